Background: an optimization exercise with open tools, aiming at small area. Do not read the settings as production practice. At most, simulation tests tie the RTL to the original design; equivalence was not proved. The runs stand in the order in which they began. Some may have run side by side, so a run need not build on the results above it, and the first need not be the original design. Some runs may be left out. An edit can pass the tests and still lose a function that they never use. The RTL of runs 3, 4 and 11 to 13 was laid out without a check of its function. The flow treats the clock pin as an ideal source, which a real chip does not have.

==> flow/run.sh <==
#!/bin/bash
# synth_recipe.tcl (not shown) runs the flow's synth.tcl, then flattens the netlist and writes it again
# the make line also repeats each setting of config.mk as NAME=value (left out here)
make -C /OpenROAD-flow-scripts/flow DESIGN_CONFIG=/design/flow/config.mk WORK_HOME=/design/flow/orfs CLKGATE_MAP_FILE= SYNTH_SCRIPT=/design/flow/synth_recipe.tcl finish
==> flow/config.mk <==
export PLATFORM = sky130hd
export DESIGN_NAME = multicycle_datapath
export DESIGN_NICKNAME = multicycle_datapath
export VERILOG_FILES = /design/flow/design.v
export SDC_FILE = /design/flow/constraint.sdc
export NUM_CORES = 4
export LEC_CHECK = 0
export CAP_MARGIN = 20
export CORE_MARGIN = 2
export CORE_UTILIZATION = 40
export SLEW_MARGIN = 20
==> flow/constraint.sdc <==
create_clock -name core_clock -period 15.0 [get_ports {clk}]
set_input_delay 3.0000 -clock core_clock [delete_from_list [all_inputs] [get_ports {clk}]]
set_output_delay 3.0000 -clock core_clock [all_outputs]
set_load 0.01 [all_outputs]
==> flow/design.v <==
module multicycle_datapath #(
  parameter int PC_W       = 9,
  parameter int INS_W      = 32,
  parameter int RF_ADDRESS = 5,
  parameter int DATA_W     = 64,
  parameter int DM_ADDRESS = 9,
  parameter int ALU_CC_W   = 4
) (
  input  logic                  clk,
  input  logic                  reset,
  output logic                  imem_req,
  output logic [PC_W-1:0]       imem_addr,
  input  logic                  imem_ready,
  input  logic [INS_W-1:0]      imem_rdata,
  output logic                  dmem_req,
  output logic                  dmem_we,
  output logic [DM_ADDRESS-1:0] dmem_addr,
  output logic [DATA_W-1:0]     dmem_wdata,
  input  logic                  dmem_ready,
  input  logic [DATA_W-1:0]     dmem_rdata,
  output logic                  retire,
  output logic                  illegal,
  output logic [PC_W-1:0]       pc_out
);
  typedef enum logic [2:0] {
    S_FETCH, S_DECODE, S_EXEC, S_MEM, S_WB, S_HALT
  } state_t;
  localparam logic [6:0] OP_R   = 7'b0110011;
  localparam logic [6:0] OP_IMM = 7'b0010011;
  localparam logic [6:0] OP_LD  = 7'b0000011;
  localparam logic [6:0] OP_ST  = 7'b0100011;
  localparam logic [6:0] OP_BR  = 7'b1100011;
  localparam logic [ALU_CC_W-1:0] ALU_AND = ALU_CC_W'(0);
  localparam logic [ALU_CC_W-1:0] ALU_OR  = ALU_CC_W'(1);
  localparam logic [ALU_CC_W-1:0] ALU_ADD = ALU_CC_W'(2);
  localparam logic [ALU_CC_W-1:0] ALU_SUB = ALU_CC_W'(6);
  localparam logic [ALU_CC_W-1:0] ALU_SLT = ALU_CC_W'(7);
  localparam int NREG = 2 ** RF_ADDRESS;
  state_t state_q, state_d;
  logic [PC_W-1:0]   pc_q, pc_d;
  logic [INS_W-1:0]  ir_q, ir_d;
  logic [DATA_W-1:0] a_q, a_d, b_q, b_d;
  logic [DATA_W-1:0] imm_q, imm_d;
  logic [DATA_W-1:0] aluout_q, aluout_d;
  logic [DATA_W-1:0] mdr_q, mdr_d;
  logic              illegal_q, illegal_d;
  logic              imem_req_q, imem_req_d;
  logic              dmem_req_q, dmem_req_d;
  logic              dmem_we_q, dmem_we_d;
  logic [PC_W-1:0]   old_pc_q, old_pc_d;
  logic              is_beq;
  logic [DATA_W-1:0] rf_q [NREG];
  logic [6:0] opc, f7;
  logic [2:0] f3;
  logic [RF_ADDRESS-1:0] rs1, rs2, rd;
  logic r_base, r_alt;
  logic is_r, is_addi, is_ld, is_sd, legal;
  logic [ALU_CC_W-1:0] alu_cc;
  logic [DATA_W-1:0] rs1_val, rs2_val, imm_sel;
  logic [DATA_W-1:0] alu_b, alu_res, wb_data;
  assign opc = ir_q[6:0];
  assign f3  = ir_q[14:12];
  assign f7  = ir_q[31:25];
  assign rd  = RF_ADDRESS'(ir_q[11:7]);
  assign rs1 = RF_ADDRESS'(ir_q[19:15]);
  assign rs2 = RF_ADDRESS'(ir_q[24:20]);
  assign r_base = (opc == OP_R) && (f7 == 7'b0000000);
  assign r_alt  = (opc == OP_R) && (f7 == 7'b0100000);
  always_comb begin
    is_r    = 1'b0;
    is_addi = 1'b0;
    is_ld   = 1'b0;
    is_sd   = 1'b0;
    is_beq  = 1'b0;
    alu_cc  = ALU_ADD;
    unique case (1'b1)
      r_base && f3 == 3'b000: is_r = 1'b1;
      r_alt && f3 == 3'b000: begin
        is_r = 1'b1; alu_cc = ALU_SUB;
      end
      r_base && f3 == 3'b111: begin
        is_r = 1'b1; alu_cc = ALU_AND;
      end
      r_base && f3 == 3'b110: begin
        is_r = 1'b1; alu_cc = ALU_OR;
      end
      r_base && f3 == 3'b010: begin
        is_r = 1'b1; alu_cc = ALU_SLT;
      end
      opc == OP_IMM && f3 == 3'b000: is_addi = 1'b1;
      opc == OP_LD && f3 == 3'b011: is_ld = 1'b1;
      opc == OP_ST && f3 == 3'b011: is_sd = 1'b1;
      opc == OP_BR && f3 == 3'b000: begin
        is_beq = 1'b1; alu_cc = ALU_SUB;
      end
      default: ;
    endcase
  end
  assign legal = is_r | is_addi | is_ld | is_sd | is_beq;
  assign rs1_val = (rs1 == '0) ? '0 : rf_q[rs1];
  assign rs2_val = (rs2 == '0) ? '0 : rf_q[rs2];
  always_comb begin
    imm_sel = {{(DATA_W-12){ir_q[31]}}, ir_q[31:20]};
    if (is_sd)
      imm_sel = {{(DATA_W-12){ir_q[31]}}, ir_q[31:25], ir_q[11:7]};
    if (is_beq)
      imm_sel = {{(DATA_W-13){ir_q[31]}}, ir_q[31], ir_q[7],
                 ir_q[30:25], ir_q[11:8], 1'b0};
  end
  assign alu_b = (is_addi | is_ld | is_sd) ? imm_q : b_q;
  always_comb begin
    alu_res = '0;
    unique case (alu_cc)
      ALU_AND: alu_res = a_q & alu_b;
      ALU_OR:  alu_res = a_q | alu_b;
      ALU_ADD: alu_res = a_q + alu_b;
      ALU_SUB: alu_res = a_q - alu_b;
      ALU_SLT: alu_res = {{(DATA_W-1){1'b0}},
                          $signed(a_q) < $signed(alu_b)};
      default: alu_res = '0;
    endcase
  end
  assign wb_data = is_ld ? mdr_q : aluout_q;
  always_comb begin
    state_d   = state_q;
    pc_d      = pc_q;
    ir_d      = ir_q;
    a_d       = a_q;
    b_d       = b_q;
    imm_d     = imm_q;
    aluout_d  = aluout_q;
    mdr_d     = mdr_q;
    illegal_d = illegal_q;
    retire    = 1'b0;
    old_pc_d  = old_pc_q;
    unique case (state_q)
      S_FETCH: begin
        if (imem_req_q && imem_ready) begin
          ir_d    = imem_rdata;
          pc_d    = pc_q + PC_W'(4);
          state_d = S_DECODE;
          old_pc_d = pc_q;
        end
      end
      S_DECODE: begin
        a_d   = rs1_val;
        b_d   = rs2_val;
        imm_d = imm_sel;
        if (legal) begin
          state_d = S_EXEC;
        end else begin
          state_d   = S_HALT;
          illegal_d = 1'b1;
        end
      end
      S_EXEC: begin
        aluout_d = alu_res;
        state_d  = S_WB;
        if (is_ld || is_sd)
          state_d = S_MEM;
        if (is_beq) begin
          if (a_q == b_q)
            pc_d = old_pc_q + imm_q[PC_W-1:0];
          state_d = S_FETCH;
          retire  = 1'b1;
        end
      end
      S_MEM: begin
        if (dmem_req_q && dmem_ready) begin
          if (is_ld) begin
            mdr_d   = dmem_rdata;
            state_d = S_WB;
          end else begin
            state_d = S_FETCH;
            retire  = 1'b1;
          end
        end
      end
      S_WB: begin
        state_d = S_FETCH;
        retire  = 1'b1;
      end
      S_HALT: ;
      default: state_d = S_HALT;
    endcase
  end
  assign imem_req_d = (state_d == S_FETCH);
  assign dmem_req_d = (state_d == S_MEM);
  assign dmem_we_d  = (state_d == S_MEM) && is_sd;
  always_ff @(posedge clk) begin
    if (reset) begin
      state_q    <= S_FETCH;
      pc_q       <= '0;
      ir_q       <= '0;
      a_q        <= '0;
      b_q        <= '0;
      imm_q      <= '0;
      aluout_q   <= '0;
      mdr_q      <= '0;
      illegal_q  <= 1'b0;
      imem_req_q <= 1'b0;
      dmem_req_q <= 1'b0;
      dmem_we_q  <= 1'b0;
      old_pc_q   <= '0;
    end else begin
      state_q    <= state_d;
      pc_q       <= pc_d;
      ir_q       <= ir_d;
      a_q        <= a_d;
      b_q        <= b_d;
      imm_q      <= imm_d;
      aluout_q   <= aluout_d;
      mdr_q      <= mdr_d;
      illegal_q  <= illegal_d;
      imem_req_q <= imem_req_d;
      dmem_req_q <= dmem_req_d;
      dmem_we_q  <= dmem_we_d;
      old_pc_q   <= old_pc_d;
    end
  end
  always_ff @(posedge clk) begin
    if (reset) begin
      for (int i = 0; i < NREG; i++)
        rf_q[i] <= '0;
    end else if (state_q == S_WB && rd != '0) begin
      rf_q[rd] <= wb_data;
    end
  end
  assign imem_req   = imem_req_q;
  assign imem_addr  = pc_q;
  assign dmem_req   = dmem_req_q;
  assign dmem_we    = dmem_we_q;
  assign dmem_addr  = aluout_q[DM_ADDRESS-1:0];
  assign dmem_wdata = b_q;
  assign illegal    = illegal_q;
  assign pc_out     = pc_q;
endmodule
==> results.yml, run 1 <==
worst_setup_path:
  end_kind: "output pin"
  cp_slowest_stage_delay_ns: 0.54
  worst-path-stages: 6
  path_cells: "clkdlybuf4s50_1 -> and2_1 -> nand2_1 -> o22ai_1 -> a22o_1 -> clkdlybuf4s50_1"
  worstRegToRegCells: 19
  r2r_setup_slack_ns: 8.08
  critPathBufInv: 2
  cp_max_fo: 4
  crit_top_cell: "clkdlybuf4s50_1"
  regToRegStartpoint: "ir_q[5]"
  start_kind: "input port"
  crit_path_top_delay_cell: "clkdlybuf4s50_1"
  cpLargestDelayFamily: "buffers and inverters"
  worst_ep_arrival_time_ns: 4.64
  worstSetupPathType: "input port to output pin"
  startpoint: "dmem_ready"
  crit_required_ns: 12.00
drt:
  num_vias: 87800
  firstDrtPassIters: 8
  vias_per_cell: 6.37
  wl_per_cell_um: 33.6
  drtAntennaViolNets: 0
  drcViolationCount: 0
  drtIter0Drc: 12500
  routed_wirelength_um: 464000
yosys:
  synth_area_per_cell_sq_um: 13.1
  syn_area_sq_um: 127000
  yosysWarnings: 1
  synth.distinct_cells: 95
  ys_seq_elements: 2384
  synth_ff_type: "edfxtp_1"
  synth-async-reset-ratio_pct: 0
  seq_area_frac_synth_pct: 53.9
  synth-edff-count: 2048
  netlist_instances: 9633
worst_hold_path:
  min_from: "ir_q[1]"
  min_path_type: "register to register"
  whs_path_depth: 2
run:
  maxCapViolations: 0
sta:
  setup_violations: 0
  period_share_pct: 50.9
  grt_setup_unrepaired: "no"
  setup_tns_ns: 0
  fin_skew_ns: 0.0443
  slew_headroom_pct: 16.9
  max_freq_ghz: 0.131
  fin_crit_ns: 7.64
  worst_slew_pin_slew_ns: 1.25
  hold_viol_final: 0
  report.final.slew_viol_count: 0
cells_and_area:
  seq_area_sq_um: 68300
  drive_gt1_share_pct: 21.5
  nFillCells: 27900
  multiInputGateArea_sq_um: 55200
  syn_to_final_growth_pct: 12.0
  final_nets: 9748
  final_cell_mix: "nor2_1, edfxtp_1, mux4_2, a21oi_1, nand2_1"
  layout_commonest_cell: "nor2_1"
cts:
  clock_latency_ns: 0.86
  cts_buffers: 269
  post_cts_buffers: 0
  ctsHoldBuffers: 0
  ctsRootBufferMaster: "clkbuf_16"
  tritoncts: "done"
  ctsResizeCount: 0
  cts_buffer_depth: 4
  htreeDepth: 5
  clkSinkCount: 2384
  clk_pin_slew_worst_paths_ns: 0.06
global_route:
  grt_max_degree: 190
  antenna_found_initial: 16
  grt_usage_pct: 28.4
  grt_pass1_wl_um: 653000
  grt_pass1_vias: 87700
  overflow: 0
die:
  ios: 196
  dieArea_sq_um: 321000
  fp.dieH_um: 566
  die_w_um: 566
  initial_utilization_pct: 40.2
  core_sq_um: 315000
  row_count: 206
run_status:
  status: "no timing/DRC/antenna violations"
placement:
  dp_hpwl_um: 294000
  port_buffers: 195
  gp_congestion: 0.941
-- cells by family after synthesis --
| logic type | Yosys count | share of synthesized area [%] |
|---|---|---|
| AOI/OAI and AO/OA | 992 | 4.91 |
| muxes | 1485 | 24.4 |
| adders and majority gates | 211 | 2.10 |
| xor gates and xnor gates | 104 | 0.720 |
| and+or+nand+nor | 3301 | 10.4 |
| buffers and inverters | 1155 | 3.52 |
| DFF | 2384 | 53.9 |
| other | 1 | 0.00296 |
-- routing by layer --
metal  global-route usage [%]  wire, um  part of all wire, %  up-vias
met5                        0        55                0.012        -
met4                     10.4     18600                  4.0        8
met3                     7.51     54700                   12      975
met2                     45.7    219000                   47     5467
met1                     36.9    171000                   37    45700
li1                         -         -                    -    35700
-- worst reg2reg max path, cell delays in order (launching register included) --
cell       delay, ns
dfxtp_1         0.39
nor4b_1         0.61
o21ai_4         0.07
buf_4           0.31
inv_1           0.40
nand2_2         0.67
nand2_1         0.37
inv_1           0.09
ha_1            0.48
nor4_2          0.54
nand3_2         0.19
nor2_1          0.27
nand3_1         0.13
o211ai_2        0.52
a31oi_1         0.39
o31a_1          0.49
nor4_2          0.32
nor3_1          0.10
o2111a_1        0.25
a2111oi_2       0.19
-- state kept, by name, summed over array words and instances, names as in the netlist, 13 cells and up, named ones only --
register	count
b_q	64
mdr_q	64
aluout_q	64
a_q	64
rf_q	2048
imm_q	13
ir_q	32
-- per-stage QoR --
step	util, %	std cells	hold WS (ns)	instance area (sq um)	worst slack, ns
global placement	42.3	13300	0.446	133000	7.36
global route	45.0	13800	0.483	142000	7.36
CTS	45.0	13800	0.462	142000	7.39
floorplan	-	9696	0.436	127000	8.45
detailed placement	42.3	13300	0.453	133000	7.39
finish	45.0	13800	0.466	142000	7.36
-- cells in the mapped netlist, drive strengths merged (26+ instances only) --
cell type | number | area (sq um)
a311oi | 36 | 315
a21o | 31 | 233
nor4 | 44 | 303
nand3 | 40 | 205
nor3 | 70 | 355
edfxtp | 2048 | 61500
mux4 | 1280 | 28800
mux2i | 205 | 2050
o21bai | 34 | 255
nor2 | 2473 | 9280
xor2 | 52 | 455
xnor2 | 52 | 455
nand2 | 522 | 1960
nand2b | 48 | 300
inv | 201 | 754
buf | 179 | 791
dfxtp | 336 | 6730
ha | 208 | 2600
o21ai | 135 | 687
a21oi | 505 | 2530
clkbuf | 772 | 2900
o31ai | 32 | 245
a211oi | 26 | 195
-- worst paths after layout --
| kind | endpoint |
|---|---|
| max | retire |
| min reg2reg | ir_q[1] |
| max reg2reg | aluout_q[62] |
| min | ir_q[1] |
-- area by class of cell --
cell class              count  area share (%)
well taps                4160            3.67
clock inverters           114           0.640
repair buffers            421            2.77
diodes                      3         0.00530
inverters                 204           0.541
flip-flops and latches   2384            48.2
multi-input cells        6157            39.0
clock buffers             356            5.21
Power of run 1 is not shown: the default activity estimate is doubtful for this run.
==> run 2: changes to the inputs <==
==> flow/design.v (replaced) <==
module multicycle_datapath #(
  parameter int PC_W       = 9,
  parameter int INS_W      = 32,
  parameter int RF_ADDRESS = 5,
  parameter int DATA_W     = 64,
  parameter int DM_ADDRESS = 9,
  parameter int ALU_CC_W   = 4
) (
  input  logic                  clk,
  input  logic                  reset,
  output logic                  imem_req,
  output logic [PC_W-1:0]       imem_addr,
  input  logic                  imem_ready,
  input  logic [INS_W-1:0]      imem_rdata,
  output logic                  dmem_req,
  output logic                  dmem_we,
  output logic [DM_ADDRESS-1:0] dmem_addr,
  output logic [DATA_W-1:0]     dmem_wdata,
  input  logic                  dmem_ready,
  input  logic [DATA_W-1:0]     dmem_rdata,
  output logic                  retire,
  output logic                  illegal,
  output logic [PC_W-1:0]       pc_out
);
  localparam logic [3:0] S_CLEAR = 4'd0;   
  localparam logic [3:0] S_FETCH = 4'd1;   
  localparam logic [3:0] S_WAITX = 4'd2;   
  localparam logic [3:0] S_EXEC  = 4'd3;   
  localparam logic [3:0] S_MEM   = 4'd4;   
  localparam logic [3:0] S_WAITW = 4'd5;   
  localparam logic [3:0] S_WB    = 4'd6;   
  localparam logic [3:0] S_RET   = 4'd7;   
  localparam logic [3:0] S_UPD   = 4'd8;   
  localparam logic [3:0] S_HALT  = 4'd9;   
  localparam logic [3:0] K_ADD  = 4'd0;
  localparam logic [3:0] K_SUB  = 4'd1;
  localparam logic [3:0] K_AND  = 4'd2;
  localparam logic [3:0] K_OR   = 4'd3;
  localparam logic [3:0] K_SLT  = 4'd4;
  localparam logic [3:0] K_ADDI = 4'd5;
  localparam logic [3:0] K_LD   = 4'd6;
  localparam logic [3:0] K_SD   = 4'd7;
  localparam logic [3:0] K_BEQ  = 4'd8;
  logic [3:0]  state_q;
  logic [5:0]  cnt_q;
  logic [8:1]  pc_q;
  logic [3:0]  kind_q;
  logic [4:0]  rs1_q, rs2_q, rdf_q;
  logic [6:0]  hi_q;
  logic [8:0]  addr_q;
  logic [63:0] w_q;
  logic        c_q;
  logic [6:0] i_opc, i_f7;
  logic [2:0] i_f3;
  logic       i_legal;
  logic [3:0] i_kind;
  assign i_opc = imem_rdata[6:0];
  assign i_f3  = imem_rdata[14:12];
  assign i_f7  = imem_rdata[31:25];
  always_comb begin
    i_legal = 1'b1;
    i_kind  = K_ADD;
    if (i_opc == 7'b0110011 && i_f7 == 7'b0000000 && i_f3 == 3'b000) i_kind = K_ADD;
    else if (i_opc == 7'b0110011 && i_f7 == 7'b0100000 && i_f3 == 3'b000) i_kind = K_SUB;
    else if (i_opc == 7'b0110011 && i_f7 == 7'b0000000 && i_f3 == 3'b111) i_kind = K_AND;
    else if (i_opc == 7'b0110011 && i_f7 == 7'b0000000 && i_f3 == 3'b110) i_kind = K_OR;
    else if (i_opc == 7'b0110011 && i_f7 == 7'b0000000 && i_f3 == 3'b010) i_kind = K_SLT;
    else if (i_opc == 7'b0010011 && i_f3 == 3'b000) i_kind = K_ADDI;
    else if (i_opc == 7'b0000011 && i_f3 == 3'b011) i_kind = K_LD;
    else if (i_opc == 7'b0100011 && i_f3 == 3'b011) i_kind = K_SD;
    else if (i_opc == 7'b1100011 && i_f3 == 3'b000) i_kind = K_BEQ;
    else i_legal = 1'b0;
  end
  logic k_sub, k_and, k_or, k_slt, k_ld, k_sd, k_beq, k_imm, k_wr;
  assign k_sub = (kind_q == K_SUB) | (kind_q == K_SLT);
  assign k_and = (kind_q == K_AND);
  assign k_or  = (kind_q == K_OR);
  assign k_slt = (kind_q == K_SLT);
  assign k_ld  = (kind_q == K_LD);
  assign k_sd  = (kind_q == K_SD);
  assign k_beq = (kind_q == K_BEQ);
  assign k_imm = (kind_q == K_ADDI) | k_ld | k_sd;
  assign k_wr  = (kind_q <= K_ADDI);
  logic [31:0] head;
  logic [31:1] wen;
  logic        wbit;
  logic        rs1_bit, rs2_bit;
  assign head[0] = 1'b0;
  genvar gi;
  generate
    for (gi = 1; gi < 32; gi++) begin : g_rf
      logic [63:0] r_q;
      always_ff @(posedge clk)
        r_q <= {wen[gi] ? wbit : r_q[0], r_q[63:1]};
      assign head[gi] = r_q[0];
    end
  endgenerate
  assign rs1_bit = head[rs1_q];
  assign rs2_bit = head[rs2_q];
  logic [11:0] imm12;
  logic        imm_bit, a, b, bx, cin, sum, cout, lt, alu_bit;
  assign imm12   = {hi_q, k_sd ? rdf_q : rs2_q};
  assign imm_bit = (cnt_q >= 6'd11) ? imm12[11] : imm12[cnt_q[3:0]];
  assign a    = rs1_bit;
  assign b    = k_imm ? imm_bit : rs2_bit;
  assign bx   = b ^ k_sub;
  assign cin  = (cnt_q == 6'd0) ? k_sub : c_q;
  assign sum  = a ^ bx ^ cin;
  assign cout = (a & bx) | (a & cin) | (bx & cin);
  assign lt   = a ^ bx ^ cout;
  always_comb begin
    if (k_and)      alu_bit = a & b;
    else if (k_or)  alu_bit = a | b;
    else if (k_slt) alu_bit = 1'b0;
    else            alu_bit = sum;
  end
  logic c_d;
  always_comb begin
    if (k_beq)               c_d = ((cnt_q != 6'd0) & c_q) | (a ^ b);
    else if (cnt_q == 6'd63) c_d = lt;
    else                     c_d = cout;
  end
  logic rd_nz;
  assign rd_nz = (rdf_q != 5'd0);
  always_comb begin
    wbit = alu_bit;
    if (state_q == S_CLEAR)   wbit = 1'b0;
    else if (state_q == S_WB) wbit = w_q[0];
    else if (state_q == S_RET) wbit = c_q;
  end
  logic we_any;
  assign we_any = ((state_q == S_EXEC) & k_wr) | ((state_q == S_WB) & k_ld) |
                  ((state_q == S_RET) & k_slt);
  always_comb begin
    for (int i = 1; i < 32; i++)
      wen[i] = (state_q == S_CLEAR) | (we_any & (rdf_q == 5'(i)));
  end
  logic [8:1] pc_add_b, pc_sum;
  assign pc_add_b = (state_q == S_UPD) ? {hi_q[3:0], rdf_q[4:1]} : 8'd2;
  assign pc_sum   = pc_q + pc_add_b;
  logic cnt_end;
  assign cnt_end = (cnt_q == 6'd63);
  logic fetch_hs, mem_hs;
  assign fetch_hs = (state_q == S_FETCH) & imem_ready;
  assign mem_hs   = (state_q == S_MEM) & dmem_ready;
  always_ff @(posedge clk) begin
    if (reset) begin
      state_q <= S_CLEAR;
      cnt_q   <= 6'd0;
      pc_q    <= '0;
    end else begin
      cnt_q <= cnt_q + 6'd1;
      unique case (state_q)
        S_CLEAR: if (cnt_end) state_q <= S_FETCH;
        S_FETCH: if (imem_ready) state_q <= i_legal ? S_WAITX : S_HALT;
        S_WAITX: if (cnt_end) state_q <= S_EXEC;
        S_EXEC:  if (cnt_end) state_q <= (k_ld | k_sd) ? S_MEM : S_RET;
        S_MEM:   if (dmem_ready) state_q <= k_ld ? S_WAITW : S_RET;
        S_WAITW: if (cnt_end) state_q <= S_WB;
        S_WB:    if (cnt_end) state_q <= S_RET;
        S_RET: begin
          if (k_beq & ~c_q) state_q <= S_UPD;
          else begin
            state_q <= S_FETCH;
            pc_q    <= pc_sum;
          end
        end
        S_UPD: begin
          state_q <= S_FETCH;
          pc_q    <= pc_sum;
        end
        default: state_q <= S_HALT;
      endcase
    end
  end
  always_ff @(posedge clk) begin
    if (fetch_hs) begin
      kind_q <= i_kind;
      rs1_q  <= imem_rdata[19:15];
      rs2_q  <= imem_rdata[24:20];
      rdf_q  <= imem_rdata[11:7];
      hi_q   <= imem_rdata[31:25];
    end
  end
  always_ff @(posedge clk) c_q <= c_d;
  always_ff @(posedge clk) begin
    if ((state_q == S_EXEC) && (cnt_q < 6'd9))
      addr_q <= {sum, addr_q[8:1]};
  end
  always_ff @(posedge clk) begin
    if (mem_hs)
      w_q <= dmem_rdata;
    else if ((state_q == S_EXEC) || (state_q == S_WB))
      w_q <= {rs2_bit, w_q[63:1]};
  end
  assign imem_req   = (state_q == S_FETCH);
  assign imem_addr  = {pc_q, 1'b0};
  assign dmem_req   = (state_q == S_MEM);
  assign dmem_we    = k_sd;
  assign dmem_addr  = addr_q;
  assign dmem_wdata = w_q;
  assign retire     = (state_q == S_RET);
  assign illegal    = (state_q == S_HALT);
  assign pc_out     = {pc_sum, 1'b0};
endmodule
==> run 2 against run 1 <==
  * Critical path depth grew 3
  * Die area shrank 63%
  * First-iteration DRC count shrank 93%
  * Utilization grew 3.9 points
  * Critical path type is now register to output pin
==> results.yml, run 2 <==
global_route:
  grt_max_degree: 65
  overflow: 0
  grt_usage_pct: 11.0
  antenna_found_initial: 9
  grt_pass1_wl_um: 103000
  grt_pass1_vias: 18200
drt:
  firstDrtPassIters: 5
  num_vias: 18200
  vias_per_cell: 3.98
  drtIter0Drc: 901
  routed_wirelength_um: 65100
  drtAntennaViolNets: 0
  drcViolationCount: 0
  wl_per_cell_um: 14.2
yosys:
  synth_area_per_cell_sq_um: 18.2
  yosys.area.top_type: "dfxtp_1"
  synth_top_area_share_pct: 85.8
  seq_area_frac_synth_pct: 92.2
  synth-async-reset-ratio_pct: 0
  netlist_instances: 2573
  post-synth-top-count-cell: "dfxtp_1"
  ys_seq_elements: 2102
  synth_common_cells: "dfxtp_1, edfxtp_1, nand2_1"
  yosysWarnings: 1
  synthTopCellsByArea: "dfxtp_1, edfxtp_1, mux2_2"
  synth-edff-count: 99
  synth.distinct_cells: 70
  syn_area_sq_um: 46700
  synth_ff_type: "dfxtp_1"
sta:
  slew_headroom_pct: 40.4
  worst_slew_pin_slew_ns: 0.893
  hold_ws_ns: 0.300
  setup_tns_ns: 0
  report.final.slew_viol_count: 0
  setup_violations: 0
  hold_viol_final: 0
  grt_setup_unrepaired: "no"
  period_share_pct: 48.4
  fin_crit_ns: 7.26
  fin_skew_ns: 0.0249
  max_freq_ghz: 0.138
die:
  fp.dieH_um: 346
  row_count: 125
  ios: 196
  die_w_um: 346
  initial_utilization_pct: 40.3
  dieArea_sq_um: 120000
  core_sq_um: 116000
placement:
  port_buffers: 193
  dp_hpwl_um: 38600
  place_inst: 4250
  place_area_sq_um: 50400
  gp_congestion: 0.816
cells_and_area:
  drive_gt1_share_pct: 12.3
  final_cell_mix: "dfxtp_1, clkdlybuf4s50_1, clkbuf_16, edfxtp_1"
  syn_to_final_growth_pct: 21.5
  largest_register_ffs: 1984
  top_register: "g_rf.r_q"
  instances_no_fill: 4585
  design_area_sq_um: 56800
  final_nets: 3023
  top_regs: "g_rf.r_q x1984, w_q x64, addr_q x9"
  antenna_cells: 0
  layout_commonest_cell: "dfxtp_1"
cts:
  htreeDepth: 4
  clock_latency_ns: 0.76
  clkSinkCount: 2102
  post_cts_buffers: 0
  clk_pin_slew_worst_paths_ns: 0.06
  tritoncts: "done"
  ctsHoldBuffers: 0
  ctsResizeCount: 0
  ctsRootBufferMaster: "clkbuf_16"
  cts_buffers: 181
  cts_buffer_depth: 3
run:
  maxCapViolations: 0
run_status:
  status: "no timing/DRC/antenna violations"
worst_setup_path:
  end_kind: "output pin"
  worst_ep_arrival_time_ns: 4.26
  start_kind: "register"
  cp_max_fo: 13
  crit_required_ns: 12.00
  worstSetupPathType: "register to output pin"
worst_hold_path:
  min_path_type: "register to register"
-- run 2: worst max-delay path, cell delays in order, from the launching register on --
cell             delay, ns
dfxtp_1               0.59
nor4b_2               0.67
nand2b_1              0.22
ha_1                  0.32
a21oi_1               0.20
o21ai_0               0.17
a2111oi_2             0.44
nor2_1                0.12
xnor2_1               0.16
clkdlybuf4s50_1       0.63
-- run 2: kinds of logic (layout without fill, tap and decap cells) --
logic type,count (synthesis),count (layout),share of synthesized area (%)
fa+ha+maj,14,14,0.423
other cells,1,2,0.00802
compound gates,101,101,1.56
simple gates,168,168,1.95
mux,112,112,3.09
xor+xnor,12,12,0.225
buf+inv,63,550,0.581
flops,2102,2102,92.2
-- run 2: metrics by stage --
stage	util [%]	worst slack (ns)
after detailed placement	43.5	8.42
after floorplan	-	8.62
after CTS	48.9	7.56
after global placement	43.5	8.45
final	48.9	7.74
after global routing	48.9	7.33
-- run 2: area by class of cell --
type                            count  area (sq um)
Tap cell                         1524          1910
Fill cell                        9655         59300
Timing Repair Buffer              198          1970
Sequential cell                  2102         43100
Multi-Input combinational cell    409          3430
Clock inverter                     72          1050
Inverter                           17          63.8
Clock buffer                      263          5280
-- run 2: final timing paths --
| path | from | endpoint | slack [ns] | depth (start not counted) |
|---|---|---|---|---|
| setup / recovery | state_q[3] | pc_out[8] | 7.74 | 9 |
| hold reg to reg | g_rf[22].r_q[28] | g_rf[22].r_q[27] | 0.30 | 0 |
| hold / removal | g_rf[22].r_q[28] | g_rf[22].r_q[27] | 0.30 | 0 |
| setup reg to reg | rs1_q[0] | g_rf[16].r_q[63] | 10.29 | 10 |
-- run 2: metal layers --
layer  up-vias  global-route usage, %  part of all wire [%]
li1       9076                      -                     -
met1      8714                   16.6                    53
met2       316                   14.5                    39
met3       121                   3.40                   5.2
met4         6                   4.46                   2.3
met5         -                      0                 0.051
Power of run 2 is not shown: the default activity estimate is doubtful for this run.
==> run 3: changes to the inputs <==
--- a/flow/design.v
+++ b/flow/design.v
@@ -25,26 +25,26 @@
   localparam logic [3:0] S_CLEAR = 4'd0;   
   localparam logic [3:0] S_FETCH = 4'd1;   
   localparam logic [3:0] S_WAITX = 4'd2;   
-  localparam logic [3:0] S_EXEC  = 4'd3;   
-  localparam logic [3:0] S_MEM   = 4'd4;   
-  localparam logic [3:0] S_WAITW = 4'd5;   
-  localparam logic [3:0] S_WB    = 4'd6;   
-  localparam logic [3:0] S_RET   = 4'd7;   
-  localparam logic [3:0] S_UPD   = 4'd8;   
-  localparam logic [3:0] S_HALT  = 4'd9;   
-  localparam logic [3:0] K_ADD  = 4'd0;
-  localparam logic [3:0] K_SUB  = 4'd1;
-  localparam logic [3:0] K_AND  = 4'd2;
-  localparam logic [3:0] K_OR   = 4'd3;
-  localparam logic [3:0] K_SLT  = 4'd4;
-  localparam logic [3:0] K_ADDI = 4'd5;
-  localparam logic [3:0] K_LD   = 4'd6;
-  localparam logic [3:0] K_SD   = 4'd7;
-  localparam logic [3:0] K_BEQ  = 4'd8;
+  localparam logic [3:0] S_P1    = 4'd3;   
+  localparam logic [3:0] S_P2    = 4'd4;   
+  localparam logic [3:0] S_MEM   = 4'd5;   
+  localparam logic [3:0] S_WAITW = 4'd6;   
+  localparam logic [3:0] S_WB    = 4'd7;   
+  localparam logic [3:0] S_RET   = 4'd8;   
+  localparam logic [3:0] S_UPD   = 4'd9;   
+  localparam logic [3:0] S_HALT  = 4'd10;  
+  localparam logic [2:0] K_ADD  = 3'd0;
+  localparam logic [2:0] K_AND  = 3'd1;
+  localparam logic [2:0] K_OR   = 3'd2;
+  localparam logic [2:0] K_SLT  = 3'd3;
+  localparam logic [2:0] K_ADDI = 3'd4;
+  localparam logic [2:0] K_LD   = 3'd5;
+  localparam logic [2:0] K_SD   = 3'd6;
+  localparam logic [2:0] K_BEQ  = 3'd7;
   logic [3:0]  state_q;
   logic [5:0]  cnt_q;
   logic [8:1]  pc_q;
-  logic [3:0]  kind_q;
+  logic [2:0]  kind_q;
   logic [4:0]  rs1_q, rs2_q, rdf_q;
   logic [6:0]  hi_q;
   logic [8:0]  addr_q;
@@ -53,7 +53,7 @@
   logic [6:0] i_opc, i_f7;
   logic [2:0] i_f3;
   logic       i_legal;
-  logic [3:0] i_kind;
+  logic [2:0] i_kind;
   assign i_opc = imem_rdata[6:0];
   assign i_f3  = imem_rdata[14:12];
   assign i_f7  = imem_rdata[31:25];
@@ -61,7 +61,7 @@
     i_legal = 1'b1;
     i_kind  = K_ADD;
     if (i_opc == 7'b0110011 && i_f7 == 7'b0000000 && i_f3 == 3'b000) i_kind = K_ADD;
-    else if (i_opc == 7'b0110011 && i_f7 == 7'b0100000 && i_f3 == 3'b000) i_kind = K_SUB;
+    else if (i_opc == 7'b0110011 && i_f7 == 7'b0100000 && i_f3 == 3'b000) i_kind = K_ADD;
     else if (i_opc == 7'b0110011 && i_f7 == 7'b0000000 && i_f3 == 3'b111) i_kind = K_AND;
     else if (i_opc == 7'b0110011 && i_f7 == 7'b0000000 && i_f3 == 3'b110) i_kind = K_OR;
     else if (i_opc == 7'b0110011 && i_f7 == 7'b0000000 && i_f3 == 3'b010) i_kind = K_SLT;
@@ -72,7 +72,7 @@
     else i_legal = 1'b0;
   end
   logic k_sub, k_and, k_or, k_slt, k_ld, k_sd, k_beq, k_imm, k_wr;
-  assign k_sub = (kind_q == K_SUB) | (kind_q == K_SLT);
+  assign k_sub = ((kind_q == K_ADD) & hi_q[5]) | (kind_q == K_SLT);
   assign k_and = (kind_q == K_AND);
   assign k_or  = (kind_q == K_OR);
   assign k_slt = (kind_q == K_SLT);
@@ -84,7 +84,8 @@
   logic [31:0] head;
   logic [31:1] wen;
   logic        wbit;
-  logic        rs1_bit, rs2_bit;
+  logic [4:0]  rsel;
+  logic        r_bit;
   assign head[0] = 1'b0;
   genvar gi;
   generate
@@ -95,14 +96,14 @@
       assign head[gi] = r_q[0];
     end
   endgenerate
-  assign rs1_bit = head[rs1_q];
-  assign rs2_bit = head[rs2_q];
+  assign rsel  = (state_q == S_P1) ? rs2_q : rs1_q;
+  assign r_bit = head[rsel];
   logic [11:0] imm12;
   logic        imm_bit, a, b, bx, cin, sum, cout, lt, alu_bit;
   assign imm12   = {hi_q, k_sd ? rdf_q : rs2_q};
   assign imm_bit = (cnt_q >= 6'd11) ? imm12[11] : imm12[cnt_q[3:0]];
-  assign a    = rs1_bit;
-  assign b    = k_imm ? imm_bit : rs2_bit;
+  assign a    = r_bit;
+  assign b    = k_imm ? imm_bit : w_q[0];
   assign bx   = b ^ k_sub;
   assign cin  = (cnt_q == 6'd0) ? k_sub : c_q;
   assign sum  = a ^ bx ^ cin;
@@ -120,16 +121,14 @@
     else if (cnt_q == 6'd63) c_d = lt;
     else                     c_d = cout;
   end
-  logic rd_nz;
-  assign rd_nz = (rdf_q != 5'd0);
   always_comb begin
     wbit = alu_bit;
-    if (state_q == S_CLEAR)   wbit = 1'b0;
-    else if (state_q == S_WB) wbit = w_q[0];
+    if (state_q == S_CLEAR)    wbit = 1'b0;
+    else if (state_q == S_WB)  wbit = w_q[0];
     else if (state_q == S_RET) wbit = c_q;
   end
   logic we_any;
-  assign we_any = ((state_q == S_EXEC) & k_wr) | ((state_q == S_WB) & k_ld) |
+  assign we_any = ((state_q == S_P2) & k_wr) | ((state_q == S_WB) & k_ld) |
                   ((state_q == S_RET) & k_slt);
   always_comb begin
     for (int i = 1; i < 32; i++)
@@ -138,11 +137,9 @@
   logic [8:1] pc_add_b, pc_sum;
   assign pc_add_b = (state_q == S_UPD) ? {hi_q[3:0], rdf_q[4:1]} : 8'd2;
   assign pc_sum   = pc_q + pc_add_b;
-  logic cnt_end;
+  logic cnt_end, mem_hs;
   assign cnt_end = (cnt_q == 6'd63);
-  logic fetch_hs, mem_hs;
-  assign fetch_hs = (state_q == S_FETCH) & imem_ready;
-  assign mem_hs   = (state_q == S_MEM) & dmem_ready;
+  assign mem_hs  = (state_q == S_MEM) & dmem_ready;
   always_ff @(posedge clk) begin
     if (reset) begin
       state_q <= S_CLEAR;
@@ -153,8 +150,9 @@
       unique case (state_q)
         S_CLEAR: if (cnt_end) state_q <= S_FETCH;
         S_FETCH: if (imem_ready) state_q <= i_legal ? S_WAITX : S_HALT;
-        S_WAITX: if (cnt_end) state_q <= S_EXEC;
-        S_EXEC:  if (cnt_end) state_q <= (k_ld | k_sd) ? S_MEM : S_RET;
+        S_WAITX: if (cnt_end) state_q <= S_P1;
+        S_P1:    if (cnt_end) state_q <= S_P2;
+        S_P2:    if (cnt_end) state_q <= (k_ld | k_sd) ? S_MEM : S_RET;
         S_MEM:   if (dmem_ready) state_q <= k_ld ? S_WAITW : S_RET;
         S_WAITW: if (cnt_end) state_q <= S_WB;
         S_WB:    if (cnt_end) state_q <= S_RET;
@@ -174,7 +172,7 @@
     end
   end
   always_ff @(posedge clk) begin
-    if (fetch_hs) begin
+    if ((state_q == S_FETCH) && imem_ready) begin
       kind_q <= i_kind;
       rs1_q  <= imem_rdata[19:15];
       rs2_q  <= imem_rdata[24:20];
@@ -184,14 +182,14 @@
   end
   always_ff @(posedge clk) c_q <= c_d;
   always_ff @(posedge clk) begin
-    if ((state_q == S_EXEC) && (cnt_q < 6'd9))
+    if ((state_q == S_P2) && (cnt_q < 6'd9))
       addr_q <= {sum, addr_q[8:1]};
   end
   always_ff @(posedge clk) begin
     if (mem_hs)
       w_q <= dmem_rdata;
-    else if ((state_q == S_EXEC) || (state_q == S_WB))
-      w_q <= {rs2_bit, w_q[63:1]};
+    else if ((state_q == S_P1) || ((state_q == S_P2) && !k_sd) || (state_q == S_WB))
+      w_q <= {r_bit, w_q[63:1]};
   end
   assign imem_req   = (state_q == S_FETCH);
   assign imem_addr  = {pc_q, 1'b0};
==> flow/flow/run.sh (new file) <==
#!/bin/bash
# Standard ORFS layout (standard.sh), with smaller port buffers and a
# clock tree built without dummy loads from smaller clock buffers.
set -euo pipefail
export BUFFER_PORTS_ARGS="-buffer_cell sky130_fd_sc_hd__buf_1"
export CTS_ARGS="-sink_clustering_enable -repair_clock_nets -dont_use_dummy_load -buf_list sky130_fd_sc_hd__clkbuf_4 -root_buf sky130_fd_sc_hd__clkbuf_16 -sink_clustering_size 10 -sink_clustering_max_diameter 40"
bash standard.sh > standard_flow.log 2>&1
==> flow/standard.sh (new file) <==
#!/bin/bash
# synth_recipe.tcl (not shown) runs the flow's synth.tcl, then flattens the netlist and writes it again
# the make line also repeats each setting of config.mk as NAME=value (left out here)
make -C /OpenROAD-flow-scripts/flow DESIGN_CONFIG=/design/flow/config.mk WORK_HOME=/design/flow/orfs CLKGATE_MAP_FILE= SYNTH_SCRIPT=/design/flow/synth_recipe.tcl "${@:-finish}"
--- a/flow/config.mk
+++ b/flow/config.mk
@@ -7,5 +7,5 @@
 export LEC_CHECK = 0
 export CAP_MARGIN = 20
 export CORE_MARGIN = 2
-export CORE_UTILIZATION = 40
+export CORE_UTILIZATION = 60
 export SLEW_MARGIN = 20
removed: flow/run.sh
==> run 3 against run 2 <==
  * Via count rose by 0.97%
  * Hold slack got worse by 0.053 ns
  * Wire length fell by 13%
  * Critical path depth rose by 3
  * Clock skew rose by 0.094 ns
  * Fmax rose by 0.89%
  * Cell count fell by 11%
  * Clock-buffer cell count fell by 25
  * Non-clock buffer count rose by 1
  * Register-to-register slack got worse by 0.25 ns
  * Final area fell by 12%
  * Global-route usage rose by 3.5 points
  * Largest cell class unchanged
==> results.yml, run 3 <==
worst_setup_path:
  end_kind: "output pin"
  r2r_setup_slack_ns: 10.04
  worstSetupPathType: "register to output pin"
  reg2reg_to: "g_rf[11].r_q[63]"
  worst_ep_arrival_time_ns: 4.20
  regToRegStartpoint: "state_q[1]"
  start_kind: "register"
  worstRegToRegCells: 15
  crit_required_ns: 12.00
  cp_max_fo: 18
cells_and_area:
  layout_commonest_cell: "dfxtp_1"
  multiInputGateArea_sq_um: 3250
  final_nets: 3133
  final_cell_mix: "dfxtp_1, clkbuf_4, buf_1, edfxtp_1, mux2_2"
  largest_register_ffs: 1984
  drive_gt1_share_pct: 11.1
  nFillCells: 5597
  top_register: "g_rf.r_q"
  top_regs: "g_rf.r_q x1984, w_q x64, addr_q x9"
  seq_area_sq_um: 43000
  syn_to_final_growth_pct: 8.05
run_status:
  status: "no timing/DRC/antenna violations"
sta:
  setup_tns_ns: 0
  report.final.slew_viol_count: 0
  setup_violations: 0
  worst_slack_ns: 7.80
  hold_viol_final: 0
  fin_skew_ns: 0.119
  period_share_pct: 48.0
  slew_headroom_pct: 31.1
  fin_crit_ns: 7.20
  grt_setup_unrepaired: "no"
  worst_slew_pin_slew_ns: 1.03
  max_freq_ghz: 0.139
yosys:
  ys_seq_elements: 2101
  yosys.area.top_type: "dfxtp_1"
  post-synth-top-count-cell: "dfxtp_1"
  netlist_instances: 2613
  synthTopCellsByArea: "dfxtp_1, edfxtp_1, mux2_2"
  synth_ff_type: "dfxtp_1"
  synth-edff-count: 98
  synth-async-reset-ratio_pct: 0
  synth_top_area_share_pct: 86.2
  syn_area_sq_um: 46500
  synth_common_cells: "dfxtp_1, edfxtp_1, mux2_2"
  synth.distinct_cells: 68
  synth_area_per_cell_sq_um: 17.8
  seq_area_frac_synth_pct: 92.6
  yosysWarnings: 1
worst_hold_path:
  min_path_type: "register to register"
  whs_path_depth: 0
  hold_end: "g_rf[9].r_q[20]"
  min_from: "g_rf[9].r_q[21]"
placement:
  dp_slack_ns: 8.57
  dp_hpwl_um: 31800
  gp_congestion: 0.767
  port_buffers: 193
cts:
  clk_pin_slew_worst_paths_ns: 0.10
  clkSinkCount: 2101
  cts_buffers: 238
  tritoncts: "done"
  ctsResizeCount: 0
  clock_latency_ns: 0.75
  cts_buffer_depth: 3
  htreeDepth: 4
  post_cts_buffers: 0
  ctsHoldBuffers: 0
  ctsRootBufferMaster: "clkbuf_16"
drt:
  firstDrtPassIters: 5
  vias_per_cell: 4.54
  routed_wirelength_um: 56800
  drtIter0Drc: 825
  drtAntennaViolNets: 0
  wl_per_cell_um: 14.0
  drcViolationCount: 0
  num_vias: 18400
global_route:
  met2_usage_pct: 19.1
  grt_usage_pct: 14.5
  grt_pass1_wl_um: 91100
  top_usage_layer: "met1"
  use_met3_pct: 4.14
  antenna_found_initial: 0
  grt_pass1_vias: 18100
  grt_max_degree: 65
  met1_usage_pct: 21.7
  overflow: 0
die:
  dieArea_sq_um: 79700
  initial_utilization_pct: 60.3
  core_sq_um: 77100
  die_w_um: 282
  row_count: 102
  ios: 196
  fp.dieH_um: 282
run:
  maxCapViolations: 0
## run 3: cell types whose count changed after synthesis, moves of 6 or more
cell      before  now
a21oi_1       16   56
nor2_1        37   63
a211oi_1       1    7
o31ai_1       11    1
mux4_2        19    4
o211ai_1      13    2
mux2_1        29    0
nand2_1       43   63
o41ai_1        8    1
mux2_2        41   68
o21ai_0       15   45
## run 3: cell families after synthesis
family	after synthesis	share of synthesized area, %
fa+ha+maj	14	0.425
simple gates	192	2.00
buf+inv	51	0.490
mux	99	2.44
compound gates	144	1.86
xor+xnor	11	0.207
other cells	1	0.00807
flops	2101	92.6
## run 3: worst max-delay path by stage
stage,from,slack (ns),cells after the start,end
floorplan,dmem_ready,8.60,3,w_q[0]
global placement,state_q[3],8.49,12,pc_out[8]
detailed placement,state_q[3],8.57,12,pc_out[8]
CTS,state_q[3],7.77,12,pc_out[8]
global route,state_q[3],7.36,12,pc_out[8]
finish,state_q[3],7.80,12,pc_out[8]
## run 3: cell type report
cell class              count  share of cell area (%)
flip-flops and latches   2101                    85.7
multi-input cells         462                    6.47
clock buffers             238                    3.59
well taps                1040                    2.59
repair buffers            199                    1.54
inverters                  17                   0.127
diodes                      1                 0.00498
## run 3: worst max-delay path: stages (launching register included)
cell,delay [ns]
dfxtp_1,0.70
nand2_1,0.32
nor2_1,0.38
nand2b_1,0.19
ha_1,0.31
a21o_1,0.17
a21oi_1,0.23
o21bai_1,0.13
a2111oi_0,0.43
nor3_1,0.16
xor2_1,0.20
xnor2_1,0.14
buf_1,0.17
## run 3: through the flow
stage | util (%) | area, sq um | cells | hold slack, ns
2_1_floorplan | - | 46500 | 2614 | 0.310
3_3_place_gp | 62.8 | 48400 | 3818 | 0.310
5_1_grt | 65.2 | 50200 | 4057 | 0.244
6_report | 65.2 | 50200 | 4058 | 0.247
3_5_place_dp | 62.8 | 48400 | 3818 | 0.312
4_1_cts | 65.2 | 50200 | 4056 | 0.249
## run 3: per-layer routing
| metal | vias to the layer above | wire, um |
|---|---|---|
| met5 | - | 0 |
| met1 | 8654 | 29400 |
| li1 | 9170 | - |
| met2 | 441 | 22400 |
| met4 | 0 | 1580 |
| met3 | 145 | 3360 |
Power of run 3 is not shown: the default activity estimate is doubtful for this run.
==> run 4: changes to the inputs <==
==> flow/flow/run.sh (replaced) <==
#!/bin/bash
# Standard ORFS layout (standard.sh), with smaller port buffers and a
# clock tree built without dummy loads from smaller clock buffers.
set -euo pipefail
export BUFFER_PORTS_ARGS="-buffer_cell sky130_fd_sc_hd__buf_1"
export CTS_ARGS="-sink_clustering_enable -repair_clock_nets -dont_use_dummy_load -buf_list sky130_fd_sc_hd__clkbuf_8 -root_buf sky130_fd_sc_hd__clkbuf_16 -sink_clustering_size 16 -sink_clustering_max_diameter 50"
bash standard.sh > standard_flow.log 2>&1
==> run 4 against run 3 <==
  * Worst setup slack better by 0.074 ns
  * Final area up 0.79%
  * Non-clock buffer count is the same
  * Utilization up 0.52 points
  * Clock skew down 0.016 ns
  * Fmax grew 1.0%
==> results.yml, run 4 <==
cts:
  tritoncts: "done"
  ctsResizeCount: 0
  post_cts_buffers: 0
  clkSinkCount: 2101
  clock_latency_ns: 0.69
  ctsRootBufferMaster: "clkbuf_16"
  cts_buffer_depth: 3
  ctsHoldBuffers: 0
  clk_pin_slew_worst_paths_ns: 0.09
  cts_buffers: 159
  htreeDepth: 4
worst_hold_path:
  min_path_type: "register to register"
  min_from: "g_rf[19].r_q[60]"
  hold_end: "g_rf[19].r_q[59]"
  whs_path_depth: 0
worst_setup_path:
  crit_required_ns: 12.00
  start_kind: "register"
  path_cells: "nand2_1 -> nor2_1 -> nand2b_1 -> ha_1 -> a21o_1 -> a21oi_1 -> o21bai_1 -> a2111oi_0 -> nor3_1 -> xor2_1 -> xnor2_1 -> buf_1"
  worst_ep_arrival_time_ns: 4.12
  cp_max_fo: 18
  r2r_setup_slack_ns: 10.00
  crit_path_top_delay_cell: "dfxtp_1"
  worstSetupPathType: "register to output pin"
  cp_slowest_stage_delay_ns: 0.68
  end_kind: "output pin"
  reg2reg_to: "g_rf[11].r_q[63]"
  worstRegToRegCells: 15
  regToRegStartpoint: "state_q[1]"
sta:
  worst_slack_ns: 7.88
  fin_crit_ns: 7.12
  worst_slew_pin_slew_ns: 1.04
  fin_skew_ns: 0.103
  max_freq_ghz: 0.140
  hold_viol_final: 0
  grt_setup_unrepaired: "no"
  slew_headroom_pct: 30.4
  setup_tns_ns: 0
  report.final.slew_viol_count: 0
  setup_violations: 0
  period_share_pct: 47.5
drt:
  firstDrtPassIters: 5
  routed_wirelength_um: 56100
  drtAntennaViolNets: 0
  drcViolationCount: 0
  vias_per_cell: 4.49
  num_vias: 17900
  wl_per_cell_um: 14.1
  drtIter0Drc: 867
placement:
  gp_congestion: 0.767
  dp_hpwl_um: 31800
  place_inst: 3818
  dp_slack_ns: 8.57
  port_buffers: 193
die:
  die_w_um: 282
  dieArea_sq_um: 79700
  initial_utilization_pct: 60.3
  core_sq_um: 77100
  row_count: 102
  ios: 196
  fp.dieH_um: 282
global_route:
  grt_pass1_wl_um: 89000
  grt_max_degree: 65
  grt_pass1_vias: 17400
  overflow: 0
  antenna_found_initial: 2
  grt_usage_pct: 14.2
yosys:
  synth_ff_type: "dfxtp_1"
  synth_common_cells: "dfxtp_1, edfxtp_1, mux2_2"
  syn_area_sq_um: 46500
  ys_seq_elements: 2101
  yosysWarnings: 1
  synth_top_area_share_pct: 86.2
  yosys.area.top_type: "dfxtp_1"
  synth-edff-count: 98
  synthTopCellsByArea: "dfxtp_1, edfxtp_1, mux2_2"
  synth.distinct_cells: 68
  synth_area_per_cell_sq_um: 17.8
  seq_area_frac_synth_pct: 92.6
  synth-async-reset-ratio_pct: 0
  netlist_instances: 2613
  post-synth-top-count-cell: "dfxtp_1"
run:
  maxCapViolations: 0
cells_and_area:
  top_regs: "g_rf.r_q x1984, w_q x64, addr_q x9"
  instances_no_fill: 3980
  syn_to_final_growth_pct: 8.90
  drive_gt1_share_pct: 8.75
  top_register: "g_rf.r_q"
  layout_commonest_cell: "dfxtp_1"
  largest_register_ffs: 1984
  final_nets: 3054
  final_cell_mix: "dfxtp_1, buf_1, clkbuf_8, edfxtp_1, mux2_2"
run_status:
  status: "no timing/DRC/antenna violations"
## run 4: cell type report
cell class | count | area [sq um]
fillers | 5485 | 26500
flip-flops and latches | 2101 | 43000
repair buffers | 199 | 773
multi-input cells | 462 | 3250
clock buffers | 159 | 2200
inverters | 17 | 63.8
diodes | 2 | 5.00
well taps | 1040 | 1300
## run 4: worst max path at each step
stage	from	endpoint	slack, ns	depth (start not counted)
2_1_floorplan	dmem_ready	w_q[0]	8.60	3
3_3_place_gp	state_q[3]	pc_out[8]	8.49	12
3_5_place_dp	state_q[3]	pc_out[8]	8.57	12
4_1_cts	state_q[3]	pc_out[8]	7.88	12
5_1_grt	state_q[3]	pc_out[8]	7.45	12
6_report	state_q[3]	pc_out[8]	7.88	12
## run 4: per-stage QoR
stage          utilization (%)  instance area [sq um]  hold slack (ns)
6_report                  65.7                  50600            0.268
5_1_grt                   65.7                  50600            0.262
4_1_cts                   65.7                  50600            0.251
3_5_place_dp              62.8                  48400            0.312
3_3_place_gp              62.8                  48400            0.310
2_1_floorplan                -                  46500            0.310
## run 4: metal layers
layer | vias to the layer above | global-route usage, % | part of all wire (%)
met1 | 8388 | 21.5 | 53
met3 | 140 | 3.74 | 5.8
li1 | 8932 | - | -
met2 | 400 | 18.8 | 39
met4 | 2 | 6.70 | 2.9
met5 | - | 0 | 0.016
## run 4: cells by family (layout without fill, tap and decap cells)
kind of cell / after synthesis / in the layout / share of synthesized area [%]
compound gates: 144 / 144 / 1.86
xor+xnor: 11 / 11 / 0.207
fa+ha+maj: 14 / 14 / 0.425
buf+inv: 51 / 375 / 0.490
flops: 2101 / 2101 / 92.6
mux: 99 / 99 / 2.44
other cells: 1 / 4 / 0.00807
simple gates: 192 / 192 / 2.00
## run 4: worst max-delay path, delay by kind of cell (launching register included)
kind / cells / cell delay (ns)
AOI/OAI and AO/OA: 4 / 0.96
xor gates and xnor gates: 2 / 0.34
and+or+nand+nor: 4 / 1.06
DFF: 1 / 0.68
adders and majority gates: 1 / 0.31
buffers and inverters: 1 / 0.17
Power of run 4 is not shown: the default activity estimate is doubtful for this run.
==> run 5: changes to the inputs <==
--- a/flow/design.v
+++ b/flow/design.v
@@ -185,11 +185,12 @@
     if ((state_q == S_P2) && (cnt_q < 6'd9))
       addr_q <= {sum, addr_q[8:1]};
   end
-  always_ff @(posedge clk) begin
-    if (mem_hs)
-      w_q <= dmem_rdata;
-    else if ((state_q == S_P1) || ((state_q == S_P2) && !k_sd) || (state_q == S_WB))
-      w_q <= {r_bit, w_q[63:1]};
+  logic w_shift, w_in;
+  assign w_shift = (state_q == S_P1) || ((state_q == S_P2) && !k_sd) || (state_q == S_WB);
+  assign w_in    = r_bit & (state_q == S_P1);
+  always_ff @(posedge clk) begin
+    if (mem_hs || w_shift)
+      w_q <= (dmem_rdata & {64{state_q == S_MEM}}) | {w_in, w_q[63:1]};
   end
   assign imem_req   = (state_q == S_FETCH);
   assign imem_addr  = {pc_q, 1'b0};
==> flow/flow/run.sh (replaced) <==
#!/bin/bash
# Standard ORFS layout (standard.sh), with smaller port buffers and a
# clock tree built without dummy loads from smaller clock buffers.
set -euo pipefail
export BUFFER_PORTS_ARGS="-buffer_cell sky130_fd_sc_hd__buf_1"
export CTS_ARGS="-sink_clustering_enable -repair_clock_nets -dont_use_dummy_load -buf_list sky130_fd_sc_hd__clkbuf_4 -root_buf sky130_fd_sc_hd__clkbuf_16 -sink_clustering_size 10 -sink_clustering_max_diameter 40"
bash standard.sh > standard_flow.log 2>&1
--- a/flow/config.mk
+++ b/flow/config.mk
@@ -5,6 +5,7 @@
 export SDC_FILE = /design/flow/constraint.sdc
 export NUM_CORES = 4
 export LEC_CHECK = 0
+export ABC_AREA = 1
 export CAP_MARGIN = 20
 export CORE_MARGIN = 2
 export CORE_UTILIZATION = 60
==> run 5 against run 4 <==
  * Still clean
  * Sequential share of layout area up 1.1 points
  * Clock skew up 0.066 ns
  * Area after synthesis down 0.51%
  * Wire length up 9.3%
  * Cell count up 3.5%
  * First-iteration DRC count up 3.3%
  * Synthesized cell count up 2.8%
  * Final area down 1.3%
  * Register-to-register slack better by 1.1 ns
  * Via count up 4.4%
  * Worst setup slack better by 0.33 ns
  * Sequential cell count unchanged
  * Critical path type unchanged
  * Highest routed layer unchanged
==> results.yml, run 5 <==
cells_and_area:
  final_cell_mix: "dfxtp_1, clkbuf_4, buf_1, nand2_1, edfxtp_1"
  top_register: "g_rf.r_q"
  instances_no_fill: 4120
  drive_gt1_share_pct: 10.7
  final_nets: 3206
  antenna_cells: 0
  design_area_sq_um: 50000
  top_regs: "g_rf.r_q x1984, w_q x64, addr_q x9"
  largest_register_ffs: 1984
  syn_to_final_growth_pct: 8.01
  layout_commonest_cell: "dfxtp_1"
placement:
  gp_congestion: 0.864
  port_buffers: 193
  dp_hpwl_um: 37300
  dp_slack_ns: 8.85
  place_area_sq_um: 48200
  place_inst: 3886
die:
  initial_utilization_pct: 60.8
  core_sq_um: 76100
  fp.dieH_um: 282
  die_w_um: 282
  row_count: 101
  dieArea_sq_um: 79300
  ios: 196
global_route:
  grt_max_degree: 67
  grt_usage_pct: 15.7
  grt_pass1_wl_um: 97000
  overflow: 0
  antenna_found_initial: 4
  grt_pass1_vias: 19000
sta:
  fin_crit_ns: 6.79
  grt_setup_unrepaired: "no"
  report.final.slew_viol_count: 0
  period_share_pct: 45.3
  max_freq_ghz: 0.147
  hold_viol_final: 0
  fin_skew_ns: 0.169
  setup_violations: 0
  worst_slack_ns: 8.21
  worst_slew_pin_slew_ns: 0.890
  setup_tns_ns: 0
  slew_headroom_pct: 40.6
run_status:
  status: "no timing/DRC/antenna violations"
yosys:
  syn_area_sq_um: 46300
  synth_area_per_cell_sq_um: 17.2
  synth_top_area_share_pct: 86.7
  synth_ff_type: "dfxtp_1"
  synth_common_cells: "dfxtp_1, edfxtp_1, nand2_1"
  yosysWarnings: 1
  ys_seq_elements: 2101
  synthTopCellsByArea: "dfxtp_1, edfxtp_1, a31o_2"
  seq_area_frac_synth_pct: 93.1
  yosys.area.top_type: "dfxtp_1"
  post-synth-top-count-cell: "dfxtp_1"
  netlist_instances: 2685
  synth.distinct_cells: 48
  synth-edff-count: 98
  synth-async-reset-ratio_pct: 0
drt:
  vias_per_cell: 4.53
  drtAntennaViolNets: 0
  dr_wl_met3_um: 3300
  wl_met2_um: 25900
  drt-met1-wl_um: 30600
  num_vias: 18700
  drtIter0Drc: 896
  wl_per_cell_um: 14.9
  routed_wirelength_um: 61300
  drcViolationCount: 0
  highest_layer: "met5"
  firstDrtPassIters: 5
worst_setup_path:
  worst_ep_arrival_time_ns: 3.79
  worstSetupPathType: "register to output pin"
  path_cells: "inv_1 -> nor2_4 -> buf_4 -> inv_1 -> nor2_1 -> inv_1 -> nor2_1 -> ha_1 -> a21oi_1 -> o21ai_0 -> a41oi_1 -> xor2_1 -> buf_1"
  crit_required_ns: 12.00
  end_kind: "output pin"
  crit_path_top_delay_cell: "buf_4"
  start_kind: "register"
  r2r_setup_slack_ns: 11.12
  cp_slowest_stage_delay_ns: 0.53
  crit_top_cell: "inv_1"
  cp_max_fo: 66
cts:
  post_cts_buffers: 0
  ctsResizeCount: 0
  cts_buffers: 234
  tritoncts: "done"
  cts_buffer_depth: 3
  ctsHoldBuffers: 0
  htreeDepth: 4
  clkSinkCount: 2101
  ctsRootBufferMaster: "clkbuf_16"
  clock_latency_ns: 0.80
  clk_pin_slew_worst_paths_ns: 0.09
worst_hold_path:
  min_path_type: "register to register"
run:
  maxCapViolations: 0
==> run 5: changes by cell type after synthesis, moves of 10 or more <==
cell	previous run	this run
o21ai_1	0	31
inv_1	16	63
o21ai_0	45	25
a31o_2	1	63
nand3_1	7	83
a21oi_1	56	18
mux2_2	68	0
nand2b_1	11	0
mux2i_1	25	0
nand2_1	63	98
nand4_1	1	24
clkbuf_1	22	12
==> run 5: final timing paths <==
path / start / end / cells after the start
worst max-delay path: state_q[0] / pc_out[6] / 13
worst min-delay path: g_rf[14].r_q[62] / g_rf[14].r_q[61] / 0
worst max register to register: state_q[1] / g_rf[8].r_q[63] / 21
worst min register to register: g_rf[14].r_q[62] / g_rf[14].r_q[61] / 0
==> run 5: critical path: cells and delay by family (launching register included) <==
| kind | cells | cell delay (ns) |
|---|---|---|
| XOR/XNOR | 1 | 0.28 |
| AND/OR/NAND/NOR | 3 | 0.41 |
| buffers and inverters | 5 | 1.13 |
| AO/OA/AOI/OAI | 3 | 0.62 |
| flip-flops | 1 | 0.39 |
| adder cells (fa/ha/maj) | 1 | 0.29 |
==> run 5: through the flow <==
step | utilization [%] | hold slack (ns)
after floorplan | - | 0.310
after global placement | 63.3 | 0.310
after detailed placement | 63.3 | 0.312
after CTS | 65.7 | 0.177
after global routing | 65.7 | 0.184
final | 65.7 | 0.216
==> run 5: layout make-up <==
class	instances	area, sq um
Clock buffer	234	1770
Inverter	72	274
Multi-Input combinational cell	483	2810
Sequential cell	2101	43000
Tap cell	1030	1290
Timing Repair Buffer	200	777
Fill cell	5439	26100
==> run 5: logic make-up after synthesis <==
group | Yosys count | synth area share [%]
buffers and inverters | 102 | 0.925
flip-flops | 2101 | 93.1
XOR/XNOR | 7 | 0.133
AO/OA/AOI/OAI | 163 | 2.47
other | 1 | 0.00811
AND/OR/NAND/NOR | 297 | 2.98
adder cells (fa/ha/maj) | 14 | 0.427
==> run 5: routing by layer <==
layer / GRT usage (%) / vias to the layer above
met5: 0 / -
met4: 7.01 / 2
met3: 4.77 / 145
met2: 22.2 / 415
met1: 22.5 / 8690
li1: - / 9401
Power of run 5 is not shown: the default activity estimate is doubtful for this run.
==> run 6: changes to the inputs <==
--- a/flow/design.v
+++ b/flow/design.v
@@ -45,9 +45,8 @@
   logic [5:0]  cnt_q;
   logic [8:1]  pc_q;
   logic [2:0]  kind_q;
-  logic [4:0]  rs1_q, rs2_q, rdf_q;
+  logic [4:0]  rs1_q, lo_q, rdf_q;
   logic [6:0]  hi_q;
-  logic [8:0]  addr_q;
   logic [63:0] w_q;
   logic        c_q;
   logic [6:0] i_opc, i_f7;
@@ -96,12 +95,16 @@
       assign head[gi] = r_q[0];
     end
   endgenerate
-  assign rsel  = (state_q == S_P1) ? rs2_q : rs1_q;
+  logic k_sfmt;
+  assign k_sfmt = k_sd | k_beq;
+  assign rsel  = (state_q == S_P1) ? (k_sfmt ? rdf_q : lo_q) : rs1_q;
   assign r_bit = head[rsel];
-  logic [11:0] imm12;
   logic        imm_bit, a, b, bx, cin, sum, cout, lt, alu_bit;
-  assign imm12   = {hi_q, k_sd ? rdf_q : rs2_q};
-  assign imm_bit = (cnt_q >= 6'd11) ? imm12[11] : imm12[cnt_q[3:0]];
+  always_comb begin
+    if (cnt_q < 6'd9)        imm_bit = lo_q[0];
+    else if (cnt_q < 6'd11)  imm_bit = cnt_q[0] ? hi_q[4] : hi_q[5];
+    else                     imm_bit = hi_q[6];
+  end
   assign a    = r_bit;
   assign b    = k_imm ? imm_bit : w_q[0];
   assign bx   = b ^ k_sub;
@@ -135,7 +138,7 @@
       wen[i] = (state_q == S_CLEAR) | (we_any & (rdf_q == 5'(i)));
   end
   logic [8:1] pc_add_b, pc_sum;
-  assign pc_add_b = (state_q == S_UPD) ? {hi_q[3:0], rdf_q[4:1]} : 8'd2;
+  assign pc_add_b = (state_q == S_UPD) ? {hi_q[3:0], lo_q[4:1]} : 8'd2;
   assign pc_sum   = pc_q + pc_add_b;
   logic cnt_end, mem_hs;
   assign cnt_end = (cnt_q == 6'd63);
@@ -171,20 +174,25 @@
       endcase
     end
   end
+  logic i_sfmt, fetch_hs, a_shift;
+  assign i_sfmt   = imem_rdata[5] & ~imem_rdata[4];
+  assign fetch_hs = (state_q == S_FETCH) & imem_ready;
+  assign a_shift  = (state_q == S_P2) & k_imm & (cnt_q < 6'd9);
   always_ff @(posedge clk) begin
-    if ((state_q == S_FETCH) && imem_ready) begin
+    if (fetch_hs) begin
       kind_q <= i_kind;
       rs1_q  <= imem_rdata[19:15];
-      rs2_q  <= imem_rdata[24:20];
-      rdf_q  <= imem_rdata[11:7];
-      hi_q   <= imem_rdata[31:25];
+      rdf_q  <= i_sfmt ? imem_rdata[24:20] : imem_rdata[11:7];
+      hi_q[6:4] <= imem_rdata[31:29];
+    end
+    if (fetch_hs) begin
+      lo_q      <= i_sfmt ? imem_rdata[11:7] : imem_rdata[24:20];
+      hi_q[3:0] <= imem_rdata[28:25];
+    end else if (a_shift) begin
+      {hi_q[3:0], lo_q} <= {sum, hi_q[3:0], lo_q[4:1]};
     end
   end
   always_ff @(posedge clk) c_q <= c_d;
-  always_ff @(posedge clk) begin
-    if ((state_q == S_P2) && (cnt_q < 6'd9))
-      addr_q <= {sum, addr_q[8:1]};
-  end
   logic w_shift, w_in;
   assign w_shift = (state_q == S_P1) || ((state_q == S_P2) && !k_sd) || (state_q == S_WB);
   assign w_in    = r_bit & (state_q == S_P1);
@@ -196,7 +204,7 @@
   assign imem_addr  = {pc_q, 1'b0};
   assign dmem_req   = (state_q == S_MEM);
   assign dmem_we    = k_sd;
-  assign dmem_addr  = addr_q;
+  assign dmem_addr  = {hi_q[3:0], lo_q};
   assign dmem_wdata = w_q;
   assign retire     = (state_q == S_RET);
   assign illegal    = (state_q == S_HALT);
==> run 6 against run 5 <==
  * Clock-buffer cell count decreased by 1
  * Fmax increased by 7.3%
  * Utilization decreased by 0.20 points
  * Synthesized cell count increased by 0.97%
  * Cell count increased by 0.39%
  * Clock skew decreased by 0.041 ns
  * Sequential cell count decreased by 9
  * Wire length decreased by 1.5%
==> results.yml, run 6 <==
sta:
  setup_tns_ns: 0
  fin_skew_ns: 0.128
  max_freq_ghz: 0.158
  period_share_pct: 42.2
  setup_violations: 0
  hold_viol_final: 0
  worst_slack_ns: 8.67
  hold_ws_ns: 0.225
  grt_setup_unrepaired: "no"
  report.final.slew_viol_count: 0
  slew_headroom_pct: 37.2
  fin_crit_ns: 6.33
  worst_slew_pin_slew_ns: 0.943
cts:
  tritoncts: "done"
  post_cts_buffers: 0
  cts_buffer_depth: 3
  ctsResizeCount: 0
  ctsHoldBuffers: 0
  ctsRootBufferMaster: "clkbuf_16"
  clkSinkCount: 2092
  cts_buffers: 233
  clock_latency_ns: 0.75
  htreeDepth: 4
  clk_pin_slew_worst_paths_ns: 0.10
cells_and_area:
  syn_to_final_growth_pct: 7.88
  multiInputGateArea_sq_um: 2910
  final_nets: 3220
  final_cell_mix: "dfxtp_1, clkbuf_4, buf_1, nand2_1, nand3_1"
  nFillCells: 5566
  layout_commonest_cell: "dfxtp_1"
  top_register: "g_rf.r_q"
  drive_gt1_share_pct: 10.6
  largest_register_ffs: 1984
  top_regs: "g_rf.r_q x1984, w_q x64, pc_q x8"
  seq_area_sq_um: 42800
drt:
  num_vias: 19000
  vias_per_cell: 4.58
  drtIter0Drc: 927
  routed_wirelength_um: 60400
  drtAntennaViolNets: 0
  wl_per_cell_um: 14.6
  drcViolationCount: 0
  firstDrtPassIters: 8
yosys:
  synth_top_area_share_pct: 86.8
  yosys.area.top_type: "dfxtp_1"
  seq_area_frac_synth_pct: 92.6
  synth_ff_type: "dfxtp_1"
  synth.distinct_cells: 49
  synthTopCellsByArea: "dfxtp_1, edfxtp_1, a31o_2"
  synth_common_cells: "dfxtp_1, nand2_1, nand3_1"
  netlist_instances: 2711
  post-synth-top-count-cell: "dfxtp_1"
  synth-edff-count: 89
  synth-async-reset-ratio_pct: 0
  yosysWarnings: 1
  ys_seq_elements: 2092
  synth_area_per_cell_sq_um: 17.0
  syn_area_sq_um: 46200
run_status:
  status: "no timing/DRC/antenna violations"
worst_setup_path:
  regToRegStartpoint: "cnt_q[0]"
  start_kind: "register"
  reg2reg_to: "g_rf[17].r_q[63]"
  r2r_setup_slack_ns: 11.15
  worstRegToRegCells: 17
  crit_required_ns: 12.00
  startpoint: "state_q[0]"
  end_kind: "output pin"
  worst_ep_arrival_time_ns: 3.33
  worstSetupPathType: "register to output pin"
  cp-endpoint: "pc_out[6]"
  cp_max_fo: 6
run:
  maxCapViolations: 0
global_route:
  grt_usage_pct: 15.7
  grt_max_degree: 66
  antenna_found_initial: 2
  grt_pass1_wl_um: 97200
  overflow: 0
  grt_pass1_vias: 19300
placement:
  port_buffers: 193
  dp_hpwl_um: 35300
  dp_slack_ns: 9.37
  gp_congestion: 0.828
worst_hold_path:
  min_path_type: "register to register"
die:
  die_w_um: 281
  fp.dieH_um: 281
  row_count: 101
  initial_utilization_pct: 60.7
  dieArea_sq_um: 79200
  core_sq_um: 76100
  ios: 196
-- run 6: cell types whose count changed in the layout (fill, tap and decap cells not counted), moves of 3 or more --
cell	before	now
nand3_1	83	96
nand2_4	2	5
o21ai_0	25	48
edfxtp_1	98	89
nor3_1	8	5
o21ai_1	31	18
inv_1	63	70
-- run 6: worst min path at each step --
stage | endpoint | startpoint | cells after the start | slack [ns]
global route | g_rf[12].r_q[34] | g_rf[12].r_q[35] | 0 | 0.23
CTS | g_rf[30].r_q[47] | g_rf[30].r_q[48] | 0 | 0.21
detailed placement | g_rf[11].r_q[3] | g_rf[11].r_q[4] | 0 | 0.31
floorplan | g_rf[10].r_q[0] | g_rf[10].r_q[1] | 0 | 0.31
finish | g_rf[30].r_q[47] | g_rf[30].r_q[48] | 0 | 0.23
global placement | g_rf[28].r_q[38] | g_rf[28].r_q[39] | 0 | 0.31
-- run 6: logic make-up after synthesis --
family,share of synthesized area [%]
xor+xnor,0.152
compound gates,2.61
other cells,0.00812
fa+ha+maj,0.428
buf+inv,1.09
flops,92.6
simple gates,3.07
-- run 6: metal layers --
layer  global-route usage, %  up-vias  part of all wire [%]
met5                       0        -                     0
met4                    9.06        0                   3.9
met3                    4.52      191                   5.4
met2                    21.6      458                    41
met1                    22.3     8875                    49
li1                        -     9437                     -
-- run 6: final cells by class --
cell class | count | area share (%)
Antenna cell | 2 | 0.0100
Sequential cell | 2092 | 85.9
Clock buffer | 233 | 3.55
Tap cell | 1030 | 2.59
Inverter | 80 | 0.613
Multi-Input combinational cell | 501 | 5.84
Timing Repair Buffer | 198 | 1.53
-- run 6: worst max-delay path, cell delays in order, from the launching register on --
cell and delay, ns:
dfxtp_1 0.42, inv_1 0.12, nor2_4 0.10, inv_1 0.07
nor2_2 0.26, inv_1 0.18, nor2_1 0.12, ha_1 0.28
a21oi_1 0.19, nand2_1 0.13, a21oi_1 0.14, nor2_1 0.05
nor2_1 0.11, xor2_1 0.28, buf_1 0.19
-- run 6: stage by stage --
stage | utilization, % | cells | instance area, sq um
global route | 65.5 | 4136 | 49800
detailed placement | 63.1 | 3901 | 48000
CTS | 65.5 | 4134 | 49800
global placement | 63.1 | 3901 | 48000
finish | 65.5 | 4136 | 49800
floorplan | - | 2712 | 46200
Power of run 6 is not shown: the default activity estimate is doubtful for this run.
==> run 7: changes to the inputs <==
==> flow/flow/run.sh (replaced) <==
#!/bin/bash
# Standard ORFS layout (standard.sh) with three changes:
#  - synthesis maps logic with an area-oriented ABC script (flow/abc_area.script);
#  - ports are buffered with buf_1;
#  - the clock tree uses clkbuf_4 leaves and no dummy loads.
set -euo pipefail
W=$(pwd)
export FLOW_ABC_SCRIPT=$W/flow/abc_area.script
export FLOW_SYNTH_TCL=$W/synth_recipe.tcl
export BUFFER_PORTS_ARGS="-buffer_cell sky130_fd_sc_hd__buf_1"
export CTS_ARGS="-sink_clustering_enable -repair_clock_nets -dont_use_dummy_load -buf_list sky130_fd_sc_hd__clkbuf_4 -root_buf sky130_fd_sc_hd__clkbuf_16 -sink_clustering_size 10 -sink_clustering_max_diameter 40"
sed "s#SYNTH_SCRIPT=[^ ]*synth_recipe.tcl#SYNTH_SCRIPT=$W/flow/synth_abc.tcl#" standard.sh > standard_abc.sh
grep -q "SYNTH_SCRIPT=$W/flow/synth_abc.tcl" standard_abc.sh
bash standard_abc.sh > standard_flow.log 2>&1
==> flow/flow/abc_area.script (new file) <==
strash
ifraig
dc2
strash
dch -f
amap
topo
==> flow/flow/synth_abc.tcl (new file) <==
# The standard flow's synthesis script, with ABC's technology mapping run from the
# area-oriented script in flow/abc_area.script (no buffering or sizing).
proc abc {args} {
  set i [lsearch -exact $args -script]
  if {$i >= 0} { lset args [expr {$i + 1}] $::env(FLOW_ABC_SCRIPT) }
  yosys abc {*}$args
}
source $::env(FLOW_SYNTH_TCL)
==> run 7 against run 6 <==
  * Hold slack worse by 0.020 ns
  * Sequential share of layout area up 0.78 points
  * Global-route usage rose by 1.4 points
  * Critical path depth stayed put
  * Final area fell by 0.90%
  * Synthesized cell count decreased by 5.4%
  * Sequential cell count stayed put
  * Highest routed layer unchanged
==> results.yml, run 7 <==
run_status:
  status: "no timing/DRC/antenna violations"
die:
  row_count: 101
  initial_utilization_pct: 60.3
  die_w_um: 280
  fp.dieH_um: 280
  core_sq_um: 75600
  ios: 196
  dieArea_sq_um: 78100
yosys:
  seq_area_frac_synth_pct: 93.9
  synthSimpleGateAreaFrac_pct: 1.95
  synthMuxAreaShare_pct: 0
  synth_comb_area_leader: "compound AO/OA/AOI/OAI gates"
  synthTopCellsByArea: "dfxtp_1, edfxtp_1, a21o_1"
  synth-adder-area-share_pct: 0.434
  syn_area_sq_um: 45600
  synth-async-reset-ratio_pct: 0
  synth_ff_type: "dfxtp_1"
  ys_seq_elements: 2092
  synth.distinct_cells: 42
  yosysWarnings: 1
  synth_area_per_cell_sq_um: 17.8
  synth_top_area_share_pct: 88.0
  post-synth-top-count-cell: "dfxtp_1"
  synthXorXnorAreaFrac_pct: 0
  netlist_instances: 2565
  synth-edff-count: 89
  synth_common_cells: "dfxtp_1, nor2_1, edfxtp_1"
  synth_compound_area_share_pct: 3.24
  yosys.area.top_type: "dfxtp_1"
worst_setup_path:
  worstRegToRegCells: 18
  cp_max_fo: 8
  start_kind: "register"
  worst_ep_arrival_time_ns: 3.67
  startpoint: "state_q[1]"
  r2r_setup_slack_ns: 8.76
  crit_required_ns: 12.00
  cp-endpoint: "pc_out[7]"
  worstSetupPathType: "register to output pin"
  end_kind: "output pin"
  reg2reg_to: "g_rf[15].r_q[63]"
  regToRegStartpoint: "state_q[0]"
drt:
  drtIter0Drc: 772
  routed_wirelength_um: 64400
  drcViolationCount: 0
  firstDrtPassIters: 5
  drtAntennaViolNets: 0
  vias_per_cell: 4.55
  num_vias: 18100
  wl_per_cell_um: 16.2
global_route:
  overflow: 0
  grt_max_degree: 68
  grt_pass1_wl_um: 103000
  antenna_found_initial: 1
  grt_usage_pct: 17.1
  grt_pass1_vias: 19000
sta:
  slew_headroom_pct: 33.8
  setup_tns_ns: 0
  period_share_pct: 44.5
  fin_crit_ns: 6.67
  hold_viol_final: 0
  setup_violations: 0
  report.final.slew_viol_count: 0
  max_freq_ghz: 0.150
  grt_setup_unrepaired: "no"
  fin_skew_ns: 0.158
  worst_slew_pin_slew_ns: 0.987
cts:
  ctsHoldBuffers: 0
  clkSinkCount: 2092
  ctsRootBufferMaster: "clkbuf_16"
  post_cts_buffers: 0
  cts_buffers: 239
  clk_pin_slew_worst_paths_ns: 0.10
  tritoncts: "done"
  clock_latency_ns: 0.80
  htreeDepth: 4
  ctsResizeCount: 0
  cts_buffer_depth: 3
cells_and_area:
  syn_to_final_growth_pct: 8.35
  top_register: "g_rf.r_q"
  layout_commonest_cell: "dfxtp_1"
  final_cell_mix: "dfxtp_1, clkbuf_4, buf_1, nor2_1, edfxtp_1"
  drive_gt1_share_pct: 8.37
  largest_register_ffs: 1984
  top_regs: "g_rf.r_q x1984, w_q x64, pc_q x8"
  nFillCells: 5084
  final_nets: 3116
placement:
  gp_congestion: 0.886
  dp_hpwl_um: 39800
  port_buffers: 193
worst_hold_path:
  min_path_type: "register to register"
run:
  maxCapViolations: 0
## run 7: critical path: stages (launching register included)
cell and delay [ns]:
dfxtp_1 0.36, nor2_1 0.16, clkinv_1 0.18, nor2_1 0.30, nand2_1 0.28, nor2_1 0.17
ha_1 0.23, fa_1 0.23, a21oi_1 0.08, o21ai_0 0.21, and2_0 0.19, o21a_1 0.12
nor2_1 0.04, o21ai_0 0.21, buf_1 0.20
## run 7: cells by family after synthesis
kind of cell,Yosys count
compound gates,206
fa+ha+maj,14
simple gates,200
other cells,1
flops,2092
buf+inv,52
## run 7: layer usage
metal	part of all wire, %	up-vias	track usage (%)	wire length [um]
met4	2.9	0	8.06	1890
met2	45	331	25.7	29100
met5	0	-	0	0
met1	48	8516	23.8	31100
met3	3.6	131	3.93	2310
li1	-	9139	-	-
## run 7: how the worst min path moves through the flow
stage | start | endpoint | slack, ns | cells after the start
after floorplan | g_rf[10].r_q[1] | g_rf[10].r_q[0] | 0.31 | 0
final | g_rf[15].r_q[61] | g_rf[15].r_q[60] | 0.21 | 0
after global placement | g_rf[8].r_q[63] | g_rf[8].r_q[62] | 0.31 | 0
after global routing | g_rf[15].r_q[61] | g_rf[15].r_q[60] | 0.19 | 0
after CTS | g_rf[15].r_q[61] | g_rf[15].r_q[60] | 0.19 | 0
after detailed placement | g_rf[11].r_q[36] | g_rf[11].r_q[35] | 0.31 | 0
## run 7: layout make-up
| cell class | instances | area (sq um) | area share [%] |
|---|---|---|---|
| Tap cell | 978 | 1220 | 2.48 |
| Inverter | 46 | 173 | 0.350 |
| Clock buffer | 239 | 1810 | 3.67 |
| Antenna cell | 3 | 7.51 | 0.0152 |
| Timing Repair Buffer | 201 | 785 | 1.59 |
| Multi-Input combinational cell | 422 | 2590 | 5.24 |
| Sequential cell | 2092 | 42800 | 86.7 |
## run 7: per-stage QoR
stage / hold WS [ns] / utilization [%] / std cells / setup WS (ns) / instance area (sq um)
6_report: 0.206 / 65.3 / 3981 / 8.33 / 49400
3_3_place_gp: 0.310 / 62.9 / 3739 / 8.57 / 47500
5_1_grt: 0.195 / 65.3 / 3979 / 7.87 / 49400
4_1_cts: 0.192 / 65.3 / 3978 / 8.25 / 49400
2_1_floorplan: 0.310 / - / 2566 / 9.16 / 45600
3_5_place_dp: 0.312 / 62.9 / 3739 / 8.73 / 47500
Power of run 7 is not shown: the default activity estimate is doubtful for this run.
==> run 8: changes to the inputs <==
==> flow/flow/abc_area.script (replaced) <==
strash
ifraig
dc2
strash
&get -n
&deepsyn -T 120
&put
dch -f
amap
topo
==> run 8 against run 7 <==
  * Still clean
  * Hold slack worse by 0.020 ns
  * Non-clock buffer count down 2
  * Cell count grew 0.70%
  * Clock skew shrank 0.011 ns
  * Fmax is 1.1% higher
  * Worst setup slack improved by 0.069 ns
==> results.yml, run 8 <==
run_status:
  status: "no timing/DRC/antenna violations"
cells_and_area:
  top_regs: "g_rf.r_q x1984, w_q x64, pc_q x8"
  syn_to_final_growth_pct: 8.32
  largest_register_ffs: 1984
  instances_no_fill: 4009
  nFillCells: 5236
  top_register: "g_rf.r_q"
  final_nets: 3142
  drive_gt1_share_pct: 8.13
  layout_commonest_cell: "dfxtp_1"
  final_cell_mix: "dfxtp_1, clkbuf_4, buf_1, clkinv_1, nor2_1"
yosys:
  synth_ff_type: "dfxtp_1"
  syn_area_sq_um: 45500
  seq_area_frac_synth_pct: 93.9
  yosysWarnings: 1
  synthTopCellsByArea: "dfxtp_1, edfxtp_1, a21o_1"
  synth.distinct_cells: 41
  netlist_instances: 2594
  synth-async-reset-ratio_pct: 0
  synth_top_area_share_pct: 88.0
  post-synth-top-count-cell: "dfxtp_1"
  synth_area_per_cell_sq_um: 17.6
  synth-edff-count: 89
  yosys.area.top_type: "dfxtp_1"
  synth_common_cells: "dfxtp_1, clkinv_1, nor2_1"
  ys_seq_elements: 2092
cts:
  clk_pin_slew_worst_paths_ns: 0.11
  tritoncts: "done"
  cts_buffers: 238
  ctsRootBufferMaster: "clkbuf_16"
  htreeDepth: 4
  ctsResizeCount: 0
  ctsHoldBuffers: 0
  post_cts_buffers: 0
  clock_latency_ns: 0.82
  cts_buffer_depth: 3
  clkSinkCount: 2092
drt:
  firstDrtPassIters: 5
  drtIter0Drc: 798
  drtAntennaViolNets: 0
  vias_per_cell: 4.55
  routed_wirelength_um: 63100
  num_vias: 18200
  drcViolationCount: 0
  wl_per_cell_um: 15.7
sta:
  fin_crit_ns: 6.60
  slew_headroom_pct: 42.0
  worst_slew_pin_slew_ns: 0.869
  fin_skew_ns: 0.147
  report.final.slew_viol_count: 0
  hold_viol_final: 0
  period_share_pct: 44.0
  grt_setup_unrepaired: "no"
  max_freq_ghz: 0.151
  setup_tns_ns: 0
  setup_violations: 0
global_route:
  grt_pass1_wl_um: 101000
  grt_pass1_vias: 19100
  antenna_found_initial: 3
  overflow: 0
  grt_usage_pct: 16.7
  grt_max_degree: 66
worst_hold_path:
  whs_path_depth: 0
  min_path_type: "register to register"
worst_setup_path:
  worstSetupPathType: "register to output pin"
  start_kind: "register"
  crit_required_ns: 12.00
  end_kind: "output pin"
  cp_slowest_stage_delay_ns: 0.39
  critPathBufInv: 1
  path_cells: "nor2_1 -> nand3_1 -> or2_0 -> ha_1 -> a21oi_1 -> o21bai_1 -> nand2_1 -> nand2_1 -> a21o_1 -> nand2_1 -> nand2b_1 -> a21oi_1 -> nor2_1 -> a21oi_1 -> buf_1"
  worst_ep_arrival_time_ns: 3.60
  cpLargestDelayFamily: "simple AND/OR/NAND/NOR gates"
  worstRegToRegCells: 21
  cp_max_fo: 8
  worst-path-stages: 15
  crit_path_top_delay_cell: "dfxtp_1"
die:
  initial_utilization_pct: 60.3
  ios: 196
  row_count: 101
  fp.dieH_um: 280
  die_w_um: 280
  core_sq_um: 75600
  dieArea_sq_um: 78100
placement:
  dp_hpwl_um: 38300
  place_inst: 3766
  port_buffers: 193
  gp_congestion: 0.903
run:
  maxCapViolations: 0
[run 8: metal layers]
metal / GRT usage [%] / vias to the layer above / wire length (um)
met3: 4.16 / 135 / 2650
met1: 23.9 / 8625 / 31500
li1: - / 9141 / -
met2: 24.5 / 348 / 27400
met5: 0 / - / 0
met4: 7.25 / 0 / 1620
[run 8: cell type report]
cell class,instances,area [sq um],area share [%]
Clock buffer,238,1800,3.66
Multi-Input combinational cell,405,2410,4.88
Inverter,92,345,0.700
Tap cell,978,1220,2.48
Timing Repair Buffer,199,769,1.56
Antenna cell,5,12.5,0.0254
Sequential cell,2092,42800,86.7
[run 8: worst reg2reg max path: stages (launching register included)]
cell and delay [ns]:
dfxtp_1 0.44, clkinv_1 0.16, nor2_1 0.14, clkinv_1 0.22
nor3_1 0.22, buf_4 0.21, nand2_1 0.14, o22a_1 0.18
o21ai_0 0.08, buf_4 0.19, clkinv_1 0.18, nor2_1 0.33
a32o_1 0.18, a211oi_1 0.05, o41a_1 0.44, a31oi_1 0.62
fa_1 0.56, o221ai_1 0.19, a31oi_1 0.10, a21oi_1 0.68
nand2b_1 0.50, o21ai_0 0.16
[run 8: cells by family after synthesis]
| logic type | count (synthesis) | synth area share (%) |
|---|---|---|
| other | 1 | 0.00823 |
| adders and majority gates | 14 | 0.434 |
| buffers and inverters | 98 | 0.857 |
| DFF | 2092 | 93.9 |
| AOI/OAI and AO/OA | 221 | 3.24 |
| and+or+nand+nor | 168 | 1.55 |
[run 8: per-stage QoR]
stage | setup WS [ns] | hold WS, ns | cell area [sq um] | utilization [%]
3_5_place_dp | 8.79 | 0.312 | 47500 | 62.9
4_1_cts | 8.30 | 0.195 | 49300 | 65.3
2_1_floorplan | 7.92 | 0.310 | 45600 | -
3_3_place_gp | 8.86 | 0.310 | 47500 | 62.9
5_1_grt | 8.04 | 0.204 | 49300 | 65.3
6_report | 8.40 | 0.185 | 49300 | 65.3
[run 8: worst paths after layout]
| kind | from | endpoint | slack, ns |
|---|---|---|---|
| setup reg to reg | state_q[0] | g_rf[9].r_q[63] | 8.81 |
| hold reg to reg | g_rf[19].r_q[44] | g_rf[19].r_q[43] | 0.19 |
| setup / recovery | state_q[1] | pc_out[8] | 8.40 |
| hold / removal | g_rf[19].r_q[44] | g_rf[19].r_q[43] | 0.19 |
Power of run 8 is not shown: the default activity estimate is doubtful for this run.
==> run 9: changes to the inputs <==
==> flow/flow/abc_area.script (replaced) <==
strash
ifraig
dc2
strash
dch -f
amap
topo
--- a/flow/flow/synth_abc.tcl
+++ b/flow/flow/synth_abc.tcl
@@ -3,6 +3,7 @@
 proc abc {args} {
   set i [lsearch -exact $args -script]
   if {$i >= 0} { lset args [expr {$i + 1}] $::env(FLOW_ABC_SCRIPT) }
+  puts "abc: mapping with $::env(FLOW_ABC_SCRIPT)"
   yosys abc {*}$args
 }
 source $::env(FLOW_SYNTH_TCL)
==> run 9 against run 8 <==
  * Largest cell class unchanged
  * Utilization is essentially flat
  * Synthesized cell count shrank 1.1%
  * Still clean
  * Hold slack gained 0.020 ns
  * Area after synthesis is essentially flat
  * Register-to-register slack lost 0.05 ns
  * Worst setup slack lost 0.069 ns
==> results.yml, run 9 <==
cells_and_area:
  instances_no_fill: 3981
  top_regs: "g_rf.r_q x1984, w_q x64, pc_q x8"
  layout_commonest_cell: "dfxtp_1"
  top_register: "g_rf.r_q"
  final_cell_mix: "dfxtp_1, clkbuf_4, buf_1, nor2_1, edfxtp_1"
  drive_gt1_share_pct: 8.37
  largest_register_ffs: 1984
  final_nets: 3116
  design_area_sq_um: 49400
  syn_to_final_growth_pct: 8.35
worst_setup_path:
  crit_path_top_delay_cell: "dfxtp_1"
  worstSetupPathType: "register to output pin"
  cp_slowest_stage_delay_ns: 0.36
  worstRegToRegCells: 18
  regToRegStartpoint: "state_q[0]"
  reg2reg_to: "g_rf[15].r_q[63]"
  cp_max_fo: 8
  crit_top_cell: "nor2_1"
  start_kind: "register"
  end_kind: "output pin"
  worst_ep_arrival_time_ns: 3.67
  crit_required_ns: 12.00
  r2r_setup_slack_ns: 8.76
  path_cells: "nor2_1 -> clkinv_1 -> nor2_1 -> nand2_1 -> nor2_1 -> ha_1 -> fa_1 -> a21oi_1 -> o21ai_0 -> and2_0 -> o21a_1 -> nor2_1 -> o21ai_0 -> buf_1"
sta:
  worst_slew_pin_slew_ns: 0.987
  setup_violations: 0
  hold_viol_final: 0
  setup_tns_ns: 0
  fin_skew_ns: 0.158
  period_share_pct: 44.5
  report.final.slew_viol_count: 0
  slew_headroom_pct: 33.8
  grt_setup_unrepaired: "no"
  max_freq_ghz: 0.150
  worst_slack_ns: 8.33
  fin_crit_ns: 6.67
die:
  die_w_um: 280
  dieArea_sq_um: 78100
  initial_utilization_pct: 60.3
  ios: 196
  core_sq_um: 75600
  row_count: 101
  fp.dieH_um: 280
placement:
  place_area_sq_um: 47500
  port_buffers: 193
  gp_congestion: 0.886
  place_inst: 3739
  dp_hpwl_um: 39800
  dp_slack_ns: 8.73
yosys:
  syn_area_sq_um: 45600
  synth_area_per_cell_sq_um: 17.8
  seq_area_frac_synth_pct: 93.9
  synth-edff-count: 89
  post-synth-top-count-cell: "dfxtp_1"
  yosys.area.top_type: "dfxtp_1"
  yosysWarnings: 1
  ys_seq_elements: 2092
  synth_top_area_share_pct: 88.0
  synth-async-reset-ratio_pct: 0
  synth_ff_type: "dfxtp_1"
  synthTopCellsByArea: "dfxtp_1, edfxtp_1, a21o_1"
  synth_common_cells: "dfxtp_1, nor2_1, edfxtp_1"
  synth.distinct_cells: 42
  netlist_instances: 2565
worst_hold_path:
  min_path_type: "register to register"
  whs_path_depth: 0
  hold_end: "g_rf[15].r_q[60]"
  min_from: "g_rf[15].r_q[61]"
drt:
  wl_per_cell_um: 16.2
  firstDrtPassIters: 5
  drtIter0Drc: 772
  drcViolationCount: 0
  num_vias: 18100
  vias_per_cell: 4.55
  routed_wirelength_um: 64400
  drtAntennaViolNets: 0
cts:
  clkSinkCount: 2092
  ctsResizeCount: 0
  clk_pin_slew_worst_paths_ns: 0.10
  tritoncts: "done"
  clock_latency_ns: 0.80
  cts_buffer_depth: 3
  ctsRootBufferMaster: "clkbuf_16"
  ctsHoldBuffers: 0
  htreeDepth: 4
  cts_buffers: 239
  post_cts_buffers: 0
run_status:
  status: "no timing/DRC/antenna violations"
global_route:
  antenna_found_initial: 1
  grt_pass1_wl_um: 103000
  overflow: 0
  grt_max_degree: 68
  grt_usage_pct: 17.1
  grt_pass1_vias: 19000
run:
  maxCapViolations: 0
## run 9: worst max path at each step
stage                           from                to  slack, ns  cells past startpoint
final                     state_q[1]         pc_out[7]       8.33                     14
after global placement     kind_q[2]  g_rf[16].r_q[63]       8.57                     20
after CTS                 state_q[1]         pc_out[7]       8.25                     14
after global routing      state_q[1]         pc_out[7]       7.87                     14
after detailed placement   kind_q[2]  g_rf[30].r_q[63]       8.73                     20
after floorplan           state_q[0]  g_rf[10].r_q[63]       9.16                     17
## run 9: layout make-up
cell class,instances,area [sq um]
Multi-Input combinational cell,422,2590
Fill cell,5084,26200
Tap cell,978,1220
Inverter,46,173
Antenna cell,3,7.51
Clock buffer,239,1810
Timing Repair Buffer,201,785
Sequential cell,2092,42800
## run 9: logic make-up (layout without fill, tap and decap cells)
family                     after synthesis  after routing  share of synthesized area, %
other                                    1              5                       0.00823
DFF                                   2092           2092                          93.9
adders and majority gates               14             14                         0.434
and+or+nand+nor                        200            200                          1.95
AOI/OAI and AO/OA                      206            206                          3.24
buffers and inverters                   52            486                         0.478
## run 9: worst max-delay path, delay by kind of cell (launching register included)
family                     cells  cell delay, ns
buffers and inverters          2            0.38
DFF                            1            0.36
adders and majority gates      2            0.46
and+or+nand+nor                6            1.14
AOI/OAI and AO/OA              4            0.62
## run 9: per-stage QoR
stage          hold slack, ns  util [%]
4_1_cts                 0.192      65.3
2_1_floorplan           0.310         -
3_3_place_gp            0.310      62.9
6_report                0.206      65.3
5_1_grt                 0.195      65.3
3_5_place_dp            0.312      62.9
## run 9: per-layer routing
layer,vias up,part of all wire (%),track usage (%)
met2,331,45,25.7
met5,-,0,0
met1,8516,48,23.8
met3,131,3.6,3.93
li1,9139,-,-
met4,0,2.9,8.06
Power of run 9 is not shown: the default activity estimate is doubtful for this run.
==> run 10: changes to the inputs <==
--- a/flow/design.v
+++ b/flow/design.v
@@ -24,15 +24,16 @@
 );
   localparam logic [3:0] S_CLEAR = 4'd0;   
   localparam logic [3:0] S_FETCH = 4'd1;   
-  localparam logic [3:0] S_WAITX = 4'd2;   
+  localparam logic [3:0] S_Q1    = 4'd2;   
   localparam logic [3:0] S_P1    = 4'd3;   
-  localparam logic [3:0] S_P2    = 4'd4;   
-  localparam logic [3:0] S_MEM   = 4'd5;   
-  localparam logic [3:0] S_WAITW = 4'd6;   
-  localparam logic [3:0] S_WB    = 4'd7;   
-  localparam logic [3:0] S_RET   = 4'd8;   
-  localparam logic [3:0] S_UPD   = 4'd9;   
-  localparam logic [3:0] S_HALT  = 4'd10;  
+  localparam logic [3:0] S_Q2    = 4'd4;   
+  localparam logic [3:0] S_P2    = 4'd5;   
+  localparam logic [3:0] S_MEM   = 4'd6;   
+  localparam logic [3:0] S_Q3    = 4'd7;   
+  localparam logic [3:0] S_P3    = 4'd8;   
+  localparam logic [3:0] S_RET   = 4'd9;   
+  localparam logic [3:0] S_UPD   = 4'd10;  
+  localparam logic [3:0] S_HALT  = 4'd11;  
   localparam logic [2:0] K_ADD  = 3'd0;
   localparam logic [2:0] K_AND  = 3'd1;
   localparam logic [2:0] K_OR   = 3'd2;
@@ -42,7 +43,7 @@
   localparam logic [2:0] K_SD   = 3'd6;
   localparam logic [2:0] K_BEQ  = 3'd7;
   logic [3:0]  state_q;
-  logic [5:0]  cnt_q;
+  logic [6:0]  cnt_q;
   logic [8:1]  pc_q;
   logic [2:0]  kind_q;
   logic [4:0]  rs1_q, lo_q, rdf_q;
@@ -70,7 +71,7 @@
     else if (i_opc == 7'b1100011 && i_f3 == 3'b000) i_kind = K_BEQ;
     else i_legal = 1'b0;
   end
-  logic k_sub, k_and, k_or, k_slt, k_ld, k_sd, k_beq, k_imm, k_wr;
+  logic k_sub, k_and, k_or, k_slt, k_ld, k_sd, k_beq, k_imm, k_wr, k_rr;
   assign k_sub = ((kind_q == K_ADD) & hi_q[5]) | (kind_q == K_SLT);
   assign k_and = (kind_q == K_AND);
   assign k_or  = (kind_q == K_OR);
@@ -79,36 +80,46 @@
   assign k_sd  = (kind_q == K_SD);
   assign k_beq = (kind_q == K_BEQ);
   assign k_imm = (kind_q == K_ADDI) | k_ld | k_sd;
-  assign k_wr  = (kind_q <= K_ADDI);
-  logic [31:0] head;
-  logic [31:1] wen;
+  assign k_wr  = (kind_q <= K_ADDI);          
+  assign k_rr  = (kind_q <= K_SLT) | k_sd | k_beq;   
+  logic [15:0] head;      
+  logic [15:0] wen;
   logic        wbit;
-  logic [4:0]  rsel;
+  logic [4:0]  ridx;      
   logic        r_bit;
-  assign head[0] = 1'b0;
   genvar gi;
   generate
-    for (gi = 1; gi < 32; gi++) begin : g_rf
-      logic [63:0] r_q;
+    for (gi = 1; gi < 16; gi++) begin : g_rf
+      logic [127:0] r_q;
       always_ff @(posedge clk)
-        r_q <= {wen[gi] ? wbit : r_q[0], r_q[63:1]};
+        r_q <= {wen[gi] ? wbit : r_q[0], r_q[127:1]};
       assign head[gi] = r_q[0];
     end
   endgenerate
-  logic k_sfmt;
-  assign k_sfmt = k_sd | k_beq;
-  assign rsel  = (state_q == S_P1) ? (k_sfmt ? rdf_q : lo_q) : rs1_q;
-  assign r_bit = head[rsel];
+  logic [63:0] x1_q;
+  always_ff @(posedge clk)
+    x1_q <= {wen[0] ? wbit : x1_q[0], x1_q[63:1]};
+  assign head[0] = x1_q[0];
+  logic k_sfmt, sel_rs2, sel_rd;
+  assign k_sfmt  = k_sd | k_beq;
+  assign sel_rs2 = (state_q == S_Q1) | (state_q == S_P1);
+  assign sel_rd  = (state_q == S_Q3) | (state_q == S_P3);
+  assign ridx  = sel_rs2 ? (k_sfmt ? rdf_q : lo_q) : sel_rd ? rdf_q : rs1_q;
+  assign r_bit = (ridx[4:1] == 4'd0) ? (ridx[0] & head[0]) : head[ridx[4:1]];
+  logic go;
+  assign go = (cnt_q[5:0] == 6'd63) & ((ridx[4:1] == 4'd0) | (cnt_q[6] ^ ridx[0]));
+  logic [5:0]  bit_n;
+  assign bit_n = cnt_q[5:0];
   logic        imm_bit, a, b, bx, cin, sum, cout, lt, alu_bit;
   always_comb begin
-    if (cnt_q < 6'd9)        imm_bit = lo_q[0];
-    else if (cnt_q < 6'd11)  imm_bit = cnt_q[0] ? hi_q[4] : hi_q[5];
+    if (bit_n < 6'd9)        imm_bit = lo_q[0];
+    else if (bit_n < 6'd11)  imm_bit = bit_n[0] ? hi_q[4] : hi_q[5];
     else                     imm_bit = hi_q[6];
   end
   assign a    = r_bit;
   assign b    = k_imm ? imm_bit : w_q[0];
   assign bx   = b ^ k_sub;
-  assign cin  = (cnt_q == 6'd0) ? k_sub : c_q;
+  assign cin  = (bit_n == 6'd0) ? k_sub : c_q;
   assign sum  = a ^ bx ^ cin;
   assign cout = (a & bx) | (a & cin) | (bx & cin);
   assign lt   = a ^ bx ^ cout;
@@ -120,45 +131,47 @@
   end
   logic c_d;
   always_comb begin
-    if (k_beq)               c_d = ((cnt_q != 6'd0) & c_q) | (a ^ b);
-    else if (cnt_q == 6'd63) c_d = lt;
-    else                     c_d = cout;
-  end
-  always_comb begin
-    wbit = alu_bit;
-    if (state_q == S_CLEAR)    wbit = 1'b0;
-    else if (state_q == S_WB)  wbit = w_q[0];
-    else if (state_q == S_RET) wbit = c_q;
-  end
-  logic we_any;
-  assign we_any = ((state_q == S_P2) & k_wr) | ((state_q == S_WB) & k_ld) |
-                  ((state_q == S_RET) & k_slt);
-  always_comb begin
-    for (int i = 1; i < 32; i++)
-      wen[i] = (state_q == S_CLEAR) | (we_any & (rdf_q == 5'(i)));
+    if (state_q == S_Q3)      c_d = c_q;
+    else if (k_beq)           c_d = ((bit_n != 6'd0) & c_q) | (a ^ b);
+    else if (bit_n == 6'd63)  c_d = lt;
+    else                      c_d = cout;
+  end
+  always_comb begin
+    wbit = w_q[0];
+    if (state_q == S_CLEAR)              wbit = 1'b0;
+    else if (k_slt && (bit_n == 6'd0))   wbit = c_q;
+  end
+  logic we_p3;
+  assign we_p3 = (state_q == S_P3);
+  always_comb begin
+    wen[0] = (state_q == S_CLEAR) | (we_p3 & (rdf_q == 5'd1));
+    for (int k = 1; k < 16; k++)
+      wen[k] = (state_q == S_CLEAR) | (we_p3 & (rdf_q[4:1] == 4'(k)));
   end
   logic [8:1] pc_add_b, pc_sum;
   assign pc_add_b = (state_q == S_UPD) ? {hi_q[3:0], lo_q[4:1]} : 8'd2;
   assign pc_sum   = pc_q + pc_add_b;
-  logic cnt_end, mem_hs;
-  assign cnt_end = (cnt_q == 6'd63);
-  assign mem_hs  = (state_q == S_MEM) & dmem_ready;
+  logic pass_end, mem_hs;
+  assign pass_end = (bit_n == 6'd63);
+  assign mem_hs   = (state_q == S_MEM) & dmem_ready;
   always_ff @(posedge clk) begin
     if (reset) begin
       state_q <= S_CLEAR;
-      cnt_q   <= 6'd0;
+      cnt_q   <= 7'd0;
       pc_q    <= '0;
     end else begin
-      cnt_q <= cnt_q + 6'd1;
+      cnt_q <= cnt_q + 7'd1;
       unique case (state_q)
-        S_CLEAR: if (cnt_end) state_q <= S_FETCH;
-        S_FETCH: if (imem_ready) state_q <= i_legal ? S_WAITX : S_HALT;
-        S_WAITX: if (cnt_end) state_q <= S_P1;
-        S_P1:    if (cnt_end) state_q <= S_P2;
-        S_P2:    if (cnt_end) state_q <= (k_ld | k_sd) ? S_MEM : S_RET;
-        S_MEM:   if (dmem_ready) state_q <= k_ld ? S_WAITW : S_RET;
-        S_WAITW: if (cnt_end) state_q <= S_WB;
-        S_WB:    if (cnt_end) state_q <= S_RET;
+        S_CLEAR: if (cnt_q == 7'd127) state_q <= S_FETCH;
+        S_FETCH: if (imem_ready) state_q <= i_legal ? S_Q1 : S_HALT;
+        S_Q1:    if (!k_rr) state_q <= S_Q2;
+                 else if (go) state_q <= S_P1;
+        S_P1:    if (pass_end) state_q <= S_Q2;
+        S_Q2:    if (go) state_q <= S_P2;
+        S_P2:    if (pass_end) state_q <= (k_ld | k_sd) ? S_MEM : k_beq ? S_RET : S_Q3;
+        S_MEM:   if (dmem_ready) state_q <= k_ld ? S_Q3 : S_RET;
+        S_Q3:    if (go) state_q <= S_P3;
+        S_P3:    if (pass_end) state_q <= S_RET;
         S_RET: begin
           if (k_beq & ~c_q) state_q <= S_UPD;
           else begin
@@ -177,7 +190,7 @@
   logic i_sfmt, fetch_hs, a_shift;
   assign i_sfmt   = imem_rdata[5] & ~imem_rdata[4];
   assign fetch_hs = (state_q == S_FETCH) & imem_ready;
-  assign a_shift  = (state_q == S_P2) & k_imm & (cnt_q < 6'd9);
+  assign a_shift  = (state_q == S_P2) & k_imm & (bit_n < 6'd9);
   always_ff @(posedge clk) begin
     if (fetch_hs) begin
       kind_q <= i_kind;
@@ -194,8 +207,8 @@
   end
   always_ff @(posedge clk) c_q <= c_d;
   logic w_shift, w_in;
-  assign w_shift = (state_q == S_P1) || ((state_q == S_P2) && !k_sd) || (state_q == S_WB);
-  assign w_in    = r_bit & (state_q == S_P1);
+  assign w_shift = (state_q == S_P1) || ((state_q == S_P2) && !k_sd) || (state_q == S_P3);
+  assign w_in    = ((state_q == S_P1) & r_bit) | ((state_q == S_P2) & k_wr & alu_bit);
   always_ff @(posedge clk) begin
     if (mem_hs || w_shift)
       w_q <= (dmem_rdata & {64{state_q == S_MEM}}) | {w_in, w_q[63:1]};
==> run 10 against run 9 <==
  * Global-route usage shrank 1.9 points
  * Synthesized cell count shrank 0.78%
  * Register-to-register slack gained 0.62 ns
  * Cell count shrank 1.1%
  * First-iteration DRC count shrank 5.7%
  * Non-clock buffer count shrank 4
  * Critical path type unchanged
  * Critical endpoint is now pc_out[8]
==> results.yml, run 10 <==
run_status:
  status: "no timing/DRC/antenna violations"
drt:
  drtIter0Drc: 728
  drcViolationCount: 0
  num_vias: 17900
  firstDrtPassIters: 5
  drtAntennaViolNets: 0
  wl_per_cell_um: 14.5
  routed_wirelength_um: 57300
  vias_per_cell: 4.55
cts:
  clk_pin_slew_worst_paths_ns: 0.09
  post_cts_buffers: 0
  ctsRootBufferMaster: "clkbuf_16"
  ctsResizeCount: 0
  htreeDepth: 4
  tritoncts: "done"
  clkSinkCount: 2093
  clock_latency_ns: 0.75
  ctsHoldBuffers: 0
  cts_buffer_depth: 3
  cts_buffers: 232
worst_hold_path:
  min_path_type: "register to register"
  whs_path_depth: 0
  min_from: "g_rf[12].r_q[127]"
sta:
  fin_crit_ns: 6.80
  fin_skew_ns: 0.128
  worst_slew_pin_slew_ns: 0.953
  hold_viol_final: 0
  report.final.slew_viol_count: 0
  setup_tns_ns: 0
  slew_headroom_pct: 36.3
  setup_violations: 0
  grt_setup_unrepaired: "no"
  period_share_pct: 45.4
  max_freq_ghz: 0.147
cells_and_area:
  final_cell_mix: "dfxtp_1, clkbuf_4, buf_1, nor2_1, edfxtp_1"
  final_nets: 3085
  largest_register_ffs: 1920
  top_regs: "g_rf.r_q x1920, w_q x64, x1_q x64"
  syn_to_final_growth_pct: 8.14
  top_register: "g_rf.r_q"
  drive_gt1_share_pct: 8.05
  layout_commonest_cell: "dfxtp_1"
yosys:
  syn_area_sq_um: 45400
  synth_common_cells: "dfxtp_1, nor2_1, edfxtp_1"
  seq_area_frac_synth_pct: 94.3
  synthTopCellsByArea: "dfxtp_1, edfxtp_1, a21o_1"
  synth_top_area_share_pct: 88.4
  yosys.area.top_type: "dfxtp_1"
  synth.distinct_cells: 45
  post-synth-top-count-cell: "dfxtp_1"
  netlist_instances: 2545
  synth_area_per_cell_sq_um: 17.8
  synth-edff-count: 90
  synth_ff_type: "dfxtp_1"
  synth-async-reset-ratio_pct: 0
  ys_seq_elements: 2093
  yosysWarnings: 1
global_route:
  grt_pass1_vias: 18300
  grt_usage_pct: 15.2
  grt_pass1_wl_um: 93800
  overflow: 0
  grt_max_degree: 68
  antenna_found_initial: 3
placement:
  port_buffers: 193
  dp_hpwl_um: 32900
  gp_congestion: 0.776
worst_setup_path:
  regToRegStartpoint: "kind_q[1]"
  start_kind: "register"
  end_kind: "output pin"
  crit_required_ns: 12.00
  startpoint: "state_q[2]"
  worst_ep_arrival_time_ns: 3.80
  cp_max_fo: 9
  worstRegToRegCells: 20
  worstSetupPathType: "register to output pin"
die:
  row_count: 100
  initial_utilization_pct: 60.8
  fp.dieH_um: 279
  ios: 196
  dieArea_sq_um: 77900
  core_sq_um: 74700
  die_w_um: 279
run:
  maxCapViolations: 0
[run 10: area by class of cell]
cell class / count / area, sq um
flip-flops and latches: 2093 / 42800
fillers: 5277 / 25600
multi-input cells: 388 / 2330
clock buffers: 232 / 1760
well taps: 969 / 1210
repair buffers: 197 / 754
inverters: 59 / 221
diodes: 1 / 2.50
[run 10: per-stage QoR]
stage | setup slack (ns) | std cells | area (sq um) | util, % | hold WS, ns
after global routing | 7.72 | 3939 | 49100 | 65.7 | 0.216
after floorplan | 8.00 | 2546 | 45400 | - | 0.310
after global placement | 8.90 | 3706 | 47300 | 63.3 | 0.310
after CTS | 8.13 | 3938 | 49100 | 65.7 | 0.216
final | 8.20 | 3939 | 49100 | 65.7 | 0.221
after detailed placement | 8.93 | 3706 | 47300 | 63.3 | 0.312
[run 10: critical path, cell delays in order, from the launching register on]
cell	delay, ns
dfxtp_1	0.34
clkinv_1	0.11
nand2_1	0.14
nor3_1	0.32
clkinv_1	0.32
or2_0	0.33
ha_1	0.28
a21oi_1	0.15
o21bai_1	0.09
nand2_1	0.09
nand2_1	0.06
a21o_1	0.18
nand2_1	0.10
nand2b_1	0.06
a21oi_1	0.18
nand2_1	0.06
o21ai_0	0.11
buf_1	0.19
[run 10: path summary, 6_finish.rpt]
kind | endpoint | slack (ns)
worst max-delay path | pc_out[8] | 8.20
worst min-delay path | g_rf[12].r_q[126] | 0.22
worst max register to register | w_q[63] | 9.38
worst min register to register | g_rf[12].r_q[126] | 0.22
[run 10: cells by family (layout without fill, tap and decap cells)]
| logic type | Yosys count | in the layout | synth area share [%] |
|---|---|---|---|
| AND/OR/NAND/NOR | 201 | 201 | 1.94 |
| adder cells (fa/ha/maj) | 14 | 14 | 0.436 |
| AO/OA/AOI/OAI | 171 | 171 | 2.72 |
| buffers and inverters | 65 | 488 | 0.587 |
| other | 1 | 3 | 0.00826 |
| flip-flops | 2093 | 2093 | 94.3 |
[run 10: layer usage]
metal | GRT usage, % | up-vias | part of all wire, %
met3 | 4.21 | 134 | 4.7
met2 | 21.3 | 395 | 42
met4 | 6.81 | 0 | 2.4
li1 | - | 9000 | -
met5 | 0 | - | 0
met1 | 22.2 | 8394 | 51
Power of run 10 is not shown: the default activity estimate is doubtful for this run.
==> run 11: changes to the inputs <==
--- a/flow/design.v
+++ b/flow/design.v
@@ -32,16 +32,14 @@
   localparam logic [3:0] S_Q3    = 4'd7;   
   localparam logic [3:0] S_P3    = 4'd8;   
   localparam logic [3:0] S_RET   = 4'd9;   
-  localparam logic [3:0] S_UPD   = 4'd10;  
-  localparam logic [3:0] S_HALT  = 4'd11;  
-  localparam logic [2:0] K_ADD  = 3'd0;
-  localparam logic [2:0] K_AND  = 3'd1;
-  localparam logic [2:0] K_OR   = 3'd2;
-  localparam logic [2:0] K_SLT  = 3'd3;
-  localparam logic [2:0] K_ADDI = 3'd4;
-  localparam logic [2:0] K_LD   = 3'd5;
-  localparam logic [2:0] K_SD   = 3'd6;
-  localparam logic [2:0] K_BEQ  = 3'd7;
+  localparam logic [3:0] S_QU    = 4'd10;  
+  localparam logic [3:0] S_PU    = 4'd11;  
+  localparam logic [3:0] S_HALT  = 4'd12;  
+  localparam logic [2:0] K_R    = 3'b011;
+  localparam logic [2:0] K_ADDI = 3'b001;
+  localparam logic [2:0] K_LD   = 3'b000;
+  localparam logic [2:0] K_SD   = 3'b010;
+  localparam logic [2:0] K_BEQ  = 3'b110;
   logic [3:0]  state_q;
   logic [6:0]  cnt_q;
   logic [8:1]  pc_q;
@@ -52,36 +50,34 @@
   logic        c_q;
   logic [6:0] i_opc, i_f7;
   logic [2:0] i_f3;
-  logic       i_legal;
-  logic [2:0] i_kind;
+  logic       i_legal, i_r;
   assign i_opc = imem_rdata[6:0];
   assign i_f3  = imem_rdata[14:12];
   assign i_f7  = imem_rdata[31:25];
-  always_comb begin
-    i_legal = 1'b1;
-    i_kind  = K_ADD;
-    if (i_opc == 7'b0110011 && i_f7 == 7'b0000000 && i_f3 == 3'b000) i_kind = K_ADD;
-    else if (i_opc == 7'b0110011 && i_f7 == 7'b0100000 && i_f3 == 3'b000) i_kind = K_ADD;
-    else if (i_opc == 7'b0110011 && i_f7 == 7'b0000000 && i_f3 == 3'b111) i_kind = K_AND;
-    else if (i_opc == 7'b0110011 && i_f7 == 7'b0000000 && i_f3 == 3'b110) i_kind = K_OR;
-    else if (i_opc == 7'b0110011 && i_f7 == 7'b0000000 && i_f3 == 3'b010) i_kind = K_SLT;
-    else if (i_opc == 7'b0010011 && i_f3 == 3'b000) i_kind = K_ADDI;
-    else if (i_opc == 7'b0000011 && i_f3 == 3'b011) i_kind = K_LD;
-    else if (i_opc == 7'b0100011 && i_f3 == 3'b011) i_kind = K_SD;
-    else if (i_opc == 7'b1100011 && i_f3 == 3'b000) i_kind = K_BEQ;
-    else i_legal = 1'b0;
+  assign i_r = (i_opc == 7'b0110011);
+  always_comb begin
+    i_legal = 1'b0;
+    if (i_r && i_f7 == 7'b0000000 && (i_f3 == 3'b000 || i_f3 == 3'b111 ||
+                                      i_f3 == 3'b110 || i_f3 == 3'b010)) i_legal = 1'b1;
+    if (i_r && i_f7 == 7'b0100000 && i_f3 == 3'b000) i_legal = 1'b1;
+    if (i_opc == 7'b0010011 && i_f3 == 3'b000) i_legal = 1'b1;
+    if (i_opc == 7'b0000011 && i_f3 == 3'b011) i_legal = 1'b1;
+    if (i_opc == 7'b0100011 && i_f3 == 3'b011) i_legal = 1'b1;
+    if (i_opc == 7'b1100011 && i_f3 == 3'b000) i_legal = 1'b1;
   end
   logic k_sub, k_and, k_or, k_slt, k_ld, k_sd, k_beq, k_imm, k_wr, k_rr;
-  assign k_sub = ((kind_q == K_ADD) & hi_q[5]) | (kind_q == K_SLT);
-  assign k_and = (kind_q == K_AND);
-  assign k_or  = (kind_q == K_OR);
-  assign k_slt = (kind_q == K_SLT);
+  logic k_r;
+  assign k_r   = (kind_q == K_R);
+  assign k_slt = k_r & (hi_q[2:1] == 2'b01);
+  assign k_sub = (k_r & hi_q[5]) | k_slt;
+  assign k_and = k_r & (hi_q[2:0] == 3'b111);
+  assign k_or  = k_r & (hi_q[2:0] == 3'b110);
   assign k_ld  = (kind_q == K_LD);
   assign k_sd  = (kind_q == K_SD);
   assign k_beq = (kind_q == K_BEQ);
-  assign k_imm = (kind_q == K_ADDI) | k_ld | k_sd;
-  assign k_wr  = (kind_q <= K_ADDI);          
-  assign k_rr  = (kind_q <= K_SLT) | k_sd | k_beq;   
+  assign k_imm = ~kind_q[2] & ~(kind_q[1] & kind_q[0]);   
+  assign k_wr  = k_r | (kind_q == K_ADDI);    
+  assign k_rr  = kind_q[1];                   
   logic [15:0] head;      
   logic [15:0] wen;
   logic        wbit;
@@ -148,9 +144,23 @@
     for (int k = 1; k < 16; k++)
       wen[k] = (state_q == S_CLEAR) | (we_p3 & (rdf_q[4:1] == 4'(k)));
   end
-  logic [8:1] pc_add_b, pc_sum;
-  assign pc_add_b = (state_q == S_UPD) ? {hi_q[3:0], lo_q[4:1]} : 8'd2;
-  assign pc_sum   = pc_q + pc_add_b;
+  logic pc_sh, pc_op, pcc_in, pc_s, pcc_q;
+  always_comb begin
+    if (state_q == S_PU)
+      pc_op = bit_n[3] ? (k_beq & (bit_n[2:0] != 3'd0))
+                       : (k_beq ? lo_q[1] : (bit_n[2:0] == 3'd1));
+    else
+      pc_op = (bit_n[2:0] == 3'd1);
+  end
+  assign pc_sh  = (state_q == S_CLEAR) | ((state_q == S_P2) & (bit_n < 6'd8)) |
+                  ((state_q == S_PU) & (bit_n < 6'd16));
+  assign pcc_in = (bit_n[2:0] != 3'd0) & pcc_q;
+  assign pc_s   = pc_q[1] ^ pc_op ^ pcc_in;
+  always_ff @(posedge clk) begin
+    pcc_q <= (pc_q[1] & pc_op) | (pc_q[1] & pcc_in) | (pc_op & pcc_in);
+    if (pc_sh)
+      pc_q <= {pc_s & (state_q != S_CLEAR), pc_q[8:2]};
+  end
   logic pass_end, mem_hs;
   assign pass_end = (bit_n == 6'd63);
   assign mem_hs   = (state_q == S_MEM) & dmem_ready;
@@ -158,12 +168,11 @@
     if (reset) begin
       state_q <= S_CLEAR;
       cnt_q   <= 7'd0;
-      pc_q    <= '0;
     end else begin
       cnt_q <= cnt_q + 7'd1;
       unique case (state_q)
         S_CLEAR: if (cnt_q == 7'd127) state_q <= S_FETCH;
-        S_FETCH: if (imem_ready) state_q <= i_legal ? S_Q1 : S_HALT;
+        S_FETCH: if (imem_ready) state_q <= i_legal ? S_Q1 : S_QU;
         S_Q1:    if (!k_rr) state_q <= S_Q2;
                  else if (go) state_q <= S_P1;
         S_P1:    if (pass_end) state_q <= S_Q2;
@@ -172,17 +181,9 @@
         S_MEM:   if (dmem_ready) state_q <= k_ld ? S_Q3 : S_RET;
         S_Q3:    if (go) state_q <= S_P3;
         S_P3:    if (pass_end) state_q <= S_RET;
-        S_RET: begin
-          if (k_beq & ~c_q) state_q <= S_UPD;
-          else begin
-            state_q <= S_FETCH;
-            pc_q    <= pc_sum;
-          end
-        end
-        S_UPD: begin
-          state_q <= S_FETCH;
-          pc_q    <= pc_sum;
-        end
+        S_RET:   state_q <= (k_beq & ~c_q) ? S_QU : S_FETCH;
+        S_QU:    if (pass_end) state_q <= S_PU;
+        S_PU:    if (bit_n == 6'd15) state_q <= k_beq ? S_FETCH : S_HALT;
         default: state_q <= S_HALT;
       endcase
     end
@@ -190,17 +191,19 @@
   logic i_sfmt, fetch_hs, a_shift;
   assign i_sfmt   = imem_rdata[5] & ~imem_rdata[4];
   assign fetch_hs = (state_q == S_FETCH) & imem_ready;
-  assign a_shift  = (state_q == S_P2) & k_imm & (bit_n < 6'd9);
+  assign a_shift  = ((state_q == S_P2) & k_imm & (bit_n < 6'd9)) |
+                    ((state_q == S_PU) & (bit_n < 6'd8));
   always_ff @(posedge clk) begin
     if (fetch_hs) begin
-      kind_q <= i_kind;
+      kind_q <= imem_rdata[6:4] | {3{~i_legal}};
       rs1_q  <= imem_rdata[19:15];
       rdf_q  <= i_sfmt ? imem_rdata[24:20] : imem_rdata[11:7];
       hi_q[6:4] <= imem_rdata[31:29];
     end
     if (fetch_hs) begin
       lo_q      <= i_sfmt ? imem_rdata[11:7] : imem_rdata[24:20];
-      hi_q[3:0] <= imem_rdata[28:25];
+      hi_q[3]   <= imem_rdata[28];
+      hi_q[2:0] <= i_r ? imem_rdata[14:12] : imem_rdata[27:25];
     end else if (a_shift) begin
       {hi_q[3:0], lo_q} <= {sum, hi_q[3:0], lo_q[4:1]};
     end
@@ -221,5 +224,5 @@
   assign dmem_wdata = w_q;
   assign retire     = (state_q == S_RET);
   assign illegal    = (state_q == S_HALT);
-  assign pc_out     = {pc_sum, 1'b0};
+  assign pc_out     = {pc_q, 1'b0};
 endmodule
==> run 11 against run 10 <==
  * Worst setup slack better by 1.5 ns
  * Critical endpoint is now dmem_we
  * Hold slack worse by 0.0049 ns
  * Via count down 1.7%
  * Still clean on timing, DRC and antenna
  * Utilization about the same
  * Critical path depth down 12
==> results.yml, run 11 <==
run_status:
  status: "no timing/DRC/antenna violations"
cts:
  ctsResizeCount: 0
  cts_buffers: 234
  clock_latency_ns: 0.79
  tritoncts: "done"
  cts_buffer_depth: 3
  ctsRootBufferMaster: "clkbuf_16"
  ctsHoldBuffers: 0
  post_cts_buffers: 0
  htreeDepth: 4
  clk_pin_slew_worst_paths_ns: 0.10
  clkSinkCount: 2094
die:
  row_count: 100
  dieArea_sq_um: 77700
  core_sq_um: 74600
  die_w_um: 279
  ios: 196
  initial_utilization_pct: 60.8
  fp.dieH_um: 279
cells_and_area:
  top_regs: "g_rf.r_q x1920, w_q x64, x1_q x64"
  drive_gt1_share_pct: 8.25
  final_nets: 3043
  layout_commonest_cell: "dfxtp_1"
  syn_to_final_growth_pct: 8.12
  final_cell_mix: "dfxtp_1, clkbuf_4, buf_1, edfxtp_1, clkinv_1"
  largest_register_ffs: 1920
  top_register: "g_rf.r_q"
sta:
  grt_setup_unrepaired: "no"
  max_freq_ghz: 0.188
  slew_headroom_pct: 29.3
  period_share_pct: 35.4
  hold_viol_final: 0
  setup_tns_ns: 0
  setup_violations: 0
  fin_crit_ns: 5.32
  worst_slew_pin_slew_ns: 1.06
  fin_skew_ns: 0.169
  report.final.slew_viol_count: 0
placement:
  port_buffers: 193
  dp_hpwl_um: 35600
  gp_congestion: 0.880
yosys:
  synth-async-reset-ratio_pct: 0
  yosysWarnings: 1
  synthTopCellsByArea: "dfxtp_1, edfxtp_1, a21o_1"
  netlist_instances: 2513
  synth_common_cells: "dfxtp_1, edfxtp_1, clkinv_1"
  syn_area_sq_um: 45300
  synthSimpleGateAreaFrac_pct: 1.32
  synth-edff-count: 98
  seq_area_frac_synth_pct: 94.7
  synth_top_area_share_pct: 88.2
  synth.distinct_cells: 38
  yosys.area.top_type: "dfxtp_1"
  synth-adder-area-share_pct: 0.271
  synth_compound_area_share_pct: 2.82
  synth_ff_type: "dfxtp_1"
  synth_comb_area_leader: "compound AO/OA/AOI/OAI gates"
  synthMuxAreaShare_pct: 0
  synthXorXnorAreaFrac_pct: 0
  ys_seq_elements: 2094
  post-synth-top-count-cell: "dfxtp_1"
  synth_area_per_cell_sq_um: 18.0
drt:
  drcViolationCount: 0
  drtIter0Drc: 786
  drtAntennaViolNets: 0
  firstDrtPassIters: 5
  num_vias: 17600
  wl_per_cell_um: 15.3
  routed_wirelength_um: 59700
  vias_per_cell: 4.51
worst_setup_path:
  cp_max_fo: 7
  end_kind: "output pin"
  critPathBufInv: 3
  worstSetupPathType: "register to output pin"
  start_kind: "register"
  cpLargestDelayFamily: "buffers and inverters"
  path_cells: "clkinv_1 -> nor2_1 -> clkinv_1 -> nor2_1 -> buf_1"
  worst_ep_arrival_time_ns: 2.32
  crit_required_ns: 12.00
  worstRegToRegCells: 20
  crit_path_top_delay_cell: "edfxtp_1"
  cp_slowest_stage_delay_ns: 0.43
  worst-path-stages: 5
worst_hold_path:
  whs_path_depth: 0
  min_path_type: "register to register"
run:
  maxCapViolations: 0
global_route:
  antenna_found_initial: 1
  grt_pass1_wl_um: 96700
  grt_max_degree: 68
  overflow: 0
  grt_usage_pct: 15.9
  grt_pass1_vias: 18400
==> run 11: cell types whose count changed after synthesis, moves of 6 or more <==
| cell | previous run | this run |
|---|---|---|
| edfxtp_1 | 90 | 98 |
| o221a_1 | 8 | 0 |
| o32ai_1 | 5 | 14 |
| ha_1 | 11 | 5 |
| dfxtp_1 | 2003 | 1996 |
| nor3_1 | 47 | 16 |
| clkinv_1 | 59 | 82 |
| buf_4 | 6 | 14 |
| nor2_1 | 95 | 57 |
==> run 11: logic make-up (layout without fill, tap and decap cells) <==
family	count (synthesis)	count (layout)
buffers and inverters	96	515
other	1	7
AND/OR/NAND/NOR	135	135
adder cells (fa/ha/maj)	8	8
flip-flops	2094	2094
AO/OA/AOI/OAI	179	179
==> run 11: per-stage QoR <==
stage	setup slack, ns	util, %	hold WS, ns	cells	cell area, sq um
2_1_floorplan	7.96	-	0.310	2514	45300
3_3_place_gp	9.60	63.3	0.310	3668	47200
3_5_place_dp	9.54	63.3	0.312	3668	47200
4_1_cts	9.59	65.7	0.213	3902	49000
5_1_grt	9.16	65.7	0.218	3907	49000
6_report	9.68	65.7	0.216	3907	49000
==> run 11: layout make-up <==
type / count / area, sq um
Clock buffer: 234 / 1770
Multi-Input combinational cell: 324 / 2020
Inverter: 82 / 308
Tap cell: 969 / 1210
Timing Repair Buffer: 199 / 769
Sequential cell: 2094 / 42900
Antenna cell: 5 / 12.5
Fill cell: 5228 / 25600
==> run 11: worst reg2reg max path: stages, from the launching register on <==
cell	delay, ns
dfxtp_1	0.52
clkinv_1	0.22
nor3_1	0.25
clkinv_1	0.16
o21ai_0	0.10
buf_4	0.20
or2_0	0.13
a21oi_1	0.06
a21oi_1	0.53
clkinv_1	0.36
o22ai_1	0.20
a22oi_1	0.11
o21ai_0	0.20
a22oi_1	0.10
o21ai_0	0.32
clkinv_1	0.29
fa_1	0.60
clkinv_1	0.12
a2111oi_0	0.42
a222oi_1	0.16
clkinv_1	0.08
==> run 11: metal layers <==
| metal | vias up | track usage, % | routed length [um] |
|---|---|---|---|
| li1 | 8842 | - | - |
| met1 | 8265 | 22.9 | 29600 |
| met2 | 408 | 23.2 | 26000 |
| met3 | 112 | 4.26 | 2920 |
| met4 | 0 | 6.51 | 1190 |
| met5 | - | 0 | 0 |
==> run 11: final timing paths <==
check | startpoint | end | slack, ns
worst max-delay path | kind_q[1] | dmem_we | 9.68
worst min-delay path | g_rf[1].r_q[27] | g_rf[1].r_q[26] | 0.22
worst max register to register | state_q[0] | w_q[63] | 9.75
worst min register to register | g_rf[1].r_q[27] | g_rf[1].r_q[26] | 0.22
Power of run 11 is not shown: the default activity estimate is doubtful for this run.
==> run 12: changes to the inputs <==
==> flow/flow/run.sh (replaced) <==
#!/bin/bash
# Standard ORFS layout (standard.sh) with three changes:
#  - synthesis maps logic with an area-oriented ABC script (flow/abc_area.script);
#  - ports are buffered with buf_1;
#  - the clock tree uses clkbuf_4 leaves and no dummy loads.
set -euo pipefail
W=$(pwd)
export FLOW_ABC_SCRIPT=$W/flow/abc_area.script
export FLOW_SYNTH_TCL=$W/synth_recipe.tcl
export BUFFER_PORTS_ARGS="-buffer_cell sky130_fd_sc_hd__buf_1"
export CTS_ARGS="-sink_clustering_enable -repair_clock_nets -dont_use_dummy_load -buf_list sky130_fd_sc_hd__clkbuf_4 -root_buf sky130_fd_sc_hd__clkbuf_16 -sink_clustering_size 12 -sink_clustering_max_diameter 40"
sed "s#SYNTH_SCRIPT=[^ ]*synth_recipe.tcl#SYNTH_SCRIPT=$W/flow/synth_abc.tcl#" standard.sh > standard_abc.sh
grep -q "SYNTH_SCRIPT=$W/flow/synth_abc.tcl" standard_abc.sh
bash standard_abc.sh > standard_flow.log 2>&1
==> run 12 against run 11 <==
  * Still clean
  * Hold slack worse by 0.0098 ns
  * Clock-buffer cell count down 33
  * Fmax up 0.20%
  * Critical path type is now register to register
  * Largest cell class unchanged
==> results.yml, run 12 <==
global_route:
  antenna_found_initial: 1
  grt_max_degree: 68
  grt_usage_pct: 15.9
  grt_pass1_vias: 18100
  grt_pass1_wl_um: 96200
  overflow: 0
yosys:
  seq_area_frac_synth_pct: 94.7
  netlist_instances: 2513
  yosys.area.top_type: "dfxtp_1"
  synth.distinct_cells: 38
  syn_area_sq_um: 45300
  ys_seq_elements: 2094
  synth_area_per_cell_sq_um: 18.0
  synthTopCellsByArea: "dfxtp_1, edfxtp_1, a21o_1"
  synth_top_area_share_pct: 88.2
  synth-async-reset-ratio_pct: 0
  synth-edff-count: 98
  synth_common_cells: "dfxtp_1, edfxtp_1, clkinv_1"
  post-synth-top-count-cell: "dfxtp_1"
  synth_ff_type: "dfxtp_1"
  yosysWarnings: 1
cts:
  clk_pin_slew_worst_paths_ns: 0.11
  cts_buffer_depth: 3
  clock_latency_ns: 0.77
  cts_buffers: 201
  htreeDepth: 4
  ctsHoldBuffers: 0
  tritoncts: "done"
  clkSinkCount: 2094
  ctsResizeCount: 0
  post_cts_buffers: 0
  ctsRootBufferMaster: "clkbuf_16"
run_status:
  status: "no timing/DRC/antenna violations"
cells_and_area:
  nFillCells: 5242
  top_register: "g_rf.r_q"
  syn_to_final_growth_pct: 7.55
  drive_gt1_share_pct: 7.21
  top_regs: "g_rf.r_q x1920, w_q x64, x1_q x64"
  final_nets: 3010
  final_cell_mix: "dfxtp_1, clkbuf_4, buf_1, edfxtp_1, clkinv_1"
  largest_register_ffs: 1920
  layout_commonest_cell: "dfxtp_1"
worst_setup_path:
  worstSetupPathType: "register to register"
  cpLargestDelayFamily: "compound AO/OA/AOI/OAI gates"
  worstRegToRegCells: 20
  r2r_setup_slack_ns: 9.70
  startpoint: "state_q[0]"
  reg2reg_to: "w_q[63]"
  start_kind: "register"
  path_cells: "clkinv_1 -> nor3_1 -> clkinv_1 -> o21ai_0 -> buf_4 -> or2_0 -> a21oi_1 -> a21oi_1 -> clkinv_1 -> o22ai_1 -> a22oi_1 -> o21ai_0 -> a22oi_1 -> o21ai_0 -> clkinv_1 -> fa_1 -> clkinv_1 -> a2111oi_0 -> a222oi_1 -> clkinv_1"
  crit_top_cell: "clkinv_1"
  end_kind: "register"
  crit_required_ns: 15.52
  cp_slowest_stage_delay_ns: 0.60
  regToRegStartpoint: "state_q[0]"
  worst_ep_arrival_time_ns: 5.82
  crit_path_top_delay_cell: "fa_1"
  cp_max_fo: 11
  critPathBufInv: 7
drt:
  drcViolationCount: 0
  drtAntennaViolNets: 0
  firstDrtPassIters: 5
  vias_per_cell: 4.53
  routed_wirelength_um: 59400
  dr_wl_met3_um: 2800
  num_vias: 17500
  drt-met1-wl_um: 29600
  wl_met2_um: 25600
  wl_per_cell_um: 15.4
  highest_layer: "met4"
  drtIter0Drc: 798
sta:
  period_share_pct: 35.4
  fin_skew_ns: 0.168
  setup_tns_ns: 0
  slew_headroom_pct: 28.8
  setup_violations: 0
  hold_viol_final: 0
  worst_slack_ns: 9.70
  report.final.slew_viol_count: 0
  fin_crit_ns: 5.30
  grt_setup_unrepaired: "no"
  worst_slew_pin_slew_ns: 1.07
  max_freq_ghz: 0.189
die:
  dieArea_sq_um: 77700
  fp.dieH_um: 279
  core_sq_um: 74600
  ios: 196
  die_w_um: 279
  initial_utilization_pct: 60.8
  row_count: 100
placement:
  port_buffers: 193
  dp_slack_ns: 9.54
  gp_congestion: 0.880
  dp_hpwl_um: 35600
worst_hold_path:
  hold_end: "x1_q[0]"
  min_path_type: "register to register"
  min_from: "x1_q[1]"
  whs_path_depth: 0
run:
  maxCapViolations: 0
[run 12: changes by cell type in the layout (fill, tap and decap cells not counted)]
| cell | delta |
|---|---|
| clkbuf_4 | -33 |
| diode_2 | -3 |
[run 12: cell families (layout without fill, tap and decap cells)]
family	count (synthesis)	after routing	synth area share, %
AO/OA/AOI/OAI	179	179	2.82
adder cells (fa/ha/maj)	8	8	0.271
buffers and inverters	96	482	0.911
flip-flops	2094	2094	94.7
other	1	4	0.00828
AND/OR/NAND/NOR	135	135	1.32
[run 12: final cells by class]
type                       instances  area [sq um]  share of cell area [%]
inverter                          82           308                   0.631
tap                              969          1210                    2.49
clock buffer                     201          1530                    3.13
multi-input combinational        324          2020                    4.14
sequential                      2094         42900                    88.0
timing repair buffer             199           769                    1.58
antenna                            2          5.00                  0.0103
[run 12: worst max path at each step]
stage | end | slack [ns] | cells after the start
final | w_q[63] | 9.70 | 20
after CTS | dmem_we | 9.61 | 5
after global placement | state_q[3] | 9.60 | 8
after global routing | w_q[63] | 9.16 | 21
after floorplan | dmem_req | 7.96 | 2
after detailed placement | state_q[3] | 9.54 | 8
[run 12: routing by layer]
layer	vias up	track usage, %
met5	-	0
met4	0	6.96
met3	135	3.74
met2	402	23.0
met1	8219	23.0
li1	8768	-
[run 12: worst reg2reg max path, stage by stage (launching register included)]
cell,delay [ns]
dfxtp_1,0.52
clkinv_1,0.23
nor3_1,0.25
clkinv_1,0.16
o21ai_0,0.10
buf_4,0.20
or2_0,0.13
a21oi_1,0.07
a21oi_1,0.53
clkinv_1,0.37
o22ai_1,0.21
a22oi_1,0.11
o21ai_0,0.20
a22oi_1,0.10
o21ai_0,0.32
clkinv_1,0.29
fa_1,0.60
clkinv_1,0.12
a2111oi_0,0.42
a222oi_1,0.16
clkinv_1,0.08
[run 12: through the flow]
| step | std cells | util, % | instance area, sq um | hold WS [ns] |
|---|---|---|---|---|
| finish | 3871 | 65.4 | 48700 | 0.206 |
| global route | 3871 | 65.4 | 48700 | 0.194 |
| floorplan | 2514 | - | 45300 | 0.310 |
| detailed placement | 3668 | 63.3 | 47200 | 0.312 |
| CTS | 3869 | 65.4 | 48700 | 0.208 |
| global placement | 3668 | 63.3 | 47200 | 0.310 |
Power of run 12 is not shown: the default activity estimate is doubtful for this run.
==> run 13: changes to the inputs <==
==> flow/flow/run.sh (replaced) <==
#!/bin/bash
# Standard ORFS layout (standard.sh) with three changes:
#  - synthesis maps logic with an area-oriented ABC script (flow/abc_area.script);
#  - ports are buffered with buf_1;
#  - the clock tree uses clkbuf_4 leaves and no dummy loads.
set -euo pipefail
W=$(pwd)
export FLOW_ABC_SCRIPT=$W/flow/abc_area.script
export FLOW_SYNTH_TCL=$W/synth_recipe.tcl
export BUFFER_PORTS_ARGS="-buffer_cell sky130_fd_sc_hd__buf_1"
export CTS_ARGS="-sink_clustering_enable -repair_clock_nets -dont_use_dummy_load -buf_list sky130_fd_sc_hd__clkbuf_4 -root_buf sky130_fd_sc_hd__clkbuf_16 -sink_clustering_size 11 -sink_clustering_max_diameter 40"
sed "s#SYNTH_SCRIPT=[^ ]*synth_recipe.tcl#SYNTH_SCRIPT=$W/flow/synth_abc.tcl#" standard.sh > standard_abc.sh
grep -q "SYNTH_SCRIPT=$W/flow/synth_abc.tcl" standard_abc.sh
bash standard_abc.sh > standard_flow.log 2>&1
==> run 13 against run 12 <==
  * Still clean on timing, DRC and antenna
  * Hold slack improved by 0.0016 ns
  * Worst setup slack got worse by 0.017 ns
  * Clock-buffer cell count rose by 17
  * Sequential cell count did not move
  * First-iteration DRC count fell by 5.1%
  * Cell count rose by 0.49%
  * Global-route usage barely moved
==> results.yml, run 13 <==
sta:
  fin_crit_ns: 5.32
  report.final.slew_viol_count: 0
  setup_violations: 0
  fin_skew_ns: 0.177
  max_freq_ghz: 0.188
  grt_setup_unrepaired: "no"
  slew_headroom_pct: 26.3
  worst_slew_pin_slew_ns: 1.11
  hold_viol_final: 0
  hold_ws_ns: 0.208
  setup_tns_ns: 0
  period_share_pct: 35.5
yosys:
  synthTopCellsByArea: "dfxtp_1, edfxtp_1, a21o_1"
  yosysWarnings: 1
  syn_area_sq_um: 45300
  synth.distinct_cells: 38
  ys_seq_elements: 2094
  synth_ff_type: "dfxtp_1"
  synth_area_per_cell_sq_um: 18.0
  synth-edff-count: 98
  seq_area_frac_synth_pct: 94.7
  yosys.area.top_type: "dfxtp_1"
  synth_top_area_share_pct: 88.2
  post-synth-top-count-cell: "dfxtp_1"
  synth-async-reset-ratio_pct: 0
  netlist_instances: 2513
  synth_common_cells: "dfxtp_1, edfxtp_1, clkinv_1"
die:
  row_count: 100
  die_w_um: 279
  core_sq_um: 74600
  fp.dieH_um: 279
  initial_utilization_pct: 60.8
  dieArea_sq_um: 77700
  ios: 196
drt:
  vias_per_cell: 4.53
  firstDrtPassIters: 5
  num_vias: 17600
  drcViolationCount: 0
  drtIter0Drc: 757
  wl_per_cell_um: 15.4
  drtAntennaViolNets: 0
  routed_wirelength_um: 59700
global_route:
  overflow: 0
  antenna_found_initial: 1
  grt_max_degree: 68
  top_usage_layer: "met2"
  use_met3_pct: 4.10
  grt_pass1_wl_um: 96400
  grt_pass1_vias: 18300
  met2_usage_pct: 23.1
  met1_usage_pct: 22.8
  grt_usage_pct: 15.9
cts:
  cts_buffer_depth: 3
  clk_pin_slew_worst_paths_ns: 0.10
  ctsResizeCount: 0
  clkSinkCount: 2094
  ctsHoldBuffers: 0
  ctsRootBufferMaster: "clkbuf_16"
  tritoncts: "done"
  htreeDepth: 4
  post_cts_buffers: 0
  cts_buffers: 218
  clock_latency_ns: 0.78
worst_setup_path:
  cp_max_fo: 7
  cpLargestDelayFamily: "buffers and inverters"
  worstSetupPathType: "register to output pin"
  worst_ep_arrival_time_ns: 2.32
  crit_path_top_delay_cell: "edfxtp_1"
  startpoint: "kind_q[1]"
  critPathBufInv: 3
  start_kind: "register"
  cp_slowest_stage_delay_ns: 0.43
  crit_required_ns: 12.00
  path_cells: "clkinv_1 -> nor2_1 -> clkinv_1 -> nor2_1 -> buf_1"
  regToRegStartpoint: "state_q[0]"
  end_kind: "output pin"
cells_and_area:
  largest_register_ffs: 1920
  multiInputGateArea_sq_um: 2020
  syn_to_final_growth_pct: 7.85
  drive_gt1_share_pct: 7.75
  layout_commonest_cell: "dfxtp_1"
  fin_util_pct: 65.5
  final_nets: 3027
  seq_area_sq_um: 42900
  top_register: "g_rf.r_q"
  top_regs: "g_rf.r_q x1920, w_q x64, x1_q x64"
  final_cell_mix: "dfxtp_1, clkbuf_4, buf_1, edfxtp_1, clkinv_1"
  nFillCells: 5239
  instances_no_fill: 3890
placement:
  place_inst: 3668
  port_buffers: 193
  gp_congestion: 0.880
  dp_hpwl_um: 35600
worst_hold_path:
  min_path_type: "register to register"
  min_from: "x1_q[1]"
run:
  maxCapViolations: 0
run_status:
  status: "no timing/DRC/antenna violations"
run 13: cells by family after synthesis:
kind of cell	synth area share (%)
flops	94.7
buf+inv	0.911
simple gates	1.32
compound gates	2.82
other cells	0.00828
fa+ha+maj	0.271
run 13: final cells by class:
class | count | area share [%]
Antenna cell | 4 | 0.0205
Timing Repair Buffer | 199 | 1.57
Clock buffer | 218 | 3.38
Multi-Input combinational cell | 324 | 4.13
Sequential cell | 2094 | 87.8
Inverter | 82 | 0.630
Tap cell | 969 | 2.48
run 13: layer usage:
layer	vias up	routed length, um
met4	0	1420
met2	422	25700
met1	8257	29700
met5	-	0
li1	8801	-
met3	138	2900
run 13: final timing paths:
path / slack (ns) / to / depth (start not counted)
setup reg to reg: 9.76 / w_q[63] / 20
hold reg to reg: 0.21 / x1_q[0] / 0
setup / recovery: 9.68 / dmem_we / 5
hold / removal: 0.21 / x1_q[0] / 0
run 13: per-stage QoR:
| stage | worst slack, ns | area [sq um] |
|---|---|---|
| 2_1_floorplan | 7.96 | 45300 |
| 3_3_place_gp | 9.60 | 47200 |
| 3_5_place_dp | 9.54 | 47200 |
| 4_1_cts | 9.61 | 48900 |
| 5_1_grt | 9.19 | 48900 |
| 6_report | 9.68 | 48900 |
Power of run 13 is not shown: the default activity estimate is doubtful for this run.
==> run 14: changes to the inputs <==
--- a/flow/design.v
+++ b/flow/design.v
@@ -44,7 +44,7 @@
   logic [6:0]  cnt_q;
   logic [8:1]  pc_q;
   logic [2:0]  kind_q;
-  logic [4:0]  rs1_q, lo_q, rdf_q;
+  logic [4:0]  rs1_q, ra_q, rd_q;
   logic [6:0]  hi_q;
   logic [63:0] w_q;
   logic        c_q;
@@ -96,11 +96,10 @@
   always_ff @(posedge clk)
     x1_q <= {wen[0] ? wbit : x1_q[0], x1_q[63:1]};
   assign head[0] = x1_q[0];
-  logic k_sfmt, sel_rs2, sel_rd;
-  assign k_sfmt  = k_sd | k_beq;
+  logic sel_rs2, sel_rd;
   assign sel_rs2 = (state_q == S_Q1) | (state_q == S_P1);
   assign sel_rd  = (state_q == S_Q3) | (state_q == S_P3);
-  assign ridx  = sel_rs2 ? (k_sfmt ? rdf_q : lo_q) : sel_rd ? rdf_q : rs1_q;
+  assign ridx  = sel_rs2 ? ra_q : sel_rd ? rd_q : rs1_q;
   assign r_bit = (ridx[4:1] == 4'd0) ? (ridx[0] & head[0]) : head[ridx[4:1]];
   logic go;
   assign go = (cnt_q[5:0] == 6'd63) & ((ridx[4:1] == 4'd0) | (cnt_q[6] ^ ridx[0]));
@@ -108,7 +107,8 @@
   assign bit_n = cnt_q[5:0];
   logic        imm_bit, a, b, bx, cin, sum, cout, lt, alu_bit;
   always_comb begin
-    if (bit_n < 6'd9)        imm_bit = lo_q[0];
+    if ((bit_n < 6'd5) && k_sd) imm_bit = rd_q[0];
+    else if (bit_n < 6'd9)   imm_bit = ra_q[0];
     else if (bit_n < 6'd11)  imm_bit = bit_n[0] ? hi_q[4] : hi_q[5];
     else                     imm_bit = hi_q[6];
   end
@@ -140,15 +140,15 @@
   logic we_p3;
   assign we_p3 = (state_q == S_P3);
   always_comb begin
-    wen[0] = (state_q == S_CLEAR) | (we_p3 & (rdf_q == 5'd1));
+    wen[0] = (state_q == S_CLEAR) | (we_p3 & (rd_q == 5'd1));
     for (int k = 1; k < 16; k++)
-      wen[k] = (state_q == S_CLEAR) | (we_p3 & (rdf_q[4:1] == 4'(k)));
+      wen[k] = (state_q == S_CLEAR) | (we_p3 & (rd_q[4:1] == 4'(k)));
   end
   logic pc_sh, pc_op, pcc_in, pc_s, pcc_q;
   always_comb begin
     if (state_q == S_PU)
       pc_op = bit_n[3] ? (k_beq & (bit_n[2:0] != 3'd0))
-                       : (k_beq ? lo_q[1] : (bit_n[2:0] == 3'd1));
+                       : (k_beq ? rd_q[1] : (bit_n[2:0] == 3'd1));
     else
       pc_op = (bit_n[2:0] == 3'd1);
   end
@@ -188,25 +188,30 @@
       endcase
     end
   end
-  logic i_sfmt, fetch_hs, a_shift;
-  assign i_sfmt   = imem_rdata[5] & ~imem_rdata[4];
+  logic fetch_hs, ra_shift, rd_shift, hi_shift;
   assign fetch_hs = (state_q == S_FETCH) & imem_ready;
-  assign a_shift  = ((state_q == S_P2) & k_imm & (bit_n < 6'd9)) |
+  assign ra_shift = (state_q == S_P2) & k_imm & (bit_n < 6'd9);
+  assign rd_shift = ((state_q == S_P2) & k_sd & (bit_n < 6'd5)) |
                     ((state_q == S_PU) & (bit_n < 6'd8));
+  assign hi_shift = ra_shift | ((state_q == S_PU) & (bit_n < 6'd8));
   always_ff @(posedge clk) begin
     if (fetch_hs) begin
       kind_q <= imem_rdata[6:4] | {3{~i_legal}};
       rs1_q  <= imem_rdata[19:15];
-      rdf_q  <= i_sfmt ? imem_rdata[24:20] : imem_rdata[11:7];
       hi_q[6:4] <= imem_rdata[31:29];
     end
     if (fetch_hs) begin
-      lo_q      <= i_sfmt ? imem_rdata[11:7] : imem_rdata[24:20];
+      ra_q      <= imem_rdata[24:20];
       hi_q[3]   <= imem_rdata[28];
       hi_q[2:0] <= i_r ? imem_rdata[14:12] : imem_rdata[27:25];
-    end else if (a_shift) begin
-      {hi_q[3:0], lo_q} <= {sum, hi_q[3:0], lo_q[4:1]};
-    end
+    end else begin
+      if (ra_shift) ra_q <= {hi_q[0], ra_q[4:1]};
+      if (hi_shift) hi_q[3:0] <= {sum, hi_q[3:1]};
+    end
+    if (fetch_hs)
+      rd_q <= imem_rdata[11:7];
+    else if (rd_shift)
+      rd_q <= {hi_q[0], rd_q[4:1]};
   end
   always_ff @(posedge clk) c_q <= c_d;
   logic w_shift, w_in;
@@ -220,7 +225,7 @@
   assign imem_addr  = {pc_q, 1'b0};
   assign dmem_req   = (state_q == S_MEM);
   assign dmem_we    = k_sd;
-  assign dmem_addr  = {hi_q[3:0], lo_q};
+  assign dmem_addr  = {hi_q[3:0], ra_q};
   assign dmem_wdata = w_q;
   assign retire     = (state_q == S_RET);
   assign illegal    = (state_q == S_HALT);
==> flow/flow/run.sh (replaced) <==
#!/bin/bash
# Standard ORFS layout (standard.sh) with three changes:
#  - synthesis maps logic with an area-oriented ABC script (flow/abc_area.script);
#  - ports are buffered with buf_1;
#  - the clock tree uses clkbuf_4 leaves and no dummy loads.
set -euo pipefail
W=$(pwd)
export FLOW_ABC_SCRIPT=$W/flow/abc_area.script
export FLOW_SYNTH_TCL=$W/synth_recipe.tcl
export BUFFER_PORTS_ARGS="-buffer_cell sky130_fd_sc_hd__buf_1"
export CTS_ARGS="-sink_clustering_enable -repair_clock_nets -dont_use_dummy_load -buf_list sky130_fd_sc_hd__clkbuf_4 -root_buf sky130_fd_sc_hd__clkbuf_16 -sink_clustering_size 13 -sink_clustering_max_diameter 40"
sed "s#SYNTH_SCRIPT=[^ ]*synth_recipe.tcl#SYNTH_SCRIPT=$W/flow/synth_abc.tcl#" standard.sh > standard_abc.sh
grep -q "SYNTH_SCRIPT=$W/flow/synth_abc.tcl" standard_abc.sh
bash standard_abc.sh > standard_flow.log 2>&1
==> flow/flow/abc_area.script (replaced) <==
strash
ifraig
dc2
strash
dc2
strash
dch -f
amap -m
topo
==> run 14 against run 13 <==
  * Fmax is 2.3% higher
  * Via count decreased by 2.3%
  * Critical path depth rose by 17
  * Critical path type is now register to register
==> results.yml, run 14 <==
run_status:
  status: "no timing/DRC/antenna violations"
yosys:
  synth.distinct_cells: 34
  synth-async-reset-ratio_pct: 0
  synth_top_area_share_pct: 88.4
  yosysWarnings: 1
  synth_ff_type: "dfxtp_1"
  yosys.area.top_type: "dfxtp_1"
  post-synth-top-count-cell: "dfxtp_1"
  syn_area_sq_um: 45200
  synthTopCellsByArea: "dfxtp_1, edfxtp_1, a21o_1"
  synth_common_cells: "dfxtp_1, edfxtp_1, clkinv_1"
  synth-edff-count: 98
  synth_area_per_cell_sq_um: 18.1
  seq_area_frac_synth_pct: 94.9
  ys_seq_elements: 2094
  netlist_instances: 2495
cts:
  clkSinkCount: 2094
  cts_buffer_depth: 3
  post_cts_buffers: 0
  cts_buffers: 188
  ctsResizeCount: 0
  ctsHoldBuffers: 0
  htreeDepth: 4
  tritoncts: "done"
  clk_pin_slew_worst_paths_ns: 0.11
  ctsRootBufferMaster: "clkbuf_16"
  clock_latency_ns: 0.73
cells_and_area:
  top_register: "g_rf.r_q"
  layout_commonest_cell: "dfxtp_1"
  drive_gt1_share_pct: 6.77
  top_regs: "g_rf.r_q x1920, w_q x64, x1_q x64"
  final_cell_mix: "dfxtp_1, buf_1, clkbuf_4, edfxtp_1, clkinv_1"
  largest_register_ffs: 1920
  final_nets: 2977
  syn_to_final_growth_pct: 7.34
global_route:
  grt_max_degree: 66
  grt_usage_pct: 14.6
  antenna_found_initial: 2
  grt_pass1_vias: 17500
  overflow: 0
  grt_pass1_wl_um: 89700
worst_setup_path:
  critPathBufInv: 5
  cp_slowest_stage_delay_ns: 0.62
  crit_path_top_delay_cell: "fa_1"
  crit_top_cell: "nor2_1"
  cpLargestDelayFamily: "simple AND/OR/NAND/NOR gates"
  end_kind: "register"
  worst_ep_arrival_time_ns: 5.59
  regToRegStartpoint: "state_q[0]"
  start_kind: "register"
  startpoint: "state_q[0]"
  path_cells: "clkinv_1 -> nand2_1 -> nor2_1 -> nor2_1 -> clkinv_1 -> nor2_1 -> a21oi_1 -> o22ai_1 -> clkinv_1 -> nand2_1 -> nor2_1 -> nor3_1 -> a31oi_1 -> nor2_1 -> a31oi_1 -> a31oi_1 -> clkinv_1 -> fa_1 -> o211ai_1 -> nor2_1 -> a222oi_1 -> clkinv_1"
  cp_max_fo: 7
  worstSetupPathType: "register to register"
  crit_required_ns: 15.38
die:
  die_w_um: 278
  dieArea_sq_um: 77500
  fp.dieH_um: 278
  row_count: 100
  core_sq_um: 74400
  initial_utilization_pct: 60.7
  ios: 196
placement:
  gp_congestion: 0.845
  dp_hpwl_um: 31400
  port_buffers: 193
sta:
  report.final.slew_viol_count: 0
  hold_viol_final: 0
  period_share_pct: 34.7
  max_freq_ghz: 0.192
  setup_violations: 0
  grt_setup_unrepaired: "no"
  fin_crit_ns: 5.20
  fin_skew_ns: 0.124
  slew_headroom_pct: 35.0
  worst_slew_pin_slew_ns: 0.966
  setup_tns_ns: 0
drt:
  firstDrtPassIters: 5
  wl_per_cell_um: 14.3
  drcViolationCount: 0
  vias_per_cell: 4.49
  num_vias: 17200
  drtIter0Drc: 814
  routed_wirelength_um: 54800
  drtAntennaViolNets: 0
worst_hold_path:
  min_from: "g_rf[13].r_q[5]"
  min_path_type: "register to register"
run:
  maxCapViolations: 0
run 14: final timing paths:
kind	to	slack (ns)	cells after the start
hold reg to reg	g_rf[13].r_q[4]	0.26	0
setup / recovery	w_q[63]	9.80	22
hold / removal	g_rf[13].r_q[4]	0.26	0
setup reg to reg	w_q[63]	9.80	22
run 14: cell families after synthesis:
| group | Yosys count | synth area share (%) |
|---|---|---|
| flip-flops | 2094 | 94.9 |
| AO/OA/AOI/OAI | 177 | 2.75 |
| AND/OR/NAND/NOR | 127 | 1.19 |
| buffers and inverters | 88 | 0.847 |
| adder cells (fa/ha/maj) | 8 | 0.271 |
| other | 1 | 0.00830 |
run 14: area by class of cell:
cell class	count	area, sq um
multi-input cells	314	1920
flip-flops and latches	2094	42900
diodes	3	7.51
clock buffers	188	1430
inverters	74	278
repair buffers	197	754
fillers	5234	25900
well taps	969	1210
run 14: per-layer routing:
metal | track usage (%) | vias up | routed length [um]
met4 | 6.57 | 0 | 1580
met5 | 0 | - | 0
met2 | 19.1 | 360 | 21100
met1 | 22.6 | 8042 | 29400
li1 | - | 8681 | -
met3 | 3.84 | 137 | 2790
run 14: through the flow:
stage	worst slack, ns	instance area [sq um]	std cells	util (%)	hold slack, ns
global placement	9.91	47100	3648	63.2	0.310
finish	9.80	48500	3839	65.2	0.255
CTS	9.85	48500	3836	65.1	0.244
detailed placement	9.79	47100	3648	63.2	0.312
global route	9.26	48500	3839	65.2	0.244
floorplan	9.41	45200	2496	-	0.310
run 14: worst register-to-register path, stage by stage, from the launching register on:
cell,delay [ns]
dfxtp_1,0.43
clkinv_1,0.20
nand2_1,0.16
nor2_1,0.15
nor2_1,0.32
clkinv_1,0.29
nor2_1,0.16
a21oi_1,0.07
o22ai_1,0.41
clkinv_1,0.26
nand2_1,0.18
nor2_1,0.06
nor3_1,0.19
a31oi_1,0.08
nor2_1,0.12
a31oi_1,0.05
a31oi_1,0.22
clkinv_1,0.24
fa_1,0.62
o211ai_1,0.22
nor2_1,0.06
a222oi_1,0.34
clkinv_1,0.11
Power of run 14 is not shown: the default activity estimate is doubtful for this run.
==> run 15: changes to the inputs <==
==> flow/flow/run.sh (replaced) <==
#!/bin/bash
# Standard ORFS layout (standard.sh) with three changes:
#  - synthesis maps logic with an area-oriented ABC script (flow/abc_area.script);
#  - ports are buffered with buf_1;
#  - the clock tree uses clkbuf_4 leaves and no dummy loads.
set -euo pipefail
W=$(pwd)
export FLOW_ABC_SCRIPT=$W/flow/abc_area.script
export FLOW_SYNTH_TCL=$W/synth_recipe.tcl
export BUFFER_PORTS_ARGS="-buffer_cell sky130_fd_sc_hd__buf_1"
export CTS_ARGS="-sink_clustering_enable -repair_clock_nets -dont_use_dummy_load -buf_list sky130_fd_sc_hd__clkbuf_4 -root_buf sky130_fd_sc_hd__clkbuf_16 -sink_clustering_size 12 -sink_clustering_max_diameter 40"
sed "s#SYNTH_SCRIPT=[^ ]*synth_recipe.tcl#SYNTH_SCRIPT=$W/flow/synth_abc.tcl#" standard.sh > standard_abc.sh
grep -q "SYNTH_SCRIPT=$W/flow/synth_abc.tcl" standard_abc.sh
bash standard_abc.sh > standard_flow.log 2>&1
==> run 15 against run 14 <==
  * Final area grew 0.19%
  * Cell count grew 0.31%
  * Utilization grew 0.12 points
  * First-iteration DRC count shrank 11%
  * Via count grew 0.55%
  * Worst setup slack lost 0.026 ns
  * Sequential share of layout area shrank 0.16 points
  * Clock-buffer cell count grew 12
  * Area after synthesis is the same
  * Critical path type unchanged
  * Largest cell class unchanged
==> results.yml, run 15 <==
global_route:
  grt_usage_pct: 14.7
  grt_pass1_wl_um: 90700
  grt_max_degree: 66
  met1_usage_pct: 22.6
  overflow: 0
  use_met3_pct: 4.33
  grt_pass1_vias: 17700
  met2_usage_pct: 19.2
  top_usage_layer: "met1"
  antenna_found_initial: 2
sta:
  period_share_pct: 34.9
  report.final.slew_viol_count: 0
  hold_ws_ns: 0.255
  fin_skew_ns: 0.104
  worst_slew_pin_slew_ns: 0.966
  setup_violations: 0
  setup_tns_ns: 0
  grt_setup_unrepaired: "no"
  max_freq_ghz: 0.191
  fin_crit_ns: 5.23
  slew_headroom_pct: 35.0
  worst_slack_ns: 9.77
  hold_viol_final: 0
cts:
  clk_pin_slew_worst_paths_ns: 0.11
  ctsHoldBuffers: 0
  cts_buffer_depth: 3
  ctsResizeCount: 0
  clock_latency_ns: 0.74
  cts_buffers: 200
  tritoncts: "done"
  clkSinkCount: 2094
  ctsRootBufferMaster: "clkbuf_16"
  post_cts_buffers: 0
  htreeDepth: 4
die:
  core_sq_um: 74400
  die_w_um: 278
  fp.dieH_um: 278
  ios: 196
  row_count: 100
  initial_utilization_pct: 60.7
  dieArea_sq_um: 77500
yosys:
  synth-edff-count: 98
  syn_area_sq_um: 45200
  synth_area_per_cell_sq_um: 18.1
  netlist_instances: 2495
  seq_area_frac_synth_pct: 94.9
  synth_ff_type: "dfxtp_1"
  synth-async-reset-ratio_pct: 0
  post-synth-top-count-cell: "dfxtp_1"
  synth_common_cells: "dfxtp_1, edfxtp_1, clkinv_1"
  ys_seq_elements: 2094
  yosys.area.top_type: "dfxtp_1"
  yosysWarnings: 1
  synthTopCellsByArea: "dfxtp_1, edfxtp_1, a21o_1"
  synth_top_area_share_pct: 88.4
  synth.distinct_cells: 34
drt:
  num_vias: 17300
  wl_per_cell_um: 14.3
  vias_per_cell: 4.50
  routed_wirelength_um: 55200
  firstDrtPassIters: 5
  drtAntennaViolNets: 0
  drtIter0Drc: 725
  drcViolationCount: 0
worst_setup_path:
  startpoint: "state_q[0]"
  cp_slowest_stage_delay_ns: 0.62
  crit_top_cell: "nor2_1"
  path_cells: "clkinv_1 -> nand2_1 -> nor2_1 -> nor2_1 -> clkinv_1 -> nor2_1 -> a21oi_1 -> o22ai_1 -> clkinv_1 -> nand2_1 -> nor2_1 -> nor3_1 -> a31oi_1 -> nor2_1 -> a31oi_1 -> a31oi_1 -> clkinv_1 -> fa_1 -> o211ai_1 -> nor2_1 -> a222oi_1 -> clkinv_1"
  regToRegStartpoint: "state_q[0]"
  start_kind: "register"
  end_kind: "register"
  crit_path_top_delay_cell: "fa_1"
  worstSetupPathType: "register to register"
  cpLargestDelayFamily: "compound AO/OA/AOI/OAI gates"
  critPathBufInv: 5
  worst_ep_arrival_time_ns: 5.62
  cp_max_fo: 7
  crit_required_ns: 15.39
worst_hold_path:
  min_from: "g_rf[7].r_q[64]"
  min_path_type: "register to register"
cells_and_area:
  syn_to_final_growth_pct: 7.54
  seq_area_sq_um: 42900
  largest_register_ffs: 1920
  drive_gt1_share_pct: 7.16
  multiInputGateArea_sq_um: 1920
  final_nets: 2989
  layout_commonest_cell: "dfxtp_1"
  nFillCells: 5258
  top_register: "g_rf.r_q"
  final_cell_mix: "dfxtp_1, clkbuf_4, buf_1, edfxtp_1, clkinv_1"
  fin_util_pct: 65.3
  top_regs: "g_rf.r_q x1920, w_q x64, x1_q x64"
placement:
  gp_congestion: 0.845
  dp_hpwl_um: 31400
  port_buffers: 193
  dp_slack_ns: 9.79
run_status:
  status: "no timing/DRC/antenna violations"
run:
  maxCapViolations: 0
-- run 15: routing by layer --
metal,up-vias,share of wire (%),wire length (um)
li1,8709,-,-
met1,8084,53,29400
met2,390,39,21400
met3,132,5.4,2980
met4,0,2.7,1480
met5,-,0,0
-- run 15: worst paths after layout --
kind	endpoint	slack [ns]	cells past startpoint
hold / removal	g_rf[7].r_q[63]	0.25	0
setup reg to reg	w_q[63]	9.77	22
setup / recovery	w_q[63]	9.77	22
hold reg to reg	g_rf[7].r_q[63]	0.25	0
-- run 15: worst register-to-register path: stages (launching register included) --
cell      delay (ns)
dfxtp_1         0.45
clkinv_1        0.20
nand2_1         0.16
nor2_1          0.14
nor2_1          0.32
clkinv_1        0.28
nor2_1          0.16
a21oi_1         0.06
o22ai_1         0.42
clkinv_1        0.27
nand2_1         0.18
nor2_1          0.06
nor3_1          0.19
a31oi_1         0.07
nor2_1          0.11
a31oi_1         0.05
a31oi_1         0.22
clkinv_1        0.24
fa_1            0.62
o211ai_1        0.22
nor2_1          0.06
a222oi_1        0.34
clkinv_1        0.11
-- run 15: cell type report --
| type | instances | area share (%) |
|---|---|---|
| well taps | 969 | 2.49 |
| flip-flops and latches | 2094 | 88.3 |
| repair buffers | 197 | 1.55 |
| multi-input cells | 314 | 3.96 |
| inverters | 74 | 0.572 |
| diodes | 3 | 0.0154 |
| clock buffers | 200 | 3.13 |
-- run 15: metrics by stage --
stage | std cells | cell area, sq um
final | 3851 | 48600
after global routing | 3851 | 48600
after CTS | 3848 | 48600
after detailed placement | 3648 | 47100
after global placement | 3648 | 47100
after floorplan | 2496 | 45200
-- run 15: logic make-up after synthesis --
family,share of synthesized area (%)
buf+inv,0.847
compound gates,2.75
other cells,0.00830
simple gates,1.19
flops,94.9
fa+ha+maj,0.271
Power of run 15 is not shown: the default activity estimate is doubtful for this run.
==> run 16: changes to the inputs <==
==> flow/flow/run.sh (replaced) <==
#!/bin/bash
# Standard ORFS layout (standard.sh) with three changes:
#  - synthesis maps logic with an area-oriented ABC script (flow/abc_area.script);
#  - ports are buffered with buf_1;
#  - the clock tree uses clkbuf_4 leaves and no dummy loads; leaves whose
#    flip-flops see a slow clock edge are upsized afterwards (flow/post_cts.tcl).
set -euo pipefail
W=$(pwd)
export FLOW_ABC_SCRIPT=$W/flow/abc_area.script
export FLOW_SYNTH_TCL=$W/synth_recipe.tcl
export BUFFER_PORTS_ARGS="-buffer_cell sky130_fd_sc_hd__buf_1"
export POST_CTS_TCL=$W/flow/post_cts.tcl
export FLOW_CLK_SLEW_PS=110
export CTS_ARGS="-sink_clustering_enable -repair_clock_nets -dont_use_dummy_load -buf_list sky130_fd_sc_hd__clkbuf_4 -root_buf sky130_fd_sc_hd__clkbuf_16 -sink_clustering_size 13 -sink_clustering_max_diameter 40"
sed "s#SYNTH_SCRIPT=[^ ]*synth_recipe.tcl#SYNTH_SCRIPT=$W/flow/synth_abc.tcl#" standard.sh > standard_abc.sh
grep -q "SYNTH_SCRIPT=$W/flow/synth_abc.tcl" standard_abc.sh
bash standard_abc.sh > standard_flow.log 2>&1
==> flow/flow/post_cts.tcl (new file) <==
# After clock tree synthesis: upsize the clock buffers (clkbuf_4 -> clkbuf_8)
# that drive a flip-flop clock pin whose estimated slew is over a threshold,
# then legalize the placement again.
proc my_clk_pin_slew_ps {pin} {
  set w 0
  foreach edge {rise fall} {
    foreach mm {min max} {
      set s [expr {[sta::time_ui_sta [get_property $pin slew_${mm}_${edge}]] * 1e12}]
      if {$s > $w} { set w $s }
    }
  }
  return $w
}
proc my_fix_clk_slew {thresh} {
  estimate_parasitics -placement
  set drivers [dict create]
  foreach pin [all_registers -clock_pins -edge_triggered] {
    if {[my_clk_pin_slew_ps $pin] > $thresh} {
      set net [get_nets -of_objects $pin]
      foreach dp [get_pins -of_objects $net -filter "direction==output"] {
        dict set drivers [get_full_name [get_cells -of_objects $dp]] 1
      }
    }
  }
  set n 0
  foreach inst [dict keys $drivers] {
    set cell [get_cells $inst]
    if {[get_property $cell ref_name] eq "sky130_fd_sc_hd__clkbuf_4"} {
      replace_cell $cell sky130_fd_sc_hd__clkbuf_8
      incr n
    }
  }
  puts "post_cts: upsized $n clock buffers (slew over $thresh ps)"
  return $n
}
for {set i 0} {$i < 3} {incr i} {
  if {[my_fix_clk_slew $::env(FLOW_CLK_SLEW_PS)] == 0} { break }
  detailed_placement
}
estimate_parasitics -placement
==> run 16 against run 15 <==
  * Sequential cell count did not move
  * Fmax increased by 0.70%
  * Utilization is 1.1 points higher
  * Clock skew is 0.084 ns higher
  * Area after synthesis did not move
  * Hold slack worse by 0.029 ns
  * Global-route usage decreased by 0.088 points
  * Synthesized cell count is the same
  * Die area is the same
  * Worst setup slack gained 0.036 ns
  * Register-to-register slack gained 0.04 ns
  * Via count shrank 0.72%
  * Critical path type unchanged
==> results.yml, run 16 <==
cts:
  clock_latency_ns: 0.80
  tritoncts: "done"
  clk_pin_slew_worst_paths_ns: 0.08
  clkSinkCount: 2094
worst_setup_path:
  end_kind: "register"
  r2r_setup_slack_ns: 9.81
  regToRegStartpoint: "state_q[0]"
  worst_ep_arrival_time_ns: 5.59
  start_kind: "register"
  crit_required_ns: 15.40
  worstRegToRegCells: 22
  worstSetupPathType: "register to register"
  cp_max_fo: 7
  reg2reg_to: "w_q[63]"
global_route:
  grt_pass1_wl_um: 90200
  overflow: 0
  grt_max_degree: 66
  antenna_found_initial: 2
  grt_pass1_vias: 17500
  grt_usage_pct: 14.6
placement:
  gp_congestion: 0.845
  dp_slack_ns: 9.79
  port_buffers: 193
  dp_hpwl_um: 31400
yosys:
  synth_common_cells: "dfxtp_1, edfxtp_1, clkinv_1"
  synth-edff-count: 98
  synth.distinct_cells: 34
  yosysWarnings: 1
  post-synth-top-count-cell: "dfxtp_1"
  syn_area_sq_um: 45200
  netlist_instances: 2495
  synth-async-reset-ratio_pct: 0
  synth_area_per_cell_sq_um: 18.1
  synth_ff_type: "dfxtp_1"
  seq_area_frac_synth_pct: 94.9
  ys_seq_elements: 2094
  yosys.area.top_type: "dfxtp_1"
  synthTopCellsByArea: "dfxtp_1, edfxtp_1, a21o_1"
  synth_top_area_share_pct: 88.4
cells_and_area:
  syn_to_final_growth_pct: 9.27
  final_nets: 2977
  top_register: "g_rf.r_q"
  largest_register_ffs: 1920
  drive_gt1_share_pct: 6.77
  layout_commonest_cell: "dfxtp_1"
  final_cell_mix: "dfxtp_1, buf_1, clkbuf_8, edfxtp_1, clkinv_1"
  top_regs: "g_rf.r_q x1920, w_q x64, x1_q x64"
sta:
  report.final.slew_viol_count: 0
  slew_headroom_pct: 35.2
  period_share_pct: 34.6
  fin_skew_ns: 0.188
  worst_slack_ns: 9.81
  hold_viol_final: 0
  max_freq_ghz: 0.193
  grt_setup_unrepaired: "no"
  worst_slew_pin_slew_ns: 0.964
  fin_crit_ns: 5.19
  setup_tns_ns: 0
  setup_violations: 0
die:
  initial_utilization_pct: 60.7
  core_sq_um: 74400
  dieArea_sq_um: 77500
  fp.dieH_um: 278
  ios: 196
  row_count: 100
  die_w_um: 278
drt:
  vias_per_cell: 4.48
  drcViolationCount: 0
  num_vias: 17200
  firstDrtPassIters: 5
  drtIter0Drc: 873
  wl_per_cell_um: 14.3
  routed_wirelength_um: 55000
  drtAntennaViolNets: 0
run:
  maxCapViolations: 0
worst_hold_path:
  min_path_type: "register to register"
  whs_path_depth: 0
  hold_end: "g_rf[14].r_q[121]"
  min_from: "g_rf[14].r_q[122]"
run_status:
  status: "no timing/DRC/antenna violations"
run 16: cell counts after synthesis:
No cell type changed its count.
run 16: logic make-up (layout without fill, tap and decap cells):
group	count (synthesis)	after routing	share of synthesized area (%)
simple gates	127	127	1.19
flops	2094	2094	94.9
other cells	1	4	0.00830
compound gates	177	177	2.75
buf+inv	88	459	0.847
fa+ha+maj	8	8	0.271
run 16: worst max-delay path, stage by stage (launching register included):
cell,delay [ns]
dfxtp_1,0.43
clkinv_1,0.20
nand2_1,0.16
nor2_1,0.14
nor2_1,0.32
clkinv_1,0.28
nor2_1,0.15
a21oi_1,0.07
o22ai_1,0.41
clkinv_1,0.26
nand2_1,0.18
nor2_1,0.06
nor3_1,0.20
a31oi_1,0.08
nor2_1,0.11
a31oi_1,0.05
a31oi_1,0.22
clkinv_1,0.24
fa_1,0.62
o211ai_1,0.22
nor2_1,0.06
a222oi_1,0.34
clkinv_1,0.11
run 16: per-layer routing:
| metal | track usage [%] | wire length (um) | up-vias |
|---|---|---|---|
| met5 | 0 | 0 | - |
| met4 | 6.61 | 1520 | 0 |
| li1 | - | - | 8629 |
| met3 | 3.84 | 2820 | 126 |
| met1 | 22.6 | 29400 | 8055 |
| met2 | 19.3 | 21200 | 381 |
run 16: final cells by class:
type / instances / area (sq um)
Inverter: 74 / 278
Multi-Input combinational cell: 314 / 1920
Antenna cell: 2 / 5.00
Fill cell: 5121 / 25100
Sequential cell: 2094 / 42900
Clock buffer: 188 / 2300
Timing Repair Buffer: 197 / 754
Tap cell: 969 / 1210
run 16: worst max path at each step:
stage          startpoint        to  slack (ns)
6_report       state_q[0]   w_q[63]        9.81
5_1_grt        state_q[0]   w_q[63]        9.26
3_5_place_dp   imem_ready   rd_q[1]        9.79
3_3_place_gp   imem_ready   rd_q[2]        9.91
2_1_floorplan  state_q[0]  dmem_req        9.41
run 16: stage by stage:
step	cell area [sq um]	util, %	hold WS (ns)	instances
2_1_floorplan	45200	-	0.310	2496
3_5_place_dp	47100	63.2	0.312	3648
3_3_place_gp	47100	63.2	0.310	3648
5_1_grt	49400	66.3	0.224	3838
6_report	49400	66.3	0.226	3838
Power of run 16 is not shown: the default activity estimate is doubtful for this run.
==> run 17: changes to the inputs <==
==> flow/flow/run.sh (replaced) <==
#!/bin/bash
# Standard ORFS layout (standard.sh) with three changes:
#  - synthesis maps logic with an area-oriented ABC script (flow/abc_area.script);
#  - ports are buffered with buf_1;
#  - the clock tree uses clkbuf_4 leaves and no dummy loads.
set -euo pipefail
W=$(pwd)
export FLOW_ABC_SCRIPT=$W/flow/abc_area.script
export FLOW_SYNTH_TCL=$W/synth_recipe.tcl
export BUFFER_PORTS_ARGS="-buffer_cell sky130_fd_sc_hd__buf_1"
export CTS_ARGS="-sink_clustering_enable -repair_clock_nets -dont_use_dummy_load -buf_list sky130_fd_sc_hd__clkbuf_16 -root_buf sky130_fd_sc_hd__clkbuf_16 -sink_clustering_size 40 -sink_clustering_max_diameter 60"
sed "s#SYNTH_SCRIPT=[^ ]*synth_recipe.tcl#SYNTH_SCRIPT=$W/flow/synth_abc.tcl#" standard.sh > standard_abc.sh
grep -q "SYNTH_SCRIPT=$W/flow/synth_abc.tcl" standard_abc.sh
bash standard_abc.sh > standard_flow.log 2>&1
removed: flow/flow/post_cts.tcl
==> run 17 against run 16 <==
  * Utilization fell by 0.38 points
  * Fmax fell by 0.28%
  * Final area fell by 0.57%
  * Hold slack improved by 0.0037 ns
  * Die area did not move
  * Cell count fell by 2.8%
  * Worst setup slack got worse by 0.014 ns
  * Sequential cell count did not move
  * Area after synthesis did not move
  * Clock skew fell by 0.072 ns
  * Non-clock buffer count did not move
  * Register-to-register slack barely moved
  * Critical path type unchanged
==> results.yml, run 17 <==
placement:
  port_buffers: 193
  gp_congestion: 0.845
  dp_hpwl_um: 31400
cells_and_area:
  drive_gt1_share_pct: 3.15
  antenna_cells: 0
  final_cell_mix: "dfxtp_1, buf_1, edfxtp_1, clkbuf_16, clkinv_1"
  largest_register_ffs: 1920
  syn_to_final_growth_pct: 8.64
  layout_commonest_cell: "dfxtp_1"
  top_register: "g_rf.r_q"
  nFillCells: 5141
  final_nets: 2870
  top_regs: "g_rf.r_q x1920, w_q x64, x1_q x64"
  seq_area_sq_um: 42900
  multiInputGateArea_sq_um: 1920
global_route:
  grt_pass1_wl_um: 87500
  grt_max_degree: 66
  overflow: 0
  antenna_found_initial: 1
  grt_pass1_vias: 16400
  grt_usage_pct: 14.1
cts:
  ctsRootBufferMaster: "clkbuf_16"
  post_cts_buffers: 0
  cts_buffers: 81
  clock_latency_ns: 0.66
  ctsResizeCount: 0
  htreeDepth: 3
  clk_pin_slew_worst_paths_ns: 0.13
  clkSinkCount: 2094
  tritoncts: "done"
  cts_buffer_depth: 3
  ctsHoldBuffers: 0
die:
  initial_utilization_pct: 60.7
  die_w_um: 278
  core_sq_um: 74400
  row_count: 100
  dieArea_sq_um: 77500
  ios: 196
  fp.dieH_um: 278
run_status:
  status: "no timing/DRC/antenna violations"
drt:
  drtAntennaViolNets: 0
  drtIter0Drc: 845
  wl_per_cell_um: 14.6
  num_vias: 16500
  routed_wirelength_um: 54400
  vias_per_cell: 4.43
  firstDrtPassIters: 5
  drcViolationCount: 0
worst_setup_path:
  worst_ep_arrival_time_ns: 5.49
  cp_max_fo: 7
  r2r_setup_slack_ns: 9.79
  end_kind: "register"
  start_kind: "register"
  crit_required_ns: 15.28
  worstSetupPathType: "register to register"
sta:
  period_share_pct: 34.7
  report.final.slew_viol_count: 0
  hold_viol_final: 0
  setup_violations: 0
  fin_crit_ns: 5.21
  max_freq_ghz: 0.192
  slew_headroom_pct: 33.4
  grt_setup_unrepaired: "no"
  worst_slew_pin_slew_ns: 0.990
  setup_tns_ns: 0
  fin_skew_ns: 0.116
yosys:
  synth_comb_area_leader: "compound AO/OA/AOI/OAI gates"
  yosysWarnings: 1
  syn_area_sq_um: 45200
  synth-adder-area-share_pct: 0.271
  synth_common_cells: "dfxtp_1, edfxtp_1, clkinv_1"
  netlist_instances: 2495
  synth-edff-count: 98
  synth.distinct_cells: 34
  synth-async-reset-ratio_pct: 0
  synthXorXnorAreaFrac_pct: 0
  post-synth-top-count-cell: "dfxtp_1"
  synthMuxAreaShare_pct: 0
  synth_ff_type: "dfxtp_1"
  synth_area_per_cell_sq_um: 18.1
  seq_area_frac_synth_pct: 94.9
  synthTopCellsByArea: "dfxtp_1, edfxtp_1, a21o_1"
  synth_top_area_share_pct: 88.4
  synthSimpleGateAreaFrac_pct: 1.19
  ys_seq_elements: 2094
  yosys.area.top_type: "dfxtp_1"
  synth_compound_area_share_pct: 2.75
worst_hold_path:
  min_path_type: "register to register"
run:
  maxCapViolations: 0
==> run 17: cell types whose count changed in the layout (fill, tap and decap cells not counted) <==
| cell | previous run | this run |
|---|---|---|
| clkbuf_4 | 47 | 0 |
| diode_2 | 2 | 0 |
| clkbuf_16 | 1 | 81 |
| clkbuf_8 | 140 | 0 |
==> run 17: cells by family (layout without fill, tap and decap cells) <==
group | Yosys count | in the layout
DFF | 2094 | 2094
AOI/OAI and AO/OA | 177 | 177
and+or+nand+nor | 127 | 127
buffers and inverters | 88 | 352
adders and majority gates | 8 | 8
other | 1 | 2
==> run 17: stage by stage <==
step	instance area [sq um]	util (%)	hold slack, ns	std cells	setup slack, ns
6_report	49100	65.9	0.229	3729	9.79
5_1_grt	49100	65.9	0.243	3729	9.22
4_1_cts	49100	65.9	0.241	3729	9.82
3_5_place_dp	47100	63.2	0.312	3648	9.79
3_3_place_gp	47100	63.2	0.310	3648	9.91
2_1_floorplan	45200	-	0.310	2496	9.41
==> run 17: area by class of cell <==
class	count	share of cell area [%]
Sequential cell	2094	87.4
Clock buffer	81	4.13
Multi-Input combinational cell	314	3.92
Tap cell	969	2.47
Timing Repair Buffer	197	1.54
Inverter	74	0.566
==> run 17: worst paths after layout <==
kind / start / endpoint / depth (start not counted)
hold reg to reg: g_rf[8].r_q[116] / g_rf[8].r_q[115] / 0
setup / recovery: state_q[0] / w_q[63] / 22
setup reg to reg: state_q[0] / w_q[63] / 22
hold / removal: g_rf[8].r_q[116] / g_rf[8].r_q[115] / 0
==> run 17: worst max-delay path, cell delays in order (launching register included) <==
cell and delay, ns:
dfxtp_1 0.43, clkinv_1 0.20, nand2_1 0.16, nor2_1 0.14, nor2_1 0.31, clkinv_1 0.28
nor2_1 0.16, a21oi_1 0.06, o22ai_1 0.42, clkinv_1 0.26, nand2_1 0.18, nor2_1 0.06
nor3_1 0.19, a31oi_1 0.07, nor2_1 0.12, a31oi_1 0.06, a31oi_1 0.22, clkinv_1 0.24
fa_1 0.62, o211ai_1 0.22, nor2_1 0.06, a222oi_1 0.34, clkinv_1 0.11
==> run 17: metal layers <==
metal | global-route usage [%] | vias to the layer above | wire length [um]
met5 | 0 | - | 10
met4 | 4.59 | 2 | 1510
met2 | 19.0 | 291 | 20700
met1 | 22.5 | 7740 | 29600
met3 | 3.10 | 92 | 2600
li1 | - | 8392 | -
Power of run 17 is not shown: the default activity estimate is doubtful for this run.
==> run 18: changes to the inputs <==
==> flow/flow/run.sh (replaced) <==
#!/bin/bash
# Standard ORFS layout (standard.sh) with three changes:
#  - synthesis maps logic with an area-oriented ABC script (flow/abc_area.script);
#  - ports are buffered with buf_1;
#  - the clock tree uses clkbuf_4 leaves and no dummy loads.
set -euo pipefail
W=$(pwd)
export FLOW_ABC_SCRIPT=$W/flow/abc_area.script
export FLOW_SYNTH_TCL=$W/synth_recipe.tcl
export BUFFER_PORTS_ARGS="-buffer_cell sky130_fd_sc_hd__buf_1"
export CTS_ARGS="-sink_clustering_enable -repair_clock_nets -dont_use_dummy_load -buf_list sky130_fd_sc_hd__clkbuf_8 -root_buf sky130_fd_sc_hd__clkbuf_16 -sink_clustering_size 22 -sink_clustering_max_diameter 50"
sed "s#SYNTH_SCRIPT=[^ ]*synth_recipe.tcl#SYNTH_SCRIPT=$W/flow/synth_abc.tcl#" standard.sh > standard_abc.sh
grep -q "SYNTH_SCRIPT=$W/flow/synth_abc.tcl" standard_abc.sh
bash standard_abc.sh > standard_flow.log 2>&1
==> run 18 against run 17 <==
  * Still clean on timing, DRC and antenna
  * Via count grew 1.4%
  * Clock skew shrank 0.023 ns
  * Area after synthesis is the same
  * Critical path depth is the same
  * Final area shrank 0.59%
  * Utilization shrank 0.39 points
==> results.yml, run 18 <==
yosys:
  seq_area_frac_synth_pct: 94.9
  synth_top_area_share_pct: 88.4
  synth.distinct_cells: 34
  synth-edff-count: 98
  synth-async-reset-ratio_pct: 0
  yosys.area.top_type: "dfxtp_1"
  post-synth-top-count-cell: "dfxtp_1"
  ys_seq_elements: 2094
  yosysWarnings: 1
  synth_ff_type: "dfxtp_1"
  syn_area_sq_um: 45200
  netlist_instances: 2495
  synth_area_per_cell_sq_um: 18.1
  synth_common_cells: "dfxtp_1, edfxtp_1, clkinv_1"
  synthTopCellsByArea: "dfxtp_1, edfxtp_1, a21o_1"
worst_setup_path:
  critPathBufInv: 5
  cpLargestDelayFamily: "simple AND/OR/NAND/NOR gates"
  crit_required_ns: 15.28
  end_kind: "register"
  cp_max_fo: 7
  cp-endpoint: "w_q[63]"
  worst_ep_arrival_time_ns: 5.50
  start_kind: "register"
  r2r_setup_slack_ns: 9.79
  reg2reg_to: "w_q[63]"
  worstSetupPathType: "register to register"
  regToRegStartpoint: "state_q[0]"
  worstRegToRegCells: 22
  crit_path_top_delay_cell: "fa_1"
  path_cells: "clkinv_1 -> nand2_1 -> nor2_1 -> nor2_1 -> clkinv_1 -> nor2_1 -> a21oi_1 -> o22ai_1 -> clkinv_1 -> nand2_1 -> nor2_1 -> nor3_1 -> a31oi_1 -> nor2_1 -> a31oi_1 -> a31oi_1 -> clkinv_1 -> fa_1 -> o211ai_1 -> nor2_1 -> a222oi_1 -> clkinv_1"
  crit_top_cell: "nor2_1"
  startpoint: "state_q[0]"
  worst-path-stages: 22
  cp_slowest_stage_delay_ns: 0.61
sta:
  slew_headroom_pct: 35.0
  setup_tns_ns: 0
  setup_violations: 0
  report.final.slew_viol_count: 0
  period_share_pct: 34.8
  hold_viol_final: 0
  grt_setup_unrepaired: "no"
  worst_slew_pin_slew_ns: 0.967
  fin_crit_ns: 5.21
  fin_skew_ns: 0.0930
  max_freq_ghz: 0.192
cts:
  tritoncts: "done"
  cts_buffer_depth: 3
  clock_latency_ns: 0.64
  ctsHoldBuffers: 0
  post_cts_buffers: 0
  ctsRootBufferMaster: "clkbuf_16"
  cts_buffers: 119
  ctsResizeCount: 0
  htreeDepth: 3
  clkSinkCount: 2094
  clk_pin_slew_worst_paths_ns: 0.11
placement:
  gp_congestion: 0.845
  dp_hpwl_um: 31400
  port_buffers: 193
  place_area_sq_um: 47100
die:
  die_w_um: 278
  core_sq_um: 74400
  ios: 196
  fp.dieH_um: 278
  dieArea_sq_um: 77500
  initial_utilization_pct: 60.7
  row_count: 100
global_route:
  grt_pass1_wl_um: 88100
  grt_pass1_vias: 16800
  overflow: 0
  grt_usage_pct: 14.2
  grt_max_degree: 66
  antenna_found_initial: 1
cells_and_area:
  nFillCells: 5168
  top_register: "g_rf.r_q"
  antenna_cells: 0
  top_regs: "g_rf.r_q x1920, w_q x64, x1_q x64"
  syn_to_final_growth_pct: 8.01
  multiInputGateArea_sq_um: 1920
  final_cell_mix: "dfxtp_1, buf_1, clkbuf_8, edfxtp_1, clkinv_1"
  seq_area_sq_um: 42900
  largest_register_ffs: 1920
  final_nets: 2908
  layout_commonest_cell: "dfxtp_1"
  design_area_sq_um: 48800
  drive_gt1_share_pct: 4.47
drt:
  firstDrtPassIters: 5
  wl_per_cell_um: 14.4
  num_vias: 16700
  drtAntennaViolNets: 0
  drtIter0Drc: 797
  drcViolationCount: 0
  routed_wirelength_um: 54100
  vias_per_cell: 4.44
run:
  maxCapViolations: 0
worst_hold_path:
  min_path_type: "register to register"
run_status:
  status: "no timing/DRC/antenna violations"
==> run 18: cell count changes in the layout (fill, tap and decap cells not counted), sizes merged <==
| cell | before | now |
|---|---|---|
| clkbuf | 81 | 119 |
==> run 18: final cells by class <==
cell class	instances	area share [%]
tap	969	2.48
timing repair buffer	197	1.55
sequential	2094	87.9
clock buffer	119	3.56
inverter	74	0.569
multi-input combinational	314	3.94
==> run 18: kinds of logic after synthesis <==
group	after synthesis	share of synthesized area (%)
other	1	0.00830
buffers and inverters	88	0.847
adder cells (fa/ha/maj)	8	0.271
flip-flops	2094	94.9
AO/OA/AOI/OAI	177	2.75
AND/OR/NAND/NOR	127	1.19
==> run 18: how the worst min path moves through the flow <==
stage	end	depth (start not counted)	slack, ns	start
global route	g_rf[13].r_q[87]	0	0.28	g_rf[13].r_q[88]
CTS	g_rf[13].r_q[109]	0	0.29	g_rf[13].r_q[110]
global placement	g_rf[5].r_q[120]	0	0.31	g_rf[5].r_q[121]
detailed placement	g_rf[10].r_q[26]	0	0.31	g_rf[10].r_q[27]
finish	g_rf[8].r_q[108]	0	0.28	g_rf[8].r_q[109]
floorplan	g_rf[10].r_q[0]	0	0.31	g_rf[10].r_q[1]
==> run 18: worst reg2reg max path, cell delays in order, from the launching register on <==
cell and delay [ns]:
dfxtp_1 0.43, clkinv_1 0.20, nand2_1 0.16, nor2_1 0.14
nor2_1 0.31, clkinv_1 0.28, nor2_1 0.15, a21oi_1 0.06
o22ai_1 0.41, clkinv_1 0.26, nand2_1 0.18, nor2_1 0.06
nor3_1 0.22, a31oi_1 0.08, nor2_1 0.12, a31oi_1 0.06
a31oi_1 0.22, clkinv_1 0.24, fa_1 0.62, o211ai_1 0.22
nor2_1 0.06, a222oi_1 0.34, clkinv_1 0.11
==> run 18: per-layer routing <==
layer,wire length (um),global-route usage [%]
met5,0,0
met3,2490,3.14
met2,20700,19.0
met1,29400,22.6
met4,1530,4.95
==> run 18: stage by stage <==
step                utilization (%)  cells  hold WS (ns)  setup WS, ns
finish                         65.6   3767         0.280          9.79
global route                   65.6   3767         0.283          9.25
CTS                            65.6   3767         0.285          9.84
detailed placement             63.2   3648         0.312          9.79
global placement               63.2   3648         0.310          9.91
floorplan                         -   2496         0.310          9.41
Power of run 18 is not shown: the default activity estimate is doubtful for this run.
==> run 19: changes to the inputs <==
==> flow/flow/run.sh (replaced) <==
#!/bin/bash
# Standard ORFS layout (standard.sh) with three changes:
#  - synthesis maps logic with an area-oriented ABC script (flow/abc_area.script);
#  - ports are buffered with buf_1;
#  - the clock tree uses clkbuf_4 leaves and no dummy loads.
set -euo pipefail
W=$(pwd)
export FLOW_ABC_SCRIPT=$W/flow/abc_area.script
export FLOW_SYNTH_TCL=$W/synth_recipe.tcl
export BUFFER_PORTS_ARGS="-buffer_cell sky130_fd_sc_hd__buf_1"
export CTS_ARGS="-sink_clustering_enable -repair_clock_nets -dont_use_dummy_load -buf_list sky130_fd_sc_hd__clkbuf_4 -root_buf sky130_fd_sc_hd__clkbuf_16 -sink_clustering_size 12 -sink_clustering_max_diameter 40"
sed "s#SYNTH_SCRIPT=[^ ]*synth_recipe.tcl#SYNTH_SCRIPT=$W/flow/synth_abc.tcl#" standard.sh > standard_abc.sh
grep -q "SYNTH_SCRIPT=$W/flow/synth_abc.tcl" standard_abc.sh
bash standard_abc.sh > standard_flow.log 2>&1
--- a/flow/config.mk
+++ b/flow/config.mk
@@ -8,5 +8,5 @@
 export ABC_AREA = 1
 export CAP_MARGIN = 20
 export CORE_MARGIN = 2
-export CORE_UTILIZATION = 60
+export CORE_UTILIZATION = 50
 export SLEW_MARGIN = 20
==> run 19 against run 18 <==
  * Clock skew increased by 0.058 ns
  * Global-route usage is 1.1 points lower
  * First-iteration DRC count grew 11%
==> results.yml, run 19 <==
run_status:
  status: "no timing/DRC/antenna violations"
cells_and_area:
  top_register: "g_rf.r_q"
  drive_gt1_share_pct: 7.35
  syn_to_final_growth_pct: 8.20
  design_area_sq_um: 48900
  final_cell_mix: "dfxtp_1, clkbuf_4, buf_1, edfxtp_1, clkinv_1"
  top_regs: "g_rf.r_q x1920, w_q x64, x1_q x64"
  largest_register_ffs: 1920
  instances_no_fill: 4062
  layout_commonest_cell: "dfxtp_1"
  final_nets: 2995
sta:
  hold_ws_ns: 0.174
  setup_violations: 0
  fin_skew_ns: 0.151
  report.final.slew_viol_count: 0
  period_share_pct: 34.8
  max_freq_ghz: 0.191
  slew_headroom_pct: 35.3
  grt_setup_unrepaired: "no"
  setup_tns_ns: 0
  fin_crit_ns: 5.23
  worst_slew_pin_slew_ns: 0.970
  hold_viol_final: 0
cts:
  clk_pin_slew_worst_paths_ns: 0.11
  ctsHoldBuffers: 0
  clock_latency_ns: 0.79
  post_cts_buffers: 0
  htreeDepth: 4
  ctsResizeCount: 0
  cts_buffers: 206
  ctsRootBufferMaster: "clkbuf_16"
  cts_buffer_depth: 3
  tritoncts: "done"
  clkSinkCount: 2094
die:
  die_w_um: 305
  initial_utilization_pct: 50.4
  core_sq_um: 89700
  fp.dieH_um: 305
  dieArea_sq_um: 92800
  ios: 196
  row_count: 110
yosys:
  syn_area_sq_um: 45200
  netlist_instances: 2495
  synth_area_per_cell_sq_um: 18.1
  synth-async-reset-ratio_pct: 0
  synth_ff_type: "dfxtp_1"
  seq_area_frac_synth_pct: 94.9
  post-synth-top-count-cell: "dfxtp_1"
  synth_common_cells: "dfxtp_1, edfxtp_1, clkinv_1"
  synthTopCellsByArea: "dfxtp_1, edfxtp_1, a21o_1"
  yosys.area.top_type: "dfxtp_1"
  synth.distinct_cells: 34
  yosysWarnings: 1
  synth_top_area_share_pct: 88.4
  ys_seq_elements: 2094
  synth-edff-count: 98
global_route:
  antenna_found_initial: 0
  grt_max_degree: 68
  grt_usage_pct: 13.0
  grt_pass1_wl_um: 96200
  overflow: 0
  grt_pass1_vias: 18000
worst_setup_path:
  crit_required_ns: 12.00
  cp_slowest_stage_delay_ns: 0.57
  cpLargestDelayFamily: "buffers and inverters"
  reg2reg_to: "w_q[63]"
  path_cells: "clkinv_1 -> nand2_1 -> nor2_4 -> buf_4 -> buf_1"
  start_kind: "register"
  crit_path_top_delay_cell: "buf_4"
  cp_max_fo: 67
  critPathBufInv: 3
  r2r_setup_slack_ns: 9.80
  worstRegToRegCells: 22
  worstSetupPathType: "register to output pin"
  worst_ep_arrival_time_ns: 2.23
  end_kind: "output pin"
  regToRegStartpoint: "state_q[0]"
placement:
  place_inst: 3855
  dp_hpwl_um: 33900
  port_buffers: 193
  gp_congestion: 0.849
  place_area_sq_um: 47300
run:
  maxCapViolations: 0
drt:
  routed_wirelength_um: 58800
  wl_per_cell_um: 14.5
  drcViolationCount: 0
  drtAntennaViolNets: 0
  firstDrtPassIters: 4
  drtIter0Drc: 887
  vias_per_cell: 4.29
  num_vias: 17400
worst_hold_path:
  min_from: "g_rf[13].r_q[116]"
  whs_path_depth: 0
  hold_end: "g_rf[13].r_q[115]"
  min_path_type: "register to register"
[run 19: cell count changes in the layout (fill, tap and decap cells not counted), sizes merged]
cell    before  now
clkbuf     119  206
diode        0    1
[run 19: routing by layer]
layer  GRT usage (%)  wire length, um
met5               0                0
met4            6.10             1700
met3            4.25             3340
met2            17.1            23100
met1            19.4            30600
[run 19: worst max-delay path by stage]
| stage | slack [ns] | startpoint | cells past startpoint | endpoint |
|---|---|---|---|---|
| 6_report | 9.77 | state_q[0] | 5 | dmem_req |
| 5_1_grt | 9.21 | state_q[0] | 22 | w_q[63] |
| 4_1_cts | 9.62 | state_q[0] | 5 | dmem_req |
| 3_5_place_dp | 9.48 | imem_ready | 4 | rd_q[2] |
| 3_3_place_gp | 9.59 | imem_ready | 4 | rd_q[2] |
| 2_1_floorplan | 9.41 | state_q[0] | 3 | dmem_req |
[run 19: logic make-up after synthesis]
| group | synth area share [%] |
|---|---|
| AND/OR/NAND/NOR | 1.19 |
| adder cells (fa/ha/maj) | 0.271 |
| other | 0.00830 |
| flip-flops | 94.9 |
| AO/OA/AOI/OAI | 2.75 |
| buffers and inverters | 0.847 |
[run 19: per-stage QoR]
step	setup slack [ns]	utilization (%)
floorplan	9.41	-
global placement	9.59	52.7
detailed placement	9.48	52.7
CTS	9.62	54.5
global route	9.21	54.5
finish	9.77	54.5
[run 19: area by class of cell]
class                   count  area (sq um)
diodes                      1          2.50
clock buffers             206          1560
fillers                  7194         40800
inverters                  74           278
multi-input cells         314          1920
flip-flops and latches   2094         42900
well taps                1176          1470
repair buffers            197           754
Power of run 19 is not shown: the default activity estimate is doubtful for this run.
==> run 20: changes to the inputs <==
==> flow/flow/run.sh (replaced) <==
#!/bin/bash
# Standard ORFS layout (standard.sh) with three changes:
#  - synthesis maps logic with an area-oriented ABC script (flow/abc_area.script);
#  - ports are buffered with buf_1;
#  - the clock tree uses clkbuf_4 leaves and no dummy loads.
set -euo pipefail
W=$(pwd)
export FLOW_ABC_SCRIPT=$W/flow/abc_area.script
export FLOW_SYNTH_TCL=$W/synth_recipe.tcl
export BUFFER_PORTS_ARGS="-buffer_cell sky130_fd_sc_hd__buf_1"
export CTS_ARGS="-sink_clustering_enable -repair_clock_nets -dont_use_dummy_load -buf_list sky130_fd_sc_hd__clkbuf_4 -root_buf sky130_fd_sc_hd__clkbuf_16 -sink_clustering_size 13 -sink_clustering_max_diameter 40"
sed "s#SYNTH_SCRIPT=[^ ]*synth_recipe.tcl#SYNTH_SCRIPT=$W/flow/synth_abc.tcl#" standard.sh > standard_abc.sh
grep -q "SYNTH_SCRIPT=$W/flow/synth_abc.tcl" standard_abc.sh
bash standard_abc.sh > standard_flow.log 2>&1
==> run 20 against run 19 <==
  * Hold slack improved by 0.029 ns
  * Still clean
  * Critical endpoint unchanged
  * Critical path depth stayed put
  * Die area unchanged
  * Final area shrank 0.13%
  * Area after synthesis unchanged
  * Clock skew shrank 0.030 ns
==> results.yml, run 20 <==
placement:
  dp_slack_ns: 9.48
  place_area_sq_um: 47300
  gp_congestion: 0.849
  port_buffers: 193
  dp_hpwl_um: 33900
die:
  ios: 196
  die_w_um: 305
  fp.dieH_um: 305
  core_sq_um: 89700
  initial_utilization_pct: 50.4
  row_count: 110
  dieArea_sq_um: 92800
yosys:
  synthTopCellsByArea: "dfxtp_1, edfxtp_1, a21o_1"
  synth-edff-count: 98
  synth_top_area_share_pct: 88.4
  synth_ff_type: "dfxtp_1"
  ys_seq_elements: 2094
  netlist_instances: 2495
  yosysWarnings: 1
  synth_area_per_cell_sq_um: 18.1
  yosys.area.top_type: "dfxtp_1"
  synth_common_cells: "dfxtp_1, edfxtp_1, clkinv_1"
  seq_area_frac_synth_pct: 94.9
  synth.distinct_cells: 34
  syn_area_sq_um: 45200
  post-synth-top-count-cell: "dfxtp_1"
  synth-async-reset-ratio_pct: 0
cells_and_area:
  fin_util_pct: 54.4
  final_nets: 2986
  largest_register_ffs: 1920
  nFillCells: 7195
  multiInputGateArea_sq_um: 1920
  top_register: "g_rf.r_q"
  design_area_sq_um: 48800
  layout_commonest_cell: "dfxtp_1"
  syn_to_final_growth_pct: 8.05
  top_regs: "g_rf.r_q x1920, w_q x64, x1_q x64"
  final_cell_mix: "dfxtp_1, clkbuf_4, buf_1, edfxtp_1, clkinv_1"
  seq_area_sq_um: 42900
  drive_gt1_share_pct: 7.06
global_route:
  antenna_found_initial: 3
  overflow: 0
  grt_pass1_vias: 17900
  grt_pass1_wl_um: 95900
  grt_max_degree: 68
  grt_usage_pct: 13.0
sta:
  period_share_pct: 35.0
  fin_crit_ns: 5.25
  max_freq_ghz: 0.191
  setup_violations: 0
  slew_headroom_pct: 35.6
  setup_tns_ns: 0
  grt_setup_unrepaired: "no"
  worst_slack_ns: 9.75
  worst_slew_pin_slew_ns: 0.966
  report.final.slew_viol_count: 0
  fin_skew_ns: 0.122
  hold_viol_final: 0
cts:
  ctsResizeCount: 0
  cts_buffer_depth: 3
  htreeDepth: 4
  post_cts_buffers: 0
  ctsRootBufferMaster: "clkbuf_16"
  clkSinkCount: 2094
  ctsHoldBuffers: 0
  tritoncts: "done"
  clock_latency_ns: 0.78
  clk_pin_slew_worst_paths_ns: 0.12
  cts_buffers: 197
worst_setup_path:
  cp_slowest_stage_delay_ns: 0.57
  cp_max_fo: 67
  start_kind: "register"
  end_kind: "output pin"
  startpoint: "state_q[0]"
  crit_path_top_delay_cell: "buf_4"
  worst_ep_arrival_time_ns: 2.25
  worstSetupPathType: "register to output pin"
  crit_required_ns: 12.00
  path_cells: "clkinv_1 -> nand2_1 -> nor2_4 -> buf_4 -> buf_1"
  regToRegStartpoint: "state_q[0]"
drt:
  routed_wirelength_um: 58600
  drtAntennaViolNets: 0
  num_vias: 17400
  vias_per_cell: 4.29
  drcViolationCount: 0
  firstDrtPassIters: 4
  drtIter0Drc: 848
  wl_per_cell_um: 14.4
run_status:
  status: "no timing/DRC/antenna violations"
worst_hold_path:
  min_from: "g_rf[13].r_q[116]"
  min_path_type: "register to register"
run:
  maxCapViolations: 0
run 20: kinds of logic after synthesis:
| family | Yosys count | share of synthesized area, % |
|---|---|---|
| AND/OR/NAND/NOR | 127 | 1.19 |
| AO/OA/AOI/OAI | 177 | 2.75 |
| buffers and inverters | 88 | 0.847 |
| other | 1 | 0.00830 |
| adder cells (fa/ha/maj) | 8 | 0.271 |
| flip-flops | 2094 | 94.9 |
run 20: stage by stage:
stage,cells,hold slack [ns]
floorplan,2496,0.310
global placement,3855,0.310
detailed placement,3855,0.312
CTS,4052,0.185
global route,4053,0.162
finish,4054,0.203
run 20: final timing paths:
check / end / slack [ns] / cells past startpoint
worst min-delay path: g_rf[13].r_q[115] / 0.20 / 0
worst min register to register: g_rf[13].r_q[115] / 0.20 / 0
worst max-delay path: dmem_req / 9.75 / 5
worst max register to register: w_q[63] / 9.78 / 22
run 20: cell type report:
cell class	count	share of cell area, %
tap	1176	3.01
sequential	2094	87.9
inverter	74	0.569
antenna	2	0.0102
clock buffer	197	3.06
multi-input combinational	314	3.94
timing repair buffer	197	1.55
run 20: layer usage:
layer | track usage [%] | part of all wire, %
met4 | 6.33 | 3.2
met1 | 19.3 | 52
met2 | 17.1 | 39
met3 | 4.07 | 5.4
met5 | 0 | 0.022
run 20: critical path, delay by kind of cell (launching register included):
kind	cells	cell delay, ns
buf+inv	3	0.91
flops	1	0.37
simple gates	2	0.21
Power of run 20 is not shown: the default activity estimate is doubtful for this run.
==> run 21: changes to the inputs <==
==> flow/flow/run.sh (replaced) <==
#!/bin/bash
# Standard ORFS layout (standard.sh) with three changes:
#  - synthesis maps logic with an area-oriented ABC script (flow/abc_area.script);
#  - ports are buffered with buf_1;
#  - the clock tree uses clkbuf_4 leaves and no dummy loads.
set -euo pipefail
W=$(pwd)
export FLOW_ABC_SCRIPT=$W/flow/abc_area.script
export FLOW_SYNTH_TCL=$W/synth_recipe.tcl
export BUFFER_PORTS_ARGS="-buffer_cell sky130_fd_sc_hd__buf_1"
export CTS_ARGS="-sink_clustering_enable -repair_clock_nets -dont_use_dummy_load -buf_list sky130_fd_sc_hd__clkbuf_4 -root_buf sky130_fd_sc_hd__clkbuf_16 -sink_clustering_size 12 -sink_clustering_max_diameter 40"
sed "s#SYNTH_SCRIPT=[^ ]*synth_recipe.tcl#SYNTH_SCRIPT=$W/flow/synth_abc.tcl#" standard.sh > standard_abc.sh
grep -q "SYNTH_SCRIPT=$W/flow/synth_abc.tcl" standard_abc.sh
bash standard_abc.sh > standard_flow.log 2>&1
==> flow/flow/abc_area.script (replaced) <==
strash
ifraig
balance -l
resub -K 6 -l
rewrite -l
resub -K 6 -N 2 -l
refactor -l
resub -K 8 -l
balance -l
resub -K 8 -N 2 -l
rewrite -l
resub -K 10 -l
rewrite -z -l
resub -K 10 -N 2 -l
balance -l
resub -K 12 -l
refactor -z -l
resub -K 12 -N 2 -l
rewrite -z -l
balance -l
strash
dch -f
amap -m
topo
--- a/flow/config.mk
+++ b/flow/config.mk
@@ -8,5 +8,5 @@
 export ABC_AREA = 1
 export CAP_MARGIN = 20
 export CORE_MARGIN = 2
-export CORE_UTILIZATION = 50
+export CORE_UTILIZATION = 60
 export SLEW_MARGIN = 20
==> run 21 against run 20 <==
  * Still clean on timing, DRC and antenna
  * Utilization is 11 points higher
  * Via count rose by 0.33%
  * Critical path depth grew 14
  * Highest routed layer unchanged
==> results.yml, run 21 <==
sta:
  setup_tns_ns: 0
  grt_setup_unrepaired: "no"
  fin_crit_ns: 5.56
  period_share_pct: 37.1
  fin_skew_ns: 0.187
  hold_viol_final: 0
  setup_violations: 0
  slew_headroom_pct: 39.3
  report.final.slew_viol_count: 0
  worst_slew_pin_slew_ns: 0.903
  max_freq_ghz: 0.180
yosys:
  post-synth-top-count-cell: "dfxtp_1"
  yosysWarnings: 1
  synthTopCellsByArea: "dfxtp_1, edfxtp_1, a21o_1"
  synth_common_cells: "dfxtp_1, edfxtp_1, a21o_1"
  synth.distinct_cells: 43
  ys_seq_elements: 2094
  synth_ff_type: "dfxtp_1"
  netlist_instances: 2471
  synth-edff-count: 98
  seq_area_frac_synth_pct: 95.0
  synth_top_area_share_pct: 88.5
  syn_area_sq_um: 45100
  yosys.area.top_type: "dfxtp_1"
  synth_area_per_cell_sq_um: 18.3
  synth-async-reset-ratio_pct: 0
die:
  dieArea_sq_um: 77500
  die_w_um: 278
  row_count: 100
  core_sq_um: 74400
  ios: 196
  fp.dieH_um: 278
  initial_utilization_pct: 60.6
cts:
  clk_pin_slew_worst_paths_ns: 0.11
  ctsRootBufferMaster: "clkbuf_16"
  cts_buffers: 201
  ctsResizeCount: 0
  htreeDepth: 4
  clkSinkCount: 2094
  tritoncts: "done"
  clock_latency_ns: 0.77
  cts_buffer_depth: 3
  post_cts_buffers: 0
  ctsHoldBuffers: 0
drt:
  vias_per_cell: 4.55
  num_vias: 17400
  wl_per_cell_um: 15.1
  drtAntennaViolNets: 0
  routed_wirelength_um: 57800
  firstDrtPassIters: 6
  drtIter0Drc: 765
  drcViolationCount: 0
placement:
  port_buffers: 193
  gp_congestion: 0.795
  dp_hpwl_um: 34200
run_status:
  status: "no timing/DRC/antenna violations"
worst_setup_path:
  end_kind: "register"
  start_kind: "register"
  worst_ep_arrival_time_ns: 5.86
  cp_max_fo: 10
  crit_required_ns: 15.30
  reg2reg_to: "w_q[63]"
  worstSetupPathType: "register to register"
  worstRegToRegCells: 19
  r2r_setup_slack_ns: 9.44
  regToRegStartpoint: "state_q[0]"
cells_and_area:
  final_cell_mix: "dfxtp_1, clkbuf_4, buf_1, edfxtp_1, a21o_1"
  layout_commonest_cell: "dfxtp_1"
  syn_to_final_growth_pct: 7.63
  top_regs: "g_rf.r_q x1920, w_q x64, x1_q x64"
  top_register: "g_rf.r_q"
  final_nets: 2970
  drive_gt1_share_pct: 7.38
  nFillCells: 5215
  largest_register_ffs: 1920
run:
  maxCapViolations: 0
worst_hold_path:
  whs_path_depth: 0
  hold_end: "g_rf[7].r_q[95]"
  min_from: "g_rf[7].r_q[96]"
  min_path_type: "register to register"
global_route:
  antenna_found_initial: 4
  grt_max_degree: 66
  grt_usage_pct: 15.6
  grt_pass1_wl_um: 94200
  overflow: 0
  grt_pass1_vias: 17800
==> run 21: cell count changes in the layout (fill, tap and decap cells not counted), sizes merged, moves of 2 or more <==
| cell | delta |
|---|---|
| o21ai | +12 |
| o2111ai | +2 |
| buf | +4 |
| nand2 | +2 |
| nor3 | -3 |
| clkbuf | +4 |
| a221o | +4 |
| nor2 | -16 |
| a31oi | -4 |
| or3 | -2 |
| a311oi | -2 |
| a22oi | -5 |
| clkinv | -23 |
==> run 21: how the worst max path moves through the flow <==
stage          slack (ns)  cells past startpoint  startpoint      end
2_1_floorplan        8.92                      2  dmem_ready   w_q[0]
3_3_place_gp         9.79                     19  state_q[0]  w_q[63]
3_5_place_dp         9.52                     19  state_q[0]  w_q[63]
4_1_cts              9.49                     19  state_q[0]  w_q[63]
5_1_grt              8.82                     19  state_q[0]  w_q[63]
6_report             9.44                     19  state_q[0]  w_q[63]
==> run 21: logic make-up (layout without fill, tap and decap cells) <==
group	after synthesis	in the layout	synth area share, %
AND/OR/NAND/NOR	112	112	1.08
AO/OA/AOI/OAI	191	191	2.96
flip-flops	2094	2094	95.0
adder cells (fa/ha/maj)	8	8	0.272
buffers and inverters	65	453	0.657
other	1	3	0.00831
==> run 21: critical path, stage by stage, from the launching register on <==
cell and delay (ns):
dfxtp_1 0.42, clkinv_1 0.17, nand2_1 0.19, nor2_1 0.13, nor2_1 0.16, clkinv_1 0.25, nor2_1 0.15, a21oi_1 0.05
o22ai_1 0.59, clkinv_1 0.40, a221oi_1 0.39, nor2_1 0.09, nor2_1 0.12, a211oi_1 0.06, or2_0 0.25, a32oi_1 0.50
clkinv_1 0.33, fa_1 0.64, o2111ai_1 0.24, o221ai_1 0.14
==> run 21: per-stage QoR <==
step / instances / cell area [sq um] / setup slack (ns) / util, % / hold WS, ns
3_5_place_dp: 3628 / 47100 / 9.52 / 63.2 / 0.312
5_1_grt: 3830 / 48600 / 8.82 / 65.3 / 0.186
3_3_place_gp: 3628 / 47100 / 9.79 / 63.2 / 0.310
6_report: 3830 / 48600 / 9.44 / 65.3 / 0.223
4_1_cts: 3829 / 48600 / 9.49 / 65.3 / 0.209
2_1_floorplan: 2472 / 45200 / 8.92 / - / 0.310
==> run 21: per-layer routing <==
layer / routed length, um / global-route usage [%] / vias to the layer above
met5: 16 / 0 / -
met4: 1850 / 7.66 / 2
met3: 2920 / 3.90 / 165
met2: 22900 / 20.8 / 398
met1: 30100 / 23.6 / 8199
li1: - / - / 8678
==> run 21: cell type report <==
class	instances	area, sq um	area share (%)
inverter	51	191	0.394
antenna	1	2.50	0.00515
multi-input combinational	313	1970	4.06
clock buffer	201	1530	3.14
timing repair buffer	201	785	1.61
sequential	2094	42900	88.3
tap	969	1210	2.50
Power of run 21 is not shown: the default activity estimate is doubtful for this run.
==> run 22: changes to the inputs <==
==> flow/flow/run.sh (replaced) <==
#!/bin/bash
# Standard ORFS layout (standard.sh) with three changes:
#  - synthesis maps logic with an area-oriented ABC script (flow/abc_area.script);
#  - ports are buffered with buf_1;
#  - the clock tree uses clkbuf_4 leaves and no dummy loads.
set -euo pipefail
W=$(pwd)
export FLOW_ABC_SCRIPT=$W/flow/abc_area.script
export FLOW_SYNTH_TCL=$W/synth_recipe.tcl
export BUFFER_PORTS_ARGS="-buffer_cell sky130_fd_sc_hd__buf_1"
export CTS_ARGS="-sink_clustering_enable -repair_clock_nets -dont_use_dummy_load -buf_list sky130_fd_sc_hd__clkbuf_4 -root_buf sky130_fd_sc_hd__clkbuf_16 -sink_clustering_size 12 -sink_clustering_max_diameter 45"
sed "s#SYNTH_SCRIPT=[^ ]*synth_recipe.tcl#SYNTH_SCRIPT=$W/flow/synth_abc.tcl#" standard.sh > standard_abc.sh
grep -q "SYNTH_SCRIPT=$W/flow/synth_abc.tcl" standard_abc.sh
bash standard_abc.sh > standard_flow.log 2>&1
==> run 22 against run 21 <==
  * Clock skew is 0.0088 ns lower
  * Fmax is 0.30% lower
  * Via count is 0.44% lower
  * Critical endpoint unchanged
  * Non-clock buffer count did not move
  * Final area is essentially flat
  * Still clean on timing, DRC and antenna
  * First-iteration DRC count fell by 2.0%
  * Sequential share of layout area about the same
  * Clock-buffer cell count shrank 3
==> results.yml, run 22 <==
yosys:
  yosys.area.top_type: "dfxtp_1"
  post-synth-top-count-cell: "dfxtp_1"
  yosysWarnings: 1
  synth-async-reset-ratio_pct: 0
  synth.distinct_cells: 43
  synth_common_cells: "dfxtp_1, edfxtp_1, a21o_1"
  synth_area_per_cell_sq_um: 18.3
  netlist_instances: 2471
  synth_ff_type: "dfxtp_1"
  synthTopCellsByArea: "dfxtp_1, edfxtp_1, a21o_1"
  seq_area_frac_synth_pct: 95.0
  synth-edff-count: 98
  syn_area_sq_um: 45100
  ys_seq_elements: 2094
  synth_top_area_share_pct: 88.5
sta:
  period_share_pct: 37.2
  max_freq_ghz: 0.179
  grt_setup_unrepaired: "no"
  fin_crit_ns: 5.58
  fin_skew_ns: 0.179
  hold_viol_final: 0
  setup_violations: 0
  slew_headroom_pct: 39.2
  worst_slew_pin_slew_ns: 0.904
  report.final.slew_viol_count: 0
  setup_tns_ns: 0
cts:
  ctsHoldBuffers: 0
  cts_buffers: 198
  tritoncts: "done"
  clkSinkCount: 2094
  htreeDepth: 4
  ctsResizeCount: 0
  cts_buffer_depth: 3
  post_cts_buffers: 0
  clock_latency_ns: 0.78
  clk_pin_slew_worst_paths_ns: 0.11
  ctsRootBufferMaster: "clkbuf_16"
drt:
  wl_per_cell_um: 15.1
  num_vias: 17400
  routed_wirelength_um: 58000
  drtAntennaViolNets: 0
  firstDrtPassIters: 4
  drtIter0Drc: 750
  drcViolationCount: 0
  vias_per_cell: 4.53
cells_and_area:
  instances_no_fill: 3833
  syn_to_final_growth_pct: 7.61
  largest_register_ffs: 1920
  final_nets: 2967
  fin_util_pct: 65.3
  top_register: "g_rf.r_q"
  design_area_sq_um: 48600
  layout_commonest_cell: "dfxtp_1"
  drive_gt1_share_pct: 7.28
  top_regs: "g_rf.r_q x1920, w_q x64, x1_q x64"
  final_cell_mix: "dfxtp_1, clkbuf_4, buf_1, edfxtp_1, a21o_1"
worst_setup_path:
  cp_max_fo: 10
  start_kind: "register"
  end_kind: "register"
  regToRegStartpoint: "state_q[0]"
  worstSetupPathType: "register to register"
  crit_required_ns: 15.34
  worst_ep_arrival_time_ns: 5.92
  startpoint: "state_q[0]"
global_route:
  antenna_found_initial: 4
  overflow: 0
  grt_pass1_wl_um: 94100
  grt_pass1_vias: 17800
  grt_usage_pct: 15.6
  grt_max_degree: 66
die:
  row_count: 100
  ios: 196
  initial_utilization_pct: 60.6
  die_w_um: 278
  dieArea_sq_um: 77500
  fp.dieH_um: 278
  core_sq_um: 74400
placement:
  dp_hpwl_um: 34200
  place_inst: 3628
  place_area_sq_um: 47100
  port_buffers: 193
  gp_congestion: 0.795
run_status:
  status: "no timing/DRC/antenna violations"
worst_hold_path:
  min_path_type: "register to register"
  min_from: "g_rf[12].r_q[2]"
run:
  maxCapViolations: 0
[run 22: cell count changes in the layout (fill, tap and decap cells not counted)]
cell / before / now
diode_2: 1 / 7
clkbuf_4: 200 / 197
[run 22: area by class of cell]
cell class	count	area, sq um
Fill cell	5238	25900
Tap cell	969	1210
Inverter	51	191
Clock buffer	198	1500
Antenna cell	7	17.5
Multi-Input combinational cell	313	1970
Sequential cell	2094	42900
Timing Repair Buffer	201	785
[run 22: cells by family after synthesis]
kind of cell	share of synthesized area (%)
DFF	95.0
and+or+nand+nor	1.08
buffers and inverters	0.657
AOI/OAI and AO/OA	2.96
other	0.00831
adders and majority gates	0.272
[run 22: worst max-delay path, stage by stage (launching register included)]
cell and delay [ns]:
dfxtp_1 0.44, clkinv_1 0.17, nand2_1 0.19, nor2_1 0.13, nor2_1 0.16, clkinv_1 0.24, nor2_1 0.15, a21oi_1 0.06
o22ai_1 0.60, clkinv_1 0.40, a221oi_1 0.40, nor2_1 0.07, o21ai_0 0.14, a21oi_1 0.06, or2_0 0.23, a32oi_1 0.49
clkinv_1 0.33, fa_1 0.62, o2111ai_1 0.24, o221ai_1 0.14
[run 22: per-stage QoR]
| step | hold WS, ns | worst slack (ns) |
|---|---|---|
| floorplan | 0.310 | 8.92 |
| global placement | 0.310 | 9.79 |
| detailed placement | 0.312 | 9.52 |
| CTS | 0.224 | 9.46 |
| global route | 0.202 | 8.77 |
| finish | 0.228 | 9.42 |
[run 22: routing by layer]
layer	vias to the layer above	wire length, um	global-route usage, %
met2	402	22800	20.8
met3	143	2840	3.88
met5	-	0	0
li1	8680	-	-
met4	0	1950	8.00
met1	8140	30400	23.6
[run 22: final timing paths]
path	endpoint	slack, ns	cells after the start
worst min register to register	g_rf[12].r_q[1]	0.23	0
worst max register to register	w_q[63]	9.42	19
worst max-delay path	w_q[63]	9.42	19
worst min-delay path	g_rf[12].r_q[1]	0.23	0
Power of run 22 is not shown: the default activity estimate is doubtful for this run.
==> run 23: changes to the inputs <==
==> flow/flow/run.sh (replaced) <==
#!/bin/bash
# Standard ORFS layout (standard.sh) with three changes:
#  - synthesis maps logic with an area-oriented ABC script (flow/abc_area.script);
#  - ports are buffered with buf_1;
#  - the clock tree uses clkbuf_4 leaves and no dummy loads.
set -euo pipefail
W=$(pwd)
export FLOW_ABC_SCRIPT=$W/flow/abc_area.script
export FLOW_SYNTH_TCL=$W/synth_recipe.tcl
export BUFFER_PORTS_ARGS="-buffer_cell sky130_fd_sc_hd__buf_1"
export CTS_ARGS="-sink_clustering_enable -repair_clock_nets -dont_use_dummy_load -buf_list sky130_fd_sc_hd__clkbuf_4 -root_buf sky130_fd_sc_hd__clkbuf_16 -sink_clustering_size 12 -sink_clustering_max_diameter 40"
sed "s#SYNTH_SCRIPT=[^ ]*synth_recipe.tcl#SYNTH_SCRIPT=$W/flow/synth_abc.tcl#" standard.sh > standard_abc.sh
grep -q "SYNTH_SCRIPT=$W/flow/synth_abc.tcl" standard_abc.sh
bash standard_abc.sh > standard_flow.log 2>&1
==> flow/flow/abc_area.script (replaced) <==
strash
ifraig
dc2
strash
&get -n
&deepsyn -T 90
&put
dch -f
amap -m
topo
==> run 23 against run 22 <==
  * Utilization down 0.099 points
  * Worst setup slack better by 0.26 ns
  * Sequential share of layout area up 0.13 points
==> results.yml, run 23 <==
run_status:
  status: "no timing/DRC/antenna violations"
yosys:
  synthTopCellsByArea: "dfxtp_1, edfxtp_1, a21o_1"
  ys_seq_elements: 2094
  yosys.area.top_type: "dfxtp_1"
  synth-async-reset-ratio_pct: 0
  synth-edff-count: 98
  synth.distinct_cells: 42
  netlist_instances: 2471
  synth_top_area_share_pct: 88.7
  synth_area_per_cell_sq_um: 18.2
  post-synth-top-count-cell: "dfxtp_1"
  synth_ff_type: "dfxtp_1"
  synth_common_cells: "dfxtp_1, edfxtp_1, nor2_1"
  syn_area_sq_um: 45100
  yosysWarnings: 1
  seq_area_frac_synth_pct: 95.2
die:
  dieArea_sq_um: 77300
  die_w_um: 278
  row_count: 100
  fp.dieH_um: 278
  core_sq_um: 74400
  ios: 196
  initial_utilization_pct: 60.5
placement:
  dp_hpwl_um: 32900
  gp_congestion: 0.859
  dp_slack_ns: 9.75
  port_buffers: 193
sta:
  slew_headroom_pct: 43.3
  hold_ws_ns: 0.203
  worst_slack_ns: 9.68
  report.final.slew_viol_count: 0
  hold_viol_final: 0
  grt_setup_unrepaired: "no"
  period_share_pct: 35.5
  worst_slew_pin_slew_ns: 0.850
  setup_tns_ns: 0
  fin_skew_ns: 0.135
  fin_crit_ns: 5.32
  max_freq_ghz: 0.188
  setup_violations: 0
worst_setup_path:
  end_kind: "output pin"
  cp_max_fo: 11
  worstSetupPathType: "register to output pin"
  start_kind: "register"
  crit_required_ns: 12.00
  worst_ep_arrival_time_ns: 2.32
run:
  maxCapViolations: 0
cells_and_area:
  drive_gt1_share_pct: 7.32
  top_regs: "g_rf.r_q x1920, w_q x64, x1_q x64"
  layout_commonest_cell: "dfxtp_1"
  final_cell_mix: "dfxtp_1, clkbuf_4, buf_1, edfxtp_1, nor2_1"
  top_register: "g_rf.r_q"
  largest_register_ffs: 1920
  final_nets: 2967
  syn_to_final_growth_pct: 7.63
global_route:
  grt_pass1_vias: 17800
  overflow: 0
  grt_max_degree: 67
  grt_pass1_wl_um: 92700
  antenna_found_initial: 2
  grt_usage_pct: 15.1
drt:
  routed_wirelength_um: 56400
  drcViolationCount: 0
  drtIter0Drc: 818
  drtAntennaViolNets: 0
  vias_per_cell: 4.50
  firstDrtPassIters: 6
  wl_per_cell_um: 14.7
  num_vias: 17200
cts:
  cts_buffer_depth: 3
  htreeDepth: 4
  post_cts_buffers: 0
  clkSinkCount: 2094
  ctsRootBufferMaster: "clkbuf_16"
  cts_buffers: 203
  ctsHoldBuffers: 0
  ctsResizeCount: 0
  tritoncts: "done"
  clk_pin_slew_worst_paths_ns: 0.11
  clock_latency_ns: 0.79
worst_hold_path:
  min_path_type: "register to register"
-- run 23: cell types whose count changed after synthesis, moves of 4 or more --
| cell | previous run | this run |
|---|---|---|
| o21ai_0 | 37 | 17 |
| clkinv_1 | 51 | 40 |
| a21oi_1 | 19 | 39 |
| nor2_1 | 48 | 87 |
| o32ai_1 | 15 | 0 |
| nand2_1 | 29 | 19 |
| o22ai_1 | 13 | 3 |
| a32oi_1 | 1 | 5 |
-- run 23: logic make-up after synthesis --
logic type / count (synthesis) / share of synthesized area (%)
flops: 2094 / 95.2
buf+inv: 54 / 0.566
compound gates: 168 / 2.57
fa+ha+maj: 8 / 0.272
simple gates: 146 / 1.40
other cells: 1 / 0.00832
-- run 23: path summary, 6_finish.rpt --
| kind | start | to | slack (ns) | cells past startpoint |
|---|---|---|---|---|
| hold / removal | g_rf[2].r_q[68] | g_rf[2].r_q[67] | 0.20 | 0 |
| setup reg to reg | state_q[3] | w_q[63] | 9.90 | 18 |
| hold reg to reg | g_rf[2].r_q[68] | g_rf[2].r_q[67] | 0.20 | 0 |
| setup / recovery | state_q[0] | retire | 9.68 | 5 |
-- run 23: through the flow --
stage / util, % / area, sq um / std cells
after floorplan: - / 45100 / 2472
after global placement: 63.1 / 46900 / 3623
after detailed placement: 63.1 / 46900 / 3623
after CTS: 65.1 / 48500 / 3826
after global routing: 65.2 / 48500 / 3830
final: 65.2 / 48500 / 3830
-- run 23: worst max-delay path: stages, from the launching register on --
cell	delay, ns
dfxtp_1	0.57
clkinv_1	0.39
nor2_1	0.23
clkinv_1	0.10
nor2_1	0.15
buf_1	0.23
-- run 23: final cells by class --
type / count / area, sq um
clock buffers: 203 / 1540
diodes: 4 / 10.0
flip-flops and latches: 2094 / 42900
multi-input cells: 324 / 1950
well taps: 969 / 1210
repair buffers: 196 / 747
fillers: 5167 / 25900
inverters: 40 / 150
-- run 23: per-layer routing --
layer  routed length [um]  vias up  track usage [%]
li1                     -     8634                -
met1                28300     8100             21.9
met2                23500      355             21.3
met3                 3000      143             4.48
met4                 1570        0             6.67
met5                    0        -                0
Power of run 23 is not shown: the default activity estimate is doubtful for this run.
==> run 24: changes to the inputs <==
==> flow/flow/run.sh (replaced) <==
#!/bin/bash
# Standard ORFS layout (standard.sh) with three changes:
#  - synthesis maps logic with an area-oriented ABC script (flow/abc_area.script);
#  - ports are buffered with buf_1;
#  - the clock tree uses clkbuf_4 leaves and no dummy loads.
set -euo pipefail
W=$(pwd)
export FLOW_ABC_SCRIPT=$W/flow/abc_area.script
export FLOW_SYNTH_TCL=$W/synth_recipe.tcl
export BUFFER_PORTS_ARGS="-buffer_cell sky130_fd_sc_hd__buf_1"
export CTS_ARGS="-sink_clustering_enable -repair_clock_nets -dont_use_dummy_load -buf_list sky130_fd_sc_hd__clkbuf_4 -root_buf sky130_fd_sc_hd__clkbuf_16 -sink_clustering_size 13 -sink_clustering_max_diameter 34"
sed "s#SYNTH_SCRIPT=[^ ]*synth_recipe.tcl#SYNTH_SCRIPT=$W/flow/synth_abc.tcl#" standard.sh > standard_abc.sh
grep -q "SYNTH_SCRIPT=$W/flow/synth_abc.tcl" standard_abc.sh
bash standard_abc.sh > standard_flow.log 2>&1
==> flow/flow/abc_area.script (replaced) <==
strash
ifraig
dc2
strash
dc2
strash
dch -f
amap -m
topo
==> run 24 against run 23 <==
  * Critical path depth is 17 higher
  * Worst setup slack worse by 0.017 ns
  * Register-to-register slack worse by 0.24 ns
  * Clock skew is 0.017 ns higher
  * Wire length is 2.1% lower
  * Largest cell class unchanged
==> results.yml, run 24 <==
worst_setup_path:
  cpLargestDelayFamily: "simple AND/OR/NAND/NOR gates"
  crit_path_top_delay_cell: "fa_1"
  path_cells: "clkinv_1 -> nand2_1 -> nor2_1 -> nor2_1 -> clkinv_1 -> nor2_1 -> a21oi_1 -> o22ai_1 -> clkinv_1 -> nand2_1 -> nor2_1 -> nor3_1 -> a31oi_1 -> nor2_1 -> a31oi_1 -> a31oi_1 -> clkinv_1 -> fa_1 -> o211ai_1 -> nor2_1 -> a222oi_1 -> clkinv_1"
  critPathBufInv: 5
  cp_slowest_stage_delay_ns: 0.62
  crit_top_cell: "nor2_1"
  crit_required_ns: 15.35
  worst_ep_arrival_time_ns: 5.68
  end_kind: "register"
  cp_max_fo: 7
  start_kind: "register"
  worstSetupPathType: "register to register"
drt:
  wl_per_cell_um: 14.3
  routed_wirelength_um: 55200
  firstDrtPassIters: 5
  drcViolationCount: 0
  drtIter0Drc: 802
  vias_per_cell: 4.49
  drtAntennaViolNets: 0
  num_vias: 17300
yosys:
  yosysWarnings: 1
  synthSimpleGateAreaFrac_pct: 1.19
  seq_area_frac_synth_pct: 94.9
  synth-edff-count: 98
  syn_area_sq_um: 45200
  synth-adder-area-share_pct: 0.271
  synthXorXnorAreaFrac_pct: 0
  ys_seq_elements: 2094
  synth_top_area_share_pct: 88.4
  synth_common_cells: "dfxtp_1, edfxtp_1, clkinv_1"
  yosys.area.top_type: "dfxtp_1"
  synth_compound_area_share_pct: 2.75
  synthTopCellsByArea: "dfxtp_1, edfxtp_1, a21o_1"
  synth_area_per_cell_sq_um: 18.1
  synth.distinct_cells: 34
  post-synth-top-count-cell: "dfxtp_1"
  netlist_instances: 2495
  synthMuxAreaShare_pct: 0
  synth_comb_area_leader: "compound AO/OA/AOI/OAI gates"
  synth-async-reset-ratio_pct: 0
  synth_ff_type: "dfxtp_1"
cells_and_area:
  top_register: "g_rf.r_q"
  final_nets: 2987
  final_cell_mix: "dfxtp_1, clkbuf_4, buf_1, edfxtp_1, clkinv_1"
  layout_commonest_cell: "dfxtp_1"
  largest_register_ffs: 1920
  syn_to_final_growth_pct: 7.51
  drive_gt1_share_pct: 7.09
  top_regs: "g_rf.r_q x1920, w_q x64, x1_q x64"
die:
  die_w_um: 278
  initial_utilization_pct: 60.7
  core_sq_um: 74400
  fp.dieH_um: 278
  row_count: 100
  dieArea_sq_um: 77500
  ios: 196
sta:
  slew_headroom_pct: 35.4
  max_freq_ghz: 0.187
  setup_violations: 0
  report.final.slew_viol_count: 0
  fin_skew_ns: 0.151
  period_share_pct: 35.6
  fin_crit_ns: 5.34
  worst_slew_pin_slew_ns: 0.961
  hold_ws_ns: 0.233
  hold_viol_final: 0
  grt_setup_unrepaired: "no"
  setup_tns_ns: 0
cts:
  post_cts_buffers: 0
  ctsRootBufferMaster: "clkbuf_16"
  ctsResizeCount: 0
  htreeDepth: 4
  clkSinkCount: 2094
  cts_buffers: 198
  cts_buffer_depth: 3
  tritoncts: "done"
  clk_pin_slew_worst_paths_ns: 0.12
  clock_latency_ns: 0.75
  ctsHoldBuffers: 0
global_route:
  grt_max_degree: 66
  top_usage_layer: "met1"
  met2_usage_pct: 19.2
  met1_usage_pct: 22.5
  grt_pass1_vias: 17600
  grt_pass1_wl_um: 90500
  overflow: 0
  use_met3_pct: 4.10
  grt_usage_pct: 14.7
  antenna_found_initial: 2
placement:
  port_buffers: 193
  dp_hpwl_um: 31400
  gp_congestion: 0.845
run:
  maxCapViolations: 0
run_status:
  status: "no timing/DRC/antenna violations"
worst_hold_path:
  min_path_type: "register to register"
run 24: logic make-up (layout without fill, tap and decap cells):
family	count (synthesis)	in the layout
other	1	7
AND/OR/NAND/NOR	127	127
flip-flops	2094	2094
adder cells (fa/ha/maj)	8	8
AO/OA/AOI/OAI	177	177
buffers and inverters	88	469
run 24: final timing paths:
path	startpoint	to	slack (ns)	depth (start not counted)
setup reg to reg	state_q[0]	w_q[63]	9.66	22
hold / removal	g_rf[7].r_q[23]	g_rf[7].r_q[22]	0.23	0
setup / recovery	state_q[0]	w_q[63]	9.66	22
hold reg to reg	g_rf[7].r_q[23]	g_rf[7].r_q[22]	0.23	0
run 24: metrics by stage:
stage / instance area [sq um] / setup WS [ns] / utilization (%) / std cells
floorplan: 45200 / 9.41 / - / 2496
global placement: 47100 / 9.91 / 63.2 / 3648
detailed placement: 47100 / 9.79 / 63.2 / 3648
CTS: 48600 / 9.77 / 65.2 / 3846
global route: 48600 / 9.17 / 65.3 / 3851
finish: 48600 / 9.66 / 65.3 / 3851
run 24: layer usage:
| layer | share of wire [%] | up-vias |
|---|---|---|
| met5 | 0 | - |
| met1 | 53 | 8069 |
| met4 | 2.8 | 0 |
| met2 | 39 | 377 |
| met3 | 5.1 | 144 |
| li1 | - | 8698 |
run 24: area by class of cell:
cell class                 count  area [sq um]
sequential                  2094         42900
fill                        5250         25900
multi-input combinational    314          1920
clock buffer                 198          1500
tap                          969          1210
timing repair buffer         197           754
inverter                      74           278
antenna                        5          12.5
Power of run 24 is not shown: the default activity estimate is doubtful for this run.

## separate check: timing with driven ports
No port has a modelled driver above. Below, the same layouts with a new extraction and two added sets of constraints.
Step 1 (the two cells are an assumption about what drives the block):
set clk [get_ports {clk}]
set_driving_cell -lib_cell sky130_fd_sc_hd__clkbuf_16 $clk
set_driving_cell -lib_cell sky130_fd_sc_hd__buf_2 [delete_from_list [all_inputs] $clk]
Step 2 times the ports against the registers' clock, not the clock port: input delays grow and output delays shrink by t, the midpoint of the rising clock arrivals with the driver on.
Slacks: ideal / step 1 / step 2; pairs: ideal / step 1.
| run | t, ns | setup WS [ns] | cell pins on the clock port's net |
|---|---|---|---|
| run 1 | 0.946 | 7.361 / 7.331 / 7.331 | 1 |
| run 2 | 0.817 | 7.738 / 7.669 / 8.486 | 1 |
| run 3 | 0.776 | 7.802 / 7.744 / 8.520 | 1 |
| run 4 | 0.697 | 7.877 / 7.818 / 8.515 | 1 |
| run 5 | 0.770 | 8.206 / 8.140 / 8.910 | 1 |
| run 6 | 0.777 | 8.667 / 8.599 / 9.376 | 1 |
| run 7 | 0.760 | 8.328 / 8.265 / 8.757 | 1 |
| run 8 | 0.786 | 8.398 / 8.330 / 8.812 | 1 |
| run 9 | 0.760 | 8.328 / 8.265 / 8.757 | 1 |
| run 10 | 0.758 | 8.195 / 8.132 / 8.890 | 1 |
| run 11 | 0.774 | 9.685 / 9.619 / 9.457 | 1 |
| run 12 | 0.760 | 9.695 / 9.636 / 9.440 | 1 |
| run 13 | 0.778 | 9.678 / 9.612 / 9.421 | 1 |
| run 14 | 0.750 | 9.796 / 9.796 / 9.747 | 1 |
| run 15 | 0.769 | 9.771 / 9.771 / 9.733 | 1 |
| run 16 | 0.771 | 9.807 / 9.807 / 9.743 | 1 |
| run 17 | 0.668 | 9.793 / 9.793 / 9.757 | 1 |
| run 18 | 0.659 | 9.786 / 9.786 / 9.772 | 1 |
| run 19 | 0.783 | 9.773 / 9.709 / 9.412 | 1 |
| run 20 | 0.783 | 9.755 / 9.691 / 9.405 | 1 |
| run 21 | 0.745 | 9.439 / 9.439 / 9.439 | 1 |
| run 22 | 0.757 | 9.422 / 9.422 / 9.422 | 1 |
| run 23 | 0.766 | 9.678 / 9.616 / 9.650 | 1 |
| run 24 | 0.754 | 9.661 / 9.661 / 9.661 | 1 |
After both steps setup and hold are still met in every run listed. The setup slack of run 19, which loses most, moves by -0.064 ns with the drivers and by -0.361 ns with both steps.
